Context: an optimization exercise on an open-source flow, tuned for small area and few clock cycles. The choices shown serve that exercise and are no tape-out recipe. At most, simulation tests tie the RTL to the original design; equivalence was not proved. The runs stand in the order in which they began. Some may have run side by side, so a run need not build on the results above it, and the first need not be the original design. The series may have gaps, and a smaller design here may also do less where the tests do not look. Only the layout flow was run in runs 1 to 6 and 16; the RTL was not checked for function there. Power is estimated from default activity; no workload was simulated.

**design.v**
```verilog
module cmap_segment_group_builder (
	input  logic         clk,
	input  logic         arst_n,
	input  logic         s_tvalid,
	output logic         s_tready,
	input  logic [39:0]  s_tdata,    
	input  logic         s_tuser,    
	output logic         m_tvalid,
	input  logic         m_tready,
	output logic [151:0] m_tdata,    
	output logic [1:0]   m_tuser,    
	output logic         m_tlast
);
	localparam int SEG  = 0;
	localparam int SENT = 1;
	localparam int HDR  = 2;
	localparam int GRP  = 3;
	localparam int CNT  = 4;
	logic        iv_q;
	logic        fin_q;
	logic [20:0] cp_q;
	logic [15:0] gl_q;
	logic [2:0]  step_q;     
	logic        seg_open_q;
	logic [15:0] seg_first_q;
	logic [15:0] seg_final_q;
	logic [15:0] seg_delta_q;
	logic [14:0] seg_total_q;
	logic        grp_open_q;
	logic [20:0] grp_first_q;
	logic [20:0] grp_final_q;
	logic [15:0] grp_delta_q;
	logic [20:0] grp_total_q;
	logic [20:0] cp_m1;
	logic [15:0] gl_delta;
	logic        bmp_in;
	logic        cp_nz;
	logic        gl_nz;
	logic        seg_ext;
	logic        grp_ext;
	assign cp_m1    = cp_q - 21'd1;
	assign gl_delta = gl_q - cp_q[15:0];
	assign bmp_in   = (cp_q[20:16] == 5'd0);
	assign cp_nz    = (cp_q != 21'd0);
	assign gl_nz    = (gl_q != 16'd0);
	assign seg_ext  = cp_nz && gl_nz && (cp_m1[15:0] == seg_final_q) && (gl_delta == seg_delta_q);
	assign grp_ext  = cp_nz && gl_nz && (cp_m1 == grp_final_q) && (gl_delta == grp_delta_q);
	logic [4:0] need;
	logic [4:0] left;
	logic [4:0] after;
	logic [4:0] cur;
	always_comb begin
		need = '0;
		if (fin_q) begin
			need[SEG]  = seg_open_q;
			need[SENT] = !(seg_open_q && (seg_final_q == 16'hFFFF));
			need[HDR]  = 1'b1;
			need[GRP]  = grp_open_q;
			need[CNT]  = 1'b1;
		end else begin
			need[SEG]  = seg_open_q && bmp_in && !seg_ext;
			need[GRP]  = grp_open_q && !grp_ext;
		end
		for (int i = 0; i < 5; i++) begin
			left[i] = need[i] && (3'(i) >= step_q);
		end
		cur   = left & (~left + 5'd1);
		after = left & ~cur;
	end
	logic take;
	logic hand;
	logic apply;
	assign m_tvalid = iv_q && (left != '0);
	assign hand     = m_tvalid && m_tready;
	assign apply    = iv_q && ((left == '0) || (hand && (after == '0)));
	assign s_tready = !iv_q || apply;
	assign take     = s_tvalid && s_tready;
	logic        pick_grp;
	logic [20:0] r_first;
	logic [20:0] r_final;
	logic [15:0] r_delta;
	logic [15:0] r_glyph;
	logic [3:0]  es;
	logic [15:0] sx2;
	logic [15:0] sr;
	logic [15:0] rs;
	assign pick_grp = cur[GRP];
	assign r_first  = pick_grp ? grp_first_q : {5'd0, seg_first_q};
	assign r_final  = pick_grp ? grp_final_q : {5'd0, seg_final_q};
	assign r_delta  = pick_grp ? grp_delta_q : seg_delta_q;
	assign r_glyph  = r_delta + r_first[15:0];
	always_comb begin
		es = 4'd0;
		for (int i = 1; i < 15; i++) begin
			if (seg_total_q[i]) begin
				es = 4'(i);
			end
		end
	end
	assign sx2 = {seg_total_q, 1'b0};
	assign sr  = 16'd2 << es;
	assign rs  = sx2 - sr;
	always_comb begin
		m_tdata = '0;
		m_tuser = 2'd0;
		if (cur[SEG] || cur[GRP]) begin
			m_tdata[20:0]  = r_first;
			m_tdata[41:21] = r_final;
			m_tdata[57:42] = r_glyph;
			if (cur[SEG]) begin
				m_tdata[73:58] = r_delta;
			end
		end
		if (cur[SENT]) begin
			m_tdata[20:0]  = 21'h00FFFF;
			m_tdata[41:21] = 21'h00FFFF;
			m_tdata[73:58] = 16'd1;
		end
		if (cur[HDR]) begin
			m_tdata[89:74]   = sx2;
			m_tdata[105:90]  = sr;
			m_tdata[109:106] = es;
			m_tdata[125:110] = rs;
		end
		if (cur[CNT]) begin
			m_tdata[146:126] = grp_total_q;
		end
		m_tuser[0] = cur[GRP] || cur[CNT];
		m_tuser[1] = cur[HDR] || cur[CNT];
	end
	assign m_tlast = (after == '0);
	always_ff @(posedge clk or negedge arst_n) begin
		if (!arst_n) begin
			iv_q        <= 1'b0;
			step_q      <= '0;
			seg_open_q  <= 1'b0;
			seg_total_q <= '0;
			grp_open_q  <= 1'b0;
			grp_total_q <= '0;
		end else begin
			if (take) begin
				iv_q <= 1'b1;
			end else if (apply) begin
				iv_q <= 1'b0;
			end
			if (apply) begin
				step_q <= '0;
			end else if (hand) begin
				step_q <= (cur[SEG] ? 3'd1 : 3'd0) | (cur[SENT] ? 3'd2 : 3'd0)
					| (cur[HDR] ? 3'd3 : 3'd0) | (cur[GRP] ? 3'd4 : 3'd0);
			end
			if (apply && fin_q) begin
				seg_open_q  <= 1'b0;
				seg_total_q <= '0;
				grp_open_q  <= 1'b0;
				grp_total_q <= '0;
			end else begin
				if (hand && (cur[SEG] || cur[SENT])) begin
					seg_total_q <= seg_total_q + 15'd1;
				end
				if (hand && cur[GRP]) begin
					grp_total_q <= grp_total_q + 21'd1;
				end
				if (apply) begin
					if (bmp_in) begin
						seg_open_q <= 1'b1;
					end
					grp_open_q <= 1'b1;
				end
			end
		end
	end
	always_ff @(posedge clk) begin
		if (take) begin
			fin_q <= s_tuser;
			cp_q  <= s_tdata[20:0];
			gl_q  <= s_tdata[36:21];
		end
		if (apply && !fin_q) begin
			if (bmp_in) begin
				seg_final_q <= cp_q[15:0];
				if (!(seg_open_q && seg_ext)) begin
					seg_first_q <= cp_q[15:0];
					seg_delta_q <= gl_delta;
				end
			end
			grp_final_q <= cp_q;
			if (!(grp_open_q && grp_ext)) begin
				grp_first_q <= cp_q;
				grp_delta_q <= gl_delta;
			end
		end
	end
endmodule
```
**run.sh**
```bash
#!/bin/bash
# synth_recipe.tcl (not shown) runs the flow's synth.tcl, then flattens the netlist and writes it again
# the make line also repeats each setting of config.mk as NAME=value (left out here)
make -C /OpenROAD-flow-scripts/flow DESIGN_CONFIG=/design/flow/config.mk WORK_HOME=/design/flow/orfs CLKGATE_MAP_FILE= SYNTH_SCRIPT=/design/flow/synth_recipe.tcl finish
```
**config.mk**
```make
export PLATFORM = sky130hd
export DESIGN_NAME = cmap_segment_group_builder
export DESIGN_NICKNAME = cmap_segment_group_builder
export VERILOG_FILES = /design/flow/design.v
export SDC_FILE = /design/flow/constraint.sdc
export NUM_CORES = 4
export LEC_CHECK = 0
export CAP_MARGIN = 20
export CORE_MARGIN = 2
export CORE_UTILIZATION = 40
export SLEW_MARGIN = 20
```
**constraint.sdc**
```tcl
create_clock -name core_clock -period 6.0 [get_ports {clk}]
set_input_delay 1.2000 -clock core_clock [delete_from_list [all_inputs] [get_ports {clk}]]
set_output_delay 1.2000 -clock core_clock [all_outputs]
set_load 0.01 [all_outputs]
```
==> results of run 1 <==
[routing by layer]
metal,part of all wire [%],global-route usage [%]
met2,49,49.84
met3,4.6,3.253
met4,5.6,14.19
met5,0,0
met1,41,34.34
[worst paths after layout]
| kind | to | slack [ns] | depth (start not counted) |
|---|---|---|---|
| worst min-delay path | grp_total_q[20] | 0.54 | 2 |
| max in group asynchronous | grp_total_q[7] | 4.51 | 1 |
| min in group asynchronous | seg_total_q[3] | 0.89 | 1 |
| worst max register to register | seg_delta_q[2] | 0.71 | 20 |
| worst min register to register | grp_total_q[20] | 0.54 | 2 |
| worst max-delay path | m_tdata[54] | -1.20 | 26 |
[metrics by stage]
stage / hold slack, ns / setup TNS (ns)
after CTS: 0.5500 / -14.17
final: 0.5427 / -14.48
after global placement: 0.5200 / -17.41
after floorplan: 0.4764 / -2.445
after global routing: 0.5821 / -25.42
after detailed placement: 0.5293 / -22.70
[where the power goes]
group,total (mW),switching (mW),internal (mW)
combinational,7.74,3.88,3.87
clock,1.18,0.592,0.590
sequential,1.92,0.197,1.72
total,10.8,4.66,6.18
[tightest hold or removal path, cell delays in order, from the launching register on]
cell and delay [ns]:
sky130_fd_sc_hd__dfrtp_1 0.37, sky130_fd_sc_hd__xor2_1 0.07, sky130_fd_sc_hd__nor2_1 0.07
[registers in the layout, indices dropped and copies added, names as in the netlist]
| register | cells |
|---|---|
| cp_q | 21 |
| fin_q | 1 |
| gl_q | 16 |
| grp_delta_q | 16 |
| grp_final_q | 21 |
| grp_first_q | 21 |
| grp_open_q | 1 |
| grp_total_q | 21 |
| iv_q | 1 |
| seg_delta_q | 16 |
| seg_final_q | 16 |
| seg_first_q | 16 |
| seg_open_q | 1 |
| seg_total_q | 15 |
| step_q | 3 |
[cell families after synthesis]
logic type / synth area share, %
DFF: 42.15
muxes: 0.8732
buffers and inverters: 4.395
and+or+nand+nor: 23.60
adders and majority gates: 5.111
AOI/OAI and AO/OA: 13.71
other: 0.02940
xor gates and xnor gates: 10.13
[area by class of cell]
type | instances | area [µm²]
sequential | 186 | 5375
clock buffer | 18 | 450.4
multi-input combinational | 1038 | 7990
clock inverter | 14 | 165.2
inverter | 52 | 197.7
tap | 402 | 503.0
fill | 2602 | 11600
timing repair buffer | 620 | 5189
[layout by cell type (no fill, tap or decap), types with 30 or more instances in the layout]
cell,synthesis,layout
sky130_fd_sc_hd__and3_1,51,48
sky130_fd_sc_hd__clkdlybuf4s50_1,0,71
sky130_fd_sc_hd__buf_6,3,34
sky130_fd_sc_hd__nor2_1,120,109
sky130_fd_sc_hd__ha_1,48,36
sky130_fd_sc_hd__edfxtp_1,144,144
sky130_fd_sc_hd__clkbuf_2,0,38
sky130_fd_sc_hd__buf_2,13,54
sky130_fd_sc_hd__nand2_1,170,130
sky130_fd_sc_hd__and2_1,33,30
sky130_fd_sc_hd__dfrtp_1,42,42
sky130_fd_sc_hd__inv_1,52,42
sky130_fd_sc_hd__xnor2_1,85,79
sky130_fd_sc_hd__a21oi_1,51,32
sky130_fd_sc_hd__xor2_1,60,56
sky130_fd_sc_hd__buf_4,12,374
[timing repair]
| item | 4_1_cts | 5_1_grt |
|---|---|---|
| gates resized for setup | 360 | 311 |
| hold buffers | 0 | 0 |
| hold endpoints to repair | 0 | 0 |
| setup endpoints to repair | 119 | 127 |
| cloned | 4 | 6 |
| pin swaps | 31 | 78 |
| setup buffers | 22 | 44 |
==> notes.md, run 1 <==
result of the run=finished with violations; layout check failures=setup timing; Top Ports=202; number of nets in the final layout=2010; Finished Core Util=63.13%; Slew headroom=36.25%; Yosys top cell area share=33.91%; overall power of the completed layout=10.85 mW; floorplan die height=182.6 µm; insertion delay to the later sink of the worst-skew pair=0.45 ns; Root Buffer=sky130_fd_sc_hd__clkbuf_16; global-route total usage across every layer=28.32%; Hold/Removal Path Class=register to register; most numerous cell types in the synthesized netlist=sky130_fd_sc_hd__nand2_1, sky130_fd_sc_hd__edfxtp_1, sky130_fd_sc_hd__nor2_1; routed wire length per instance=21.09 µm; overall routed net length=49140 µm; via count of the first global-routing pass=12470; clock transition at the registers of the reported paths=0.08 ns; library cell contributing the largest single delay on the critical path=sky130_fd_sc_hd__or4b_4; vias post-DR=12725; initial detailed-routing violation count=850; longest individual stage delay on the worst path=0.53 ns; category of cells accounting for the largest share of critical-path delay=simple AND/OR/NAND/NOR gates; startpoint of the worst setup timing path=gl_q[0]; DR pass1 iterations=5; synth top area cells=sky130_fd_sc_hd__edfxtp_1, sky130_fd_sc_hd__dfrtp_1, sky130_fd_sc_hd__xnor2_1; post-route insts no fill=2330; count of different cell masters after synthesis=89; peak supply drop=230.5 µV; number of placed instances with taps included=2229; total power per unit cell area=545.8 nW/µm²; unrepaired setup endpoints after global routing=yes; buffering stage count on the worst path with inverters included=7; sequential element share of the synthesized area=42.15%; launch point of the worst reg-to-reg path=gl_q[0]; CTS sink count=186; fraction of registers with async set/reset=22.58%; Worst setup SP type=register; crit path setup slack, layout=-1.201 ns; max_cap viols=0; final worst path period share=120.0%; area of all placed cells without fillers=19870 µm²; Place WS=-1.317 ns; total of flip-flops plus latches after synthesis=186; Yosys warning total=1; shortest clock period the worst path allows after layout=7.201 ns; H-tree depth reported by CTS=4; CTS tree=built; antenna violations before repair=0; number of hold-slack violations in the final timing report=0; Max Buffers Root-to-Sink=2; Setup Viol. Count Final=24; critical path endpoint category=primary output; critical path arrival=6.00 ns; core region area=31470 µm²; via density per instance=5.461; num rows=65; number of enable flip-flop cells after synthesis=144; # diodes=0; first-pass GRT wire length=71460 µm; leading cell type by number of instances after synthesis=sky130_fd_sc_hd__nand2_1; final setup skew=0.01213 ns; total congestion overflow=0; final weighted congestion in routability-driven placement=0.9770; type of the worst setup path=register to primary output; horizontal die dimension=182.6 µm; maximum number of pins on one net before global-route repair=43; area grow syn2layout=55.80%; leading register cell type out of synthesis=sky130_fd_sc_hd__edfxtp_1; Residual DRC=0; Total Die Area=33330 µm²; fraction of final layout cells with drive strength greater than 1=41.13%; Num CTS Buffers=17; number of buffers inserted by port buffering=190; number of antenna-violating nets in the routed design=0; CP max FO=7; dpl cell area=17820 µm²; Avg Inst Size Synth=9.489 µm²; number of pins with negative max-slew slack in the final report=0; Mapped Area=12750 µm²; Least-Margin Pin Slew=0.9562 ns; HPWL reported at the end of detailed placement=36890 µm; LEAKAGE=8.861 nW; Data required, critical path=4.80 ns; peak clock frequency supported by timing=138.9 MHz; worst hold start=grp_total_q[20]; library cell occupying the most area in the post-synthesis netlist=sky130_fd_sc_hd__edfxtp_1; number of cells produced by synthesis=1344; starting utilization of the core area=40.52%
==> run 2: changes to the inputs <==
--- a/design.v
+++ b/design.v
@@ -16,10 +16,13 @@
 	localparam int HDR  = 2;
 	localparam int GRP  = 3;
 	localparam int CNT  = 4;
-	logic        iv_q;
+	logic        iv_q;       
+	logic        hist_q;     
 	logic        fin_q;
 	logic [20:0] cp_q;
-	logic [15:0] gl_q;
+	logic [15:0] dl_q;       
+	logic        sx_q;       
+	logic        gx_q;       
 	logic [2:0]  step_q;     
 	logic        seg_open_q;
 	logic [15:0] seg_first_q;
@@ -31,24 +34,35 @@
 	logic [20:0] grp_final_q;
 	logic [15:0] grp_delta_q;
 	logic [20:0] grp_total_q;
-	logic [20:0] cp_m1;
-	logic [15:0] gl_delta;
-	logic        bmp_in;
-	logic        cp_nz;
-	logic        gl_nz;
-	logic        seg_ext;
-	logic        grp_ext;
-	assign cp_m1    = cp_q - 21'd1;
-	assign gl_delta = gl_q - cp_q[15:0];
-	assign bmp_in   = (cp_q[20:16] == 5'd0);
-	assign cp_nz    = (cp_q != 21'd0);
-	assign gl_nz    = (gl_q != 16'd0);
-	assign seg_ext  = cp_nz && gl_nz && (cp_m1[15:0] == seg_final_q) && (gl_delta == seg_delta_q);
-	assign grp_ext  = cp_nz && gl_nz && (cp_m1 == grp_final_q) && (gl_delta == grp_delta_q);
+	logic [20:0] s_cp;
+	logic [15:0] s_gl;
+	logic [20:0] s_m1;
+	logic [15:0] s_dl;
+	logic        s_ok;
+	logic        s_bmp;
+	logic        prev_ent;
+	logic        prev_bmp;
+	logic        prev_fin;
+	logic        g_hit;
+	logic        s_hit;
+	assign s_cp     = s_tdata[20:0];
+	assign s_gl     = s_tdata[36:21];
+	assign s_m1     = s_cp - 21'd1;
+	assign s_dl     = s_gl - s_cp[15:0];
+	assign s_ok     = (s_cp != 21'd0) && (s_gl != 16'd0);
+	assign s_bmp    = (s_cp[20:16] == 5'd0);
+	assign prev_ent = hist_q && !fin_q;
+	assign prev_fin = hist_q && fin_q;
+	assign prev_bmp = prev_ent && (cp_q[20:16] == 5'd0);
+	assign g_hit    = prev_ent && s_ok && (s_m1 == cp_q) && (s_dl == dl_q);
+	assign s_hit    = prev_bmp ? g_hit
+		: (!prev_fin && seg_open_q && s_ok && (s_m1[15:0] == seg_final_q) && (s_dl == seg_delta_q));
+	logic       bmp_q;
 	logic [4:0] need;
 	logic [4:0] left;
 	logic [4:0] after;
 	logic [4:0] cur;
+	assign bmp_q = (cp_q[20:16] == 5'd0);
 	always_comb begin
 		need = '0;
 		if (fin_q) begin
@@ -58,8 +72,8 @@
 			need[GRP]  = grp_open_q;
 			need[CNT]  = 1'b1;
 		end else begin
-			need[SEG]  = seg_open_q && bmp_in && !seg_ext;
-			need[GRP]  = grp_open_q && !grp_ext;
+			need[SEG]  = seg_open_q && bmp_q && !sx_q;
+			need[GRP]  = grp_open_q && !gx_q;
 		end
 		for (int i = 0; i < 5; i++) begin
 			left[i] = need[i] && (3'(i) >= step_q);
@@ -89,17 +103,29 @@
 	assign r_final  = pick_grp ? grp_final_q : {5'd0, seg_final_q};
 	assign r_delta  = pick_grp ? grp_delta_q : seg_delta_q;
 	assign r_glyph  = r_delta + r_first[15:0];
+	logic [14:0] n;
+	logic [14:0] top;
+	logic        above;
+	logic        low_n;
+	assign n = seg_total_q;
 	always_comb begin
+		top   = '0;
+		above = 1'b0;
+		for (int i = 14; i >= 1; i--) begin
+			top[i] = n[i] && !above;
+			above  = above || n[i];
+		end
 		es = 4'd0;
 		for (int i = 1; i < 15; i++) begin
-			if (seg_total_q[i]) begin
-				es = 4'(i);
-			end
-		end
-	end
-	assign sx2 = {seg_total_q, 1'b0};
-	assign sr  = 16'd2 << es;
-	assign rs  = sx2 - sr;
+			if (top[i]) begin
+				es = es | 4'(i);
+			end
+		end
+	end
+	assign low_n = (n[14:1] == 14'd0);
+	assign sx2   = {n, 1'b0};
+	assign sr    = {top[14:1], low_n, 1'b0};
+	assign rs    = low_n ? {{15{!n[0]}}, 1'b0} : {n & ~top, 1'b0};
 	always_comb begin
 		m_tdata = '0;
 		m_tuser = 2'd0;
@@ -132,6 +158,7 @@
 	always_ff @(posedge clk or negedge arst_n) begin
 		if (!arst_n) begin
 			iv_q        <= 1'b0;
+			hist_q      <= 1'b0;
 			step_q      <= '0;
 			seg_open_q  <= 1'b0;
 			seg_total_q <= '0;
@@ -139,7 +166,8 @@
 			grp_total_q <= '0;
 		end else begin
 			if (take) begin
-				iv_q <= 1'b1;
+				iv_q   <= 1'b1;
+				hist_q <= 1'b1;
 			end else if (apply) begin
 				iv_q <= 1'b0;
 			end
@@ -162,7 +190,7 @@
 					grp_total_q <= grp_total_q + 21'd1;
 				end
 				if (apply) begin
-					if (bmp_in) begin
+					if (bmp_q) begin
 						seg_open_q <= 1'b1;
 					end
 					grp_open_q <= 1'b1;
@@ -173,21 +201,23 @@
 	always_ff @(posedge clk) begin
 		if (take) begin
 			fin_q <= s_tuser;
-			cp_q  <= s_tdata[20:0];
-			gl_q  <= s_tdata[36:21];
+			cp_q  <= s_cp;
+			dl_q  <= s_dl;
+			sx_q  <= s_hit;
+			gx_q  <= g_hit;
 		end
 		if (apply && !fin_q) begin
-			if (bmp_in) begin
+			if (bmp_q) begin
 				seg_final_q <= cp_q[15:0];
-				if (!(seg_open_q && seg_ext)) begin
+				if (!sx_q) begin
 					seg_first_q <= cp_q[15:0];
-					seg_delta_q <= gl_delta;
+					seg_delta_q <= dl_q;
 				end
 			end
 			grp_final_q <= cp_q;
-			if (!(grp_open_q && grp_ext)) begin
+			if (!gx_q) begin
 				grp_first_q <= cp_q;
-				grp_delta_q <= gl_delta;
+				grp_delta_q <= dl_q;
 			end
 		end
 	end
==> run 2 against run 1 <==
Against the previous run: now clean on timing, DRC and antenna; global-route usage fell by 5.2 points; worst setup slack improved by 1.5 ns; sequential share of layout area rose by 9.3 points; routed wire length fell by 27%; sequential power fell by 12%; synthesized area fell by 6.5%; clock skew rose by 0.0030 ns; final cell count fell by 22%.
==> notes.md, run 2 <==
Top Ports=202 (unchanged); Data required, critical path=4.80 ns (about the same); P_sw=1.704 mW (-63%); initial detailed-routing violation count=696 (-18%); peak supply drop=214.3 µV (-7.0%); maximum number of pins on one net before global-route repair=44 (+2.3%); Hold/Removal Path Class=register to register; number of hold-slack violations in the final timing report=0 (unchanged); DR pass1 iterations=5 (unchanged); post-route worst hold slack=0.5139 ns (-0.02886 ns); number of buffers inserted by port buffering=190 (unchanged); peak clock frequency supported by timing=175.6 MHz (+26%); Internal=3.031 mW (-51%); synth top area cells=sky130_fd_sc_hd__edfxtp_1, sky130_fd_sc_hd__dfrtp_1, sky130_fd_sc_hd__xnor2_1; library cell occupying the most area in the post-synthesis netlist=sky130_fd_sc_hd__edfxtp_1; CTS sink count=189 (+1.6%); core region area=29480 µm² (-6.3%); vias post-DR=10021 (-21%); Total Die Area=31190 µm² (-6.4%); Num CTS Buffers=17 (unchanged); Root Buffer=sky130_fd_sc_hd__clkbuf_16; combinational family with the most area after synthesis=simple AND/OR/NAND/NOR gates; num rows=63 (-3.1%); type of the worst setup path=register to primary output; most common library cell in the layout ignoring fill and taps=sky130_fd_sc_hd__clkdlybuf4s50_1; Max Buffers Root-to-Sink=2 (unchanged); Least-Margin Pin Slew=0.9961 ns (+0.03987 ns); horizontal die dimension=176.6 µm (-3.3%); total of flip-flops plus latches after synthesis=189 (+1.6%); # diodes=0 (unchanged); Finished Core Util=50.98% (-12 points); fraction of final layout cells with drive strength greater than 1=7.902% (-33 points); starting utilization of the core area=40.43% (-0.091 points); Mapped Area=11920 µm² (-6.5%); post-synthesis simple-gate area fraction=22.06% (-1.5 points); post-synthesis share of cell area spent on full adders, half adders and majority gates=3.800% (-1.3 points); total power per unit cell area=315.1 nW/µm² (-42%); result of the run=no timing/DRC/antenna violations; leading register cell type out of synthesis=sky130_fd_sc_hd__edfxtp_1; HPWL reported at the end of detailed placement=27690 µm (-25%); max_cap viols=0 (unchanged); final worst path period share=94.91% (-25 points); count of different cell masters after synthesis=71 (-20%); antenna violations before repair=0 (unchanged); number of cells produced by synthesis=1238 (-7.9%); CP max FO=8 (+1); first-pass GRT wire length=55460 µm (-22%); critical path arrival=4.49 ns (-1.51 ns); floorplan die height=176.6 µm (-3.3%); critical path endpoint category=primary output; Yosys warning total=1 (unchanged); number of pins with negative max-slew slack in the final report=0 (unchanged); clock network fraction of design power=24.4% (+14 points); number of enable flip-flop cells after synthesis=146 (+1.4%); shortest clock period the worst path allows after layout=5.695 ns (-1.506 ns); fraction of registers with async set/reset=22.75% (+0.17 points); Residual DRC=0 (unchanged); Setup Viol. Count Final=0 (-100%); global-route total usage across every layer=23.14% (-5.2 points); sequential element share of the synthesized area=45.81% (+3.7 points); clock transition at the registers of the reported paths=0.07 ns (about the same); most frequent cells in the layout=sky130_fd_sc_hd__clkdlybuf4s50_1, sky130_fd_sc_hd__nand2_1, sky130_fd_sc_hd__edfxtp_1; LEAKAGE=5.720 nW (-35%); CTS tree=built; Logic pwr share=40.0% (-31 points); portion of total power attributed to sequential cells=35.6% (+18 points); via density per instance=5.506 (+0.82%); number of antenna-violating nets in the routed design=0 (unchanged); final weighted congestion in routability-driven placement=0.9479 (-3.0%); final setup TNS=0 ns (+14.48 ns); xor/xnor cell area share of the yosys netlist=11.05% (+0.92 points); via count of the first global-routing pass=9542 (-23%); Yosys top cell area share=36.78% (+2.9 points); fraction of power spent switching nets=35.99% (-7.0 points); area grow syn2layout=26.10%; routed wire length per instance=19.83 µm (-6.0%); Post-CTS Hold Fix Bufs=0 (unchanged); insertion delay to the later sink of the worst-skew pair=0.44 ns (about the same); share of cell area taken by muxes after synthesis=0.6718% (-0.20 points); H-tree depth reported by CTS=4 (unchanged); Worst setup SP type=register; post-synthesis compound-gate area fraction=12.81% (-0.90 points); Avg Inst Size Synth=9.628 µm² (+1.5%); leading cell type by number of instances after synthesis=sky130_fd_sc_hd__nand2_1; final setup skew=0.01516 ns (+0.003038 ns); total congestion overflow=0 (unchanged); most numerous cell types in the synthesized netlist=sky130_fd_sc_hd__nand2_1, sky130_fd_sc_hd__edfxtp_1, sky130_fd_sc_hd__nor2_1; Slew headroom=33.52% (-2.7 points); number of nets in the final layout=1497 (-26%); overall routed net length=36090 µm (-27%)
-- run 2: cell types whose count changed after synthesis, moves of 15 or more --
cell / delta
sky130_fd_sc_hd__and2_1: +26
sky130_fd_sc_hd__and3_1: -24
sky130_fd_sc_hd__inv_1: -20
sky130_fd_sc_hd__a21o_1: -19
sky130_fd_sc_hd__a21oi_1: +16
sky130_fd_sc_hd__ha_1: -15
-- run 2: final timing paths --
path | endpoint | startpoint | depth (start not counted) | slack [ns]
max in group asynchronous | step_q[0] | arst_n | 1 | 4.84
setup / recovery | m_tdata[57] | step_q[1] | 17 | 0.31
setup reg to reg | sx_q | dl_q[13] | 11 | 2.34
min in group asynchronous | grp_total_q[20] | arst_n | 1 | 0.75
hold reg to reg | seg_delta_q[4] | dl_q[4] | 0 | 0.51
hold / removal | seg_delta_q[4] | dl_q[4] | 0 | 0.51
-- run 2: repair_timing --
item                                    4_1_cts  5_1_grt
setup buffers                                 1        9
endpoints found under the setup margin        2        4
gates resized for setup                       6       18
hold endpoints to repair                      0        0
pin swaps                                     1        6
-- run 2: power groups by stage --
stage / Sequential (mW) / Combinational [mW] / Clock [mW]
after floorplan: 1.66 / 1.07 / 0
final: 1.69 / 1.89 / 1.15
after global routing: 1.70 / 2.07 / 1.23
after CTS: 1.69 / 1.85 / 1.17
after detailed placement: 1.71 / 1.83 / 0
after global placement: 1.71 / 1.82 / 0
-- run 2: final cells by class --
class / instances / area (µm²)
Multi-Input combinational cell: 950 / 6150
Tap cell: 390 / 488.0
Clock buffer: 18 / 429.2
Clock inverter: 14 / 172.7
Timing Repair Buffer: 227 / 2206
Inverter: 32 / 120.1
Fill cell: 2781 / 14450
Sequential cell: 189 / 5464
-- run 2: per-layer routing --
metal	wire (µm)	vias to the layer above	track usage [%]	part of all wire [%]
li1	-	4790	-	-
met2	16630	318	36.59	46
met1	16920	4882	33.35	47
met3	1876	31	3.222	5.2
met4	664	0	6.198	1.8
met5	0	-	0	0
-- run 2: kinds of logic (layout without fill, tap and decap cells) --
family | after synthesis | count (layout)
simple gates | 526 | 526
fa+ha+maj | 35 | 35
xor+xnor | 144 | 144
other cells | 1 | 8
flops | 189 | 189
buf+inv | 106 | 291
mux | 8 | 8
compound gates | 229 | 229
-- run 2: per-stage QoR --
step / instance area (µm²) / cells / setup WS [ns] / total power [mW]
finish: 15030 / 1820 / 0.3054 / 4.736
global route: 15030 / 1820 / -0.002215 / 4.999
CTS: 14890 / 1811 / 0.01395 / 4.715
detailed placement: 14240 / 1778 / 0.2134 / 3.538
global placement: 14220 / 1777 / 0.2893 / 3.530
floorplan: 11950 / 1245 / 0.4920 / 2.734
-- run 2: worst max-delay path, stage by stage (launching register included) --
cell                              delay, ns
sky130_fd_sc_hd__dfrtp_2               0.47
sky130_fd_sc_hd__nand2_1               0.16
sky130_fd_sc_hd__a211o_1               0.38
sky130_fd_sc_hd__nor2_4                0.25
sky130_fd_sc_hd__nand2_1               0.08
sky130_fd_sc_hd__nand2_1               0.14
sky130_fd_sc_hd__ha_1                  0.25
sky130_fd_sc_hd__a21oi_1               0.19
sky130_fd_sc_hd__o21ai_1               0.13
sky130_fd_sc_hd__o2111ai_1             0.12
sky130_fd_sc_hd__nand4b_1              0.19
sky130_fd_sc_hd__nand4b_1              0.18
sky130_fd_sc_hd__a31oi_1               0.16
sky130_fd_sc_hd__or4_1                 0.43
sky130_fd_sc_hd__a31oi_1               0.21
sky130_fd_sc_hd__xnor2_1               0.10
sky130_fd_sc_hd__nor2_1                0.09
sky130_fd_sc_hd__clkdlybuf4s50_1       0.54
==> run 3: changes to the inputs <==
==> flow/run.sh (new file) <==
#!/bin/bash
# Standard layout, with plain buf_1 cells as the port buffers.
set -e
export BUFFER_PORTS_ARGS="-buffer_cell sky130_fd_sc_hd__buf_1"
bash standard.sh > standard.log 2>&1
==> standard.sh (new file) <==
#!/bin/bash
# synth_recipe.tcl (not shown) runs the flow's synth.tcl, then flattens the netlist and writes it again
# the make line also repeats each setting of config.mk as NAME=value (left out here)
make -C /OpenROAD-flow-scripts/flow DESIGN_CONFIG=/design/flow/config.mk WORK_HOME=/design/flow/orfs CLKGATE_MAP_FILE= SYNTH_SCRIPT=/design/flow/synth_recipe.tcl "${@:-finish}"
removed: run.sh
==> run 3 against run 2 <==
Against the previous run: fmax barely moved; combinational power decreased by 16%; clock skew shrank 0.0025 ns; critical endpoint is now m_tdata[56]; highest routed layer unchanged.
==> notes.md, run 3 <==
# diodes=0 (unchanged); starting utilization of the core area=40.43% (unchanged); post-route worst hold slack=0.5133 ns (-0.0005120 ns); post-synthesis simple-gate area fraction=22.06% (unchanged); number of antenna-violating nets in the routed design=0 (unchanged); number of pins with negative max-slew slack in the final report=0 (unchanged); insertion delay to the later sink of the worst-skew pair=0.46 ns (+0.02 ns); share of cell area taken by muxes after synthesis=0.6718% (unchanged); type of the worst setup path=register to primary output; most common library cell in the layout ignoring fill and taps=sky130_fd_sc_hd__buf_1; CTS sink count=189 (unchanged); Logic pwr share=35.9% (-4.1 points); endpoint of the worst register-to-register path=sx_q; launch point of the worst reg-to-reg path=dl_q[13]; via density per instance=5.439 (-1.2%); floorplan die height=176.6 µm (unchanged); routed wire length per instance=19.42 µm (-2.1%); Yosys top cell area share=36.78% (unchanged); fraction of power spent switching nets=38.46% (+2.5 points); H-tree depth reported by CTS=4 (unchanged); max_cap viols=0 (unchanged); total of flip-flops plus latches after synthesis=189 (unchanged); final weighted congestion in routability-driven placement=0.9561 (+0.87%); HPWL reported at the end of detailed placement=27010 µm (-2.4%); critical path arrival=4.50 ns (about the same); first-pass GRT wire length=53500 µm (-3.5%); number of cells on the worst reg-to-reg path=10 (-1); overall routed net length=35130 µm (-2.7%); number of cells produced by synthesis=1238 (unchanged); core region area=29480 µm² (unchanged); post-synthesis compound-gate area fraction=12.81% (unchanged); via count of the first global-routing pass=9115 (-4.5%); Mapped Area=11920 µm² (unchanged); global-route total usage across every layer=22.70% (-0.45 points); critical path endpoint category=primary output; Data required, critical path=4.80 ns (about the same); maximum number of pins on one net before global-route repair=44 (unchanged); Root Buffer=sky130_fd_sc_hd__clkbuf_16; cell depth of the worst min-delay path=0 (unchanged); worst reg2reg setup slack=2.48 ns (+0.14 ns); count of filler cells inserted in the layout=2858 (+2.8%); most frequent cells in the layout=sky130_fd_sc_hd__buf_1, sky130_fd_sc_hd__nand2_1, sky130_fd_sc_hd__edfxtp_1; LEAKAGE=5.173 nW (-9.6%); Yosys warning total=1 (unchanged); horizontal die dimension=176.6 µm (unchanged); number of enable flip-flop cells after synthesis=146 (unchanged); Max Buffers Root-to-Sink=2 (unchanged); post-synthesis share of cell area spent on full adders, half adders and majority gates=3.800% (unchanged); fraction of final layout cells with drive strength greater than 1=6.765% (-1.1 points); Slew headroom=38.76% (+5.2 points); antenna violations before repair=0 (unchanged); Num CTS Buffers=17 (unchanged); Internal=2.714 mW (-10%); number of buffers inserted by port buffering=190 (unchanged); num rows=63 (unchanged); portion of total power attributed to sequential cells=38.3% (+2.7 points); clock transition at the registers of the reported paths=0.08 ns (about the same); clock network fraction of design power=25.8% (+1.4 points); P_sw=1.696 mW (-0.47%); total congestion overflow=0 (unchanged); count of different cell masters after synthesis=71 (unchanged); xor/xnor cell area share of the yosys netlist=11.05% (unchanged); number of nets in the final layout=1486 (-0.73%); Residual DRC=0 (unchanged); CP max FO=6 (-2); final setup TNS=0 ns (unchanged); Worst setup SP type=register; number of placed instances with taps included=1772 (-0.34%); Avg Inst Size Synth=9.628 µm² (unchanged); endpoint of the worst hold path=seg_delta_q[0]; number of hold-slack violations in the final timing report=0 (unchanged); sequential element share of the synthesized area=45.81% (unchanged); initial detailed-routing violation count=821 (+18%); Total Die Area=31190 µm² (unchanged); Setup Viol. Count Final=0 (unchanged); CTS tree=built; peak supply drop=167.4 µV (-22%); leading cell type by number of instances after synthesis=sky130_fd_sc_hd__nand2_1; Top Ports=202 (unchanged); area grow syn2layout=14.92%; fraction of registers with async set/reset=22.75% (unchanged); post-route insts no fill=1809 (-0.60%); final worst path period share=94.94% (about the same); peak clock frequency supported by timing=175.5 MHz (about the same); Hold/Removal Path Class=register to register; Least-Margin Pin Slew=0.9176 ns (-0.07843 ns); DR pass1 iterations=5 (unchanged); synth top area cells=sky130_fd_sc_hd__edfxtp_1, sky130_fd_sc_hd__dfrtp_1, sky130_fd_sc_hd__xnor2_1; worst hold start=dl_q[0]; total power per unit cell area=322.0 nW/µm² (+2.2%); library cell occupying the most area in the post-synthesis netlist=sky130_fd_sc_hd__edfxtp_1; leading register cell type out of synthesis=sky130_fd_sc_hd__edfxtp_1; shortest clock period the worst path allows after layout=5.697 ns (+0.002020 ns); final setup skew=0.01266 ns (-0.002509 ns); Post-CTS Hold Fix Bufs=0 (unchanged); result of the run=no timing/DRC/antenna violations; combinational family with the most area after synthesis=simple AND/OR/NAND/NOR gates; most numerous cell types in the synthesized netlist=sky130_fd_sc_hd__nand2_1, sky130_fd_sc_hd__edfxtp_1, sky130_fd_sc_hd__nor2_1; vias post-DR=9840 (-1.8%)
-- run 3: through the flow --
| step | setup slack [ns] | power [mW] | utilization [%] | instance area (µm²) |
|---|---|---|---|---|
| 2_1_floorplan | 0.4920 | 2.734 | - | 11950 |
| 3_3_place_gp | 0.5502 | 3.247 | 44.09 | 13000 |
| 3_5_place_dp | 0.4464 | 3.253 | 44.10 | 13000 |
| 4_1_cts | 0.01595 | 4.392 | 46.12 | 13600 |
| 5_1_grt | -0.02432 | 4.683 | 46.46 | 13700 |
| 6_report | 0.3034 | 4.410 | 46.46 | 13700 |
-- run 3: what timing repair did --
| item | 4_1_cts | 5_1_grt |
|---|---|---|
| gates resized for setup | 1 | 9 |
| pin swaps | 0 | 2 |
| setup endpoints to repair | 1 | 3 |
| setup buffers | 0 | 3 |
| gates cloned | 0 | 0 |
-- run 3: power groups by stage --
stage	Sequential [mW]	Combinational, mW	Clock (mW)
finish	1.69	1.58	1.14
global route	1.71	1.76	1.21
CTS	1.69	1.55	1.16
detailed placement	1.72	1.54	0
global placement	1.71	1.54	0
floorplan	1.66	1.07	0
-- run 3: cell families after synthesis --
group / count (synthesis)
AOI/OAI and AO/OA: 229
xor gates and xnor gates: 144
adders and majority gates: 35
buffers and inverters: 106
DFF: 189
muxes: 8
other: 1
and+or+nand+nor: 526
-- run 3: final cells by class --
| class | count | area (µm²) | share of cell area, % |
|---|---|---|---|
| multi-input cells | 950 | 6096 | 44.51 |
| repair buffers | 216 | 937.1 | 6.842 |
| clock buffers | 17 | 425.4 | 3.106 |
| clock inverters | 15 | 166.4 | 1.215 |
| flip-flops and latches | 189 | 5464 | 39.89 |
| well taps | 390 | 488.0 | 3.563 |
| inverters | 32 | 120.1 | 0.8770 |
-- run 3: critical path, stage by stage (launching register included) --
cell                       delay [ns]
sky130_fd_sc_hd__edfxtp_1        0.46
sky130_fd_sc_hd__nor4_1          0.30
sky130_fd_sc_hd__buf_4           0.19
sky130_fd_sc_hd__and3_1          0.23
sky130_fd_sc_hd__nor2_4          0.08
sky130_fd_sc_hd__buf_4           0.14
sky130_fd_sc_hd__nand2_1         0.05
sky130_fd_sc_hd__nand2_1         0.07
sky130_fd_sc_hd__ha_1            0.23
sky130_fd_sc_hd__fa_1            0.46
sky130_fd_sc_hd__a31oi_2         0.23
sky130_fd_sc_hd__nor3_1          0.11
sky130_fd_sc_hd__a211o_1         0.35
sky130_fd_sc_hd__a311oi_2        0.28
sky130_fd_sc_hd__o21bai_1        0.11
sky130_fd_sc_hd__a21oi_1         0.22
sky130_fd_sc_hd__o21ai_0         0.14
sky130_fd_sc_hd__xnor2_1         0.13
sky130_fd_sc_hd__nor2_1          0.09
sky130_fd_sc_hd__buf_1           0.16
-- run 3: layer usage --
metal,GRT usage [%],vias up,wire length (µm)
li1,-,4780,-
met2,34.15,347,15380
met1,32.85,4655,16450
met5,0,-,0
met4,8.678,0,1065
met3,3.630,58,2230
-- run 3: worst max-delay path by stage --
| stage | cells after the start | end | startpoint |
|---|---|---|---|
| 2_1_floorplan | 18 | m_tdata[56] | cp_q[17] |
| 3_3_place_gp | 17 | m_tdata[56] | step_q[1] |
| 3_5_place_dp | 17 | m_tdata[56] | step_q[1] |
| 4_1_cts | 17 | m_tdata[56] | step_q[2] |
| 5_1_grt | 19 | m_tdata[56] | cp_q[16] |
| 6_report | 19 | m_tdata[56] | cp_q[16] |
==> run 4: changes to the inputs <==
==> design.v (replaced) <==
module cmap_segment_group_builder (
	input  logic         clk,
	input  logic         arst_n,
	input  logic         s_tvalid,
	output logic         s_tready,
	input  logic [39:0]  s_tdata,    
	input  logic         s_tuser,    
	output logic         m_tvalid,
	input  logic         m_tready,
	output logic [151:0] m_tdata,    
	output logic [1:0]   m_tuser,    
	output logic         m_tlast
);
	localparam int SEG  = 0;
	localparam int SENT = 1;
	localparam int HDR  = 2;
	localparam int GRP  = 3;
	localparam int CNT  = 4;
	logic        iv_q;       
	logic        hist_q;     
	logic        pend_q;     
	logic        fin_q;
	logic [20:0] cp_q;
	logic [15:0] gl_q;
	logic        sx_q;       
	logic        gx_q;       
	logic [2:0]  step_q;     
	logic        seg_open_q;
	logic [15:0] seg_first_q;
	logic [15:0] seg_final_q;
	logic [15:0] seg_glyph_q;
	logic [15:0] seg_delta_q;
	logic [14:0] seg_total_q;
	logic        grp_open_q;
	logic [20:0] grp_first_q;
	logic [20:0] grp_final_q;
	logic [15:0] grp_glyph_q;
	logic [20:0] grp_total_q;
	logic [20:0] s_cp;
	logic [15:0] s_gl;
	logic [20:0] cp_inc;
	logic [15:0] gl_inc;
	logic        cp_top;
	logic        gl_top;
	logic        prev_ent;
	logic        prev_bmp;
	logic        prev_fin;
	logic        s_bmp;
	logic        g_hit;
	logic        slow;
	assign s_cp = s_tdata[20:0];
	assign s_gl = s_tdata[36:21];
	always_comb begin
		cp_top = 1'b1;
		for (int i = 0; i < 21; i++) begin
			cp_inc[i] = cp_q[i] ^ cp_top;
			cp_top    = cp_top && cp_q[i];
		end
		gl_top = 1'b1;
		for (int i = 0; i < 16; i++) begin
			gl_inc[i] = gl_q[i] ^ gl_top;
			gl_top    = gl_top && gl_q[i];
		end
	end
	assign prev_ent = hist_q && !fin_q;
	assign prev_fin = hist_q && fin_q;
	assign prev_bmp = prev_ent && (cp_q[20:16] == 5'd0);
	assign s_bmp    = (s_cp[20:16] == 5'd0);
	assign g_hit    = prev_ent && !cp_top && !gl_top && (s_cp == cp_inc) && (s_gl == gl_inc);
	assign slow     = s_bmp && !prev_bmp && !prev_fin && seg_open_q;
	logic [15:0] dl;
	logic [15:0] sf_inc;
	logic        sf_top;
	logic        seg_hit;
	logic bw;
	always_comb begin
		bw = 1'b0;
		for (int i = 0; i < 16; i++) begin
			dl[i] = gl_q[i] ^ cp_q[i] ^ bw;
			bw    = (!gl_q[i] && cp_q[i]) || (!(gl_q[i] ^ cp_q[i]) && bw);
		end
	end
	always_comb begin
		sf_top = 1'b1;
		for (int i = 0; i < 16; i++) begin
			sf_inc[i] = seg_final_q[i] ^ sf_top;
			sf_top    = sf_top && seg_final_q[i];
		end
	end
	assign seg_hit = !sf_top && (gl_q != 16'd0) && (cp_q[15:0] == sf_inc) && (dl == seg_delta_q);
	logic       bmp_q;
	logic [4:0] need;
	logic [4:0] left;
	logic [4:0] after;
	logic [4:0] cur;
	assign bmp_q = (cp_q[20:16] == 5'd0);
	always_comb begin
		need = '0;
		if (fin_q) begin
			need[SEG]  = seg_open_q;
			need[SENT] = !(seg_open_q && (seg_final_q == 16'hFFFF));
			need[HDR]  = 1'b1;
			need[GRP]  = grp_open_q;
			need[CNT]  = 1'b1;
		end else begin
			need[SEG]  = seg_open_q && bmp_q && !sx_q;
			need[GRP]  = grp_open_q && !gx_q;
		end
		for (int i = 0; i < 5; i++) begin
			left[i] = need[i] && (3'(i) >= step_q);
		end
		cur   = left & (~left + 5'd1);
		after = left & ~cur;
	end
	logic ready;
	logic take;
	logic hand;
	logic apply;
	assign ready    = iv_q && !pend_q;
	assign m_tvalid = ready && (left != '0);
	assign hand     = m_tvalid && m_tready;
	assign apply    = ready && ((left == '0) || (hand && (after == '0)));
	assign s_tready = !iv_q || apply;
	assign take     = s_tvalid && s_tready;
	logic [14:0] n;
	logic [14:0] top;
	logic        above;
	logic        low_n;
	logic [3:0]  es;
	logic [15:0] sx2;
	logic [15:0] sr;
	logic [15:0] rs;
	assign n = seg_total_q;
	always_comb begin
		top   = '0;
		above = 1'b0;
		for (int i = 14; i >= 1; i--) begin
			top[i] = n[i] && !above;
			above  = above || n[i];
		end
		es = 4'd0;
		for (int i = 1; i < 15; i++) begin
			if (top[i]) begin
				es = es | 4'(i);
			end
		end
	end
	assign low_n = (n[14:1] == 14'd0);
	assign sx2   = {n, 1'b0};
	assign sr    = {top[14:1], low_n, 1'b0};
	assign rs    = low_n ? {{15{!n[0]}}, 1'b0} : {n & ~top, 1'b0};
	logic [15:0] c_seg;
	logic [15:0] c_sent;
	logic [15:0] c_hdr;
	logic [20:0] c_grp;
	logic [20:0] c_cnt;
	assign c_seg  = {16{cur[SEG]}};
	assign c_sent = {16{cur[SENT]}};
	assign c_hdr  = {16{cur[HDR]}};
	assign c_grp  = {21{cur[GRP]}};
	assign c_cnt  = {21{cur[CNT]}};
	assign m_tdata[20:0]    = {grp_first_q[20:16] & c_grp[4:0],
	                           (seg_first_q & c_seg) | (grp_first_q[15:0] & c_grp[15:0]) | c_sent};
	assign m_tdata[41:21]   = {grp_final_q[20:16] & c_grp[4:0],
	                           (seg_final_q & c_seg) | (grp_final_q[15:0] & c_grp[15:0]) | c_sent};
	assign m_tdata[57:42]   = (seg_glyph_q & c_seg) | (grp_glyph_q & c_grp[15:0]);
	assign m_tdata[73:58]   = (seg_delta_q & c_seg) | {15'd0, cur[SENT]};
	assign m_tdata[89:74]   = sx2 & c_hdr;
	assign m_tdata[105:90]  = sr & c_hdr;
	assign m_tdata[109:106] = es & c_hdr[3:0];
	assign m_tdata[125:110] = rs & c_hdr;
	assign m_tdata[146:126] = grp_total_q & c_cnt;
	assign m_tdata[151:147] = 5'd0;
	assign m_tuser[0]       = cur[GRP] || cur[CNT];
	assign m_tuser[1]       = cur[HDR] || cur[CNT];
	assign m_tlast          = (after == '0);
	always_ff @(posedge clk or negedge arst_n) begin
		if (!arst_n) begin
			iv_q        <= 1'b0;
			hist_q      <= 1'b0;
			pend_q      <= 1'b0;
			step_q      <= '0;
			seg_open_q  <= 1'b0;
			seg_total_q <= '0;
			grp_open_q  <= 1'b0;
			grp_total_q <= '0;
		end else begin
			if (take) begin
				iv_q   <= 1'b1;
				hist_q <= 1'b1;
				pend_q <= slow && !s_tuser;
			end else begin
				if (apply) begin
					iv_q <= 1'b0;
				end
				pend_q <= 1'b0;
			end
			if (apply) begin
				step_q <= '0;
			end else if (hand) begin
				step_q <= (cur[SEG] ? 3'd1 : 3'd0) | (cur[SENT] ? 3'd2 : 3'd0)
					| (cur[HDR] ? 3'd3 : 3'd0) | (cur[GRP] ? 3'd4 : 3'd0);
			end
			if (apply && fin_q) begin
				seg_open_q  <= 1'b0;
				seg_total_q <= '0;
				grp_open_q  <= 1'b0;
				grp_total_q <= '0;
			end else begin
				if (hand && (cur[SEG] || cur[SENT])) begin
					seg_total_q <= seg_total_q + 15'd1;
				end
				if (hand && cur[GRP]) begin
					grp_total_q <= grp_total_q + 21'd1;
				end
				if (apply) begin
					if (bmp_q) begin
						seg_open_q <= 1'b1;
					end
					grp_open_q <= 1'b1;
				end
			end
		end
	end
	always_ff @(posedge clk) begin
		if (take) begin
			fin_q <= s_tuser;
			cp_q  <= s_cp;
			gl_q  <= s_gl;
			sx_q  <= prev_bmp && g_hit;
			gx_q  <= g_hit;
		end else if (pend_q) begin
			sx_q  <= seg_hit;
		end
		if (apply && !fin_q) begin
			if (bmp_q) begin
				seg_final_q <= cp_q[15:0];
				if (!sx_q) begin
					seg_first_q <= cp_q[15:0];
					seg_glyph_q <= gl_q;
					seg_delta_q <= dl;
				end
			end
			grp_final_q <= cp_q;
			if (!gx_q) begin
				grp_first_q <= cp_q;
				grp_glyph_q <= gl_q;
			end
		end
	end
endmodule
==> run 4 against run 3 <==
Against the previous run: now fails the layout checks on setup timing; critical path type is now register to register; total power is 13% higher; design area is 7.0% lower; sequential share of layout area rose by 7.0 points; utilization increased by 1.2 points; synthesized area shrank 9.5%; routed wire length decreased by 20%; via count is 21% lower; clock power up 25%; synthesized cell count fell by 29%; first-iteration DRC count decreased by 41%; critical path depth is 3 higher.
==> notes.md, run 4 <==
via count of the first global-routing pass=7515 (-18%); insertion delay to the later sink of the worst-skew pair=0.53 ns (+0.07 ns); number of buffers inserted by port buffering=190 (unchanged); floorplan die height=168.2 µm (-4.8%); met1 demand-to-capacity share in global routing=28.81% (-4.0 points); critical path arrival=6.88 ns (+2.38 ns); result of the run=finished with violations; vias post-DR=7765 (-21%); CP max FO=2 (-4); Internal=3.217 mW (+19%); global-route total usage across every layer=19.55% (-3.1 points); most frequent cells in the layout=sky130_fd_sc_hd__buf_1, sky130_fd_sc_hd__edfxtp_1, sky130_fd_sc_hd__xor2_1; total congestion overflow=0 (unchanged); fraction of power spent switching nets=35.42% (-3.0 points); met3 Track Usage GR=3.291% (-0.34 points); most numerous cell types in the synthesized netlist=sky130_fd_sc_hd__edfxtp_1, sky130_fd_sc_hd__xor2_1, sky130_fd_sc_hd__ha_1; clock transition at the registers of the reported paths=0.06 ns (-0.02 ns); final setup TNS=-0.6212 ns (-0.6212 ns); DR pass1 iterations=5 (unchanged); horizontal die dimension=168.2 µm (-4.8%); global-route layer with the greatest usage=met2; worst reg2reg setup slack=-0.60 ns (-3.08 ns); core region area=26730 µm² (-9.3%); endpoint of the worst register-to-register path=sx_q; count of different cell masters after synthesis=58 (-18%); peak clock frequency supported by timing=151.5 MHz (-14%); Logic pwr share=32.0% (-3.9 points); sequential element share of the synthesized area=55.32% (+9.5 points); Avg Inst Size Synth=12.21 µm² (+27%); final weighted congestion in routability-driven placement=0.8272 (-13%); fraction of final layout cells with drive strength greater than 1=9.024% (+2.3 points); # diodes=0 (unchanged); leading register cell type out of synthesis=sky130_fd_sc_hd__edfxtp_1; area of all placed cells without fillers=12730 µm² (-7.0%); longest individual stage delay on the worst path=0.55 ns (+0.09 ns); Max Buffers Root-to-Sink=3 (+1); initial detailed-routing violation count=482 (-41%); Post-CTS Hold Fix Bufs=0 (unchanged); total power per unit cell area=391.1 nW/µm² (+21%); layout check failures=setup timing; overall routed net length=28060 µm (-20%); unrepaired setup endpoints after global routing=yes; Least-Margin Pin Slew=1.073 ns (+0.1553 ns); HPWL reported at the end of detailed placement=19910 µm (-26%); category of cells accounting for the largest share of critical-path delay=adder cells; Mapped Area=10780 µm² (-9.5%); library cell occupying the most area in the post-synthesis netlist=sky130_fd_sc_hd__edfxtp_1; area grow syn2layout=18.09%; number of nets in the final layout=1185 (-20%); Root Buffer=sky130_fd_sc_hd__clkbuf_16; CTS tree=built; number of antenna-violating nets in the routed design=0 (unchanged); Residual DRC=0 (unchanged); antenna violations before repair=0 (unchanged); most frequent cell on the critical path=sky130_fd_sc_hd__fa_2; post-route insts no fill=1427 (-21%); P_sw=1.764 mW (+4.0%); worst hold start=hist_q; number of placed instances with taps included=1385 (-22%); CTS sink count=206 (+9.0%); shortest clock period the worst path allows after layout=6.600 ns (+0.9033 ns); post-route worst hold slack=0.4941 ns (-0.01920 ns); crit path setup slack, layout=-0.5998 ns (-0.9033 ns); dpl cell area=11950 µm² (-8.1%); number of enable flip-flop cells after synthesis=162 (+11%); number of cells on the worst reg-to-reg path=22 (+12); most common library cell in the layout ignoring fill and taps=sky130_fd_sc_hd__buf_1; critical path endpoint category=register; launch point of the worst reg-to-reg path=gl_q[0]; endpoint of the worst hold path=hist_q; num rows=60 (-4.8%); number of pins with negative max-slew slack in the final report=0 (unchanged); first-pass GRT wire length=43270 µm (-19%); cell depth of the worst min-delay path=1 (+1); critical path cell sequence=inv_2 -> ha_4 -> inv_2 -> fa_2 -> fa_2 -> fa_2 -> fa_2 -> fa_2 -> fa_2 -> fa_2 -> fa_2 -> fa_2 -> fa_2 -> fa_2 -> fa_2 -> fa_2 -> fa_2 -> xor2_1 -> nor4_1 -> nand4_1 -> nor3_2 -> mux2_2; maximum number of pins on one net before global-route repair=49 (+11%); number of hold-slack violations in the final timing report=0 (unchanged); Data required, critical path=6.28 ns (+1.48 ns); LEAKAGE=4.747 nW (-8.2%); buffering stage count on the worst path with inverters included=2 (-1); Yosys top cell area share=45.11% (+8.3 points); count of filler cells inserted in the layout=2493 (-13%); overall power of the completed layout=4.981 mW (+13%); fraction of registers with async set/reset=21.36% (-1.4 points); library cell contributing the largest single delay on the critical path=sky130_fd_sc_hd__fa_2; Num CTS Buffers=23 (+6); global-route met2 utilization=29.99% (-4.2 points); starting utilization of the core area=40.35% (-0.078 points); peak supply drop=188.7 µV (+13%); via density per instance=5.441 (about the same); Finished Core Util=47.65% (+1.2 points); H-tree depth reported by CTS=1 (-3); Worst setup SP type=register; type of the worst setup path=register to register; Place WS=-0.6781 ns (-1.124 ns); routed wire length per instance=19.66 µm (+1.3%); total of flip-flops plus latches after synthesis=206 (+9.0%); final worst path period share=110.0% (+15 points); final setup skew=0.01680 ns (+0.004146 ns); leading cell type by number of instances after synthesis=sky130_fd_sc_hd__edfxtp_1; Slew headroom=28.21% (-11 points); number of cells produced by synthesis=883 (-29%); clock network fraction of design power=28.4% (+2.6 points); synth top area cells=sky130_fd_sc_hd__edfxtp_1, sky130_fd_sc_hd__dfrtp_1, sky130_fd_sc_hd__ha_1; Hold/Removal Path Class=register to register; max_cap viols=0 (unchanged); Yosys warning total=1 (unchanged); portion of total power attributed to sequential cells=39.5% (+1.2 points); Top Ports=202 (unchanged); Setup Viol. Count Final=2 (+2); Total Die Area=28290 µm² (-9.3%)
run 4: metal layers:
metal	wire (µm)	part of all wire, %
met3	1609	5.7
met5	0	0
met1	13530	48
met4	540	1.9
met2	12380	44
run 4: power groups by stage:
stage	Clock, mW	Sequential [mW]	Combinational, mW
detailed placement	0	2.00	1.59
floorplan	0	1.93	1.05
global route	1.51	1.99	1.76
finish	1.42	1.97	1.60
CTS	1.45	1.97	1.60
global placement	0	1.99	1.58
run 4: cell families after synthesis:
logic type,synth area share (%)
simple gates,15.14
xor+xnor,6.787
other cells,0.03477
compound gates,9.932
flops,55.32
buf+inv,3.515
fa+ha+maj,8.980
mux,0.2901
run 4: what timing repair did:
action                                  CTS  global route
endpoints found under the setup margin    2             3
setup buffers                             1             1
gates resized for setup                   7             0
run 4: final cells by class:
class	count	area (µm²)	area share (%)
clock buffer	27	590.6	4.637
clock inverter	13	160.2	1.258
inverter	31	116.4	0.9137
multi-input combinational	595	4581	35.97
sequential	206	5966	46.85
tap	341	426.7	3.350
timing repair buffer	214	894.6	7.025
run 4: worst max path at each step:
stage             from   end  slack (ns)  cells past startpoint
4_1_cts        gl_q[0]  sx_q       -0.59                     22
5_1_grt        gl_q[0]  sx_q       -0.83                     22
2_1_floorplan  gl_q[0]  sx_q       -0.45                     22
3_5_place_dp   gl_q[0]  sx_q       -0.68                     22
3_3_place_gp   gl_q[0]  sx_q       -0.64                     22
6_report       gl_q[0]  sx_q       -0.60                     22
==> run 5: changes to the inputs <==
--- a/config.mk
+++ b/config.mk
@@ -8,4 +8,5 @@
 export CAP_MARGIN = 20
 export CORE_MARGIN = 2
 export CORE_UTILIZATION = 40
+export CTS_BUF_LIST = sky130_fd_sc_hd__clkbuf_4
 export SLEW_MARGIN = 20
==> run 5 against run 4 <==
Against the previous run: still fails the layout checks on setup timing; die area unchanged; utilization down 0.24 points; worst setup slack gained 0.028 ns; design area fell by 0.51%; synthesized cell count is the same.
==> notes.md, run 5 <==
Worst setup SP type=register; Least-Margin Pin Slew=1.076 ns (+0.003495 ns); peak supply drop=154.5 µV (-18%); first-pass GRT wire length=43280 µm (about the same); shortest clock period the worst path allows after layout=6.572 ns (-0.02796 ns); overall routed net length=28140 µm (+0.29%); HPWL reported at the end of detailed placement=19910 µm (unchanged); leading register cell type out of synthesis=sky130_fd_sc_hd__edfxtp_1; LEAKAGE=4.783 nW (+0.77%); initial detailed-routing violation count=502 (+4.1%); Max Buffers Root-to-Sink=3 (unchanged); floorplan die height=168.2 µm (unchanged); global-route total usage across every layer=19.58% (+0.029 points); Post-CTS Hold Fix Bufs=0 (unchanged); fraction of final layout cells with drive strength greater than 1=13.08% (+4.1 points); CP max FO=2 (unchanged); Yosys warning total=1 (unchanged); number of hold-slack violations in the final timing report=0 (unchanged); most frequent cells in the layout=sky130_fd_sc_hd__buf_1, sky130_fd_sc_hd__edfxtp_1, sky130_fd_sc_hd__clkbuf_4; fraction of registers with async set/reset=21.36% (unchanged); layout check failures=setup timing; final setup skew=0.05398 ns (+0.03717 ns); total congestion overflow=0 (unchanged); Mapped Area=10780 µm² (unchanged); Root Buffer=sky130_fd_sc_hd__clkbuf_4; DR pass1 iterations=5 (unchanged); max_cap viols=0 (unchanged); Residual DRC=0 (unchanged); antenna violations before repair=1 (+1); Hold/Removal Path Class=register to register; most common library cell in the layout ignoring fill and taps=sky130_fd_sc_hd__buf_1; horizontal die dimension=168.2 µm (unchanged); sequential element share of the synthesized area=55.32% (unchanged); clock transition at the registers of the reported paths=0.07 ns (about the same); Yosys top cell area share=45.11% (unchanged); maximum number of pins on one net before global-route repair=49 (unchanged); final worst path period share=109.5% (-0.47 points); count of different cell masters after synthesis=58 (unchanged); number of cells produced by synthesis=883 (unchanged); crit path setup slack, layout=-0.5719 ns (+0.02796 ns); number of enable flip-flop cells after synthesis=162 (unchanged); via density per instance=5.313 (-2.4%); vias post-DR=7911 (+1.9%); count of filler cells inserted in the layout=2549 (+2.2%); Setup Viol. Count Final=1 (-1); overall power of the completed layout=4.751 mW (-4.6%); post-route worst hold slack=0.4962 ns (+0.002019 ns); starting utilization of the core area=40.35% (unchanged); result of the run=finished with violations; Avg Inst Size Synth=12.21 µm² (unchanged); num rows=60 (unchanged); routed wire length per instance=18.90 µm (-3.9%); H-tree depth reported by CTS=2 (+1); synth top area cells=sky130_fd_sc_hd__edfxtp_1, sky130_fd_sc_hd__dfrtp_1, sky130_fd_sc_hd__ha_1; leading cell type by number of instances after synthesis=sky130_fd_sc_hd__edfxtp_1; number of pins with negative max-slew slack in the final report=0 (unchanged); area grow syn2layout=17.49%; total power per unit cell area=375.0 nW/µm² (-4.1%); type of the worst setup path=register to register; critical path endpoint category=register; number of buffers inserted by port buffering=190 (unchanged); CTS tree=built; via count of the first global-routing pass=7712 (+2.6%); final weighted congestion in routability-driven placement=0.8272 (unchanged); total of flip-flops plus latches after synthesis=206 (unchanged); number of nets in the final layout=1215 (+2.5%); Total Die Area=28290 µm² (unchanged); peak clock frequency supported by timing=152.2 MHz (+0.43%); Data required, critical path=6.56 ns (+0.28 ns); critical path arrival=7.13 ns (+0.25 ns); unrepaired setup endpoints after global routing=yes; Num CTS Buffers=54 (+130%); CTS sink count=206 (unchanged); Slew headroom=27.97% (-0.23 points); most numerous cell types in the synthesized netlist=sky130_fd_sc_hd__edfxtp_1, sky130_fd_sc_hd__xor2_1, sky130_fd_sc_hd__ha_1; number of antenna-violating nets in the routed design=0 (unchanged); core region area=26730 µm² (unchanged); Top Ports=202 (unchanged); library cell occupying the most area in the post-synthesis netlist=sky130_fd_sc_hd__edfxtp_1; insertion delay to the later sink of the worst-skew pair=0.68 ns (+0.15 ns)
run 5: changes by cell type in the layout (fill, tap and decap cells not counted):
cell / previous run / this run
sky130_fd_sc_hd__inv_2: 2 / 3
sky130_fd_sc_hd__clkinv_1: 5 / 18
sky130_fd_sc_hd__clkinv_8: 1 / 0
sky130_fd_sc_hd__clkbuf_1: 4 / 0
sky130_fd_sc_hd__inv_16: 1 / 0
sky130_fd_sc_hd__clkinv_2: 3 / 2
sky130_fd_sc_hd__bufinv_16: 3 / 0
sky130_fd_sc_hd__clkbuf_16: 23 / 0
sky130_fd_sc_hd__clkinvlp_4: 0 / 1
sky130_fd_sc_hd__clkinv_4: 0 / 1
sky130_fd_sc_hd__buf_4: 24 / 23
sky130_fd_sc_hd__clkbuf_4: 0 / 79
sky130_fd_sc_hd__diode_2: 0 / 1
run 5: layout make-up:
class / instances / area [µm²] / area share [%]
Sequential cell: 206 / 5966 / 47.09
Inverter: 31 / 116.4 / 0.9184
Clock inverter: 23 / 97.59 / 0.7703
Clock buffer: 79 / 593.1 / 4.681
Multi-Input combinational cell: 595 / 4581 / 36.15
Timing Repair Buffer: 213 / 887.1 / 7.002
Antenna cell: 1 / 2.502 / 0.01975
Tap cell: 341 / 426.7 / 3.368
run 5: timing repair:
item,in CTS,in global routing
endpoints found under the setup margin,2,2
resized for setup,4,3
setup buffers,0,1
run 5: routing by layer:
layer / global-route usage, % / up-vias / part of all wire, %
met4: 5.960 / 0 / 1.9
met5: 0 / - / 0
li1: - / 3770 / -
met1: 28.05 / 3856 / 47
met2: 30.02 / 245 / 44
met3: 4.184 / 40 / 6.2
run 5: final timing paths:
check                         from         endpoint  slack (ns)  depth (start not counted)
setup / recovery           gl_q[0]             sx_q       -0.57                         22
hold / removal              hist_q           hist_q        0.50                          1
setup reg to reg           gl_q[0]             sx_q       -0.57                         22
hold reg to reg             hist_q           hist_q        0.50                          1
max in group asynchronous   arst_n        step_q[1]        4.95                          2
min in group asynchronous   arst_n  seg_total_q[11]        0.65                          2
run 5: cell families (layout without fill, tap and decap cells):
kind of cell	Yosys count	in the layout	synth area share, %
simple gates	283	283	15.14
flops	206	206	55.32
compound gates	150	150	9.932
buf+inv	89	346	3.515
xor+xnor	82	82	6.787
fa+ha+maj	69	69	8.980
mux	3	3	0.2901
other cells	1	9	0.03477
run 5: worst max-delay path, stage by stage, from the launching register on:
cell	delay, ns
sky130_fd_sc_hd__edfxtp_1	0.39
sky130_fd_sc_hd__inv_2	0.10
sky130_fd_sc_hd__ha_4	0.13
sky130_fd_sc_hd__inv_2	0.03
sky130_fd_sc_hd__fa_2	0.34
sky130_fd_sc_hd__fa_2	0.34
sky130_fd_sc_hd__fa_2	0.35
sky130_fd_sc_hd__fa_2	0.35
sky130_fd_sc_hd__fa_2	0.36
sky130_fd_sc_hd__fa_2	0.35
sky130_fd_sc_hd__fa_2	0.35
sky130_fd_sc_hd__fa_2	0.35
sky130_fd_sc_hd__fa_2	0.36
sky130_fd_sc_hd__fa_2	0.35
sky130_fd_sc_hd__fa_2	0.35
sky130_fd_sc_hd__fa_2	0.35
sky130_fd_sc_hd__fa_2	0.35
sky130_fd_sc_hd__fa_2	0.55
sky130_fd_sc_hd__xor2_1	0.06
sky130_fd_sc_hd__nor4_1	0.19
sky130_fd_sc_hd__nand4_1	0.15
sky130_fd_sc_hd__nor3_2	0.19
sky130_fd_sc_hd__mux2_2	0.16
run 5: where the power goes:
group,switching [mW],internal [mW],leakage (nW)
sequential,0.173,1.79,2.10
clock,0.585,0.609,0.408
combinational,1.01,0.582,2.28
run 5: through the flow:
step	setup TNS, ns	utilization, %	instance area, µm²	instances	setup slack, ns
floorplan	-0.4487	-	10850	890	-0.4487
global placement	-0.7028	44.70	11950	1385	-0.6351
detailed placement	-0.7836	44.70	11950	1385	-0.6781
CTS	-0.5709	47.32	12650	1487	-0.5709
global route	-0.8640	47.41	12670	1489	-0.7619
finish	-0.5719	47.41	12670	1489	-0.5719
==> run 6: changes to the inputs <==
--- a/design.v
+++ b/design.v
@@ -72,14 +72,28 @@
 	logic [15:0] sf_inc;
 	logic        sf_top;
 	logic        seg_hit;
-	logic bw;
-	always_comb begin
-		bw = 1'b0;
-		for (int i = 0; i < 16; i++) begin
-			dl[i] = gl_q[i] ^ cp_q[i] ^ bw;
-			bw    = (!gl_q[i] && cp_q[i]) || (!(gl_q[i] ^ cp_q[i]) && bw);
-		end
-	end
+	logic [15:0] dx;
+	logic [16:0] bw;
+	logic [15:10] d0;
+	logic [15:10] d1;
+	logic         b0;
+	logic         b1;
+	assign dx = gl_q ^ cp_q[15:0];
+	always_comb begin
+		bw[0] = 1'b0;
+		for (int i = 0; i < 10; i++) begin
+			bw[i + 1] = (!gl_q[i] && cp_q[i]) || (!dx[i] && bw[i]);
+		end
+		b0 = 1'b0;
+		b1 = 1'b1;
+		for (int i = 10; i < 16; i++) begin
+			d0[i] = dx[i] ^ b0;
+			d1[i] = dx[i] ^ b1;
+			b0    = (!gl_q[i] && cp_q[i]) || (!dx[i] && b0);
+			b1    = (!gl_q[i] && cp_q[i]) || (!dx[i] && b1);
+		end
+	end
+	assign dl = {bw[10] ? d1 : d0, dx[9:0] ^ bw[9:0]};
 	always_comb begin
 		sf_top = 1'b1;
 		for (int i = 0; i < 16; i++) begin
--- a/config.mk
+++ b/config.mk
@@ -8,5 +8,4 @@
 export CAP_MARGIN = 20
 export CORE_MARGIN = 2
 export CORE_UTILIZATION = 40
-export CTS_BUF_LIST = sky130_fd_sc_hd__clkbuf_4
 export SLEW_MARGIN = 20
==> run 6 against run 5 <==
Against the previous run: sequential cell count unchanged; count of clock-buffer cells in the layout is 48 lower; fmax about the same; clock power up 18%; die area up 1.4%; clock skew shrank 0.022 ns; the layout still fails its checks (setup timing); first-iteration DRC count is 9.8% higher; register-to-register slack about the same; design area up 1.8%; worst hold slack better by 0.053 ns; sequential share of layout area decreased by 0.81 points; total power up 0.96%.
==> notes.md, run 6 <==
total of flip-flops plus latches after synthesis=206 (unchanged); Max Buffers Root-to-Sink=3 (unchanged); Avg Inst Size Synth=11.27 µm² (-7.7%); crit path setup slack, layout=-0.5660 ns (+0.005856 ns); max_cap viols=0 (unchanged); HPWL reported at the end of detailed placement=20680 µm (+3.9%); startpoint of the worst setup timing path=gl_q[0]; number of cells produced by synthesis=971 (+10%); number of antenna-violating nets in the routed design=0 (unchanged); endpoint of the worst register-to-register path=sx_q; fraction of final layout cells with drive strength greater than 1=8.503% (-4.6 points); horizontal die dimension=169.4 µm (+0.70%); leading register cell type out of synthesis=sky130_fd_sc_hd__edfxtp_1; launch point of the worst reg-to-reg path=gl_q[0]; initial detailed-routing violation count=551 (+9.8%); worst reg2reg setup slack=-0.57 ns (about the same); unrepaired setup endpoints after global routing=yes; type of the worst setup path=register to register; peak supply drop=404.1 µV (+160%); DR pass1 iterations=5 (unchanged); insertion delay to the later sink of the worst-skew pair=0.54 ns (-0.14 ns); Internal=3.075 mW (+3.0%); Worst setup SP type=register; Yosys warning total=1 (unchanged); via count of the first global-routing pass=7656 (-0.73%); H-tree depth reported by CTS=1 (-1); number of hold-slack violations in the final timing report=0 (unchanged); Logic pwr share=30.9% (-2.6 points); Root Buffer=sky130_fd_sc_hd__clkbuf_16; total power per unit cell area=372.1 nW/µm² (-0.79%); synth top area cells=sky130_fd_sc_hd__edfxtp_1, sky130_fd_sc_hd__dfrtp_1, sky130_fd_sc_hd__ha_1; final setup TNS=-0.5660 ns (+0.005856 ns); antenna violations before repair=2 (+1); sequential standard cell area=5966 µm² (unchanged); routed wire length per instance=18.96 µm (+0.33%); LEAKAGE=4.899 nW (+2.4%); area grow syn2layout=17.84%; global-route total usage across every layer=19.83% (+0.25 points); final worst path period share=109.4% (about the same); floorplan die height=169.4 µm (+0.70%); sequential element share of the synthesized area=54.53% (-0.79 points); clock network fraction of design power=29.2% (+4.1 points); leading cell type by number of instances after synthesis=sky130_fd_sc_hd__edfxtp_1; final setup skew=0.03201 ns (-0.02197 ns); fraction of power spent switching nets=35.89% (-1.3 points); Setup Viol. Count Final=1 (unchanged); Num CTS Buffers=24 (-56%); Least-Margin Pin Slew=0.9934 ns (-0.08301 ns); portion of total power attributed to sequential cells=39.9% (-1.5 points); Data required, critical path=6.36 ns (-0.20 ns); longest individual stage delay on the worst path=0.40 ns (-0.15 ns); CTS sink count=206 (unchanged); Residual DRC=0 (unchanged); endpoint of the worst hold path=grp_total_q[20]; critical path arrival=6.93 ns (-0.20 ns); number of pins with negative max-slew slack in the final report=0 (unchanged); clock transition at the registers of the reported paths=0.06 ns (about the same); core region area=26880 µm² (+0.56%); P_sw=1.721 mW (-2.5%); count of different cell masters after synthesis=58 (unchanged); library cell occupying the most area in the post-synthesis netlist=sky130_fd_sc_hd__edfxtp_1; critical path endpoint category=register; Slew headroom=33.61% (+5.6 points); multi-input logic area=4738 µm² (+3.4%); Mapped Area=10940 µm² (+1.5%); overall power of the completed layout=4.797 mW (+0.96%); overall routed net length=28780 µm (+2.3%); most frequent cells in the layout=sky130_fd_sc_hd__buf_1, sky130_fd_sc_hd__edfxtp_1, sky130_fd_sc_hd__nand2_1; most frequent cell on the critical path=sky130_fd_sc_hd__fa_2; starting utilization of the core area=40.71% (+0.36 points); Yosys top cell area share=44.46% (-0.64 points); vias post-DR=8006 (+1.2%); Total Die Area=28690 µm² (+1.4%); cell depth of the worst min-delay path=2 (+1); CTS tree=built; layout check failures=setup timing; most numerous cell types in the synthesized netlist=sky130_fd_sc_hd__edfxtp_1, sky130_fd_sc_hd__nand2_1, sky130_fd_sc_hd__nor2_1; library cell contributing the largest single delay on the critical path=sky130_fd_sc_hd__edfxtp_1; Top Ports=202 (unchanged); number of buffers inserted by port buffering=190 (unchanged); number of cells on the worst reg-to-reg path=24 (+9.1%); result of the run=finished with violations; shortest clock period the worst path allows after layout=6.566 ns (-0.005856 ns); num rows=60 (unchanged); number of nets in the final layout=1274 (+4.9%); peak clock frequency supported by timing=152.3 MHz (about the same); Hold/Removal Path Class=register to register; first-pass GRT wire length=44060 µm (+1.8%); maximum number of pins on one net before global-route repair=60 (+22%); critical path cell sequence=inv_2 -> ha_4 -> inv_2 -> fa_2 -> fa_2 -> fa_2 -> fa_2 -> fa_2 -> fa_2 -> fa_2 -> fa_2 -> fa_2 -> nor2_2 -> a21oi_2 -> fa_2 -> fa_2 -> fa_2 -> fa_2 -> xor2_1 -> xnor2_1 -> xor2_1 -> nor3_2 -> nand4_1 -> mux2i_1; count of filler cells inserted in the layout=2521 (-1.1%); most common library cell in the layout ignoring fill and taps=sky130_fd_sc_hd__buf_1; Post-CTS Hold Fix Bufs=0 (unchanged); worst hold start=grp_total_q[20]; fraction of registers with async set/reset=21.36% (unchanged); final weighted congestion in routability-driven placement=0.8406 (+1.6%); via density per instance=5.274 (-0.73%); Place WS=-0.7840 ns (-0.1059 ns); total congestion overflow=0 (unchanged); number of enable flip-flop cells after synthesis=162 (unchanged); CP max FO=2 (unchanged)
run 6: worst max path at each step:
| stage | end | cells past startpoint |
|---|---|---|
| after floorplan | sx_q | 24 |
| after global placement | sx_q | 24 |
| after detailed placement | sx_q | 24 |
| after CTS | sx_q | 24 |
| after global routing | sx_q | 24 |
| final | sx_q | 24 |
run 6: metal layers:
layer | GRT usage [%] | wire length (µm) | vias up | part of all wire, %
met5 | 0 | 16 | - | 0.056
li1 | - | - | 3866 | -
met4 | 4.348 | 546 | 2 | 1.9
met2 | 33.65 | 13980 | 244 | 49
met3 | 3.078 | 1493 | 36 | 5.2
met1 | 26.99 | 12750 | 3858 | 44
run 6: power by group through the flow:
stage	logic (mW)	clock network, mW	registers (mW)
2_1_floorplan	0.982	0	1.89
6_report	1.48	1.40	1.91
5_1_grt	1.65	1.49	1.94
3_5_place_dp	1.49	0	1.94
4_1_cts	1.50	1.44	1.92
3_3_place_gp	1.47	0	1.94
run 6: through the flow:
stage               cell area (µm²)  cells  hold slack, ns  util [%]
floorplan                     10990    978          0.4707         -
global placement              12080   1473          0.5230     44.95
global route                  12890   1518          0.5672     47.97
detailed placement            12080   1473          0.5338     44.95
finish                        12890   1518          0.5490     47.97
CTS                           12860   1516          0.5484     47.85
run 6: timing repair:
action / 4_1_cts / 5_1_grt
resized for setup: 5 / 5
endpoints found under the setup margin: 2 / 2
pin swaps: 2 / 1
endpoints found under the hold margin: 0 / 0
gates cloned: 0 / 0
setup buffers: 0 / 1
run 6: area by class of cell:
type	count	area share (%)
diodes	1	0.01941
clock buffers	31	5.017
clock inverters	12	0.9317
inverters	28	0.8152
multi-input cells	686	36.75
flip-flops and latches	206	46.27
well taps	341	3.309
repair buffers	213	6.881
run 6: kinds of logic after synthesis:
kind of cell,synth area share (%)
AOI/OAI and AO/OA,6.839
xor gates and xnor gates,7.845
adders and majority gates,8.897
buffers and inverters,3.374
DFF,54.53
muxes,0.2745
other,0.03428
and+or+nand+nor,18.21
run 6: critical path: cells and delay by family (launching register included):
kind,cells,cell delay [ns]
buf+inv,2,0.13
xor+xnor,3,0.51
simple gates,3,0.44
fa+ha+maj,14,4.70
compound gates,1,0.05
mux,1,0.16
flops,1,0.40
==> run 7: changes to the inputs <==
--- a/design.v
+++ b/design.v
@@ -17,9 +17,8 @@
 	localparam int GRP  = 3;
 	localparam int CNT  = 4;
 	logic        iv_q;       
-	logic        hist_q;     
 	logic        pend_q;     
-	logic        fin_q;
+	logic        fin_q;      
 	logic [20:0] cp_q;
 	logic [15:0] gl_q;
 	logic        sx_q;       
@@ -62,8 +61,8 @@
 			gl_top    = gl_top && gl_q[i];
 		end
 	end
-	assign prev_ent = hist_q && !fin_q;
-	assign prev_fin = hist_q && fin_q;
+	assign prev_ent = !fin_q;
+	assign prev_fin = fin_q;
 	assign prev_bmp = prev_ent && (cp_q[20:16] == 5'd0);
 	assign s_bmp    = (s_cp[20:16] == 5'd0);
 	assign g_hit    = prev_ent && !cp_top && !gl_top && (s_cp == cp_inc) && (s_gl == gl_inc);
@@ -72,28 +71,19 @@
 	logic [15:0] sf_inc;
 	logic        sf_top;
 	logic        seg_hit;
-	logic [15:0] dx;
 	logic [16:0] bw;
-	logic [15:10] d0;
-	logic [15:10] d1;
-	logic         b0;
-	logic         b1;
-	assign dx = gl_q ^ cp_q[15:0];
+	logic [15:0] bg;
+	logic [15:0] bp;
+	assign bg = ~gl_q & cp_q[15:0];
+	assign bp = ~gl_q | cp_q[15:0];
 	always_comb begin
 		bw[0] = 1'b0;
-		for (int i = 0; i < 10; i++) begin
-			bw[i + 1] = (!gl_q[i] && cp_q[i]) || (!dx[i] && bw[i]);
-		end
-		b0 = 1'b0;
-		b1 = 1'b1;
-		for (int i = 10; i < 16; i++) begin
-			d0[i] = dx[i] ^ b0;
-			d1[i] = dx[i] ^ b1;
-			b0    = (!gl_q[i] && cp_q[i]) || (!dx[i] && b0);
-			b1    = (!gl_q[i] && cp_q[i]) || (!dx[i] && b1);
-		end
-	end
-	assign dl = {bw[10] ? d1 : d0, dx[9:0] ^ bw[9:0]};
+		for (int i = 0; i < 16; i += 2) begin
+			bw[i + 1] = bg[i] | (bp[i] & bw[i]);
+			bw[i + 2] = bg[i + 1] | (bp[i + 1] & bg[i]) | (bp[i + 1] & bp[i] & bw[i]);
+		end
+	end
+	assign dl = gl_q ^ cp_q[15:0] ^ bw[15:0];
 	always_comb begin
 		sf_top = 1'b1;
 		for (int i = 0; i < 16; i++) begin
@@ -191,7 +181,7 @@
 	always_ff @(posedge clk or negedge arst_n) begin
 		if (!arst_n) begin
 			iv_q        <= 1'b0;
-			hist_q      <= 1'b0;
+			fin_q       <= 1'b1;
 			pend_q      <= 1'b0;
 			step_q      <= '0;
 			seg_open_q  <= 1'b0;
@@ -201,7 +191,7 @@
 		end else begin
 			if (take) begin
 				iv_q   <= 1'b1;
-				hist_q <= 1'b1;
+				fin_q  <= s_tuser;
 				pend_q <= slow && !s_tuser;
 			end else begin
 				if (apply) begin
@@ -238,7 +228,6 @@
 	end
 	always_ff @(posedge clk) begin
 		if (take) begin
-			fin_q <= s_tuser;
 			cp_q  <= s_cp;
 			gl_q  <= s_gl;
 			sx_q  <= prev_bmp && g_hit;
==> flow/run.sh (replaced) <==
#!/bin/bash
# Standard layout (standard.sh, standard synthesis unchanged), with
# plain buf_1 cells as the port buffers and a clock tree without dummy loads.
set -e
export BUFFER_PORTS_ARGS="-buffer_cell sky130_fd_sc_hd__buf_1"
export CTS_ARGS="-sink_clustering_enable -repair_clock_nets -dont_use_dummy_load "
bash standard.sh > standard.log 2>&1
==> run 7 against run 6 <==
Against the previous run: now clean on timing, DRC and antenna; sequential cell count down 1; count of clock-buffer cells in the layout fell by 8; global-route usage down 1.1 points; clock power down 16%; critical path depth grew 2; sequential power rose by 14%; worst hold slack lost 0.0070 ns; die area up 1.7%; register-to-register slack improved by 1.0 ns; sequential share of layout area increased by 0.18 points; largest power group is now combinational cells.
==> notes.md, run 7 <==
Total Die Area=29180 µm² (+1.7%); total congestion overflow=0 (unchanged); number of buffers inserted by port buffering=190 (unchanged); number of cells produced by synthesis=940 (-3.2%); multi-input logic area=4806 µm² (+1.4%); Yosys top cell area share=43.44% (-1.0 points); routed wire length per instance=18.53 µm (-2.3%); H-tree depth reported by CTS=1 (unchanged); antenna violations before repair=0 (-2); total power per unit cell area=440.9 nW/µm² (+19%); maximum number of pins on one net before global-route repair=53 (-12%); CTS tree=built; peak supply drop=287.4 µV (-29%); synth top area cells=sky130_fd_sc_hd__edfxtp_1, sky130_fd_sc_hd__dfrtp_1, sky130_fd_sc_hd__ha_1; Yosys warning total=1 (unchanged); Top Ports=202 (unchanged); most common library cell in the layout ignoring fill and taps=sky130_fd_sc_hd__buf_1; overall routed net length=27690 µm (-3.8%); type of the worst setup path=register to register; core region area=27550 µm² (+2.5%); post-synthesis simple-gate area fraction=14.80% (-3.4 points); result of the run=no timing/DRC/antenna violations; overall power of the completed layout=5.635 mW (+17%); post-route worst hold slack=0.5420 ns (-0.007025 ns); HPWL reported at the end of detailed placement=20370 µm (-1.5%); Data required, critical path=6.34 ns (-0.02 ns); unrepaired setup endpoints after global routing=no; worst hold start=cp_q[17]; area of all placed cells without fillers=12780 µm² (-0.87%); via density per instance=5.218 (-1.1%); count of filler cells inserted in the layout=2590 (+2.7%); post-synthesis share of cell area spent on full adders, half adders and majority gates=10.32% (+1.4 points); vias post-DR=7795 (-2.6%); via count of the first global-routing pass=7398 (-3.4%); most numerous cell types in the synthesized netlist=sky130_fd_sc_hd__edfxtp_1, sky130_fd_sc_hd__ha_1, sky130_fd_sc_hd__xor2_1; final setup TNS=0 ns (+0.5660 ns); number of antenna-violating nets in the routed design=0 (unchanged); crit path setup slack, layout=0.4481 ns (+1.014 ns); insertion delay to the later sink of the worst-skew pair=0.50 ns (-0.04 ns); post-CTS sizing=0 (-5); Finished Core Util=46.38% (-1.6 points); Avg Inst Size Synth=11.84 µm² (+5.1%); initial detailed-routing violation count=504 (-8.5%); global-route total usage across every layer=18.71% (-1.1 points); DR pass1 iterations=4 (-1); sequential standard cell area=5937 µm² (-0.48%); number of hold-slack violations in the final timing report=0 (unchanged); number of pins with negative max-slew slack in the final report=0 (unchanged); area grow syn2layout=14.82%; Setup Fix Bufs, Post-CTS=0 (unchanged); Post-CTS Hold Fix Bufs=0 (unchanged); launch point of the worst reg-to-reg path=cp_q[1]; shortest clock period the worst path allows after layout=5.552 ns (-1.014 ns); fraction of registers with async set/reset=21.46% (+0.10 points); starting utilization of the core area=40.40% (-0.31 points); library cell occupying the most area in the post-synthesis netlist=sky130_fd_sc_hd__edfxtp_1; post-route insts no fill=1494 (-1.6%); clock transition at the registers of the reported paths=0.05 ns (about the same); number of placed instances with taps included=1471 (-0.14%); leading cell type by number of instances after synthesis=sky130_fd_sc_hd__edfxtp_1; final weighted congestion in routability-driven placement=0.8286 (-1.4%); max_cap viols=0 (unchanged); critical path arrival=5.89 ns (-1.04 ns); Slew headroom=30.74% (-2.9 points); final setup skew=0.01070 ns (-0.02131 ns); count of different cell masters after synthesis=61 (+5.2%); Max Buffers Root-to-Sink=3 (unchanged); horizontal die dimension=170.8 µm (+0.85%); Worst setup SP type=register; CTS sink count=205 (-0.49%); critical path endpoint category=register; Least-Margin Pin Slew=1.036 ns (+0.04294 ns); Place WS=0.4480 ns (+1.232 ns); floorplan die height=170.8 µm (+0.85%); Hold/Removal Path Class=register to register; Residual DRC=0 (unchanged); peak clock frequency supported by timing=180.1 MHz (+18%); LEAKAGE=4.870 nW (-0.59%); most frequent cells in the layout=sky130_fd_sc_hd__buf_1, sky130_fd_sc_hd__edfxtp_1, sky130_fd_sc_hd__ha_1; sequential element share of the synthesized area=53.34% (-1.2 points); share of cell area taken by muxes after synthesis=0.6407% (+0.37 points); fraction of final layout cells with drive strength greater than 1=4.928% (-3.6 points); Root Buffer=sky130_fd_sc_hd__clkbuf_16; CP max FO=7 (+5); post-synthesis compound-gate area fraction=8.678% (+1.8 points); num rows=61 (+1.7%); combinational family with the most area after synthesis=simple AND/OR/NAND/NOR gates; final worst path period share=92.53% (-17 points); # diodes=0 (-1); leading register cell type out of synthesis=sky130_fd_sc_hd__edfxtp_1; startpoint of the worst setup timing path=cp_q[1]; number of nets in the final layout=1250 (-1.9%); number of enable flip-flop cells after synthesis=161 (-0.62%); Mapped Area=11130 µm² (+1.7%); xor/xnor cell area share of the yosys netlist=8.183% (+0.34 points); Num CTS Buffers=23 (-4.2%); first-pass GRT wire length=42270 µm (-4.1%); dpl cell area=12200 µm² (+1.0%); total of flip-flops plus latches after synthesis=205 (-0.49%); Setup Viol. Count Final=0 (-1)
==> run 7: changes by cell type in the layout (fill, tap and decap cells not counted), moves of 16 or more <==
| cell | change |
|---|---|
| sky130_fd_sc_hd__nand2_1 | -73 |
| sky130_fd_sc_hd__a31oi_1 | -32 |
| sky130_fd_sc_hd__and3_1 | -37 |
| sky130_fd_sc_hd__a221o_1 | +32 |
| sky130_fd_sc_hd__and2_1 | +40 |
| sky130_fd_sc_hd__a22o_1 | +16 |
| sky130_fd_sc_hd__ha_1 | +23 |
| sky130_fd_sc_hd__nor2_1 | -26 |
| sky130_fd_sc_hd__inv_1 | +19 |
==> run 7: layout make-up <==
class | instances | area share, %
clock buffer | 23 | 4.504
inverter | 45 | 1.322
multi-input combinational | 639 | 37.61
sequential | 205 | 46.46
tap | 378 | 3.701
timing repair buffer | 204 | 6.413
==> run 7: path summary, 6_finish.rpt <==
path	endpoint	slack [ns]	cells after the start
min reg2reg	grp_final_q[17]	0.54	0
min in group asynchronous	grp_total_q[8]	0.81	2
max in group asynchronous	pend_q	4.78	2
min	grp_final_q[17]	0.54	0
max reg2reg	sx_q	0.45	26
max	sx_q	0.45	26
==> run 7: report_power, final <==
group / leakage [nW] / internal (mW) / switching, mW / total, mW
combinational: 2.51 / 0.810 / 1.49 / 2.30
sequential: 2.08 / 1.93 / 0.242 / 2.17
clock: 0.283 / 0.670 / 0.497 / 1.17
==> run 7: kinds of logic after synthesis <==
logic type,Yosys count
XOR/XNOR,104
AO/OA/AOI/OAI,134
multiplexers,7
other,1
adder cells (fa/ha/maj),87
AND/OR/NAND/NOR,299
buffers and inverters,103
flip-flops,205
==> run 7: critical path: stages, from the launching register on <==
cell and delay [ns]:
sky130_fd_sc_hd__edfxtp_1 0.49, sky130_fd_sc_hd__ha_1 0.25, sky130_fd_sc_hd__ha_1 0.20, sky130_fd_sc_hd__ha_1 0.20, sky130_fd_sc_hd__ha_1 0.18, sky130_fd_sc_hd__ha_1 0.18
sky130_fd_sc_hd__ha_1 0.18, sky130_fd_sc_hd__ha_1 0.18, sky130_fd_sc_hd__ha_1 0.18, sky130_fd_sc_hd__ha_1 0.18, sky130_fd_sc_hd__ha_1 0.18, sky130_fd_sc_hd__ha_1 0.18
sky130_fd_sc_hd__ha_1 0.18, sky130_fd_sc_hd__ha_1 0.18, sky130_fd_sc_hd__ha_1 0.19, sky130_fd_sc_hd__ha_1 0.19, sky130_fd_sc_hd__ha_1 0.18, sky130_fd_sc_hd__ha_1 0.18
sky130_fd_sc_hd__ha_1 0.18, sky130_fd_sc_hd__ha_1 0.18, sky130_fd_sc_hd__ha_1 0.28, sky130_fd_sc_hd__xor2_1 0.16, sky130_fd_sc_hd__nor4_1 0.27, sky130_fd_sc_hd__nand4_1 0.11
sky130_fd_sc_hd__nor4_1 0.29, sky130_fd_sc_hd__nand3_1 0.12, sky130_fd_sc_hd__mux2i_1 0.14
==> run 7: layer usage <==
layer / part of all wire [%] / global-route usage [%]
met3: 6.4 / 3.701
met1: 46 / 26.26
met2: 46 / 30.24
met5: 0 / 0
met4: 1.5 / 3.906
Testbench counts for the RTL of run 7, summed over its fixed seeds: cycles 18,293.
==> run 8: changes to the inputs <==
==> flow/run.sh (replaced) <==
#!/bin/bash
# Standard layout (standard.sh, standard synthesis unchanged), with
# plain buf_1 cells as the port buffers and a clock tree without dummy loads.
set -e
export BUFFER_PORTS_ARGS="-buffer_cell sky130_fd_sc_hd__buf_1"
export CTS_ARGS="-sink_clustering_enable -repair_clock_nets -dont_use_dummy_load -buf_list sky130_fd_sc_hd__clkbuf_8 -sink_clustering_size 16 -sink_clustering_max_diameter 40"
bash standard.sh > standard.log 2>&1
--- a/config.mk
+++ b/config.mk
@@ -7,5 +7,5 @@
 export LEC_CHECK = 0
 export CAP_MARGIN = 20
 export CORE_MARGIN = 2
-export CORE_UTILIZATION = 40
+export CORE_UTILIZATION = 60
 export SLEW_MARGIN = 20
==> run 8 against run 7 <==
Against the previous run: first-iteration DRC count down 25%; clock power down 15%; clock skew up 0.047 ns; critical path depth unchanged; final cell count down 9.1%; die area down 33%; non-clock buffer count up 1; routed wire length down 6.6%; sequential cell count unchanged; design area down 2.1%; sequential share of layout area up 1.0 points.
==> notes.md, run 8 <==
shortest clock period the worst path allows after layout=5.596 ns (+0.04405 ns); sequential standard cell area=5937 µm² (unchanged); number of hold-slack violations in the final timing report=0 (unchanged); final setup TNS=0 ns (unchanged); Place WS=0.4513 ns (+0.003333 ns); unrepaired setup endpoints after global routing=no; count of filler cells inserted in the layout=1444 (-44%); post-CTS sizing=0 (unchanged); Setup Fix Bufs, Post-CTS=0 (unchanged); most frequent cell on the critical path=sky130_fd_sc_hd__ha_1; HPWL reported at the end of detailed placement=18390 µm (-9.8%); total of flip-flops plus latches after synthesis=205 (unchanged); sequential element share of the synthesized area=53.34% (unchanged); floorplan die height=140.2 µm (-18%); library cell occupying the most area in the post-synthesis netlist=sky130_fd_sc_hd__edfxtp_1; num rows=49 (-20%); core region area=18090 µm² (-34%); Max Buffers Root-to-Sink=3 (unchanged); antenna violations before repair=0 (unchanged); result of the run=no timing/DRC/antenna violations; worst reg2reg setup slack=0.40 ns (-0.04 ns); first-pass GRT wire length=40530 µm (-4.1%); CTS tree=built; most frequent cells in the layout=sky130_fd_sc_hd__buf_1, sky130_fd_sc_hd__edfxtp_1, sky130_fd_sc_hd__ha_1; final weighted congestion in routability-driven placement=0.8236 (-0.60%); Post-CTS Hold Fix Bufs=0 (unchanged); Finished Core Util=69.15% (+23 points); critical path arrival=5.96 ns (+0.07 ns); Root Buffer=sky130_fd_sc_hd__clkbuf_8; total power per unit cell area=431.2 nW/µm² (-2.2%); Least-Margin Pin Slew=0.9738 ns (-0.06263 ns); post-route worst hold slack=0.5498 ns (+0.007797 ns); LEAKAGE=4.844 nW (-0.54%); number of enable flip-flop cells after synthesis=161 (unchanged); number of nets in the final layout=1263 (+1.0%); library cell contributing the largest single delay on the critical path=sky130_fd_sc_hd__edfxtp_1; vias post-DR=7811 (+0.21%); maximum number of pins on one net before global-route repair=53 (unchanged); peak clock frequency supported by timing=178.7 MHz (-0.79%); fraction of registers with async set/reset=21.46% (unchanged); peak supply drop=311.1 µV (+8.2%); endpoint of the worst register-to-register path=sx_q; multi-input logic area=4806 µm² (unchanged); count of different cell masters after synthesis=61 (unchanged); CP max FO=7 (unchanged); type of the worst setup path=register to register; number of cells produced by synthesis=940 (unchanged); via density per instance=5.752 (+10%); most common library cell in the layout ignoring fill and taps=sky130_fd_sc_hd__buf_1; Yosys warning total=1 (unchanged); cell depth of the worst min-delay path=2 (+2); worst hold start=grp_total_q[20]; leading cell type by number of instances after synthesis=sky130_fd_sc_hd__edfxtp_1; Mapped Area=11130 µm² (unchanged); leading register cell type out of synthesis=sky130_fd_sc_hd__edfxtp_1; routed wire length per instance=19.05 µm (+2.8%); Setup Viol. Count Final=0 (unchanged); most numerous cell types in the synthesized netlist=sky130_fd_sc_hd__edfxtp_1, sky130_fd_sc_hd__ha_1, sky130_fd_sc_hd__xor2_1; crit path setup slack, layout=0.4041 ns (-0.04405 ns); longest individual stage delay on the worst path=0.50 ns (about the same); overall power of the completed layout=5.393 mW (-4.3%); CTS sink count=205 (unchanged); startpoint of the worst setup timing path=cp_q[1]; fraction of final layout cells with drive strength greater than 1=6.023% (+1.1 points); # diodes=0 (unchanged); critical path endpoint category=register; final worst path period share=93.27% (+0.73 points); number of pins with negative max-slew slack in the final report=0 (unchanged); via count of the first global-routing pass=7418 (+0.27%); initial detailed-routing violation count=378 (-25%); Top Ports=202 (unchanged); final setup skew=0.05750 ns (+0.04681 ns); number of buffers inserted by port buffering=190 (unchanged); Avg Inst Size Synth=11.84 µm² (unchanged); synth top area cells=sky130_fd_sc_hd__edfxtp_1, sky130_fd_sc_hd__dfrtp_1, sky130_fd_sc_hd__ha_1; endpoint of the worst hold path=grp_total_q[20]; horizontal die dimension=140.2 µm (-18%); clock transition at the registers of the reported paths=0.05 ns (about the same); Data required, critical path=6.36 ns (+0.02 ns); Slew headroom=35.08% (+4.3 points); launch point of the worst reg-to-reg path=cp_q[1]; overall routed net length=25870 µm (-6.6%); DR pass1 iterations=4 (unchanged); insertion delay to the later sink of the worst-skew pair=0.52 ns (+0.02 ns); max_cap viols=0 (unchanged); Worst setup SP type=register; area grow syn2layout=12.37%; Residual DRC=0 (unchanged); Total Die Area=19660 µm² (-33%); Yosys top cell area share=43.44% (unchanged); total congestion overflow=0 (unchanged); number of antenna-violating nets in the routed design=0 (unchanged); starting utilization of the core area=61.54% (+21 points); Hold/Removal Path Class=register to register; global-route total usage across every layer=26.25% (+7.5 points); Num CTS Buffers=35 (+52%); number of cells on the worst reg-to-reg path=26 (unchanged); H-tree depth reported by CTS=2 (+1)
==> run 8: cell counts after synthesis <==
Identical to the previous run, type by type.
==> run 8: layout make-up <==
| type | instances | share of cell area [%] |
|---|---|---|
| Clock buffer | 35 | 3.852 |
| Inverter | 45 | 1.351 |
| Multi-Input combinational cell | 639 | 38.43 |
| Sequential cell | 205 | 47.47 |
| Tap cell | 229 | 2.291 |
| Timing Repair Buffer | 205 | 6.613 |
==> run 8: layer usage <==
layer / vias up / global-route usage (%) / part of all wire (%)
met5: - / 0 / 0
met4: 0 / 7.709 / 2.0
met3: 38 / 4.068 / 4.5
met2: 200 / 44.92 / 50
met1: 3799 / 34.98 / 43
li1: 3774 / - / -
==> run 8: report_power, final <==
group	total [mW]	leakage, nW	switching (mW)	internal (mW)
clock	0.994	0.252	0.481	0.513
combinational	2.22	2.51	1.41	0.809
sequential	2.18	2.08	0.250	1.93
==> run 8: metrics by stage <==
stage               std cells  cell area [µm²]
finish                   1358            12510
global route             1358            12510
CTS                      1357            12500
detailed placement       1322            12020
global placement         1322            12020
floorplan                 947            11160
==> run 8: worst max-delay path, delay by kind of cell, from the launching register on <==
kind                       cells  cell delay, ns
xor gates and xnor gates       1            0.17
adders and majority gates     20            3.82
DFF                            1            0.50
muxes                          1            0.13
and+or+nand+nor                4            0.81
==> run 8: kinds of logic after synthesis <==
| group | after synthesis | share of synthesized area, % |
|---|---|---|
| adders and majority gates | 87 | 10.32 |
| AOI/OAI and AO/OA | 134 | 8.678 |
| and+or+nand+nor | 299 | 14.80 |
| DFF | 205 | 53.34 |
| other | 1 | 0.03369 |
| xor gates and xnor gates | 104 | 8.183 |
| muxes | 7 | 0.6408 |
| buffers and inverters | 103 | 4.002 |
==> run 8: worst max path at each step <==
stage	end	slack (ns)	cells after the start
after floorplan	sx_q	0.86	26
after global placement	sx_q	0.54	26
after detailed placement	sx_q	0.45	26
after CTS	sx_q	0.40	26
after global routing	sx_q	0.007	26
final	sx_q	0.40	26
==> run 9: changes to the inputs <==
--- a/config.mk
+++ b/config.mk
@@ -7,5 +7,5 @@
 export LEC_CHECK = 0
 export CAP_MARGIN = 20
 export CORE_MARGIN = 2
-export CORE_UTILIZATION = 60
+export CORE_UTILIZATION = 40
 export SLEW_MARGIN = 20
==> run 9 against run 8 <==
Against the previous run: clock power is 6.9% lower; sequential power is essentially flat; via count about the same; utilization decreased by 23 points; sequential cell count unchanged; design area increased by 0.99%; global-route usage is 7.5 points lower; die area rose by 48%; worst setup slack improved by 0.024 ns; combinational power is 4% higher; fmax increased by 0.44%; sequential share of layout area fell by 0.47 points.
==> notes.md, run 9 <==
result of the run=no timing/DRC/antenna violations; overall power of the completed layout=5.391 mW (about the same); # diodes=0 (unchanged); horizontal die dimension=170.8 µm (+22%); first-pass GRT wire length=42350 µm (+4.5%); final worst path period share=92.86% (-0.41 points); Logic pwr share=42.6% (+1.4 points); final weighted congestion in routability-driven placement=0.8286 (+0.61%); num rows=61 (+24%); number of buffers inserted by port buffering=190 (unchanged); Finished Core Util=45.84% (-23 points); most common library cell in the layout ignoring fill and taps=sky130_fd_sc_hd__buf_1; sequential element share of the synthesized area=53.34% (unchanged); P_sw=2.202 mW (+2.8%); HPWL reported at the end of detailed placement=20370 µm (+11%); peak clock frequency supported by timing=179.5 MHz (+0.44%); Root Buffer=sky130_fd_sc_hd__clkbuf_8; starting utilization of the core area=40.40% (-21 points); number of nets in the final layout=1258 (-0.40%); library cell occupying the most area in the post-synthesis netlist=sky130_fd_sc_hd__edfxtp_1; H-tree depth reported by CTS=1 (-1); via density per instance=5.204 (-9.5%); launch point of the worst reg-to-reg path=cp_q[1]; Data required, critical path=6.38 ns (+0.02 ns); dpl cell area=12200 µm² (+1.6%); post-CTS sizing=0 (unchanged); worst reg2reg setup slack=0.43 ns (+0.02 ns); Place WS=0.4480 ns (-0.003333 ns); fraction of final layout cells with drive strength greater than 1=5.605% (-0.42 points); Total Die Area=29180 µm² (+48%); routed wire length per instance=18.43 µm (-3.3%); most frequent cell on the critical path=sky130_fd_sc_hd__ha_1; post-route insts no fill=1502 (+11%); maximum number of pins on one net before global-route repair=53 (unchanged); fraction of registers with async set/reset=21.46% (unchanged); Setup Viol. Count Final=0 (unchanged); type of the worst setup path=register to register; crit path setup slack, layout=0.4285 ns (+0.02442 ns); number of placed instances with taps included=1471 (+11%); final setup skew=0.04438 ns (-0.01312 ns); library cell contributing the largest single delay on the critical path=sky130_fd_sc_hd__edfxtp_1; area grow syn2layout=13.48%; DR pass1 iterations=6 (+2); number of enable flip-flop cells after synthesis=161 (unchanged); startpoint of the worst setup timing path=cp_q[1]; category of cells accounting for the largest share of critical-path delay=adder cells; total congestion overflow=0 (unchanged); leading cell type by number of instances after synthesis=sky130_fd_sc_hd__edfxtp_1; core region area=27550 µm² (+52%); overall routed net length=27680 µm (+7.0%); CTS tree=built; endpoint of the worst register-to-register path=sx_q; Residual DRC=0 (unchanged); Num CTS Buffers=31 (-11%); Slew headroom=31.99% (-3.1 points); buffering stage count on the worst path with inverters included=0 (unchanged); count of filler cells inserted in the layout=2611 (+81%); number of cells produced by synthesis=940 (unchanged); fraction of power spent switching nets=40.85% (+1.1 points); Hold/Removal Path Class=register to register; insertion delay to the later sink of the worst-skew pair=0.57 ns (+0.05 ns); via count of the first global-routing pass=7473 (+0.74%); leading register cell type out of synthesis=sky130_fd_sc_hd__edfxtp_1; Post-CTS Hold Fix Bufs=0 (unchanged); peak supply drop=220.2 µV (-29%); worst hold start=cp_q[17]; area of all placed cells without fillers=12630 µm² (+0.99%); CTS sink count=205 (unchanged); number of pins with negative max-slew slack in the final report=0 (unchanged); most numerous cell types in the synthesized netlist=sky130_fd_sc_hd__edfxtp_1, sky130_fd_sc_hd__ha_1, sky130_fd_sc_hd__xor2_1; final setup TNS=0 ns (unchanged); total power per unit cell area=426.8 nW/µm² (-1.0%); most frequent cells in the layout=sky130_fd_sc_hd__buf_1, sky130_fd_sc_hd__edfxtp_1, sky130_fd_sc_hd__ha_1; vias post-DR=7816 (+0.064%); critical path endpoint category=register; synth top area cells=sky130_fd_sc_hd__edfxtp_1, sky130_fd_sc_hd__dfrtp_1, sky130_fd_sc_hd__ha_1; Mapped Area=11130 µm² (unchanged); unrepaired setup endpoints after global routing=no; number of cells on the worst reg-to-reg path=26 (unchanged); Avg Inst Size Synth=11.84 µm² (unchanged); shortest clock period the worst path allows after layout=5.572 ns (-0.02442 ns); number of hold-slack violations in the final timing report=0 (unchanged); critical path arrival=5.96 ns (about the same); portion of total power attributed to sequential cells=40.2% (-0.2 points); Least-Margin Pin Slew=1.018 ns (+0.04400 ns); count of different cell masters after synthesis=61 (unchanged); Yosys warning total=1 (unchanged); total of flip-flops plus latches after synthesis=205 (unchanged); worst setup path endpoint=sx_q; floorplan die height=170.8 µm (+22%); LEAKAGE=4.809 nW (-0.70%); global-route total usage across every layer=18.77% (-7.5 points); initial detailed-routing violation count=452 (+20%); clock transition at the registers of the reported paths=0.07 ns (+0.02 ns); Max Buffers Root-to-Sink=3 (unchanged); Setup Fix Bufs, Post-CTS=0 (unchanged); instance count on the critical path=26 (unchanged); antenna violations before repair=0 (unchanged); Internal=3.189 mW (-1.9%); Top Ports=202 (unchanged); max_cap viols=0 (unchanged); Yosys top cell area share=43.44% (unchanged); post-route worst hold slack=0.5233 ns (-0.02651 ns); Worst setup SP type=register; longest individual stage delay on the worst path=0.49 ns (about the same); CP max FO=7 (unchanged); clock network fraction of design power=17.2% (-1.2 points); number of antenna-violating nets in the routed design=0 (unchanged)
[run 9: cell count changes in the layout (fill, tap and decap cells not counted)]
| cell | before | now |
|---|---|---|
| sky130_fd_sc_hd__buf_4 | 15 | 14 |
| sky130_fd_sc_hd__clkbuf_8 | 35 | 31 |
[run 9: metal layers]
metal / up-vias / routed length [µm] / track usage [%]
li1: 3758 / - / -
met1: 3810 / 12650 / 26.08
met2: 219 / 12850 / 30.24
met3: 29 / 1706 / 3.979
met4: 0 / 471 / 4.311
met5: - / 0 / 0
[run 9: kinds of logic (layout without fill, tap and decap cells)]
| logic type | after synthesis | in the layout | synth area share, % |
|---|---|---|---|
| compound gates | 134 | 134 | 8.678 |
| xor+xnor | 104 | 104 | 8.183 |
| fa+ha+maj | 87 | 87 | 10.32 |
| buf+inv | 103 | 280 | 4.002 |
| flops | 205 | 205 | 53.34 |
| mux | 7 | 7 | 0.6408 |
| other cells | 1 | 8 | 0.03369 |
| simple gates | 299 | 299 | 14.80 |
[run 9: cell type report]
class / instances / area [µm²] / area share (%)
Clock buffer: 31 / 426.7 / 3.378
Inverter: 45 / 168.9 / 1.337
Multi-Input combinational cell: 639 / 4806 / 38.05
Sequential cell: 205 / 5937 / 47.00
Tap cell: 378 / 473.0 / 3.744
Timing Repair Buffer: 204 / 819.5 / 6.488
[run 9: worst min path at each step]
stage | end | cells after the start | slack, ns
after CTS | grp_final_q[17] | 0 | 0.55
after detailed placement | grp_first_q[17] | 0 | 0.55
after floorplan | grp_final_q[17] | 0 | 0.48
after global placement | grp_total_q[20] | 2 | 0.54
final | grp_final_q[17] | 0 | 0.52
after global routing | grp_first_q[17] | 0 | 0.57
[run 9: worst reg2reg max path, cell delays in order, from the launching register on]
cell and delay [ns]:
sky130_fd_sc_hd__edfxtp_1 0.49, sky130_fd_sc_hd__ha_1 0.25, sky130_fd_sc_hd__ha_1 0.20, sky130_fd_sc_hd__ha_1 0.19
sky130_fd_sc_hd__ha_1 0.18, sky130_fd_sc_hd__ha_1 0.18, sky130_fd_sc_hd__ha_1 0.18, sky130_fd_sc_hd__ha_1 0.18
sky130_fd_sc_hd__ha_1 0.18, sky130_fd_sc_hd__ha_1 0.18, sky130_fd_sc_hd__ha_1 0.18, sky130_fd_sc_hd__ha_1 0.18
sky130_fd_sc_hd__ha_1 0.18, sky130_fd_sc_hd__ha_1 0.18, sky130_fd_sc_hd__ha_1 0.19, sky130_fd_sc_hd__ha_1 0.19
sky130_fd_sc_hd__ha_1 0.18, sky130_fd_sc_hd__ha_1 0.18, sky130_fd_sc_hd__ha_1 0.18, sky130_fd_sc_hd__ha_1 0.18
sky130_fd_sc_hd__ha_1 0.28, sky130_fd_sc_hd__xor2_1 0.16, sky130_fd_sc_hd__nor4_1 0.27, sky130_fd_sc_hd__nand4_1 0.11
sky130_fd_sc_hd__nor4_1 0.30, sky130_fd_sc_hd__nand3_1 0.12, sky130_fd_sc_hd__mux2i_1 0.14
[run 9: power groups by stage]
stage          registers, mW  logic, mW  clock network (mW)
5_1_grt                 2.21       2.56                1.01
3_5_place_dp            2.20       2.32                   0
2_1_floorplan           2.09       1.57                   0
6_report                2.17       2.30               0.925
3_3_place_gp            2.19       2.31                   0
4_1_cts                 2.17       2.34               0.956
==> run 10: changes to the inputs <==
--- a/design.v
+++ b/design.v
@@ -178,51 +178,48 @@
 	assign m_tuser[0]       = cur[GRP] || cur[CNT];
 	assign m_tuser[1]       = cur[HDR] || cur[CNT];
 	assign m_tlast          = (after == '0);
+	logic clear;
+	assign clear = fin_q && (apply || !iv_q);
 	always_ff @(posedge clk or negedge arst_n) begin
 		if (!arst_n) begin
-			iv_q        <= 1'b0;
-			fin_q       <= 1'b1;
-			pend_q      <= 1'b0;
-			step_q      <= '0;
+			iv_q  <= 1'b0;
+			fin_q <= 1'b1;
+		end else begin
+			if (take) begin
+				iv_q  <= 1'b1;
+				fin_q <= s_tuser;
+			end else if (apply) begin
+				iv_q <= 1'b0;
+			end
+		end
+	end
+	always_ff @(posedge clk) begin
+		pend_q <= take && slow && !s_tuser;
+	end
+	always_ff @(posedge clk) begin
+		if (apply || !iv_q) begin
+			step_q <= '0;
+		end else if (hand) begin
+			step_q <= (cur[SEG] ? 3'd1 : 3'd0) | (cur[SENT] ? 3'd2 : 3'd0)
+				| (cur[HDR] ? 3'd3 : 3'd0) | (cur[GRP] ? 3'd4 : 3'd0);
+		end
+		if (clear) begin
 			seg_open_q  <= 1'b0;
 			seg_total_q <= '0;
 			grp_open_q  <= 1'b0;
 			grp_total_q <= '0;
 		end else begin
-			if (take) begin
-				iv_q   <= 1'b1;
-				fin_q  <= s_tuser;
-				pend_q <= slow && !s_tuser;
-			end else begin
-				if (apply) begin
-					iv_q <= 1'b0;
+			if (hand && (cur[SEG] || cur[SENT])) begin
+				seg_total_q <= seg_total_q + 15'd1;
+			end
+			if (hand && cur[GRP]) begin
+				grp_total_q <= grp_total_q + 21'd1;
+			end
+			if (apply) begin
+				if (bmp_q) begin
+					seg_open_q <= 1'b1;
 				end
-				pend_q <= 1'b0;
-			end
-			if (apply) begin
-				step_q <= '0;
-			end else if (hand) begin
-				step_q <= (cur[SEG] ? 3'd1 : 3'd0) | (cur[SENT] ? 3'd2 : 3'd0)
-					| (cur[HDR] ? 3'd3 : 3'd0) | (cur[GRP] ? 3'd4 : 3'd0);
-			end
-			if (apply && fin_q) begin
-				seg_open_q  <= 1'b0;
-				seg_total_q <= '0;
-				grp_open_q  <= 1'b0;
-				grp_total_q <= '0;
-			end else begin
-				if (hand && (cur[SEG] || cur[SENT])) begin
-					seg_total_q <= seg_total_q + 15'd1;
-				end
-				if (hand && cur[GRP]) begin
-					grp_total_q <= grp_total_q + 21'd1;
-				end
-				if (apply) begin
-					if (bmp_q) begin
-						seg_open_q <= 1'b1;
-					end
-					grp_open_q <= 1'b1;
-				end
+				grp_open_q <= 1'b1;
 			end
 		end
 	end
==> run 10 against run 9 <==
Against the previous run: still clean on timing, DRC and antenna; first-iteration DRC count rose by 12%; non-clock buffer count fell by 6; sequential cell count did not move; combinational power fell by 11%; register-to-register slack got worse by 0.16 ns; synthesized area fell by 2.4%; critical endpoint unchanged; largest cell class unchanged.
==> notes.md, run 10 <==
result of the run=no timing/DRC/antenna violations; CP max FO=7 (unchanged); number of enable flip-flop cells after synthesis=161 (unchanged); most numerous cell types in the synthesized netlist=sky130_fd_sc_hd__edfxtp_1, sky130_fd_sc_hd__ha_1, sky130_fd_sc_hd__xor2_1; via density per instance=5.265 (+1.2%); clock transition at the registers of the reported paths=0.06 ns (about the same); area grow syn2layout=12.75%; number of buffers inserted by port buffering=190 (unchanged); LEAKAGE=4.543 nW (-5.5%); final weighted congestion in routability-driven placement=0.8233 (-0.64%); most common library cell in the layout ignoring fill and taps=sky130_fd_sc_hd__buf_1; unrepaired setup endpoints after global routing=no; leading cell type by number of instances after synthesis=sky130_fd_sc_hd__edfxtp_1; final setup TNS=0 ns (unchanged); insertion delay to the later sink of the worst-skew pair=0.58 ns (about the same); number of pins with negative max-slew slack in the final report=0 (unchanged); global-route total usage across every layer=18.68% (-0.085 points); first-pass GRT wire length=41240 µm (-2.6%); total power per unit cell area=410.7 nW/µm² (-3.8%); Avg Inst Size Synth=11.94 µm² (+0.80%); starting utilization of the core area=40.53% (+0.13 points); Residual DRC=0 (unchanged); final setup skew=0.05272 ns (+0.008333 ns); Slew headroom=35.78% (+3.8 points); shortest clock period the worst path allows after layout=5.734 ns (+0.1624 ns); Setup Fix Bufs, Post-CTS=0 (unchanged); fraction of registers with async set/reset=0.9756% (-20 points); peak clock frequency supported by timing=174.4 MHz (-2.8%); Root Buffer=sky130_fd_sc_hd__clkbuf_8; overall routed net length=27100 µm (-2.1%); Max Buffers Root-to-Sink=3 (unchanged); antenna violations before repair=0 (unchanged); core region area=26800 µm² (-2.7%); type of the worst setup path=register to register; Hold/Removal Path Class=input port to asynchronous set/reset pin; vias post-DR=7545 (-3.5%); leading register cell type out of synthesis=sky130_fd_sc_hd__edfxtp_1; routed wire length per instance=18.91 µm (+2.6%); fraction of final layout cells with drive strength greater than 1=6.502% (+0.90 points); max_cap viols=0 (unchanged); Finished Core Util=45.70% (-0.15 points); HPWL reported at the end of detailed placement=19390 µm (-4.8%); Post-CTS Hold Fix Bufs=0 (unchanged); count of different cell masters after synthesis=62 (+1.6%); Yosys warning total=1 (unchanged); Total Die Area=28490 µm² (-2.4%); Least-Margin Pin Slew=0.9568 ns (-0.06093 ns); Mapped Area=10860 µm² (-2.4%); # diodes=0 (unchanged); Num CTS Buffers=31 (unchanged); CTS tree=built; via count of the first global-routing pass=7251 (-3.0%); maximum number of pins on one net before global-route repair=53 (unchanged); floorplan die height=168.8 µm (-1.2%); H-tree depth reported by CTS=1 (unchanged); DR pass1 iterations=4 (-2); number of hold-slack violations in the final timing report=0 (unchanged); post-CTS sizing=0 (unchanged); most frequent cells in the layout=sky130_fd_sc_hd__buf_1, sky130_fd_sc_hd__edfxtp_1, sky130_fd_sc_hd__ha_1; total of flip-flops plus latches after synthesis=205 (unchanged); critical path endpoint category=register; number of antenna-violating nets in the routed design=0 (unchanged); worst reg2reg setup slack=0.27 ns (-0.16 ns); synth top area cells=sky130_fd_sc_hd__edfxtp_1, sky130_fd_sc_hd__ha_1, sky130_fd_sc_hd__dfxtp_1; peak supply drop=219.9 µV (-0.13%); total congestion overflow=0 (unchanged); final worst path period share=95.56% (+2.7 points); Place WS=0.3191 ns (-0.1289 ns); Yosys top cell area share=44.51% (+1.1 points); crit path setup slack, layout=0.2661 ns (-0.1624 ns); critical path arrival=6.15 ns (+0.19 ns); Top Ports=202 (unchanged); CTS sink count=205 (unchanged); num rows=60 (-1.6%); Data required, critical path=6.42 ns (+0.04 ns); number of cells produced by synthesis=910 (-3.2%); library cell occupying the most area in the post-synthesis netlist=sky130_fd_sc_hd__edfxtp_1; sequential element share of the synthesized area=52.72% (-0.61 points); Worst setup SP type=register; Setup Viol. Count Final=0 (unchanged); number of cells on the worst reg-to-reg path=26 (unchanged); initial detailed-routing violation count=507 (+12%); number of nets in the final layout=1226 (-2.5%); horizontal die dimension=168.8 µm (-1.2%); post-route worst hold slack=0.4303 ns (-0.09296 ns)
## run 10: cell types whose count changed in the layout (fill, tap and decap cells not counted), sizes merged, moves of 5 or more
cell / delta
dfrtp: -42
dfxtp: +42
o21ai: -10
a21oi: -9
nand2: +7
xnor2: +6
buf: -5
mux2i: -5
nor4: -5
## run 10: cell type report
type | instances | area, µm²
fillers | 2526 | 14550
flip-flops and latches | 205 | 5727
multi-input cells | 614 | 4728
repair buffers | 198 | 773.2
clock buffers | 31 | 426.7
well taps | 341 | 426.7
inverters | 44 | 165.2
## run 10: where the power goes
part / internal [mW] / total, mW / switching, mW / leakage, nW
Sequential: 1.86 / 2.05 / 0.189 / 1.84
Combinational: 0.697 / 2.05 / 1.35 / 2.48
Clock: 0.451 / 0.933 / 0.482 / 0.223
Total: 3.01 / 5.03 / 2.02 / 4.54
## run 10: stage by stage
step                      instances  instance area [µm²]  total power [mW]
final                          1433                12250             5.030
after global routing           1433                12250             5.351
after CTS                      1433                12250             5.088
after detailed placement       1402                11820             4.149
after global placement         1402                11820             4.123
after floorplan                 917                10890             3.421
## run 10: final timing paths
| path | start | endpoint |
|---|---|---|
| setup / recovery | cp_q[1] | sx_q |
| max in group asynchronous | arst_n | fin_q |
| min in group core_clock | grp_open_q | grp_open_q |
| hold / removal | arst_n | iv_q |
| setup reg to reg | cp_q[1] | sx_q |
| hold reg to reg | grp_open_q | grp_open_q |
## run 10: critical path, stage by stage, from the launching register on
cell,delay [ns]
sky130_fd_sc_hd__edfxtp_1,0.51
sky130_fd_sc_hd__ha_1,0.24
sky130_fd_sc_hd__ha_1,0.18
sky130_fd_sc_hd__ha_1,0.19
sky130_fd_sc_hd__ha_1,0.18
sky130_fd_sc_hd__ha_1,0.19
sky130_fd_sc_hd__ha_1,0.18
sky130_fd_sc_hd__ha_1,0.18
sky130_fd_sc_hd__ha_1,0.19
sky130_fd_sc_hd__ha_1,0.18
sky130_fd_sc_hd__ha_1,0.18
sky130_fd_sc_hd__ha_1,0.19
sky130_fd_sc_hd__ha_1,0.18
sky130_fd_sc_hd__ha_1,0.18
sky130_fd_sc_hd__ha_1,0.21
sky130_fd_sc_hd__ha_1,0.21
sky130_fd_sc_hd__ha_1,0.18
sky130_fd_sc_hd__ha_1,0.18
sky130_fd_sc_hd__ha_1,0.18
sky130_fd_sc_hd__ha_1,0.18
sky130_fd_sc_hd__ha_1,0.28
sky130_fd_sc_hd__xor2_1,0.14
sky130_fd_sc_hd__nor4_1,0.26
sky130_fd_sc_hd__nand4_1,0.12
sky130_fd_sc_hd__nor4_1,0.36
sky130_fd_sc_hd__and4_1,0.25
sky130_fd_sc_hd__a41o_1,0.10
## run 10: logic make-up after synthesis
logic type	share of synthesized area, %
simple gates	15.34
flops	52.72
xor+xnor	8.951
compound gates	7.983
buf+inv	4.193
fa+ha+maj	10.57
mux	0.1958
other cells	0.03453
## run 10: layer usage
layer | track usage [%] | share of wire (%) | vias to the layer above
met1 | 26.86 | 47 | 3658
met3 | 2.502 | 4.8 | 45
met4 | 5.735 | 2.9 | 0
met5 | 0 | 0 | -
met2 | 29.45 | 45 | 221
li1 | - | - | 3621
Testbench counts for the RTL of run 10, summed over its fixed seeds: cycles 18,293.
==> run 11: changes to the inputs <==
==> flow/run.sh (replaced) <==
#!/bin/bash
# Standard layout (standard.sh, standard synthesis unchanged), with
# plain buf_1 cells as the port buffers and a clock tree without dummy loads.
set -e
export BUFFER_PORTS_ARGS="-buffer_cell sky130_fd_sc_hd__buf_1"
export CTS_ARGS="-sink_clustering_enable -repair_clock_nets -dont_use_dummy_load -buf_list sky130_fd_sc_hd__clkbuf_4 -sink_clustering_size 12 -sink_clustering_max_diameter 40"
bash standard.sh > standard.log 2>&1
==> run 11 against run 10 <==
Against the previous run: still clean; sequential cell count unchanged; combinational power hardly changed; synthesized cell count stayed put; first-iteration DRC count rose by 16%; critical endpoint unchanged; largest cell class unchanged; largest power group unchanged.
==> notes.md, run 11 <==
total of flip-flops plus latches after synthesis=205 (unchanged); H-tree depth reported by CTS=1 (unchanged); CP max FO=7 (unchanged); dpl cell area=11820 µm² (unchanged); final setup skew=0.08096 ns (+0.02824 ns); fraction of registers with async set/reset=0.9756% (unchanged); overall power of the completed layout=4.778 mW (-5.0%); HPWL reported at the end of detailed placement=19390 µm (unchanged); leading register cell type out of synthesis=sky130_fd_sc_hd__edfxtp_1; post-route worst hold slack=0.2980 ns (-0.1324 ns); Top Ports=202 (unchanged); antenna violations before repair=1 (+1); post-route insts no fill=1434 (+0.070%); Post-CTS Hold Fix Bufs=0 (unchanged); total power per unit cell area=396.3 nW/µm² (-3.5%); max_cap viols=0 (unchanged); launch point of the worst reg-to-reg path=cp_q[1]; peak supply drop=211.1 µV (-4.0%); starting utilization of the core area=40.53% (unchanged); final weighted congestion in routability-driven placement=0.8233 (unchanged); number of cells produced by synthesis=910 (unchanged); unrepaired setup endpoints after global routing=no; area grow syn2layout=10.99%; type of the worst setup path=register to register; Least-Margin Pin Slew=0.9562 ns (-0.0005864 ns); Avg Inst Size Synth=11.94 µm² (unchanged); number of cells on the worst reg-to-reg path=26 (unchanged); first-pass GRT wire length=41200 µm (-0.10%); Yosys top cell area share=44.51% (unchanged); insertion delay to the later sink of the worst-skew pair=0.72 ns (+0.14 ns); Hold/Removal Path Class=input port to asynchronous set/reset pin; area of all placed cells without fillers=12060 µm² (-1.6%); number of enable flip-flop cells after synthesis=161 (unchanged); post-CTS sizing=0 (unchanged); crit path setup slack, layout=0.2512 ns (-0.01486 ns); num rows=60 (unchanged); leading cell type by number of instances after synthesis=sky130_fd_sc_hd__edfxtp_1; Max Buffers Root-to-Sink=3 (unchanged); via count of the first global-routing pass=7241 (-0.14%); core region area=26800 µm² (unchanged); number of hold-slack violations in the final timing report=0 (unchanged); sequential element share of the synthesized area=52.72% (unchanged); number of placed instances with taps included=1402 (unchanged); initial detailed-routing violation count=588 (+16%); synth top area cells=sky130_fd_sc_hd__edfxtp_1, sky130_fd_sc_hd__ha_1, sky130_fd_sc_hd__dfxtp_1; overall routed net length=27110 µm (about the same); clock transition at the registers of the reported paths=0.10 ns (+0.04 ns); Residual DRC=0 (unchanged); count of different cell masters after synthesis=62 (unchanged); shortest clock period the worst path allows after layout=5.749 ns (+0.01486 ns); most numerous cell types in the synthesized netlist=sky130_fd_sc_hd__edfxtp_1, sky130_fd_sc_hd__ha_1, sky130_fd_sc_hd__xor2_1; result of the run=no timing/DRC/antenna violations; Data required, critical path=6.55 ns (+0.13 ns); maximum number of pins on one net before global-route repair=53 (unchanged); CTS tree=built; Yosys warning total=1 (unchanged); total congestion overflow=0 (unchanged); critical path endpoint category=register; number of pins with negative max-slew slack in the final report=0 (unchanged); vias post-DR=7521 (-0.32%); number of buffers inserted by port buffering=190 (unchanged); floorplan die height=168.8 µm (unchanged); Total Die Area=28490 µm² (unchanged); Setup Fix Bufs, Post-CTS=0 (unchanged); DR pass1 iterations=5 (+1); worst reg2reg setup slack=0.25 ns (about the same); final setup TNS=0 ns (unchanged); LEAKAGE=4.463 nW (-1.8%); global-route total usage across every layer=18.69% (about the same); peak clock frequency supported by timing=174.0 MHz (-0.26%); Setup Viol. Count Final=0 (unchanged); Place WS=0.3191 ns (unchanged); Finished Core Util=44.98% (-0.71 points); via density per instance=5.245 (-0.39%); library cell occupying the most area in the post-synthesis netlist=sky130_fd_sc_hd__edfxtp_1; horizontal die dimension=168.8 µm (unchanged); number of antenna-violating nets in the routed design=0 (unchanged); CTS sink count=205 (unchanged); final worst path period share=95.81% (+0.25 points); fraction of final layout cells with drive strength greater than 1=6.502% (unchanged); routed wire length per instance=18.90 µm (about the same); most common library cell in the layout ignoring fill and taps=sky130_fd_sc_hd__buf_1; Num CTS Buffers=31 (unchanged); most frequent cells in the layout=sky130_fd_sc_hd__buf_1, sky130_fd_sc_hd__edfxtp_1, sky130_fd_sc_hd__ha_1; Slew headroom=35.66% (-0.12 points); number of nets in the final layout=1226 (unchanged); endpoint of the worst register-to-register path=sx_q; critical path arrival=6.30 ns (+0.15 ns); Worst setup SP type=register; Root Buffer=sky130_fd_sc_hd__clkbuf_4; Mapped Area=10860 µm² (unchanged)
## run 11: cell count changes in the layout (fill, tap and decap cells not counted)
cell                       delta
sky130_fd_sc_hd__clkbuf_4    +31
sky130_fd_sc_hd__clkbuf_8    -31
sky130_fd_sc_hd__diode_2      +1
## run 11: critical path: stages, from the launching register on
cell and delay [ns]:
sky130_fd_sc_hd__edfxtp_1 0.53, sky130_fd_sc_hd__ha_1 0.25, sky130_fd_sc_hd__ha_1 0.18, sky130_fd_sc_hd__ha_1 0.19, sky130_fd_sc_hd__ha_1 0.18, sky130_fd_sc_hd__ha_1 0.19
sky130_fd_sc_hd__ha_1 0.18, sky130_fd_sc_hd__ha_1 0.18, sky130_fd_sc_hd__ha_1 0.18, sky130_fd_sc_hd__ha_1 0.18, sky130_fd_sc_hd__ha_1 0.18, sky130_fd_sc_hd__ha_1 0.19
sky130_fd_sc_hd__ha_1 0.18, sky130_fd_sc_hd__ha_1 0.18, sky130_fd_sc_hd__ha_1 0.21, sky130_fd_sc_hd__ha_1 0.20, sky130_fd_sc_hd__ha_1 0.18, sky130_fd_sc_hd__ha_1 0.18
sky130_fd_sc_hd__ha_1 0.18, sky130_fd_sc_hd__ha_1 0.18, sky130_fd_sc_hd__ha_1 0.28, sky130_fd_sc_hd__xor2_1 0.14, sky130_fd_sc_hd__nor4_1 0.26, sky130_fd_sc_hd__nand4_1 0.12
sky130_fd_sc_hd__nor4_1 0.36, sky130_fd_sc_hd__and4_1 0.25, sky130_fd_sc_hd__a41o_1 0.10
## run 11: routing by layer
metal	wire, µm	GRT usage [%]
met5	0	0
met1	12760	26.86
met4	802	5.697
met3	1276	2.502
met2	12270	29.51
## run 11: how the worst max path moves through the flow
stage	startpoint	end	slack, ns	cells past startpoint
3_5_place_dp	cp_q[1]	sx_q	0.32	26
6_report	cp_q[1]	sx_q	0.25	26
3_3_place_gp	cp_q[1]	sx_q	0.41	26
4_1_cts	cp_q[1]	sx_q	0.25	26
5_1_grt	cp_q[1]	sx_q	0.01	26
2_1_floorplan	m_tready	seg_delta_q[0]	0.67	4
## run 11: layout make-up
cell class                      instances  area (µm²)
Timing Repair Buffer                  198       773.2
Inverter                               44       165.2
Clock buffer                           31       232.7
Antenna cell                            1       2.502
Multi-Input combinational cell        614        4728
Sequential cell                       205        5727
Fill cell                            2542       14750
Tap cell                              341       426.7
## run 11: power by group
group          leakage, nW  switching [mW]  internal (mW)
Combinational         2.48            1.34          0.698
Clock                0.143           0.455          0.234
Sequential            1.84           0.189           1.86
Total                 4.46            1.99           2.79
## run 11: cells by family (layout without fill, tap and decap cells)
family | Yosys count | after routing | share of synthesized area (%)
buf+inv | 98 | 273 | 4.193
compound gates | 108 | 108 | 7.983
xor+xnor | 111 | 111 | 8.951
other cells | 1 | 9 | 0.03453
mux | 2 | 2 | 0.1958
fa+ha+maj | 87 | 87 | 10.57
simple gates | 298 | 298 | 15.34
flops | 205 | 205 | 52.72
==> run 12: changes to the inputs <==
==> flow/run.sh (replaced) <==
#!/bin/bash
# Standard layout (standard.sh, standard synthesis unchanged), with
# plain buf_1 cells as the port buffers and a clock tree without dummy loads.
set -e
export BUFFER_PORTS_ARGS="-buffer_cell sky130_fd_sc_hd__buf_1"
export CTS_ARGS="-sink_clustering_enable -repair_clock_nets -dont_use_dummy_load -buf_list {sky130_fd_sc_hd__clkbuf_4 sky130_fd_sc_hd__clkbuf_8} -sink_clustering_size 12 -sink_clustering_max_diameter 40"
bash standard.sh > standard.log 2>&1
==> run 12 against run 11 <==
Against the previous run: clock power up 35%; count of clock-buffer cells in the layout unchanged; first-iteration DRC count down 14%; sequential power about the same; non-clock buffer count unchanged; worst setup slack better by 0.015 ns; global-route usage about the same; synthesized cell count unchanged; total power up 5.3%; final cell count about the same; largest cell class unchanged.
==> notes.md, run 12 <==
initial detailed-routing violation count=507 (-14%); via count of the first global-routing pass=7251 (+0.14%); unrepaired setup endpoints after global routing=no; number of antenna-violating nets in the routed design=0 (unchanged); library cell occupying the most area in the post-synthesis netlist=sky130_fd_sc_hd__edfxtp_1; Max Buffers Root-to-Sink=3 (unchanged); most numerous cell types in the synthesized netlist=sky130_fd_sc_hd__edfxtp_1, sky130_fd_sc_hd__ha_1, sky130_fd_sc_hd__xor2_1; Avg Inst Size Synth=11.94 µm² (unchanged); type of the worst setup path=register to register; number of hold-slack violations in the final timing report=0 (unchanged); critical path arrival=6.15 ns (-0.15 ns); synth top area cells=sky130_fd_sc_hd__edfxtp_1, sky130_fd_sc_hd__ha_1, sky130_fd_sc_hd__dfxtp_1; floorplan die height=168.8 µm (unchanged); CTS tree=built; most frequent cells in the layout=sky130_fd_sc_hd__buf_1, sky130_fd_sc_hd__edfxtp_1, sky130_fd_sc_hd__ha_1; number of buffers inserted by port buffering=190 (unchanged); maximum number of pins on one net before global-route repair=53 (unchanged); number of nets in the final layout=1226 (unchanged); area grow syn2layout=12.75%; Mapped Area=10860 µm² (unchanged); total of flip-flops plus latches after synthesis=205 (unchanged); Hold/Removal Path Class=input port to asynchronous set/reset pin; result of the run=no timing/DRC/antenna violations; Worst setup SP type=register; num rows=60 (unchanged); post-route insts no fill=1433 (-0.070%); horizontal die dimension=168.8 µm (unchanged); fraction of registers with async set/reset=0.9756% (unchanged); Num CTS Buffers=31 (unchanged); first-pass GRT wire length=41240 µm (+0.10%); DR pass1 iterations=4 (-1); critical path endpoint category=register; Post-CTS Hold Fix Bufs=0 (unchanged); shortest clock period the worst path allows after layout=5.734 ns (-0.01486 ns); max_cap viols=0 (unchanged); Yosys warning total=1 (unchanged); total power per unit cell area=410.7 nW/µm² (+3.6%); HPWL reported at the end of detailed placement=19390 µm (unchanged); Root Buffer=sky130_fd_sc_hd__clkbuf_8; core region area=26800 µm² (unchanged); global-route total usage across every layer=18.68% (about the same); overall routed net length=27100 µm (about the same); final setup TNS=0 ns (unchanged); fraction of final layout cells with drive strength greater than 1=6.502% (unchanged); peak clock frequency supported by timing=174.4 MHz (+0.26%); CTS sink count=205 (unchanged); Total Die Area=28490 µm² (unchanged); CP max FO=7 (unchanged); final setup skew=0.05272 ns (-0.02824 ns); routed wire length per instance=18.91 µm (about the same); final weighted congestion in routability-driven placement=0.8233 (unchanged); clock transition at the registers of the reported paths=0.06 ns (-0.04 ns); total congestion overflow=0 (unchanged); Setup Fix Bufs, Post-CTS=0 (unchanged); LEAKAGE=4.543 nW (+1.8%); number of placed instances with taps included=1402 (unchanged); Yosys top cell area share=44.51% (unchanged); via density per instance=5.265 (+0.39%); post-CTS sizing=0 (unchanged); insertion delay to the later sink of the worst-skew pair=0.58 ns (-0.14 ns); number of cells on the worst reg-to-reg path=26 (unchanged); antenna violations before repair=0 (-1); final worst path period share=95.56% (-0.25 points); count of different cell masters after synthesis=62 (unchanged); Least-Margin Pin Slew=0.9568 ns (+0.0005864 ns); number of pins with negative max-slew slack in the final report=0 (unchanged); Top Ports=202 (unchanged); number of cells produced by synthesis=910 (unchanged); Setup Viol. Count Final=0 (unchanged); vias post-DR=7545 (+0.32%); # diodes=0 (-1); most common library cell in the layout ignoring fill and taps=sky130_fd_sc_hd__buf_1; Residual DRC=0 (unchanged); H-tree depth reported by CTS=1 (unchanged); starting utilization of the core area=40.53% (unchanged); Data required, critical path=6.42 ns (-0.13 ns); number of enable flip-flop cells after synthesis=161 (unchanged); Slew headroom=35.78% (+0.12 points); sequential element share of the synthesized area=52.72% (unchanged); leading cell type by number of instances after synthesis=sky130_fd_sc_hd__edfxtp_1; leading register cell type out of synthesis=sky130_fd_sc_hd__edfxtp_1; peak supply drop=219.9 µV (+4.2%)
run 12: where the power goes:
group,switching (mW),total [mW],internal (mW)
clock,0.482,0.933,0.451
combinational,1.35,2.05,0.697
sequential,0.189,2.05,1.86
run 12: cell families after synthesis:
| kind of cell | after synthesis | share of synthesized area [%] |
|---|---|---|
| compound gates | 108 | 7.983 |
| xor+xnor | 111 | 8.951 |
| fa+ha+maj | 87 | 10.57 |
| buf+inv | 98 | 4.193 |
| flops | 205 | 52.72 |
| mux | 2 | 0.1958 |
| other cells | 1 | 0.03453 |
| simple gates | 298 | 15.34 |
run 12: routing by layer:
metal	up-vias	wire length [µm]	global-route usage [%]
li1	3621	-	-
met3	45	1295	2.502
met2	221	12300	29.45
met1	3658	12710	26.86
met5	-	0	0
met4	0	792	5.735
run 12: through the flow:
stage	worst slack [ns]	area [µm²]	utilization, %	hold WS (ns)	total power [mW]
2_1_floorplan	0.6744	10890	-	0.4367	3.421
3_3_place_gp	0.4055	11820	44.10	0.4506	4.123
3_5_place_dp	0.3191	11820	44.10	0.4574	4.149
4_1_cts	0.2644	12250	45.70	0.3940	5.088
5_1_grt	0.01839	12250	45.70	0.4026	5.351
6_report	0.2661	12250	45.70	0.4303	5.030
run 12: worst paths after layout:
check,from,slack (ns),endpoint
setup / recovery,cp_q[1],0.27,sx_q
min in group core_clock,grp_open_q,0.47,grp_open_q
max in group asynchronous,arst_n,5.40,fin_q
hold reg to reg,grp_open_q,0.47,grp_open_q
hold / removal,arst_n,0.43,iv_q
setup reg to reg,cp_q[1],0.27,sx_q
run 12: cell type report:
cell class	count	area, µm²
flip-flops and latches	205	5727
inverters	44	165.2
well taps	341	426.7
clock buffers	31	426.7
fillers	2526	14550
repair buffers	198	773.2
multi-input cells	614	4728
run 12: critical path: stages (launching register included):
cell and delay [ns]:
sky130_fd_sc_hd__edfxtp_1 0.51, sky130_fd_sc_hd__ha_1 0.24, sky130_fd_sc_hd__ha_1 0.18, sky130_fd_sc_hd__ha_1 0.19, sky130_fd_sc_hd__ha_1 0.18, sky130_fd_sc_hd__ha_1 0.19
sky130_fd_sc_hd__ha_1 0.18, sky130_fd_sc_hd__ha_1 0.18, sky130_fd_sc_hd__ha_1 0.19, sky130_fd_sc_hd__ha_1 0.18, sky130_fd_sc_hd__ha_1 0.18, sky130_fd_sc_hd__ha_1 0.19
sky130_fd_sc_hd__ha_1 0.18, sky130_fd_sc_hd__ha_1 0.18, sky130_fd_sc_hd__ha_1 0.21, sky130_fd_sc_hd__ha_1 0.21, sky130_fd_sc_hd__ha_1 0.18, sky130_fd_sc_hd__ha_1 0.18
sky130_fd_sc_hd__ha_1 0.18, sky130_fd_sc_hd__ha_1 0.18, sky130_fd_sc_hd__ha_1 0.28, sky130_fd_sc_hd__xor2_1 0.14, sky130_fd_sc_hd__nor4_1 0.26, sky130_fd_sc_hd__nand4_1 0.12
sky130_fd_sc_hd__nor4_1 0.36, sky130_fd_sc_hd__and4_1 0.25, sky130_fd_sc_hd__a41o_1 0.10
==> run 13: changes to the inputs <==
==> flow/run.sh (replaced) <==
#!/bin/bash
# Standard layout (standard.sh, standard synthesis unchanged), with
# plain buf_1 cells as the port buffers and a clock tree without dummy loads.
set -e
export BUFFER_PORTS_ARGS="-buffer_cell sky130_fd_sc_hd__buf_1"
export CTS_ARGS="-sink_clustering_enable -repair_clock_nets -dont_use_dummy_load -buf_list sky130_fd_sc_hd__clkbuf_4 -sink_clustering_size 12 -sink_clustering_max_diameter 40"
bash standard.sh > standard.log 2>&1
--- a/config.mk
+++ b/config.mk
@@ -7,5 +7,6 @@
 export LEC_CHECK = 0
 export CAP_MARGIN = 20
 export CORE_MARGIN = 2
-export CORE_UTILIZATION = 40
+export CORE_UTILIZATION = 65
+export PLACE_DENSITY = 0.75
 export SLEW_MARGIN = 20
==> run 13 against run 12 <==
Against the previous run: design area is 2.8% lower; worst hold slack worse by 0.13 ns; total power is 7.3% lower; non-clock buffer count is 3 higher; global-route usage is 8.1 points higher; final cell count is 8.4% lower; largest cell class unchanged.
==> notes.md, run 13 <==
H-tree depth reported by CTS=1 (unchanged); LEAKAGE=4.460 nW (-1.8%); global-route layer with the greatest usage=met2; Root Buffer=sky130_fd_sc_hd__clkbuf_4; starting utilization of the core area=65.97% (+25 points); peak clock frequency supported by timing=178.1 MHz (+2.1%); synth top area cells=sky130_fd_sc_hd__edfxtp_1, sky130_fd_sc_hd__ha_1, sky130_fd_sc_hd__dfxtp_1; number of placed instances with taps included=1282 (-8.6%); number of cells produced by synthesis=910 (unchanged); shortest clock period the worst path allows after layout=5.614 ns (-0.1203 ns); type of the worst setup path=register to register; Place WS=0.2837 ns (-0.03541 ns); initial detailed-routing violation count=491 (-3.2%); post-synthesis simple-gate area fraction=15.34% (unchanged); Yosys warning total=1 (unchanged); maximum number of pins on one net before global-route repair=66 (+25%); Slew headroom=31.36% (-4.4 points); via count of the first global-routing pass=7064 (-2.6%); leading cell type by number of instances after synthesis=sky130_fd_sc_hd__edfxtp_1; most frequent cells in the layout=sky130_fd_sc_hd__buf_1, sky130_fd_sc_hd__edfxtp_1, sky130_fd_sc_hd__ha_1; number of hold-slack violations in the final timing report=0 (unchanged); result of the run=no timing/DRC/antenna violations; CTS tree=built; number of antenna-violating nets in the routed design=0 (unchanged); Worst setup SP type=register; final worst path period share=93.56% (-2.0 points); most common library cell in the layout ignoring fill and taps=sky130_fd_sc_hd__buf_1; most numerous cell types in the synthesized netlist=sky130_fd_sc_hd__edfxtp_1, sky130_fd_sc_hd__ha_1, sky130_fd_sc_hd__xor2_1; antenna violations before repair=1 (+1); fraction of final layout cells with drive strength greater than 1=6.416% (-0.086 points); xor/xnor cell area share of the yosys netlist=8.951% (unchanged); HPWL reported at the end of detailed placement=17450 µm (-10%); crit path setup slack, layout=0.3864 ns (+0.1203 ns); Top Ports=202 (unchanged); Num CTS Buffers=27 (-13%); final setup TNS=0 ns (unchanged); post-synthesis share of cell area spent on full adders, half adders and majority gates=10.57% (unchanged); critical path arrival=6.14 ns (about the same); Hold/Removal Path Class=input port to asynchronous set/reset pin; met3 Track Usage GR=3.311% (+0.81 points); Total Die Area=17760 µm² (-38%); Yosys top cell area share=44.51% (unchanged); routed wire length per instance=18.45 µm (-2.4%); share of cell area taken by muxes after synthesis=0.1958% (unchanged); Residual DRC=0 (unchanged); Least-Margin Pin Slew=1.020 ns (+0.06338 ns); overall power of the completed layout=4.663 mW (-7.3%); global-route total usage across every layer=26.82% (+8.1 points); peak supply drop=247.4 µV (+12%); number of nets in the final layout=1225 (-0.082%); number of pins with negative max-slew slack in the final report=0 (unchanged); sequential element share of the synthesized area=52.72% (unchanged); vias post-DR=7565 (+0.27%); CTS sink count=205 (unchanged); horizontal die dimension=133.3 µm (-21%); core region area=16470 µm² (-39%); Data required, critical path=6.53 ns (+0.11 ns); post-route insts no fill=1312 (-8.4%); Setup Viol. Count Final=0 (unchanged); clock transition at the registers of the reported paths=0.11 ns (+0.05 ns); Max Buffers Root-to-Sink=3 (unchanged); final setup skew=0.04945 ns (-0.003268 ns); overall routed net length=24210 µm (-11%); number of cells on the worst reg-to-reg path=26 (unchanged); total of flip-flops plus latches after synthesis=205 (unchanged); critical path endpoint category=register; total congestion overflow=0 (unchanged); area grow syn2layout=9.561%; count of different cell masters after synthesis=62 (unchanged); Mapped Area=10860 µm² (unchanged); count of filler cells inserted in the layout=1221 (-52%); number of enable flip-flop cells after synthesis=161 (unchanged); first-pass GRT wire length=37420 µm (-9.3%); total power per unit cell area=391.8 nW/µm² (-4.6%); Avg Inst Size Synth=11.94 µm² (unchanged); library cell occupying the most area in the post-synthesis netlist=sky130_fd_sc_hd__edfxtp_1; combinational family with the most area after synthesis=simple AND/OR/NAND/NOR gates; fraction of registers with async set/reset=0.9756% (unchanged); insertion delay to the later sink of the worst-skew pair=0.65 ns (+0.07 ns); final weighted congestion in routability-driven placement=0.9030 (+9.7%); leading register cell type out of synthesis=sky130_fd_sc_hd__edfxtp_1; max_cap viols=0 (unchanged); floorplan die height=133.3 µm (-21%); post-synthesis compound-gate area fraction=7.983% (unchanged); Post-CTS Hold Fix Bufs=0 (unchanged); number of buffers inserted by port buffering=190 (unchanged); via density per instance=5.766 (+9.5%); met1 demand-to-capacity share in global routing=39.13% (+12 points); DR pass1 iterations=5 (+1); CP max FO=4 (-3); num rows=47 (-22%); unrepaired setup endpoints after global routing=no; global-route met2 utilization=43.07% (+14 points)
run 13: changes by cell type in the layout (fill, tap and decap cells not counted), sizes merged:
| cell | change |
|---|---|
| clkbuf | -4 |
| buf | +3 |
| diode | +1 |
run 13: kinds of logic after synthesis:
kind of cell,Yosys count
other cells,1
xor+xnor,111
compound gates,108
fa+ha+maj,87
mux,2
simple gates,298
flops,205
buf+inv,98
run 13: worst paths after layout:
check | start | slack, ns | to
worst max register to register | cp_q[1] | 0.39 | sx_q
worst min-delay path | arst_n | 0.30 | iv_q
min in group core_clock | grp_open_q | 0.46 | grp_open_q
worst max-delay path | cp_q[1] | 0.39 | sx_q
max in group asynchronous | arst_n | 5.49 | fin_q
worst min register to register | grp_open_q | 0.46 | grp_open_q
run 13: cell type report:
type / count / area (µm²) / share of cell area [%]
timing repair buffer: 201 / 795.8 / 6.687
inverter: 44 / 165.2 / 1.388
tap: 220 / 275.3 / 2.313
antenna: 1 / 2.502 / 0.02103
clock buffer: 27 / 202.7 / 1.703
multi-input combinational: 614 / 4732 / 39.76
sequential: 205 / 5727 / 48.12
run 13: layer usage:
metal,part of all wire [%],wire [µm]
met5,0,0
met2,47,11460
met1,44,10620
met4,2.0,481
met3,6.8,1640
run 13: where the power goes:
group | internal (mW) | switching, mW
Combinational | 0.700 | 1.29
Clock | 0.206 | 0.419
Sequential | 1.86 | 0.187
run 13: critical path: stages (launching register included):
cell and delay (ns):
sky130_fd_sc_hd__edfxtp_1 0.46, sky130_fd_sc_hd__ha_1 0.22, sky130_fd_sc_hd__ha_1 0.18, sky130_fd_sc_hd__ha_1 0.19, sky130_fd_sc_hd__ha_1 0.19, sky130_fd_sc_hd__ha_1 0.19, sky130_fd_sc_hd__ha_1 0.18, sky130_fd_sc_hd__ha_1 0.19
sky130_fd_sc_hd__ha_1 0.19, sky130_fd_sc_hd__ha_1 0.18, sky130_fd_sc_hd__ha_1 0.18, sky130_fd_sc_hd__ha_1 0.18, sky130_fd_sc_hd__ha_1 0.18, sky130_fd_sc_hd__ha_1 0.17, sky130_fd_sc_hd__ha_1 0.22, sky130_fd_sc_hd__ha_1 0.20
sky130_fd_sc_hd__ha_1 0.18, sky130_fd_sc_hd__ha_1 0.18, sky130_fd_sc_hd__ha_1 0.18, sky130_fd_sc_hd__ha_1 0.18, sky130_fd_sc_hd__ha_1 0.29, sky130_fd_sc_hd__xor2_1 0.14, sky130_fd_sc_hd__nor4_1 0.30, sky130_fd_sc_hd__nand4_1 0.15
sky130_fd_sc_hd__nor4_2 0.29, sky130_fd_sc_hd__and4_1 0.23, sky130_fd_sc_hd__a41o_1 0.08
run 13: per-stage QoR:
stage               cell area (µm²)  utilization (%)  hold WS (ns)
global placement              11670            70.90        0.4501
detailed placement            11670            70.90        0.4551
global route                  11900            72.27        0.2604
finish                        11900            72.27        0.3040
CTS                           11880            72.13        0.2707
floorplan                     10890                -        0.4367
run 13: what timing repair did:
| action | 4_1_cts | 5_1_grt |
|---|---|---|
| gates resized for setup | 0 | 1 |
| endpoints found under the setup margin | 0 | 1 |
| setup buffers | 0 | 2 |
==> run 14: changes to the inputs <==
==> flow/run.sh (replaced) <==
#!/bin/bash
# Standard layout (standard.sh, standard synthesis unchanged), with
# plain buf_1 cells as the port buffers and a clock tree without dummy loads.
set -e
export BUFFER_PORTS_ARGS="-buffer_cell sky130_fd_sc_hd__buf_1"
export CTS_ARGS="-sink_clustering_enable -repair_clock_nets -dont_use_dummy_load -root_buf sky130_fd_sc_hd__clkbuf_8 -buf_list sky130_fd_sc_hd__clkbuf_4 -sink_clustering_size 12 -sink_clustering_max_diameter 40"
bash standard.sh > standard.log 2>&1
==> run 14 against run 13 <==
Against the previous run: synthesized cell count did not move; sequential share of layout area decreased by 0.065 points; worst hold slack better by 0.12 ns; combinational power hardly changed; worst setup slack lost 0.023 ns; global-route usage is essentially flat; via count decreased by 0.26%.
==> notes.md, run 14 <==
count of filler cells inserted in the layout=1216 (-0.41%); vias post-DR=7545 (-0.26%); global-route layer with the greatest usage=met2; post-route worst hold slack=0.4263 ns (+0.1223 ns); count of different cell masters after synthesis=62 (unchanged); peak supply drop=248.4 µV (+0.40%); Setup Viol. Count Final=0 (unchanged); total of flip-flops plus latches after synthesis=205 (unchanged); most numerous cell types in the synthesized netlist=sky130_fd_sc_hd__edfxtp_1, sky130_fd_sc_hd__ha_1, sky130_fd_sc_hd__xor2_1; antenna violations before repair=0 (-1); dpl cell area=11670 µm² (unchanged); number of pins with negative max-slew slack in the final report=0 (unchanged); leading cell type by number of instances after synthesis=sky130_fd_sc_hd__edfxtp_1; met3 Track Usage GR=3.311% (unchanged); overall routed net length=24040 µm (-0.70%); critical path endpoint category=register; max_cap viols=0 (unchanged); Total Die Area=17760 µm² (unchanged); final weighted congestion in routability-driven placement=0.9030 (unchanged); post-synthesis compound-gate area fraction=7.983% (unchanged); post-synthesis share of cell area spent on full adders, half adders and majority gates=10.57% (unchanged); LEAKAGE=4.467 nW (+0.17%); # diodes=0 (-1); Residual DRC=0 (unchanged); HPWL reported at the end of detailed placement=17450 µm (unchanged); CTS sink count=205 (unchanged); combinational family with the most area after synthesis=simple AND/OR/NAND/NOR gates; Yosys warning total=1 (unchanged); final setup TNS=0 ns (unchanged); type of the worst setup path=register to register; Worst setup SP type=register; share of cell area taken by muxes after synthesis=0.1958% (unchanged); insertion delay to the later sink of the worst-skew pair=0.53 ns (-0.12 ns); post-route insts no fill=1311 (-0.076%); final setup skew=0.05089 ns (+0.001445 ns); global-route met2 utilization=43.13% (+0.057 points); sequential standard cell area=5727 µm² (unchanged); number of nets in the final layout=1225 (unchanged); post-synthesis simple-gate area fraction=15.34% (unchanged); global-route total usage across every layer=26.78% (-0.041 points); synth top area cells=sky130_fd_sc_hd__edfxtp_1, sky130_fd_sc_hd__ha_1, sky130_fd_sc_hd__dfxtp_1; fraction of registers with async set/reset=0.9756% (unchanged); Slew headroom=31.30% (-0.055 points); met1 demand-to-capacity share in global routing=39.13% (unchanged); total congestion overflow=0 (unchanged); fraction of final layout cells with drive strength greater than 1=6.416% (unchanged); number of hold-slack violations in the final timing report=0 (unchanged); Finished Core Util=72.37% (+0.099 points); number of enable flip-flop cells after synthesis=161 (unchanged); number of buffers inserted by port buffering=190 (unchanged); result of the run=no timing/DRC/antenna violations; peak clock frequency supported by timing=177.4 MHz (-0.41%); routed wire length per instance=18.34 µm (-0.62%); multi-input logic area=4732 µm² (unchanged); first-pass GRT wire length=37410 µm (about the same); area of all placed cells without fillers=11920 µm² (+0.14%); unrepaired setup endpoints after global routing=no; shortest clock period the worst path allows after layout=5.636 ns (+0.02286 ns); Hold/Removal Path Class=input port to asynchronous set/reset pin; via density per instance=5.755 (-0.19%); floorplan die height=133.3 µm (unchanged); DR pass1 iterations=5 (unchanged); Least-Margin Pin Slew=1.021 ns (+0.0008091 ns); Data required, critical path=6.41 ns (-0.12 ns); H-tree depth reported by CTS=1 (unchanged); core region area=16470 µm² (unchanged); xor/xnor cell area share of the yosys netlist=8.951% (unchanged); area grow syn2layout=9.711%; maximum number of pins on one net before global-route repair=66 (unchanged); number of cells produced by synthesis=910 (unchanged); via count of the first global-routing pass=7076 (+0.17%); Max Buffers Root-to-Sink=3 (unchanged); sequential element share of the synthesized area=52.72% (unchanged); number of placed instances with taps included=1282 (unchanged); initial detailed-routing violation count=581 (+18%); clock transition at the registers of the reported paths=0.11 ns (about the same); horizontal die dimension=133.3 µm (unchanged); CP max FO=6 (+2); final worst path period share=93.94% (+0.38 points); number of antenna-violating nets in the routed design=0 (unchanged); num rows=47 (unchanged); Avg Inst Size Synth=11.94 µm² (unchanged); total power per unit cell area=392.8 nW/µm² (+0.26%); leading register cell type out of synthesis=sky130_fd_sc_hd__edfxtp_1; Top Ports=202 (unchanged); Mapped Area=10860 µm² (unchanged); worst reg2reg setup slack=0.36 ns (-0.02 ns); Root Buffer=sky130_fd_sc_hd__clkbuf_8; Yosys top cell area share=44.51% (unchanged); most frequent cells in the layout=sky130_fd_sc_hd__buf_1, sky130_fd_sc_hd__edfxtp_1, sky130_fd_sc_hd__ha_1; critical path arrival=6.04 ns (-0.10 ns); starting utilization of the core area=65.97% (unchanged); most common library cell in the layout ignoring fill and taps=sky130_fd_sc_hd__buf_1; Num CTS Buffers=27 (unchanged); library cell occupying the most area in the post-synthesis netlist=sky130_fd_sc_hd__edfxtp_1; CTS tree=built
run 14: cell counts after synthesis:
No cell type changed its count.
run 14: layout make-up:
cell class	instances	share of cell area, %
Clock buffer	27	1.858
Inverter	44	1.386
Multi-Input combinational cell	614	39.71
Timing Repair Buffer	201	6.678
Tap cell	220	2.310
Sequential cell	205	48.06
run 14: repair_timing:
action                                  4_1_cts  5_1_grt
endpoints found under the setup margin        0        1
gates resized for setup                       0        1
hold buffers                                  0        0
setup buffers                                 0        2
run 14: final timing paths:
check,from,to,depth (start not counted)
max in group asynchronous,arst_n,fin_q,1
min in group core_clock,grp_open_q,grp_open_q,2
worst max-delay path,cp_q[1],sx_q,26
worst max register to register,cp_q[1],sx_q,26
worst min-delay path,arst_n,iv_q,1
worst min register to register,grp_open_q,grp_open_q,2
run 14: power breakdown:
| part | internal, mW | total (mW) | switching, mW |
|---|---|---|---|
| Sequential | 1.86 | 2.04 | 0.186 |
| Clock | 0.231 | 0.648 | 0.418 |
| Combinational | 0.701 | 1.99 | 1.29 |
run 14: metal layers:
metal / wire (µm) / up-vias
met2: 11230 / 288
met1: 10590 / 3581
met3: 1685 / 45
met4: 529 / 0
met5: 0 / -
li1: - / 3631
run 14: critical path, cell delays in order, from the launching register on:
cell                       delay [ns]
sky130_fd_sc_hd__edfxtp_1        0.49
sky130_fd_sc_hd__ha_1            0.24
sky130_fd_sc_hd__ha_1            0.18
sky130_fd_sc_hd__ha_1            0.18
sky130_fd_sc_hd__ha_1            0.19
sky130_fd_sc_hd__ha_1            0.19
sky130_fd_sc_hd__ha_1            0.18
sky130_fd_sc_hd__ha_1            0.19
sky130_fd_sc_hd__ha_1            0.19
sky130_fd_sc_hd__ha_1            0.19
sky130_fd_sc_hd__ha_1            0.18
sky130_fd_sc_hd__ha_1            0.18
sky130_fd_sc_hd__ha_1            0.18
sky130_fd_sc_hd__ha_1            0.17
sky130_fd_sc_hd__ha_1            0.22
sky130_fd_sc_hd__ha_1            0.20
sky130_fd_sc_hd__ha_1            0.18
sky130_fd_sc_hd__ha_1            0.18
sky130_fd_sc_hd__ha_1            0.18
sky130_fd_sc_hd__ha_1            0.18
sky130_fd_sc_hd__ha_1            0.29
sky130_fd_sc_hd__xor2_1          0.14
sky130_fd_sc_hd__nor4_1          0.30
sky130_fd_sc_hd__nand4_1         0.15
sky130_fd_sc_hd__nor4_2          0.28
sky130_fd_sc_hd__and4_1          0.22
sky130_fd_sc_hd__a41o_1          0.08
run 14: logic make-up after synthesis:
group / after synthesis
compound gates: 108
xor+xnor: 111
fa+ha+maj: 87
buf+inv: 98
flops: 205
mux: 2
other cells: 1
simple gates: 298
run 14: metrics by stage:
stage                     setup slack, ns  power [mW]
final                              0.3635       4.681
after global routing              0.01430       4.973
after CTS                          0.2757       4.709
after detailed placement           0.2837       4.067
after global placement             0.4405       4.035
after floorplan                    0.6744       3.421
==> run 15: changes to the inputs <==
==> flow/run.sh (replaced) <==
#!/bin/bash
# Standard layout (standard.sh, standard synthesis unchanged), with
# plain buf_1 cells as the port buffers and a clock tree without dummy loads.
set -e
export BUFFER_PORTS_ARGS="-buffer_cell sky130_fd_sc_hd__buf_1"
export CTS_ARGS="-sink_clustering_enable -repair_clock_nets -dont_use_dummy_load -buf_list sky130_fd_sc_hd__clkbuf_4 -sink_clustering_size 10 -sink_clustering_max_diameter 30"
bash standard.sh > standard.log 2>&1
==> run 15 against run 14 <==
Against the previous run: synthesized cell count stayed put; worst setup slack better by 0.020 ns; clock power increased by 16%; non-clock buffer count shrank 2; combinational power barely moved; clock skew rose by 0.039 ns; sequential power about the same; highest routed layer unchanged; largest power group unchanged; worst hold slack got worse by 0.097 ns.
==> notes.md, run 15 <==
library cell occupying the most area in the post-synthesis netlist=sky130_fd_sc_hd__edfxtp_1; fraction of final layout cells with drive strength greater than 1=7.350% (+0.93 points); first-pass GRT wire length=37690 µm (+0.74%); initial detailed-routing violation count=521 (-10%); total power per unit cell area=399.2 nW/µm² (+1.6%); buffering stage count on the worst path with inverters included=0 (unchanged); number of placed instances with taps included=1282 (unchanged); routed wire length per instance=18.36 µm (+0.14%); overall power of the completed layout=4.783 mW (+2.2%); starting utilization of the core area=65.97% (unchanged); dpl cell area=11670 µm² (unchanged); category of cells accounting for the largest share of critical-path delay=adder cells; Top Ports=202 (unchanged); antenna violations before repair=1 (+1); Total Die Area=17760 µm² (unchanged); Least-Margin Pin Slew=1.022 ns (+0.001090 ns); max_cap viols=0 (unchanged); global-route total usage across every layer=27.28% (+0.50 points); num rows=47 (unchanged); number of hold-slack violations in the final timing report=0 (unchanged); Hold/Removal Path Class=input port to asynchronous set/reset pin; clock transition at the registers of the reported paths=0.08 ns (-0.03 ns); critical path endpoint category=register; number of nets in the final layout=1236 (+0.90%); number of antenna-violating nets in the routed design=0 (unchanged); unrepaired setup endpoints after global routing=no; via density per instance=5.746 (-0.16%); Data required, critical path=6.53 ns (+0.12 ns); peak supply drop=227.3 µV (-8.5%); most common library cell in the layout ignoring fill and taps=sky130_fd_sc_hd__buf_1; LEAKAGE=4.510 nW (+0.95%); Num CTS Buffers=40 (+48%); type of the worst setup path=register to register; leading register cell type out of synthesis=sky130_fd_sc_hd__edfxtp_1; sequential element share of the synthesized area=52.72% (unchanged); Mapped Area=10860 µm² (unchanged); most frequent cell on the critical path=sky130_fd_sc_hd__ha_1; Yosys warning total=1 (unchanged); Residual DRC=0 (unchanged); Setup Fix Bufs, Post-CTS=0 (unchanged); Slew headroom=31.23% (-0.073 points); number of cells produced by synthesis=910 (unchanged); total of flip-flops plus latches after synthesis=205 (unchanged); library cell contributing the largest single delay on the critical path=sky130_fd_sc_hd__edfxtp_1; peak clock frequency supported by timing=178.1 MHz (+0.36%); fraction of registers with async set/reset=0.9756% (unchanged); HPWL reported at the end of detailed placement=17450 µm (unchanged); most numerous cell types in the synthesized netlist=sky130_fd_sc_hd__edfxtp_1, sky130_fd_sc_hd__ha_1, sky130_fd_sc_hd__xor2_1; via count of the first global-routing pass=7200 (+1.8%); overall routed net length=24290 µm (+1.1%); total congestion overflow=0 (unchanged); number of pins with negative max-slew slack in the final report=0 (unchanged); DR pass1 iterations=5 (unchanged); critical path arrival=6.14 ns (+0.10 ns); final worst path period share=93.60% (-0.34 points); Max Buffers Root-to-Sink=3 (unchanged); horizontal die dimension=133.3 µm (unchanged); core region area=16470 µm² (unchanged); insertion delay to the later sink of the worst-skew pair=0.65 ns (+0.12 ns); post-route insts no fill=1323 (+0.92%); CTS sink count=205 (unchanged); vias post-DR=7602 (+0.76%); Avg Inst Size Synth=11.94 µm² (unchanged); area grow syn2layout=10.32%; result of the run=no timing/DRC/antenna violations; post-route worst hold slack=0.3296 ns (-0.09671 ns); longest individual stage delay on the worst path=0.50 ns (about the same); final setup skew=0.08961 ns (+0.03872 ns); area of all placed cells without fillers=11980 µm² (+0.56%); number of buffers inserted by port buffering=190 (unchanged); count of different cell masters after synthesis=62 (unchanged); leading cell type by number of instances after synthesis=sky130_fd_sc_hd__edfxtp_1; synth top area cells=sky130_fd_sc_hd__edfxtp_1, sky130_fd_sc_hd__ha_1, sky130_fd_sc_hd__dfxtp_1; maximum number of pins on one net before global-route repair=66 (unchanged); shortest clock period the worst path allows after layout=5.616 ns (-0.02030 ns); final weighted congestion in routability-driven placement=0.9030 (unchanged); Yosys top cell area share=44.51% (unchanged); CP max FO=7 (+1); H-tree depth reported by CTS=2 (+1); Worst setup SP type=register; floorplan die height=133.3 µm (unchanged); Setup Viol. Count Final=0 (unchanged); CTS tree=built; number of enable flip-flop cells after synthesis=161 (unchanged); final setup TNS=0 ns (unchanged); most frequent cells in the layout=sky130_fd_sc_hd__buf_1, sky130_fd_sc_hd__edfxtp_1, sky130_fd_sc_hd__ha_1; Root Buffer=sky130_fd_sc_hd__clkbuf_4
run 15: path summary, 6_finish.rpt:
check / from / end / slack, ns / depth (start not counted)
max: cp_q[1] / sx_q / 0.38 / 26
min: arst_n / iv_q / 0.33 / 1
max reg2reg: cp_q[1] / sx_q / 0.38 / 26
min reg2reg: grp_open_q / grp_open_q / 0.46 / 2
max in group asynchronous: arst_n / fin_q / 5.47 / 1
min in group core_clock: grp_open_q / grp_open_q / 0.46 / 2
run 15: repair_timing:
item | CTS | global route
gates resized for setup | 0 | 1
setup endpoints to repair | 0 | 1
hold buffers | 0 | 0
endpoints found under the hold margin | 0 | 0
run 15: cell families (layout without fill, tap and decap cells):
family | after synthesis | in the layout | synth area share, %
flops | 205 | 205 | 52.72
buf+inv | 98 | 283 | 4.193
compound gates | 108 | 108 | 7.983
fa+ha+maj | 87 | 87 | 10.57
simple gates | 298 | 298 | 15.34
mux | 2 | 2 | 0.1958
xor+xnor | 111 | 111 | 8.951
other cells | 1 | 9 | 0.03453
run 15: layer usage:
layer | up-vias | part of all wire (%) | track usage (%)
li1 | 3661 | - | -
met1 | 3603 | 44 | 38.80
met2 | 288 | 47 | 43.47
met3 | 50 | 6.6 | 4.110
met4 | 0 | 2.4 | 9.220
met5 | - | 0 | 0
run 15: stage by stage:
step	util, %	setup WS [ns]
3_5_place_dp	70.90	0.2837
5_1_grt	72.77	0.03865
3_3_place_gp	70.90	0.4405
2_1_floorplan	-	0.6744
4_1_cts	72.72	0.3168
6_report	72.77	0.3838
run 15: layout make-up:
class	count	area, µm²
tap	220	275.3
sequential	205	5727
clock buffer	40	300.3
antenna	1	2.502
timing repair buffer	199	780.7
fill	1220	4483
multi-input combinational	614	4732
inverter	44	165.2
run 15: worst reg2reg max path, cell delays in order, from the launching register on:
cell                       delay [ns]
sky130_fd_sc_hd__edfxtp_1        0.50
sky130_fd_sc_hd__ha_1            0.24
sky130_fd_sc_hd__ha_1            0.18
sky130_fd_sc_hd__ha_1            0.19
sky130_fd_sc_hd__ha_1            0.19
sky130_fd_sc_hd__ha_1            0.18
sky130_fd_sc_hd__ha_1            0.18
sky130_fd_sc_hd__ha_1            0.19
sky130_fd_sc_hd__ha_1            0.19
sky130_fd_sc_hd__ha_1            0.18
sky130_fd_sc_hd__ha_1            0.18
sky130_fd_sc_hd__ha_1            0.18
sky130_fd_sc_hd__ha_1            0.18
sky130_fd_sc_hd__ha_1            0.18
sky130_fd_sc_hd__ha_1            0.22
sky130_fd_sc_hd__ha_1            0.20
sky130_fd_sc_hd__ha_1            0.18
sky130_fd_sc_hd__ha_1            0.18
sky130_fd_sc_hd__ha_1            0.18
sky130_fd_sc_hd__ha_1            0.18
sky130_fd_sc_hd__ha_1            0.29
sky130_fd_sc_hd__xor2_1          0.15
sky130_fd_sc_hd__nor4_1          0.30
sky130_fd_sc_hd__nand4_1         0.15
sky130_fd_sc_hd__nor4_2          0.28
sky130_fd_sc_hd__and4_1          0.22
sky130_fd_sc_hd__a41o_1          0.09
run 15: power by group:
group	internal, mW	total, mW	switching [mW]
clock	0.305	0.754	0.448
sequential	1.86	2.05	0.188
combinational	0.697	1.98	1.28
==> run 16: changes to the inputs <==
--- a/design.v
+++ b/design.v
@@ -78,7 +78,10 @@
 	assign bp = ~gl_q | cp_q[15:0];
 	always_comb begin
 		bw[0] = 1'b0;
-		for (int i = 0; i < 16; i += 2) begin
+		for (int i = 0; i < 8; i++) begin
+			bw[i + 1] = bg[i] | (bp[i] & bw[i]);
+		end
+		for (int i = 8; i < 16; i += 2) begin
 			bw[i + 1] = bg[i] | (bp[i] & bw[i]);
 			bw[i + 2] = bg[i + 1] | (bp[i + 1] & bg[i]) | (bp[i + 1] & bp[i] & bw[i]);
 		end
==> run 16 against run 15 <==
Against the previous run: still clean on timing, DRC and antenna; global-route usage increased by 0.65 points; sequential share of layout area about the same; synthesized area down 0.96%; register-to-register slack got worse by 0.12 ns; clock power shrank 2%; final cell count shrank 0.53%; sequential power about the same; largest cell class unchanged.
==> notes.md, run 16 <==
count of different cell masters after synthesis=66 (+6.5%); DR pass1 iterations=5 (unchanged); most common library cell in the layout ignoring fill and taps=sky130_fd_sc_hd__buf_1; max_cap viols=0 (unchanged); floorplan die height=132.7 µm (-0.47%); Total Die Area=17600 µm² (-0.93%); post-route insts no fill=1316 (-0.53%); crit path setup slack, layout=0.2656 ns (-0.1182 ns); worst reg2reg setup slack=0.27 ns (-0.12 ns); longest individual stage delay on the worst path=0.51 ns (about the same); num rows=47 (unchanged); dpl cell area=11600 µm² (-0.66%); type of the worst setup path=register to register; most numerous cell types in the synthesized netlist=sky130_fd_sc_hd__edfxtp_1, sky130_fd_sc_hd__xor2_1, sky130_fd_sc_hd__ha_1; count of filler cells inserted in the layout=1219 (-0.082%); sequential element share of the synthesized area=53.23% (+0.51 points); leading cell type by number of instances after synthesis=sky130_fd_sc_hd__edfxtp_1; Root Buffer=sky130_fd_sc_hd__clkbuf_4; starting utilization of the core area=65.57% (-0.40 points); synth top area cells=sky130_fd_sc_hd__edfxtp_1, sky130_fd_sc_hd__dfxtp_1, sky130_fd_sc_hd__ha_1; Data required, critical path=6.40 ns (-0.13 ns); fraction of registers with async set/reset=0.9756% (unchanged); core region area=16410 µm² (-0.36%); leading register cell type out of synthesis=sky130_fd_sc_hd__edfxtp_1; total of flip-flops plus latches after synthesis=205 (unchanged); number of nets in the final layout=1221 (-1.2%); peak supply drop=288.6 µV (+27%); Yosys warning total=1 (unchanged); CP max FO=4 (-3); maximum number of pins on one net before global-route repair=39 (-41%); final setup TNS=0 ns (unchanged); most frequent cells in the layout=sky130_fd_sc_hd__buf_1, sky130_fd_sc_hd__edfxtp_1, sky130_fd_sc_hd__xor2_1; post-synthesis simple-gate area fraction=14.82% (-0.53 points); via density per instance=5.894 (+2.6%); Worst setup SP type=register; Finished Core Util=72.98% (+0.21 points); Num CTS Buffers=38 (-5.0%); CTS sink count=205 (unchanged); clock transition at the registers of the reported paths=0.07 ns (about the same); routed wire length per instance=19.07 µm (+3.8%); Place WS=0.08202 ns (-0.2017 ns); overall routed net length=25090 µm (+3.3%); LEAKAGE=4.477 nW (-0.72%); Setup Viol. Count Final=0 (unchanged); antenna violations before repair=0 (-1); Residual DRC=0 (unchanged); combinational family with the most area after synthesis=simple AND/OR/NAND/NOR gates; Top Ports=202 (unchanged); # diodes=0 (-1); most frequent cell on the critical path=sky130_fd_sc_hd__fa_2; share of cell area taken by muxes after synthesis=0.2908% (+0.095 points); unrepaired setup endpoints after global routing=yes; number of antenna-violating nets in the routed design=0 (unchanged); post-synthesis compound-gate area fraction=9.630% (+1.6 points); insertion delay to the later sink of the worst-skew pair=0.62 ns (-0.03 ns); area of all placed cells without fillers=11970 µm² (about the same); number of enable flip-flop cells after synthesis=161 (unchanged); global-route total usage across every layer=27.92% (+0.65 points); vias post-DR=7757 (+2.0%); number of cells on the worst reg-to-reg path=23 (-12%); Hold/Removal Path Class=input port to asynchronous set/reset pin; peak clock frequency supported by timing=174.4 MHz (-2.1%); total congestion overflow=0 (unchanged); initial detailed-routing violation count=646 (+24%); Least-Margin Pin Slew=1.016 ns (-0.006133 ns); number of buffers inserted by port buffering=190 (unchanged); number of hold-slack violations in the final timing report=0 (unchanged); Mapped Area=10760 µm² (-0.96%); Avg Inst Size Synth=11.93 µm² (about the same); critical path cell sequence=inv_2 -> ha_1 -> inv_1 -> fa_2 -> fa_2 -> fa_2 -> fa_2 -> fa_2 -> fa_2 -> fa_2 -> o21bai_1 -> a21oi_2 -> nor2_1 -> nor2_1 -> o21bai_1 -> inv_1 -> fa_1 -> xor2_1 -> nor4_1 -> nand4_1 -> nor4_2 -> nand4_1 -> mux2i_1; post-synthesis share of cell area spent on full adders, half adders and majority gates=9.839% (-0.74 points); xor/xnor cell area share of the yosys netlist=8.141% (-0.81 points); area grow syn2layout=11.31%; H-tree depth reported by CTS=2 (unchanged); number of cells produced by synthesis=902 (-0.88%); Max Buffers Root-to-Sink=3 (unchanged); library cell contributing the largest single delay on the critical path=sky130_fd_sc_hd__fa_1; horizontal die dimension=132.7 µm (-0.47%); library cell occupying the most area in the post-synthesis netlist=sky130_fd_sc_hd__edfxtp_1; final worst path period share=95.57% (+2.0 points); Post-CTS Hold Fix Bufs=0 (unchanged); launch point of the worst reg-to-reg path=gl_q[0]; shortest clock period the worst path allows after layout=5.734 ns (+0.1182 ns); first-pass GRT wire length=38560 µm (+2.3%); final setup skew=0.07930 ns (-0.01031 ns); Yosys top cell area share=44.94% (+0.43 points); number of placed instances with taps included=1274 (-0.62%); via count of the first global-routing pass=7304 (+1.4%); total power per unit cell area=409.5 nW/µm² (+2.6%); Slew headroom=32.10% (+0.87 points); endpoint of the worst register-to-register path=sx_q; final weighted congestion in routability-driven placement=0.8777 (-2.8%); result of the run=no timing/DRC/antenna violations; CTS tree=built; HPWL reported at the end of detailed placement=18010 µm (+3.2%); fraction of final layout cells with drive strength greater than 1=7.847% (+0.50 points); critical path arrival=6.14 ns (about the same); critical path endpoint category=register; number of pins with negative max-slew slack in the final report=0 (unchanged)
[run 16: critical path, delay by kind of cell (launching register included)]
| kind | cells | cell delay, ns |
|---|---|---|
| compound gates | 3 | 0.47 |
| xor+xnor | 1 | 0.16 |
| fa+ha+maj | 9 | 3.04 |
| buf+inv | 3 | 0.24 |
| flops | 1 | 0.46 |
| mux | 1 | 0.18 |
| simple gates | 6 | 0.96 |
[run 16: cell type report]
class                   instances  area, µm²  area share [%]
well taps                     220      275.3           2.299
clock buffers                  38      285.3           2.382
repair buffers                204      838.3           7.001
multi-input cells             607       4691           39.17
inverters                      42      157.7           1.317
flip-flops and latches        205       5727           47.83
[run 16: kinds of logic (layout without fill, tap and decap cells)]
| group | Yosys count | after routing |
|---|---|---|
| AO/OA/AOI/OAI | 130 | 130 |
| XOR/XNOR | 100 | 100 |
| adder cells (fa/ha/maj) | 78 | 78 |
| buffers and inverters | 97 | 284 |
| flip-flops | 205 | 205 |
| multiplexers | 3 | 3 |
| other | 1 | 8 |
| AND/OR/NAND/NOR | 288 | 288 |
[run 16: per-layer routing]
metal / vias up / part of all wire, % / track usage [%]
li1: 3689 / - / -
met1: 3707 / 42 / 37.94
met2: 322 / 49 / 45.94
met3: 39 / 7.6 / 5.441
met4: 0 / 2.2 / 8.662
met5: - / 0 / 0
[run 16: timing repair]
action	4_1_cts	5_1_grt
setup endpoints to repair	0	1
setup buffers	0	3
gates resized for setup	0	12
[run 16: how the worst max path moves through the flow]
stage,end,slack (ns),startpoint,depth (start not counted)
after floorplan,seg_delta_q[0],0.61,m_tready,3
after CTS,sx_q,0.02,gl_q[0],23
after global placement,sx_q,0.26,gl_q[0],23
after global routing,sx_q,-0.09,gl_q[0],23
after detailed placement,sx_q,0.08,gl_q[0],23
final,sx_q,0.27,gl_q[0],23
[run 16: power by group]
group | switching, mW | internal, mW
Combinational | 1.34 | 0.751
Sequential | 0.210 | 1.86
Clock | 0.449 | 0.291
[run 16: through the flow]
stage / hold WS, ns / power [mW]
6_report: 0.4064 / 4.904
5_1_grt: 0.3660 / 5.196
4_1_cts: 0.3655 / 4.897
3_5_place_dp: 0.4883 / 4.156
3_3_place_gp: 0.4693 / 4.122
2_1_floorplan: 0.4573 / 3.491
==> run 17: changes to the inputs <==
--- a/design.v
+++ b/design.v
@@ -78,10 +78,7 @@
 	assign bp = ~gl_q | cp_q[15:0];
 	always_comb begin
 		bw[0] = 1'b0;
-		for (int i = 0; i < 8; i++) begin
-			bw[i + 1] = bg[i] | (bp[i] & bw[i]);
-		end
-		for (int i = 8; i < 16; i += 2) begin
+		for (int i = 0; i < 16; i += 2) begin
 			bw[i + 1] = bg[i] | (bp[i] & bw[i]);
 			bw[i + 2] = bg[i + 1] | (bp[i + 1] & bg[i]) | (bp[i + 1] & bp[i] & bw[i]);
 		end
--- a/config.mk
+++ b/config.mk
@@ -8,5 +8,7 @@
 export CAP_MARGIN = 20
 export CORE_MARGIN = 2
 export CORE_UTILIZATION = 65
+export GPL_ROUTABILITY_DRIVEN = 0
+export GPL_TIMING_DRIVEN = 0
 export PLACE_DENSITY = 0.75
 export SLEW_MARGIN = 20
==> run 17 against run 16 <==
Against the previous run: clock power increased by 2%; largest power group unchanged; global-route usage increased by 1.3 points; sequential power about the same; utilization increased by 1.8 points; largest cell class unchanged.
==> notes.md, run 17 <==
synth top area cells=sky130_fd_sc_hd__edfxtp_1, sky130_fd_sc_hd__ha_1, sky130_fd_sc_hd__dfxtp_1; Logic pwr share=43.6% (+0.9 points); global-route total usage across every layer=29.23% (+1.3 points); count of different cell masters after synthesis=62 (-6.1%); Yosys warning total=1 (unchanged); fraction of power spent switching nets=40.87% (about the same); CP max FO=4 (unchanged); number of antenna-violating nets in the routed design=0 (unchanged); initial detailed-routing violation count=669 (+3.6%); max_cap viols=0 (unchanged); post-synthesis compound-gate area fraction=7.983% (-1.6 points); Finished Core Util=74.76% (+1.8 points); count of filler cells inserted in the layout=1184 (-2.9%); Top Ports=202 (unchanged); P_sw=2.026 mW (+1.2%); share of cell area taken by muxes after synthesis=0.1958% (-0.095 points); final worst path period share=93.70% (-1.9 points); type of the worst setup path=register to register; number of buffers inserted by port buffering=190 (unchanged); vias post-DR=8055 (+3.8%); area grow syn2layout=13.33%; number of enable flip-flop cells after synthesis=161 (unchanged); total of flip-flops plus latches after synthesis=205 (unchanged); Avg Inst Size Synth=11.94 µm² (about the same); most numerous cell types in the synthesized netlist=sky130_fd_sc_hd__edfxtp_1, sky130_fd_sc_hd__ha_1, sky130_fd_sc_hd__xor2_1; longest individual stage delay on the worst path=0.46 ns (-0.05 ns); Residual DRC=0 (unchanged); total congestion overflow=0 (unchanged); category of cells accounting for the largest share of critical-path delay=adder cells; unrepaired setup endpoints after global routing=no; Internal=2.931 mW (+1.1%); LEAKAGE=4.692 nW (+4.8%); floorplan die height=133.3 µm (+0.47%); clock network fraction of design power=15.2% (about the same); overall routed net length=26300 µm (+4.8%); post-synthesis simple-gate area fraction=15.34% (+0.53 points); total power per unit cell area=402.7 nW/µm² (-1.7%); Worst setup SP type=register; final setup skew=0.1045 ns (+0.02516 ns); number of cells produced by synthesis=910 (+0.89%); leading cell type by number of instances after synthesis=sky130_fd_sc_hd__edfxtp_1; fraction of final layout cells with drive strength greater than 1=9.170% (+1.3 points); Yosys top cell area share=44.51% (-0.43 points); Mapped Area=10860 µm² (+0.97%); first-pass GRT wire length=40010 µm (+3.8%); Least-Margin Pin Slew=1.051 ns (+0.03551 ns); library cell occupying the most area in the post-synthesis netlist=sky130_fd_sc_hd__edfxtp_1; Hold/Removal Path Class=input port to asynchronous set/reset pin; peak supply drop=250.0 µV (-13%); via count of the first global-routing pass=7465 (+2.2%); antenna violations before repair=0 (unchanged); number of cells on the worst reg-to-reg path=26 (+13%); insertion delay to the later sink of the worst-skew pair=0.68 ns (+0.06 ns); sequential element share of the synthesized area=52.72% (-0.51 points); buffering stage count on the worst path with inverters included=0 (-3); critical path arrival=6.13 ns (about the same); Num CTS Buffers=39 (+2.6%); most common library cell in the layout ignoring fill and taps=sky130_fd_sc_hd__buf_1; fraction of registers with async set/reset=0.9756% (unchanged); number of nets in the final layout=1290 (+5.7%); via density per instance=5.854 (-0.69%); leading register cell type out of synthesis=sky130_fd_sc_hd__edfxtp_1; shortest clock period the worst path allows after layout=5.622 ns (-0.1124 ns); xor/xnor cell area share of the yosys netlist=8.951% (+0.81 points); critical path endpoint category=register; most frequent cells in the layout=sky130_fd_sc_hd__buf_1, sky130_fd_sc_hd__edfxtp_1, sky130_fd_sc_hd__ha_1; number of hold-slack violations in the final timing report=0 (unchanged); HPWL reported at the end of detailed placement=19590 µm (+8.8%); CTS tree=built; Total Die Area=17760 µm² (+0.94%); overall power of the completed layout=4.957 mW (+1.1%); portion of total power attributed to sequential cells=41.1% (-1.1 points); Root Buffer=sky130_fd_sc_hd__clkbuf_4; number of pins with negative max-slew slack in the final report=0 (unchanged); maximum number of pins on one net before global-route repair=32 (-18%); worst reg2reg setup slack=0.38 ns (+0.11 ns); endpoint of the worst register-to-register path=sx_q; result of the run=no timing/DRC/antenna violations; routed wire length per instance=19.11 µm (+0.24%); Setup Viol. Count Final=0 (unchanged); library cell contributing the largest single delay on the critical path=sky130_fd_sc_hd__edfxtp_1; starting utilization of the core area=65.97% (+0.40 points); post-synthesis share of cell area spent on full adders, half adders and majority gates=10.57% (+0.74 points); combinational family with the most area after synthesis=simple AND/OR/NAND/NOR gates; core region area=16470 µm² (+0.36%); peak clock frequency supported by timing=177.9 MHz (+2.0%); clock transition at the registers of the reported paths=0.08 ns (about the same); most frequent cell on the critical path=sky130_fd_sc_hd__ha_1; Max Buffers Root-to-Sink=3 (unchanged); DR pass1 iterations=5 (unchanged); Data required, critical path=6.51 ns (+0.11 ns); horizontal die dimension=133.3 µm (+0.47%); num rows=47 (unchanged); Slew headroom=29.36% (-2.7 points); # diodes=0 (unchanged); H-tree depth reported by CTS=2 (unchanged); launch point of the worst reg-to-reg path=cp_q[0]; CTS sink count=205 (unchanged); final setup TNS=0 ns (unchanged)
[run 17: cell count changes after synthesis, sizes merged, moves of 5 or more]
| cell | change |
|---|---|
| a21oi | -10 |
| xnor2 | +11 |
| nand4 | -13 |
| nor4 | +8 |
| or2 | +5 |
| ha | +12 |
| and3 | -23 |
| nand2 | -7 |
| nor2 | +6 |
| and2 | +27 |
[run 17: timing repair]
item / in CTS / in global routing
endpoints found under the setup margin: 0 / 1
resized for setup: 0 / 1
setup buffers: 0 / 3
hold buffers: 0 / 0
[run 17: worst max-delay path by stage]
stage,startpoint,endpoint,slack (ns),cells after the start
after floorplan,m_tready,seg_delta_q[0],0.67,4
after global placement,m_tready,seg_delta_q[11],-1.57,5
after detailed placement,cp_q[0],sx_q,0.21,26
after CTS,cp_q[0],sx_q,0.19,26
after global routing,cp_q[0],sx_q,0.11,26
final,cp_q[0],sx_q,0.38,26
[run 17: final cells by class]
cell class	instances	area, µm²	share of cell area (%)
buffer	54	290.3	2.358
clock buffer	39	292.8	2.379
inverter	44	165.2	1.342
multi-input combinational	614	4727	38.40
sequential	205	5727	46.52
tap	220	275.3	2.236
timing repair buffer	200	832.0	6.760
[run 17: kinds of logic after synthesis]
family          Yosys count
simple gates            298
xor+xnor                111
compound gates          108
flops                   205
buf+inv                  98
mux                       2
fa+ha+maj                87
other cells               1
[run 17: layer usage]
layer	vias to the layer above	track usage (%)	part of all wire [%]
met1	3893	39.92	42
met4	0	11.76	3.0
met5	-	0	0
met2	342	47.05	48
li1	3766	-	-
met3	54	4.985	7.1
[run 17: stage by stage]
stage / setup slack [ns] / cell area (µm²) / hold WS [ns] / instances
after floorplan: 0.6744 / 10890 / 0.4367 / 917
after global placement: -1.565 / 11880 / 0.4501 / 1327
after detailed placement: 0.2073 / 11990 / 0.4622 / 1334
after CTS: 0.1906 / 12280 / 0.3185 / 1373
after global routing: 0.1071 / 12310 / 0.3217 / 1376
final: 0.3781 / 12310 / 0.3422 / 1376
[run 17: power groups by stage]
| stage | clock network [mW] | logic [mW] | registers [mW] |
|---|---|---|---|
| detailed placement | 0 | 2.14 | 2.07 |
| global route | 0.815 | 2.35 | 2.06 |
| CTS | 0.771 | 2.15 | 2.04 |
| global placement | 0 | 2.07 | 2.07 |
| floorplan | 0 | 1.42 | 2.00 |
| finish | 0.756 | 2.16 | 2.04 |
Testbench counts for the RTL of run 17, summed over its fixed seeds: cycles 18,293.
==> run 18: changes to the inputs <==
--- a/config.mk
+++ b/config.mk
@@ -5,10 +5,8 @@
 export SDC_FILE = /design/flow/constraint.sdc
 export NUM_CORES = 4
 export LEC_CHECK = 0
-export CAP_MARGIN = 20
+export CAP_MARGIN = 0
 export CORE_MARGIN = 2
 export CORE_UTILIZATION = 65
-export GPL_ROUTABILITY_DRIVEN = 0
-export GPL_TIMING_DRIVEN = 0
 export PLACE_DENSITY = 0.75
-export SLEW_MARGIN = 20
+export SLEW_MARGIN = 0
==> run 18 against run 17 <==
Against the previous run: largest cell class unchanged; worst hold slack got worse by 0.013 ns; critical path depth unchanged; critical endpoint unchanged; sequential share of layout area increased by 1.3 points; count of clock-buffer cells in the layout increased by 1; synthesized cell count unchanged; clock skew decreased by 0.015 ns; non-clock buffer count decreased by 55; utilization decreased by 2.0 points; still clean; register-to-register slack about the same; synthesized area unchanged.
==> notes.md, run 18 <==
overall power of the completed layout=4.783 mW (-3.5%); critical path arrival=6.14 ns (about the same); most common library cell in the layout ignoring fill and taps=sky130_fd_sc_hd__buf_1; initial detailed-routing violation count=521 (-22%); fraction of final layout cells with drive strength greater than 1=7.350% (-1.8 points); Data required, critical path=6.53 ns (+0.02 ns); count of filler cells inserted in the layout=1220 (+3.0%); type of the worst setup path=register to register; Internal=2.862 mW (-2.4%); final setup TNS=0 ns (unchanged); peak clock frequency supported by timing=178.1 MHz (+0.10%); most numerous cell types in the synthesized netlist=sky130_fd_sc_hd__edfxtp_1, sky130_fd_sc_hd__ha_1, sky130_fd_sc_hd__xor2_1; overall routed net length=24290 µm (-7.6%); Yosys top cell area share=44.51% (unchanged); multi-input logic area=4732 µm² (+0.11%); total of flip-flops plus latches after synthesis=205 (unchanged); total power per unit cell area=399.2 nW/µm² (-0.88%); synth top area cells=sky130_fd_sc_hd__edfxtp_1, sky130_fd_sc_hd__ha_1, sky130_fd_sc_hd__dfxtp_1; final setup skew=0.08961 ns (-0.01485 ns); floorplan die height=133.3 µm (unchanged); LEAKAGE=4.510 nW (-3.9%); Least-Margin Pin Slew=1.022 ns (-0.02938 ns); number of cells produced by synthesis=910 (unchanged); unrepaired setup endpoints after global routing=no; Max Buffers Root-to-Sink=3 (unchanged); most frequent cells in the layout=sky130_fd_sc_hd__buf_1, sky130_fd_sc_hd__edfxtp_1, sky130_fd_sc_hd__ha_1; starting utilization of the core area=65.97% (unchanged); dpl cell area=11670 µm² (-2.6%); buffering stage count on the worst path with inverters included=0 (unchanged); area of all placed cells without fillers=11980 µm² (-2.7%); antenna violations before repair=1 (+1); horizontal die dimension=133.3 µm (unchanged); CP max FO=7 (+3); maximum number of pins on one net before global-route repair=66 (+110%); fraction of power spent switching nets=40.17% (-0.71 points); number of buffers inserted by port buffering=190 (unchanged); global-route total usage across every layer=27.28% (-2.0 points); Mapped Area=10860 µm² (unchanged); routed wire length per instance=18.36 µm (-3.9%); DR pass1 iterations=5 (unchanged); category of cells accounting for the largest share of critical-path delay=adder cells; CTS tree=built; number of pins with negative max-slew slack in the final report=0 (unchanged); most frequent cell on the critical path=sky130_fd_sc_hd__ha_1; Yosys warning total=1 (unchanged); P_sw=1.921 mW (-5.2%); clock network fraction of design power=15.8% (+0.6 points); total congestion overflow=0 (unchanged); Hold/Removal Path Class=input port to asynchronous set/reset pin; longest individual stage delay on the worst path=0.50 ns (+0.04 ns); Avg Inst Size Synth=11.94 µm² (unchanged); Top Ports=202 (unchanged); leading cell type by number of instances after synthesis=sky130_fd_sc_hd__edfxtp_1; num rows=47 (unchanged); number of antenna-violating nets in the routed design=0 (unchanged); via density per instance=5.746 (-1.8%); vias post-DR=7602 (-5.6%); library cell occupying the most area in the post-synthesis netlist=sky130_fd_sc_hd__edfxtp_1; leading register cell type out of synthesis=sky130_fd_sc_hd__edfxtp_1; library cell contributing the largest single delay on the critical path=sky130_fd_sc_hd__edfxtp_1; Residual DRC=0 (unchanged); H-tree depth reported by CTS=2 (unchanged); insertion delay to the later sink of the worst-skew pair=0.65 ns (-0.03 ns); final worst path period share=93.60% (-0.096 points); shortest clock period the worst path allows after layout=5.616 ns (-0.005781 ns); portion of total power attributed to sequential cells=42.8% (+1.7 points); first-pass GRT wire length=37690 µm (-5.8%); sequential element share of the synthesized area=52.72% (unchanged); Root Buffer=sky130_fd_sc_hd__clkbuf_4; Worst setup SP type=register; Logic pwr share=41.4% (-2.2 points); fraction of registers with async set/reset=0.9756% (unchanged); result of the run=no timing/DRC/antenna violations; Post-CTS Hold Fix Bufs=0 (unchanged); final weighted congestion in routability-driven placement=0.9030; number of nets in the final layout=1236 (-4.2%); Num CTS Buffers=40 (+2.6%); critical path endpoint category=register; clock transition at the registers of the reported paths=0.08 ns (about the same); Setup Viol. Count Final=0 (unchanged); CTS sink count=205 (unchanged); HPWL reported at the end of detailed placement=17450 µm (-11%); max_cap viols=0 (unchanged); peak supply drop=227.3 µV (-9.1%); via count of the first global-routing pass=7200 (-3.5%); area grow syn2layout=10.32%; number of hold-slack violations in the final timing report=0 (unchanged); Total Die Area=17760 µm² (unchanged); sequential standard cell area=5727 µm² (unchanged); Slew headroom=31.23% (+1.9 points); count of different cell masters after synthesis=62 (unchanged); core region area=16470 µm² (unchanged); number of enable flip-flop cells after synthesis=161 (unchanged)
[run 18: through the flow]
step / cells / setup slack [ns] / hold WS, ns / utilization [%]
after floorplan: 917 / 0.6744 / 0.4367 / -
after global placement: 1282 / 0.4405 / 0.4501 / 70.90
after detailed placement: 1282 / 0.2837 / 0.4551 / 70.90
after CTS: 1322 / 0.3168 / 0.2954 / 72.72
after global routing: 1323 / 0.03865 / 0.2844 / 72.77
final: 1323 / 0.3838 / 0.3296 / 72.77
[run 18: timing repair]
action	4_1_cts	5_1_grt
endpoints found under the setup margin	0	1
gates resized for setup	0	1
setup buffers	0	0
[run 18: layout make-up]
| type | count | share of cell area [%] |
|---|---|---|
| Sequential cell | 205 | 47.79 |
| Multi-Input combinational cell | 614 | 39.49 |
| Timing Repair Buffer | 199 | 6.516 |
| Clock buffer | 40 | 2.506 |
| Tap cell | 220 | 2.297 |
| Inverter | 44 | 1.378 |
| Antenna cell | 1 | 0.02088 |
[run 18: worst reg2reg max path: cells and delay by family (launching register included)]
family          cells  cell delay, ns
fa+ha+maj          20            3.87
simple gates        4            0.95
flops               1            0.50
xor+xnor            1            0.15
compound gates      1            0.09
[run 18: path summary, 6_finish.rpt]
path / to / slack, ns / start / depth (start not counted)
hold reg to reg: grp_open_q / 0.46 / grp_open_q / 2
max in group asynchronous: fin_q / 5.47 / arst_n / 1
min in group core_clock: grp_open_q / 0.46 / grp_open_q / 2
setup / recovery: sx_q / 0.38 / cp_q[1] / 26
hold / removal: iv_q / 0.33 / arst_n / 1
setup reg to reg: sx_q / 0.38 / cp_q[1] / 26
[run 18: routing by layer]
metal	track usage (%)	vias up	routed length (µm)
li1	-	3661	-
met1	38.80	3603	10620
met2	43.47	288	11470
met3	4.110	50	1607
met4	9.220	0	589
met5	0	-	0
[run 18: cell families (layout without fill, tap and decap cells)]
group,Yosys count,after routing,synth area share (%)
buf+inv,98,283,4.193
simple gates,298,298,15.34
flops,205,205,52.72
other cells,1,9,0.03453
mux,2,2,0.1958
compound gates,108,108,7.983
xor+xnor,111,111,8.951
fa+ha+maj,87,87,10.57
[run 18: power groups by stage]
stage,Clock [mW],Combinational [mW],Sequential [mW]
floorplan,0,1.42,2.00
global placement,0,1.97,2.07
detailed placement,0,1.99,2.08
CTS,0.777,1.99,2.05
global route,0.836,2.18,2.07
finish,0.754,1.98,2.05

-- afterwards: timing with drivers on the ports --
The results above use ideal ports. As a check the final layouts listed here were re-extracted and re-timed, cells and wires unchanged. Step 1 sets driving cells, clkbuf_16 on the clock port and buf_2 on the other inputs (assumed; they add their load-dependent delay and slew). Step 2, shift: input delay + t, output delay - t, t = (earliest + latest rising clock arrival at the registers) / 2. This alone moves slack from input paths to output paths. Slacks: ideal / step 1 / step 2; pairs: ideal / step 1.
run | t, ns | setup slack, ns | clock arrival spread, ns | slew at the worst register clock pin (ns) | cell pins on the clock port's net
run 1 | 0.498 | -1.201 / -1.251 / -0.753 | 0.012 / 0.012 | 0.08 / 0.08 | 1
run 2 | 0.478 | 0.305 / 0.256 / 0.440 | 0.018 / 0.018 | 0.09 / 0.09 | 1
run 3 | 0.502 | 0.303 / 0.252 / 0.739 | 0.013 / 0.013 | 0.08 / 0.08 | 1
run 4 | 0.571 | -0.600 / -0.600 / -0.600 | 0.019 / 0.019 | 0.06 / 0.06 | 1
run 5 | 0.701 | -0.572 / -0.572 / -0.572 | 0.054 / 0.054 | 0.07 / 0.07 | 1
run 6 | 0.572 | -0.566 / -0.566 / -0.566 | 0.034 / 0.034 | 0.06 / 0.06 | 1
run 7 | 0.536 | 0.448 / 0.448 / 0.448 | 0.013 / 0.012 | 0.06 / 0.06 | 1
run 8 | 0.535 | 0.404 / 0.404 / 0.404 | 0.061 / 0.061 | 0.07 / 0.07 | 1
run 9 | 0.591 | 0.428 / 0.428 / 0.428 | 0.045 / 0.044 | 0.08 / 0.08 | 1
run 10 | 0.591 | 0.266 / 0.266 / 0.266 | 0.052 / 0.052 | 0.08 / 0.08 | 1
run 11 | 0.722 | 0.251 / 0.251 / 0.251 | 0.081 / 0.081 | 0.12 / 0.12 | 1
run 12 | 0.591 | 0.266 / 0.266 / 0.266 | 0.052 / 0.052 | 0.08 / 0.08 | 1
run 13 | 0.665 | 0.386 / 0.386 / 0.386 | 0.049 / 0.049 | 0.12 / 0.12 | 1
run 14 | 0.544 | 0.364 / 0.363 / 0.363 | 0.051 / 0.051 | 0.11 / 0.11 | 1
run 15 | 0.649 | 0.384 / 0.384 / 0.384 | 0.097 / 0.097 | 0.09 / 0.09 | 1
run 16 | 0.618 | 0.266 / 0.266 / 0.266 | 0.079 / 0.080 | 0.10 / 0.10 | 1
run 17 | 0.660 | 0.378 / 0.378 / 0.378 | 0.105 / 0.105 | 0.10 / 0.10 | 1
run 18 | 0.649 | 0.384 / 0.384 / 0.384 | 0.097 / 0.097 | 0.09 / 0.09 | 1
The setup slack of run 14, which loses most, moves by -0.001 ns with the drivers and by -0.001 ns with both steps.
